What follows belongs to an exercise in optimizing a design on an open flow for small area, a short achievable clock period and few clock cycles per item; a production flow would make more cautious choices.
Where RTL was checked, it was by simulation tests only, not by an equivalence proof against the original.
Runs are listed by start time; runs that overlapped did not see each other's results, and the first one shown may already differ from the original design.
Some runs may be left out. An edit can pass the tests and still lose a function that they never use.
No functional check of the RTL was part of runs 1 to 10, 12, 17, 18, 23 to 26 and 29.
Power is estimated from default activity; no workload was simulated.

## design/flow/config.mk

```make
export PLATFORM = sky130hd
export DESIGN_NAME = tlv_stream_parser_top
export DESIGN_NICKNAME = tlv_stream_parser_top
export VERILOG_FILES = /design/flow/design.v
export SDC_FILE = /design/flow/constraint.sdc
export NUM_CORES = 4
export LEC_CHECK = 0
export CAP_MARGIN = 20
export CORE_MARGIN = 2
export CORE_UTILIZATION = 40
export SLEW_MARGIN = 20
```

## design/flow/constraint.sdc

```tcl
create_clock -name core_clock -period 8.5 [get_ports {clk}]
set_input_delay 1.7000 -clock core_clock [delete_from_list [all_inputs] [get_ports {clk}]]
set_output_delay 1.7000 -clock core_clock [all_outputs]
set_load 0.01 [all_outputs]
```

## design/flow/design.v

```verilog
`default_nettype none
package tlvsp_pkg;
	localparam logic [2:0] PH_TAG1  = 3'd0;
	localparam logic [2:0] PH_TAG2  = 3'd1;
	localparam logic [2:0] PH_LEN1  = 3'd2;
	localparam logic [2:0] PH_LENX  = 3'd3;
	localparam logic [2:0] PH_VALUE = 3'd4;
	localparam logic [2:0] PH_ERR   = 3'd5;
	localparam logic [2:0] ST_OK      = 3'd0;
	localparam logic [2:0] ST_TRUNC   = 3'd1;
	localparam logic [2:0] ST_OVERRUN = 3'd2;
	localparam logic [2:0] ST_EMPTY   = 3'd3;
	localparam logic [2:0] ST_DEEP    = 3'd4;
	localparam logic [1:0] ROLE_TAG   = 2'd0;
	localparam logic [1:0] ROLE_LEN   = 2'd1;
	localparam logic [1:0] ROLE_VALUE = 2'd2;
	localparam logic [1:0] ROLE_IGN   = 2'd3;
	localparam logic [7:0]  LEN_ESC16   = 8'hFE;
	localparam logic [7:0]  LEN_ESC32   = 8'hFF;
	localparam logic [31:0] POS_SAT     = 32'hFFFF_FFFF;
	typedef struct packed {
		logic        push;
		logic        pop;
		logic        clear;
		logic [31:0] next_pos;
		logic [31:0] elem_end;
	} stk_ctl_t;
	typedef struct packed {
		logic top_eq;   
		logic end_gt;   
	} stk_stat_t;
	typedef struct packed {
		logic [1:0]  byte_role;
		logic        header_done;
		logic [15:0] tag;
		logic [31:0] value_length;
		logic        constructed;
		logic [3:0]  depth;
		logic [3:0]  levels_closed;
		logic [2:0]  status;
		logic        pdu_done;
	} result_t;
endpackage
`default_nettype wire
`default_nettype none
import tlvsp_pkg::*;
module tlv_stream_parser_top #(
	parameter int MAX_DEPTH = 8
) (
	input  wire         clk,
	input  wire         arst_n,
	input  wire         in_valid,
	output logic        in_stall,
	input  wire  [7:0]  data_byte,
	input  wire         pdu_last,
	output logic        out_valid,
	input  wire         out_stall,
	output logic [1:0]  byte_role,
	output logic        header_done,
	output logic [15:0] tag,
	output logic [31:0] value_length,
	output logic        constructed,
	output logic [3:0]  depth,
	output logic [3:0]  levels_closed,
	output logic [2:0]  status,
	output logic        pdu_done
);
	localparam int NE = MAX_DEPTH - 1;   
	logic       v1_q, v2_q, adv;
	logic [7:0] b;
	logic       last;
	assign adv      = v1_q && (!v2_q || !out_stall);
	assign in_stall = v1_q && v2_q && out_stall;
	always_ff @(posedge clk or negedge arst_n) begin
		if (!arst_n) begin
			v1_q <= 1'b0;
			v2_q <= 1'b0;
		end else begin
			if (in_valid && !in_stall) v1_q <= 1'b1;
			else if (adv)              v1_q <= 1'b0;
			if (adv)                   v2_q <= 1'b1;
			else if (!out_stall)       v2_q <= 1'b0;
		end
	end
	always_ff @(posedge clk) begin
		if (!in_stall) begin
			b    <= data_byte;
			last <= pdu_last;
		end
	end
	logic        ph_tag1, ph_tag2, ph_len1, ph_lenx, ph_value, ph_err;
	logic [15:0] tag_q;
	logic [31:0] len_q;     
	logic [1:0]  cnt_q;     
	logic [31:0] next_q;    
	logic [31:0] pend_q;    
	logic [2:0]  err_q;     
	logic [3:0]  sp_q;      
	logic [3:0]  ne_q;      
	logic [31:0] top_q;     
	logic [3:0]  tcnt_q;    
	logic [31:0] arr_e [NE];
	logic [2:0]  arr_c [NE];
	logic [1:0]  o_role;
	logic        o_hd;
	logic [3:0]  o_depth;
	logic [3:0]  o_lc;
	logic        o_last;
	logic        esc, complete, len0, cons, top_valid, top_eq, gt, ge;
	logic [31:0] lv;
	logic [32:0] sum;
	logic [31:0] elem_end;
	logic [2:0]  err_new, err_fin;
	logic        push, push_new, closing, pop, all_closed, trunc;
	logic [3:0]  close_cnt;
	logic [31:0] arr_top_e;
	logic [2:0]  arr_top_c;
	assign esc       = (b[7:1] == 7'h7F);
	assign complete  = (ph_len1 && !esc) || (ph_lenx && cnt_q == 2'd0);
	assign lv        = {len_q[23:0], b};
	assign len0      = (lv == 32'd0);
	assign cons      = tag_q[15] ? tag_q[14] : tag_q[6];
	assign top_valid = (ne_q != 4'd0);
	assign top_eq    = top_valid && (top_q == next_q);
	assign sum       = {1'b0, next_q} + {1'b0, lv};
	assign elem_end  = sum[32] ? POS_SAT : sum[31:0];
	assign gt        = top_valid && (top_q != POS_SAT) && (sum > {1'b0, top_q});
	assign ge        = top_valid && (sum >= {1'b0, top_q});
	always_comb begin
		err_new = ST_OK;
		if (complete) begin
			if (gt)                         err_new = ST_OVERRUN;
			else if (cons && len0)          err_new = ST_EMPTY;
			else if (cons && sp_q[3])       err_new = ST_DEEP;
		end else if (!ph_value && top_eq) begin
			err_new = ST_OVERRUN;
		end
	end
	assign push       = complete && !gt && cons && !len0 && !sp_q[3];
	assign push_new   = push && !ge;
	assign closing    = (ph_value && next_q == pend_q) ||
	                    (complete && !gt && !cons && len0);
	assign pop        = closing && top_eq;
	assign close_cnt  = top_eq ? tcnt_q : 4'd0;
	assign all_closed = (ne_q == 4'd0) || (ne_q == 4'd1 && top_eq);
	assign trunc      = last && !(closing && all_closed);
	assign err_fin    = (err_new != ST_OK) ? err_new : (trunc ? ST_TRUNC : ST_OK);
	always_comb begin
		arr_top_e = arr_e[0];
		arr_top_c = arr_c[0];
		for (int i = 1; i < NE; i++) begin
			if (ne_q == 4'(i + 2)) begin
				arr_top_e = arr_e[i];
				arr_top_c = arr_c[i];
			end
		end
	end
	always_ff @(posedge clk or negedge arst_n) begin
		if (!arst_n) begin
			ph_tag1  <= 1'b1;
			ph_tag2  <= 1'b0;
			ph_len1  <= 1'b0;
			ph_lenx  <= 1'b0;
			ph_value <= 1'b0;
			ph_err   <= 1'b0;
			next_q   <= 32'd1;
			sp_q     <= 4'd0;
			ne_q     <= 4'd0;
		end else if (adv) begin
			if (last) begin
				ph_tag1  <= 1'b1;
				ph_tag2  <= 1'b0;
				ph_len1  <= 1'b0;
				ph_lenx  <= 1'b0;
				ph_value <= 1'b0;
				ph_err   <= 1'b0;
				next_q   <= 32'd1;
				sp_q     <= 4'd0;
				ne_q     <= 4'd0;
			end else begin
				next_q <= (next_q == POS_SAT) ? next_q : next_q + 32'd1;
				if (!ph_err) begin
					if (err_new != ST_OK) begin
						ph_tag1  <= 1'b0;
						ph_tag2  <= 1'b0;
						ph_len1  <= 1'b0;
						ph_lenx  <= 1'b0;
						ph_value <= 1'b0;
						ph_err   <= 1'b1;
					end else begin
						ph_tag1  <= push || closing;
						ph_tag2  <= ph_tag1 && b[7];
						ph_len1  <= (ph_tag1 && !b[7]) || ph_tag2;
						ph_lenx  <= (ph_len1 && esc) || (ph_lenx && !complete);
						ph_value <= (complete && !push && !closing) || (ph_value && !closing);
					end
					if (push) begin
						sp_q <= sp_q + 4'd1;
						if (push_new) ne_q <= ne_q + 4'd1;
					end else if (closing) begin
						sp_q <= sp_q - close_cnt;
						if (pop) ne_q <= ne_q - 4'd1;
					end
				end
			end
		end
	end
	always_ff @(posedge clk) begin
		if (adv) begin
			if (ph_tag1) begin
				tag_q <= b[7] ? {b, 8'd0} : {8'd0, b};
			end else if (ph_tag2) begin
				tag_q[7:0] <= b;
			end
			len_q <= (ph_tag1 || ph_tag2 || (ph_len1 && esc)) ? 32'd0 : lv;
			cnt_q <= ph_len1 ? (b[0] ? 2'd3 : 2'd1) : cnt_q - 2'd1;
			err_q <= ph_err ? err_q : err_fin;
			if (!ph_err) begin
				if (push) begin
					tcnt_q <= ge ? tcnt_q + 4'd1 : 4'd1;
					if (push_new) top_q <= elem_end;
				end else if (pop) begin
					tcnt_q <= {1'b0, arr_top_c};
					top_q  <= arr_top_e;
				end
			end
			o_role  <= ph_err ? ROLE_IGN : (ph_tag1 || ph_tag2) ? ROLE_TAG :
			           (ph_len1 || ph_lenx) ? ROLE_LEN : ROLE_VALUE;
			o_hd    <= !ph_err && complete;
			o_depth <= ph_err ? 4'd0 : sp_q;
			o_lc    <= (!ph_err && closing && err_fin == ST_OK) ? close_cnt + 4'd1 : 4'd0;
			o_last  <= last;
		end
		if (ph_len1 || ph_lenx) begin
			pend_q <= elem_end;
		end
		for (int i = 0; i < NE; i++) begin
			if (ne_q == 4'(i + 1)) begin
				arr_e[i] <= top_q;
				arr_c[i] <= tcnt_q[2:0];
			end
		end
	end
	assign out_valid     = v2_q;
	assign byte_role     = o_role;
	assign header_done   = o_hd;
	assign tag           = o_hd ? tag_q : 16'd0;
	assign value_length  = o_hd ? len_q : 32'd0;
	assign constructed   = o_hd && cons;
	assign depth         = o_depth;
	assign levels_closed = o_lc;
	assign status        = err_q;
	assign pdu_done      = o_last;
endmodule
`default_nettype wire
```

## design/flow/run.sh

```bash
#!/bin/bash
# synth_recipe.tcl (not shown) runs the flow's synth.tcl, then flattens the netlist and writes it again
# the make line also repeats each setting of config.mk as NAME=value (left out here)
make -C /OpenROAD-flow-scripts/flow DESIGN_CONFIG=/design/flow/config.mk WORK_HOME=/design/flow/orfs CLKGATE_MAP_FILE= SYNTH_SCRIPT=/design/flow/synth_recipe.tcl finish
```

==> results of run 1 <==
## where the power goes
group          internal [mW]  switching [mW]
combinational          0.573           0.949
sequential              2.74           0.164
clock                   1.06           0.838
total                   4.37            1.95
## kinds of logic after synthesis
group | share of synthesized area
multiplexers | 0.0305
XOR/XNOR | 0.0492
buffers and inverters | 0.0289
adder cells (fa/ha/maj) | 0.0464
AND/OR/NAND/NOR | 0.130
flip-flops | 0.600
AO/OA/AOI/OAI | 0.115
## worst max-delay path: stages (launching register included)
cell and delay, ns:
edfxtp_1 0.59, ha_1 0.44, a21oi_1 0.24, o22ai_1 0.15, nor4_2 0.43, a211oi_1 0.22
o211ai_1 0.26, o21ai_0 0.18, a311o_1 0.42, xor2_1 0.30, ha_1 0.32, a21o_1 0.17
a221oi_1 0.28, o21ai_1 0.20, a211oi_2 0.35, a31oi_1 0.14, o21ai_0 0.53, inv_1 0.22
mux2i_4 0.32, and2_1 0.18, buf_4 0.39
## path summary, 6_finish.rpt
check | end | slack, ns
min | v2_q$_DFFE_PN0P_ | 0.52
min in group asynchronous | ph_tag2$_DFFE_PN0P_ | 1.20
max reg2reg | top_q[10]$_DFFE_PP_ | 1.77
max | top_q[10]$_DFFE_PP_ | 1.77
min reg2reg | v2_q$_DFFE_PN0P_ | 0.52
max in group asynchronous | next_q[1]$_DFFE_PN0P_ | 6.82
## placed cells by master (no fill, tap or decap), types with 19 or more instances in the layout
| master | instances |
|---|---|
| and3_1 | 50 |
| a211oi_1 | 76 |
| xnor2_1 | 43 |
| nand2_1 | 77 |
| mux2i_1 | 37 |
| edfxtp_1 | 387 |
| nand3_1 | 21 |
| ha_1 | 76 |
| xor2_1 | 77 |
| and2_1 | 66 |
| clkbuf_16 | 46 |
| nor4_1 | 27 |
| dfrtp_1 | 46 |
| nand4_1 | 33 |
| clkdlybuf4s50_1 | 77 |
| nand2b_1 | 23 |
| inv_1 | 71 |
| a21oi_1 | 153 |
| nor2_1 | 169 |
| o21ai_0 | 54 |
| a21o_1 | 25 |
| mux2_1 | 19 |
## layer usage
metal / wire length, um / global-route usage / vias to the layer above
met1: 25200 / 0.279 / 6986
met4: 1940 / 0.0729 / 0
li1: - / - / 6735
met2: 24900 / 0.308 / 446
met5: 0 / 0 / -
met3: 2940 / 0.0299 / 99
## cells in the mapped netlist (3+ instances only)
cell type / count
edfxtp_1: 387
nor2_1: 169
a21oi_1: 153
nand2_1: 79
xor2_1: 77
a211oi_1: 76
ha_1: 76
inv_1: 72
and2_1: 71
clkbuf_1: 68
o21ai_0: 54
and3_1: 50
dfrtp_1: 46
xnor2_1: 43
mux2i_1: 37
nand4_1: 33
nor4_1: 27
a21o_1: 25
nand2b_1: 23
nand3_1: 22
mux2_1: 19
o211ai_1: 14
or3_1: 13
a31oi_1: 12
nor3_1: 12
buf_2: 9
a21boi_0: 7
nor2b_1: 7
o21ai_1: 6
a22o_1: 5
or2_2: 5
and4_1: 4
mux2_2: 4
o21a_1: 4
o22ai_1: 4
o31ai_1: 4
buf_6: 3
nor2_2: 3
## final cells by class
class | count | share of cell area
sequential | 435 | 0.529
inverter | 72 | 0.0112
clock inverter | 27 | 0.00883
clock buffer | 56 | 0.0490
timing repair buffer | 97 | 0.0382
tap | 688 | 0.0355
multi-input combinational | 1187 | 0.328
## flip-flops by register name, indices dropped and copies added, names as in the netlist, 2 cells and up
| name | cells |
|---|---|
| len_q | 32 |
| pend_q | 32 |
| o_role | 2 |
| next_q | 32 |
| sp_q | 4 |
| cnt_q | 2 |
| b | 8 |
| o_depth | 4 |
| tag_q | 16 |
| top_q | 32 |
| arr_e | 224 |
| arr_c | 21 |
| err_q | 3 |
| ne_q | 4 |
| o_lc | 4 |
| tcnt_q | 4 |
## stage by stage
stage,setup slack (ns),instances,power [mW]
6_report,1.77,2562,6.33
5_1_grt,1.44,2562,6.64
4_1_cts,1.87,2561,6.38
3_5_place_dp,1.89,2478,4.47
3_3_place_gp,1.96,2478,4.43
2_1_floorplan,2.72,1775,3.92
==> flow_summary.json, run 1 <==
{
  "register_area_mm2": 0.0128,
  "synth_area_per_cell_um2": 12.0,
  "skew_ns": 0.0183,
  "cts_tree": "done",
  "ios": 79,
  "synth-warning-count": 3,
  "mappedNetlistArea_mm2": 0.0214,
  "finalSetupViolCount": 0,
  "synth_area_leaders": "edfxtp_1 54%, dfrtp_1 5.4%, ha_1 4.4%, a21oi_1 3.6%, xor2_1 3.2%",
  "p_leak_nw": 9.11,
  "reg2reg_depth": 20,
  "holdPathStages": 1,
  "grt_overflow": 0,
  "maxSlewViolCount": 0,
  "synth_edf_count": 387,
  "post-route-util": 0.460,
  "fp.dieH_um": 235,
  "htreeDepth": 2,
  "grt_max_degree": 75,
  "cp_max_fo": 32,
  "synth_cells": 1775,
  "r2r-start": "b[7]$_DFFE_PN_",
  "dr.pass1.iters": 5,
  "avgViaCountPerCell": 5.57,
  "netlist.area_leader.share": 0.544,
  "cp-startpoint": "b[7]$_DFFE_PN_",
  "cts_buffers": 45,
  "clock_latency_ns": 0.59,
  "synth_largest_area_cell": "edfxtp_1",
  "crit_type": "reg -> reg",
  "ys.flop_type": "edfxtp_1",
  "cap_violations": 0,
  "hpwl_um": 37700,
  "min_period_ns": 6.73,
  "grt_util_all_layers": 0.197,
  "final_area_mm2": 0.0242,
  "p_per_area_mw_per_mm2": 261,
  "hold_start": "v1_q$_DFFE_PN0P_",
  "ctsResizeCount": 0,
  "port_buffers": 78,
  "nNetsFinal": 1929,
  "cts.sinks": 435,
  "initialDrtViolationCount": 1147,
  "finalCritPeriodShare": 0.791,
  "grt_pass1_wl_um": 84700,
  "drtAntennaViolNets": 0,
  "post_cts_buffers": 0,
  "synth.distinct_cells": 77,
  "nFillCells": 4695,
  "antenna_found_initial": 0,
  "crit_path_end_kind": "register",
  "hp-class": "reg -> reg",
  "layout-drive-gt1-share": 0.0640,
  "start_util": 0.406,
  "gp_congestion": 1.03,
  "yosysSeqAreaShare": 0.600,
  "worst_pin_slew_ns": 1.04,
  "drc": 0,
  "critPathLaunchType": "register",
  "grt_setup_unrepaired": "no",
  "slew-limit-headroom": 0.308,
  "syn-num-nets": 1866,
  "wl_um": 55000,
  "placed_area_mm2": 0.0228,
  "required_ns": 8.72,
  "die_w_um": 235,
  "ys_ff_latch": 435,
  "die_area_mm2": 0.0553,
  "holdWs_ns": 0.519,
  "num_antenna_cells": 0,
  "hold_viol": 0,
  "clk_path_buf_depth": 3,
  "vias": 14266,
  "core-area_mm2": 0.0527,
  "ys_async_sr_fraction": 0.110,
  "rows": 84,
  "cts_hold_buf": 0,
  "outcome": "timing/DRC/antenna clean",
  "multi_input_area_mm2": 0.00795,
  "cts-root-buf": "clkbuf_16",
  "vdd_drop_max_uv": 141,
  "avgRoutedWirePerCell_um": 21.5,
  "area_growth_pct": 13.4,
  "fin_setup_tns_ns": 0,
  "grt_pass1_vias": 13921,
  "clkTransAtPathRegs_ns": 0.06,
  "max_clock_freq_mhz": 149,
  "arrival_ns": 6.95
}
==> run 2: changes to the inputs <==
--- a/design/flow/design.v
+++ b/design/flow/design.v
@@ -92,40 +92,50 @@
 	logic [15:0] tag_q;
 	logic [31:0] len_q;     
 	logic [1:0]  cnt_q;     
-	logic [31:0] next_q;    
-	logic [31:0] pend_q;    
+	logic [31:0] hr_q;
+	logic [31:0] room_q;
+	logic [31:0] vrem_q;
 	logic [2:0]  err_q;     
 	logic [3:0]  sp_q;      
 	logic [3:0]  ne_q;      
-	logic [31:0] top_q;     
 	logic [3:0]  tcnt_q;    
-	logic [31:0] arr_e [NE];
+	logic        bsat_q;    
+	logic [31:0] arr_d [NE];
 	logic [2:0]  arr_c [NE];
 	logic [1:0]  o_role;
 	logic        o_hd;
 	logic [3:0]  o_depth;
 	logic [3:0]  o_lc;
 	logic        o_last;
-	logic        esc, complete, len0, cons, top_valid, top_eq, gt, ge;
-	logic [31:0] lv;
-	logic [32:0] sum;
-	logic [31:0] elem_end;
+	logic        esc, complete, len0, cons, top_valid, top_sat, top_eq;
+	logic [31:0] lv, lv_m1, newrem, hr_dec, room_dec;
+	logic        hi_gt_r, hi_eq_r, hi_gt_h, hi_eq_h;
+	logic        gt, eq, ovf, fill;
 	logic [2:0]  err_new, err_fin;
 	logic        push, push_new, closing, pop, all_closed, trunc;
 	logic [3:0]  close_cnt;
-	logic [31:0] arr_top_e;
+	logic [31:0] arr_top_d;
 	logic [2:0]  arr_top_c;
 	assign esc       = (b[7:1] == 7'h7F);
 	assign complete  = (ph_len1 && !esc) || (ph_lenx && cnt_q == 2'd0);
 	assign lv        = {len_q[23:0], b};
-	assign len0      = (lv == 32'd0);
+	assign len0      = (len_q[23:0] == 24'd0) && (b == 8'd0);
 	assign cons      = tag_q[15] ? tag_q[14] : tag_q[6];
 	assign top_valid = (ne_q != 4'd0);
-	assign top_eq    = top_valid && (top_q == next_q);
-	assign sum       = {1'b0, next_q} + {1'b0, lv};
-	assign elem_end  = sum[32] ? POS_SAT : sum[31:0];
-	assign gt        = top_valid && (top_q != POS_SAT) && (sum > {1'b0, top_q});
-	assign ge        = top_valid && (sum >= {1'b0, top_q});
+	assign top_sat   = bsat_q && (ne_q == 4'd1);
+	assign top_eq    = top_valid && (room_q == 32'd0);
+	assign hi_gt_r = len_q[23:0] > room_q[31:8];
+	assign hi_eq_r = len_q[23:0] == room_q[31:8];
+	assign hi_gt_h = len_q[23:0] > hr_q[31:8];
+	assign hi_eq_h = len_q[23:0] == hr_q[31:8];
+	assign gt   = top_valid && !top_sat && (hi_gt_r || (hi_eq_r && b > room_q[7:0]));
+	assign eq   = top_valid && (hi_gt_r || (hi_eq_r && b >= room_q[7:0]));
+	assign ovf  = hi_gt_h || (hi_eq_h && b > hr_q[7:0]);
+	assign fill = hi_gt_h || (hi_eq_h && b >= hr_q[7:0]);
+	assign hr_dec   = (hr_q == 32'd0) ? 32'd0 : hr_q - 32'd1;
+	assign room_dec = (room_q == 32'd0) ? 32'd0 : room_q - 32'd1;
+	assign lv_m1    = (b != 8'd0) ? {len_q[23:0], b - 8'd1} : {len_q[23:0] - 24'd1, 8'hFF};
+	assign newrem   = ovf ? hr_dec : lv_m1;
 	always_comb begin
 		err_new = ST_OK;
 		if (complete) begin
@@ -137,8 +147,8 @@
 		end
 	end
 	assign push       = complete && !gt && cons && !len0 && !sp_q[3];
-	assign push_new   = push && !ge;
-	assign closing    = (ph_value && next_q == pend_q) ||
+	assign push_new   = push && !eq;
+	assign closing    = (ph_value && vrem_q == 32'd0) ||
 	                    (complete && !gt && !cons && len0);
 	assign pop        = closing && top_eq;
 	assign close_cnt  = top_eq ? tcnt_q : 4'd0;
@@ -146,11 +156,11 @@
 	assign trunc      = last && !(closing && all_closed);
 	assign err_fin    = (err_new != ST_OK) ? err_new : (trunc ? ST_TRUNC : ST_OK);
 	always_comb begin
-		arr_top_e = arr_e[0];
+		arr_top_d = arr_d[0];
 		arr_top_c = arr_c[0];
 		for (int i = 1; i < NE; i++) begin
 			if (ne_q == 4'(i + 2)) begin
-				arr_top_e = arr_e[i];
+				arr_top_d = arr_d[i];
 				arr_top_c = arr_c[i];
 			end
 		end
@@ -163,7 +173,7 @@
 			ph_lenx  <= 1'b0;
 			ph_value <= 1'b0;
 			ph_err   <= 1'b0;
-			next_q   <= 32'd1;
+			hr_q     <= 32'hFFFF_FFFE;
 			sp_q     <= 4'd0;
 			ne_q     <= 4'd0;
 		end else if (adv) begin
@@ -174,11 +184,11 @@
 				ph_lenx  <= 1'b0;
 				ph_value <= 1'b0;
 				ph_err   <= 1'b0;
-				next_q   <= 32'd1;
+				hr_q     <= 32'hFFFF_FFFE;
 				sp_q     <= 4'd0;
 				ne_q     <= 4'd0;
 			end else begin
-				next_q <= (next_q == POS_SAT) ? next_q : next_q + 32'd1;
+				hr_q <= hr_dec;
 				if (!ph_err) begin
 					if (err_new != ST_OK) begin
 						ph_tag1  <= 1'b0;
@@ -212,17 +222,20 @@
 			end else if (ph_tag2) begin
 				tag_q[7:0] <= b;
 			end
-			len_q <= (ph_tag1 || ph_tag2 || (ph_len1 && esc)) ? 32'd0 : lv;
-			cnt_q <= ph_len1 ? (b[0] ? 2'd3 : 2'd1) : cnt_q - 2'd1;
-			err_q <= ph_err ? err_q : err_fin;
-			if (!ph_err) begin
-				if (push) begin
-					tcnt_q <= ge ? tcnt_q + 4'd1 : 4'd1;
-					if (push_new) top_q <= elem_end;
-				end else if (pop) begin
-					tcnt_q <= {1'b0, arr_top_c};
-					top_q  <= arr_top_e;
-				end
+			len_q  <= (ph_tag1 || ph_tag2 || (ph_len1 && esc)) ? 32'd0 : lv;
+			cnt_q  <= ph_len1 ? (b[0] ? 2'd3 : 2'd1) : cnt_q - 2'd1;
+			vrem_q <= ph_value ? vrem_q - 32'd1 : newrem;
+			err_q  <= ph_err ? err_q : err_fin;
+			if (!ph_err && push_new) begin
+				room_q <= newrem;
+				tcnt_q <= 4'd1;
+				if (!top_valid) bsat_q <= fill;
+			end else if (!ph_err && pop) begin
+				room_q <= arr_top_d;
+				tcnt_q <= {1'b0, arr_top_c};
+			end else begin
+				room_q <= room_dec;
+				if (!ph_err && push) tcnt_q <= tcnt_q + 4'd1;
 			end
 			o_role  <= ph_err ? ROLE_IGN : (ph_tag1 || ph_tag2) ? ROLE_TAG :
 			           (ph_len1 || ph_lenx) ? ROLE_LEN : ROLE_VALUE;
@@ -231,12 +244,9 @@
 			o_lc    <= (!ph_err && closing && err_fin == ST_OK) ? close_cnt + 4'd1 : 4'd0;
 			o_last  <= last;
 		end
-		if (ph_len1 || ph_lenx) begin
-			pend_q <= elem_end;
-		end
 		for (int i = 0; i < NE; i++) begin
 			if (ne_q == 4'(i + 1)) begin
-				arr_e[i] <= top_q;
+				arr_d[i] <= room_q + ~lv;
 				arr_c[i] <= tcnt_q[2:0];
 			end
 		end
==> flow_summary.json, run 2 <==
{
  "outcome": "timing/DRC/antenna clean",
  "die_area_mm2": 0.0623,
  "gp_congestion": 0.914,
  "synth.distinct_cells": 84,
  "dp.cells": 3012,
  "clock_latency_ns": 0.59,
  "hpwl_um": 42800,
  "grt_max_degree": 77,
  "crit_chain": "inv_2 -> ha_1 -> nand4_1 -> a21oi_1 -> o31ai_1 -> a22oi_1 -> o211ai_4 -> nand2_4 -> a211oi_4 -> buf_4 -> a211oi_1 -> a21oi_1",
  "synth_cells": 2236,
  "mappedNetlistArea_mm2": 0.0241,
  "place_ws_ns": 3.54,
  "worst_pin_slew_ns": 1.23,
  "cts_tree": "done",
  "skew_ns": 0.0125,
  "core-area_mm2": 0.0600,
  "cts_buffers": 47,
  "ctsResizeCount": 0,
  "post-route-util": 0.452,
  "final_common_cell": "edfxtp_1",
  "fp.dieH_um": 250,
  "synth_most_common_cell": "edfxtp_1",
  "finalCritPeriodShare": 0.600,
  "drc": 0,
  "synth_area_leaders": "edfxtp_1 48%, ha_1 5.7%, a21oi_1 3.9%, nor2_1 3.7%, xnor2_1 3.6%",
  "area_growth_pct": 12.4,
  "post_cts_buffers": 0,
  "slew-limit-headroom": 0.176,
  "cp_common_cell": "a21oi_1",
  "syn-num-nets": 2360,
  "grt_overflow": 0,
  "vdd_drop_max_uv": 180,
  "finalSetupViolCount": 0,
  "max_clock_freq_mhz": 196,
  "fin_setup_tns_ns": 0,
  "htreeDepth": 2,
  "die_w_um": 250,
  "crit_type": "reg -> reg",
  "cpPeakStageDelay_ns": 1.00,
  "maxSlewViolCount": 0,
  "yosysSeqAreaShare": 0.534,
  "cts_hold_buf": 0,
  "num_antenna_cells": 0,
  "synth_edf_count": 388,
  "wl_um": 62600,
  "netlist.area_leader.share": 0.483,
  "cp_max_fo": 66,
  "ys.flop_type": "edfxtp_1",
  "grt_util_all_layers": 0.198,
  "hold_viol": 0,
  "critPathLaunchType": "register",
  "layout-drive-gt1-share": 0.0748,
  "hp-class": "reg -> reg",
  "ios": 79,
  "clk_path_buf_depth": 3,
  "avgRoutedWirePerCell_um": 20.2,
  "cts-root-buf": "clkbuf_16",
  "holdWs_ns": 0.509,
  "grt_setup_unrepaired": "no",
  "required_ns": 8.92,
  "p_leak_nw": 9.85,
  "largest_register_ff_count": 224,
  "start_util": 0.402,
  "ys_async_sr_fraction": 0.110,
  "grt_pass1_vias": 17334,
  "slowest_stage": "o31ai_1",
  "rows": 90,
  "layout_common_cells": "388 x edfxtp_1, 238 x nor2_1, 188 x a21oi_1",
  "avgViaCountPerCell": 5.69,
  "initialDrtViolationCount": 1543,
  "dr.pass1.iters": 5,
  "cap_violations": 0,
  "ys_ff_latch": 436,
  "synth_largest_area_cell": "edfxtp_1",
  "port_buffers": 78,
  "clkTransAtPathRegs_ns": 0.06,
  "largest-register": "arr_d",
  "setup_ws_ns": 3.40,
  "final_cells": 3094,
  "cts.sinks": 436,
  "crit_path_end_kind": "register",
  "min_period_ns": 5.10,
  "p_per_area_mw_per_mm2": 263,
  "grt_pass1_wl_um": 98300,
  "synth_common_cells": "388 x edfxtp_1, 238 x nor2_1, 188 x a21oi_1",
  "nNetsFinal": 2403,
  "vias": 17613,
  "drtAntennaViolNets": 0,
  "synth_area_per_cell_um2": 10.8,
  "arrival_ns": 5.51,
  "antenna_found_initial": 0,
  "synth-warning-count": 3
}
==> run 2: metal layers <==
layer	global-route usage	share of wire	wire length [um]	vias to the layer above
li1	-	-	-	8342
met1	0.272	0.45	28100	8714
met2	0.327	0.48	30000	460
met3	0.0261	0.047	2930	97
met4	0.0623	0.025	1580	0
met5	0	0	0	-
==> run 2: area by class of cell <==
type / count / area, um2
well taps: 782 / 978
multi-input cells: 1567 / 10400
fillers: 5562 / 32900
repair buffers: 106 / 993
flip-flops and latches: 436 / 12900
clock inverters: 16 / 133
inverters: 121 / 457
clock buffers: 66 / 1310
==> run 2: power by group <==
group	total [mW]	switching [mW]	internal [mW]
clock	1.98	0.846	1.13
combinational	2.00	1.29	0.707
sequential	3.15	0.260	2.89
==> run 2: cells by family (layout without fill, tap and decap cells) <==
logic type / Yosys count / in the layout / share of synthesized area
XOR/XNOR: 132 / 132 / 0.0479
buffers and inverters: 233 / 309 / 0.0384
flip-flops: 436 / 436 / 0.534
AND/OR/NAND/NOR: 715 / 715 / 0.150
multiplexers: 83 / 83 / 0.0347
adder cells (fa/ha/maj): 111 / 111 / 0.0582
AO/OA/AOI/OAI: 526 / 526 / 0.137
==> run 2: stage by stage <==
stage / total power [mW] / instance area, um2
2_1_floorplan: 4.47 / 24100
3_3_place_gp: 5.13 / 25700
3_5_place_dp: 5.19 / 25700
4_1_cts: 7.18 / 27100
5_1_grt: 7.50 / 27100
6_report: 7.12 / 27100
==> run 2: final timing paths <==
kind	endpoint	cells past startpoint	startpoint	slack, ns
min in group asynchronous	v2_q$_DFFE_PN0P_	2	arst_n	1.22
worst max-delay path	room_q[23]$_DFFE_PP_	12	b[7]$_DFFE_PN_	3.40
max in group asynchronous	sp_q[2]$_DFFE_PN0P_	2	arst_n	6.78
worst max register to register	room_q[23]$_DFFE_PP_	12	b[7]$_DFFE_PN_	3.40
worst min-delay path	hr_q[25]$_DFFE_PN1P_	2	hr_q[25]$_DFFE_PN1P_	0.51
worst min register to register	hr_q[25]$_DFFE_PN1P_	2	hr_q[25]$_DFFE_PN1P_	0.51
==> run 2: worst max-delay path: cells and delay by family, from the launching register on <==
kind	cells	cell delay, ns
simple gates	2	0.33
compound gates	7	2.30
flops	1	0.94
fa+ha+maj	1	0.45
buf+inv	2	0.85
==> run 3: changes to the inputs <==
--- a/design/flow/config.mk
+++ b/design/flow/config.mk
@@ -5,7 +5,9 @@
 export SDC_FILE = /design/flow/constraint.sdc
 export NUM_CORES = 4
 export LEC_CHECK = 0
+export ABC_CLOCK_PERIOD_IN_PS = 3500
 export CAP_MARGIN = 20
 export CORE_MARGIN = 2
 export CORE_UTILIZATION = 40
+export SETUP_SLACK_MARGIN = 4.5
 export SLEW_MARGIN = 20
==> flow_summary.json, run 3 <==
{
  "outcome": "timing/DRC/antenna clean",
  "avgViaCountPerCell": 5.64,
  "initialDrtViolationCount": 1194,
  "synth-warning-count": 3,
  "synth_edf_count": 388,
  "rows": 90,
  "ys.flop_type": "edfxtp_1",
  "htreeDepth": 2,
  "p_leak_nw": 10.2,
  "min_period_ns": 3.93,
  "antenna_found_initial": 1,
  "grt_pass1_vias": 17333,
  "ys_ff_latch": 436,
  "dr.pass1.iters": 5,
  "cts_tree": "done",
  "hold_start": "hr_q[25]$_DFFE_PN1P_",
  "cts.sinks": 436,
  "vdd_drop_max_uv": 205,
  "critPathLaunchType": "register",
  "reg2reg_slack_ns": 4.57,
  "die_w_um": 250,
  "hpwl_um": 43200,
  "finalSetupViolCount": 0,
  "slew-limit-headroom": 0.346,
  "reg2reg_depth": 9,
  "grt_setup_unrepaired": "yes",
  "avgRoutedWirePerCell_um": 20.4,
  "maxSlewViolCount": 0,
  "finalCritPeriodShare": 0.463,
  "crit_path_end_kind": "register",
  "num_antenna_cells": 0,
  "cts-root-buf": "clkbuf_16",
  "fin_setup_tns_ns": 0,
  "synth_area_per_cell_um2": 10.8,
  "grt_max_degree": 74,
  "cts_hold_buf": 0,
  "final_area_mm2": 0.0279,
  "reg2reg_to": "room_q[10]$_DFFE_PP_",
  "largest-register": "arr_d",
  "synth_most_common_cell": "edfxtp_1",
  "synth_largest_area_cell": "edfxtp_1",
  "final_common_cell": "edfxtp_1",
  "arrival_ns": 4.25,
  "post-route-util": 0.465,
  "largest_register_ff_count": 224,
  "cpPeakStageDelay_ns": 0.69,
  "synth.distinct_cells": 84,
  "slowest_stage": "nor3_1",
  "p_per_area_mw_per_mm2": 266,
  "clk_path_buf_depth": 3,
  "grt_overflow": 0,
  "nNetsFinal": 2450,
  "port_buffers": 78,
  "syn-num-nets": 2360,
  "placed_area_mm2": 0.0257,
  "required_ns": 8.82,
  "cp_max_fo": 66,
  "fp.dieH_um": 250,
  "wl_um": 64000,
  "holdPathStages": 2,
  "hold_viol": 0,
  "r2r-start": "b[5]$_DFFE_PN_",
  "max_clock_freq_mhz": 254,
  "synth_area_leaders": "edfxtp_1 48%, ha_1 5.7%, a21oi_1 3.9%, nor2_1 3.7%, xnor2_1 3.6%",
  "hold_path_end": "hr_q[25]$_DFFE_PN1P_",
  "worst_pin_slew_ns": 0.978,
  "layout-drive-gt1-share": 0.112,
  "crit_type": "reg -> reg",
  "crit_chain": "inv_1 -> ha_1 -> a211oi_1 -> nor2_1 -> nor3_1 -> a31oi_1 -> a211oi_4 -> buf_6 -> a21oi_1",
  "synth_common_cells": "388 x edfxtp_1, 238 x nor2_1, 188 x a21oi_1",
  "skew_ns": 0.0230,
  "clkTransAtPathRegs_ns": 0.06,
  "drc": 0,
  "core-area_mm2": 0.0600,
  "die_area_mm2": 0.0623,
  "final_cells": 3146,
  "start_util": 0.402,
  "gp_congestion": 0.871,
  "area_growth_pct": 15.5,
  "netlist.area_leader.share": 0.483,
  "ios": 79,
  "yosysSeqAreaShare": 0.534,
  "layout_common_cells": "388 x edfxtp_1, 238 x nor2_1, 184 x a21oi_1",
  "dp.cells": 3015,
  "drtAntennaViolNets": 0,
  "cts_buffers": 49,
  "cap_violations": 0,
  "ys_async_sr_fraction": 0.110,
  "hp-class": "reg -> reg",
  "synth_cells": 2236,
  "vias": 17728,
  "mappedNetlistArea_mm2": 0.0241,
  "grt_util_all_layers": 0.202,
  "grt_pass1_wl_um": 99500,
  "clock_latency_ns": 0.61
}
==> run 3: kinds of logic after synthesis <==
family	Yosys count	synth area share
AND/OR/NAND/NOR	715	0.150
AO/OA/AOI/OAI	526	0.137
flip-flops	436	0.534
buffers and inverters	233	0.0384
XOR/XNOR	132	0.0479
adder cells (fa/ha/maj)	111	0.0582
multiplexers	83	0.0347
==> run 3: cell type report <==
class                      instances  area [um2]
inverter                         121         459
timing repair buffer             151        1330
tap                              782         978
sequential                       436       12900
clock inverter                    25         293
fill                            5538       32100
multi-input combinational       1567       10600
clock buffer                      64        1380
==> run 3: critical path, delay by kind of cell (launching register included) <==
family	cells	cell delay (ns)
AND/OR/NAND/NOR	2	0.81
adder cells (fa/ha/maj)	1	0.43
AO/OA/AOI/OAI	4	1.07
buffers and inverters	2	0.58
flip-flops	1	0.64
==> run 3: stage by stage <==
step	setup WS, ns	hold slack (ns)	power, mW
after CTS	4.46	0.511	7.43
after global routing	4.39	0.527	7.80
after floorplan	4.48	0.472	4.46
after detailed placement	3.54	0.501	5.19
after global placement	3.56	0.493	5.14
final	4.57	0.514	7.41
==> run 3: what timing repair did <==
item	4_1_cts	5_1_grt
pin swaps	2	4
endpoints found under the setup margin	141	119
gates resized for setup	19	27
setup buffers	6	36
==> run 3: worst max-delay path by stage <==
stage / start / end / slack [ns] / cells past startpoint
final: b[5]$_DFFE_PN_ / room_q[10]$_DFFE_PP_ / 4.57 / 9
after global routing: len_q[3]$_SDFFCE_PP0P_ / sp_q[2]$_DFFE_PN0P_ / 4.39 / 14
after CTS: out_stall / in_stall / 4.46 / 4
after detailed placement: out_stall / in_stall / 3.54 / 4
after global placement: out_stall / in_stall / 3.56 / 4
after floorplan: out_stall / hr_q[26]$_DFFE_PN1P_ / 4.48 / 6
==> run 3: metal layers <==
layer / part of all wire / wire length [um] / vias to the layer above / global-route usage
met1: 0.45 / 28900 / 8793 / 0.280
met4: 0.026 / 1660 / 0 / 0.0637
met3: 0.044 / 2800 / 90 / 0.0211
li1: - / - / 8424 / -
met5: 0 / 0 / - / 0
met2: 0.48 / 30700 / 421 / 0.334
==> run 3: power by group <==
part           switching (mW)  total [mW]  internal (mW)
Clock                   0.908        2.21           1.30
Sequential              0.234        3.12           2.89
Combinational            1.33        2.09          0.751
Total                    2.48        7.41           4.94
==> run 4: changes to the inputs <==
--- a/design/flow/design.v
+++ b/design/flow/design.v
@@ -65,7 +65,7 @@
 	output logic [2:0]  status,
 	output logic        pdu_done
 );
-	localparam int NE = MAX_DEPTH - 1;   
+	localparam int NE = MAX_DEPTH;   
 	logic       v1_q, v2_q, adv;
 	logic [7:0] b;
 	logic       last;
@@ -92,14 +92,12 @@
 	logic [15:0] tag_q;
 	logic [31:0] len_q;     
 	logic [1:0]  cnt_q;     
-	logic [31:0] hr_q;
-	logic [31:0] room_q;
-	logic [31:0] vrem_q;
+	logic        vsat_q;
 	logic [2:0]  err_q;     
 	logic [3:0]  sp_q;      
-	logic [3:0]  ne_q;      
-	logic [3:0]  tcnt_q;    
-	logic        bsat_q;    
+	logic [31:0] room_q;
+	logic [3:0]  tcnt_q;
+	logic [3:0]  ne_q;
 	logic [31:0] arr_d [NE];
 	logic [2:0]  arr_c [NE];
 	logic [1:0]  o_role;
@@ -107,35 +105,28 @@
 	logic [3:0]  o_depth;
 	logic [3:0]  o_lc;
 	logic        o_last;
-	logic        esc, complete, len0, cons, top_valid, top_sat, top_eq;
-	logic [31:0] lv, lv_m1, newrem, hr_dec, room_dec;
-	logic        hi_gt_r, hi_eq_r, hi_gt_h, hi_eq_h;
-	logic        gt, eq, ovf, fill;
+	logic        esc, complete, len0, cons, top_sat, top_eq;
+	logic [31:0] lv, lv_m1, room_dec;
+	logic        hi_gt, hi_eq, gt_raw, ge_raw, gt;
 	logic [2:0]  err_new, err_fin;
-	logic        push, push_new, closing, pop, all_closed, trunc;
+	logic        push, push_new, closing, pop, trunc;
 	logic [3:0]  close_cnt;
 	logic [31:0] arr_top_d;
 	logic [2:0]  arr_top_c;
-	assign esc       = (b[7:1] == 7'h7F);
-	assign complete  = (ph_len1 && !esc) || (ph_lenx && cnt_q == 2'd0);
-	assign lv        = {len_q[23:0], b};
-	assign len0      = (len_q[23:0] == 24'd0) && (b == 8'd0);
-	assign cons      = tag_q[15] ? tag_q[14] : tag_q[6];
-	assign top_valid = (ne_q != 4'd0);
-	assign top_sat   = bsat_q && (ne_q == 4'd1);
-	assign top_eq    = top_valid && (room_q == 32'd0);
-	assign hi_gt_r = len_q[23:0] > room_q[31:8];
-	assign hi_eq_r = len_q[23:0] == room_q[31:8];
-	assign hi_gt_h = len_q[23:0] > hr_q[31:8];
-	assign hi_eq_h = len_q[23:0] == hr_q[31:8];
-	assign gt   = top_valid && !top_sat && (hi_gt_r || (hi_eq_r && b > room_q[7:0]));
-	assign eq   = top_valid && (hi_gt_r || (hi_eq_r && b >= room_q[7:0]));
-	assign ovf  = hi_gt_h || (hi_eq_h && b > hr_q[7:0]);
-	assign fill = hi_gt_h || (hi_eq_h && b >= hr_q[7:0]);
-	assign hr_dec   = (hr_q == 32'd0) ? 32'd0 : hr_q - 32'd1;
+	assign esc      = (b[7:1] == 7'h7F);
+	assign complete = (ph_len1 && !esc) || (ph_lenx && cnt_q == 2'd0);
+	assign lv       = {len_q[23:0], b};
+	assign len0     = (len_q[23:0] == 24'd0) && (b == 8'd0);
+	assign cons     = tag_q[15] ? tag_q[14] : tag_q[6];
+	assign top_sat  = (ne_q == 4'd1);
+	assign top_eq   = (room_q == 32'd0) && (tcnt_q != 4'd0);
+	assign hi_gt  = len_q[23:0] > room_q[31:8];
+	assign hi_eq  = len_q[23:0] == room_q[31:8];
+	assign gt_raw = hi_gt || (hi_eq && b > room_q[7:0]);
+	assign ge_raw = hi_gt || (hi_eq && b >= room_q[7:0]);
+	assign gt     = gt_raw && !top_sat;
 	assign room_dec = (room_q == 32'd0) ? 32'd0 : room_q - 32'd1;
 	assign lv_m1    = (b != 8'd0) ? {len_q[23:0], b - 8'd1} : {len_q[23:0] - 24'd1, 8'hFF};
-	assign newrem   = ovf ? hr_dec : lv_m1;
 	always_comb begin
 		err_new = ST_OK;
 		if (complete) begin
@@ -146,15 +137,14 @@
 			err_new = ST_OVERRUN;
 		end
 	end
-	assign push       = complete && !gt && cons && !len0 && !sp_q[3];
-	assign push_new   = push && !eq;
-	assign closing    = (ph_value && vrem_q == 32'd0) ||
-	                    (complete && !gt && !cons && len0);
-	assign pop        = closing && top_eq;
-	assign close_cnt  = top_eq ? tcnt_q : 4'd0;
-	assign all_closed = (ne_q == 4'd0) || (ne_q == 4'd1 && top_eq);
-	assign trunc      = last && !(closing && all_closed);
-	assign err_fin    = (err_new != ST_OK) ? err_new : (trunc ? ST_TRUNC : ST_OK);
+	assign push      = complete && !gt && cons && !len0 && !sp_q[3];
+	assign push_new  = push && !ge_raw;
+	assign closing   = (ph_value && (vsat_q ? room_q == 32'd0 : len_q == 32'd1)) ||
+	                   (complete && !gt && !cons && len0);
+	assign pop       = closing && top_eq;
+	assign close_cnt = top_eq ? tcnt_q : 4'd0;
+	assign trunc     = last && !(closing && sp_q == close_cnt);
+	assign err_fin   = (err_new != ST_OK) ? err_new : (trunc ? ST_TRUNC : ST_OK);
 	always_comb begin
 		arr_top_d = arr_d[0];
 		arr_top_c = arr_c[0];
@@ -173,9 +163,10 @@
 			ph_lenx  <= 1'b0;
 			ph_value <= 1'b0;
 			ph_err   <= 1'b0;
-			hr_q     <= 32'hFFFF_FFFE;
 			sp_q     <= 4'd0;
-			ne_q     <= 4'd0;
+			room_q   <= 32'hFFFF_FFFE;
+			tcnt_q   <= 4'd0;
+			ne_q     <= 4'd1;
 		end else if (adv) begin
 			if (last) begin
 				ph_tag1  <= 1'b1;
@@ -184,33 +175,44 @@
 				ph_lenx  <= 1'b0;
 				ph_value <= 1'b0;
 				ph_err   <= 1'b0;
-				hr_q     <= 32'hFFFF_FFFE;
 				sp_q     <= 4'd0;
-				ne_q     <= 4'd0;
+				room_q   <= 32'hFFFF_FFFE;
+				tcnt_q   <= 4'd0;
+				ne_q     <= 4'd1;
+			end else if (ph_err) begin
+				room_q <= room_dec;
 			end else begin
-				hr_q <= hr_dec;
-				if (!ph_err) begin
-					if (err_new != ST_OK) begin
-						ph_tag1  <= 1'b0;
-						ph_tag2  <= 1'b0;
-						ph_len1  <= 1'b0;
-						ph_lenx  <= 1'b0;
-						ph_value <= 1'b0;
-						ph_err   <= 1'b1;
-					end else begin
-						ph_tag1  <= push || closing;
-						ph_tag2  <= ph_tag1 && b[7];
-						ph_len1  <= (ph_tag1 && !b[7]) || ph_tag2;
-						ph_lenx  <= (ph_len1 && esc) || (ph_lenx && !complete);
-						ph_value <= (complete && !push && !closing) || (ph_value && !closing);
-					end
-					if (push) begin
-						sp_q <= sp_q + 4'd1;
-						if (push_new) ne_q <= ne_q + 4'd1;
-					end else if (closing) begin
-						sp_q <= sp_q - close_cnt;
-						if (pop) ne_q <= ne_q - 4'd1;
-					end
+				if (err_new != ST_OK) begin
+					ph_tag1  <= 1'b0;
+					ph_tag2  <= 1'b0;
+					ph_len1  <= 1'b0;
+					ph_lenx  <= 1'b0;
+					ph_value <= 1'b0;
+					ph_err   <= 1'b1;
+				end else begin
+					ph_tag1  <= push || closing;
+					ph_tag2  <= ph_tag1 && b[7];
+					ph_len1  <= (ph_tag1 && !b[7]) || ph_tag2;
+					ph_lenx  <= (ph_len1 && esc) || (ph_lenx && !complete);
+					ph_value <= (complete && !push && !closing) || (ph_value && !closing);
+				end
+				if (push) begin
+					sp_q <= sp_q + 4'd1;
+				end else if (closing) begin
+					sp_q <= sp_q - close_cnt;
+				end
+				if (push_new) begin
+					room_q <= lv_m1;
+					tcnt_q <= 4'd1;
+					ne_q   <= ne_q + 4'd1;
+				end else if (pop && !top_sat) begin
+					room_q <= arr_top_d;
+					tcnt_q <= {1'b0, arr_top_c};
+					ne_q   <= ne_q - 4'd1;
+				end else begin
+					room_q <= room_dec;
+					if (push)     tcnt_q <= tcnt_q + 4'd1;
+					else if (pop) tcnt_q <= 4'd0;
 				end
 			end
 		end
@@ -222,21 +224,15 @@
 			end else if (ph_tag2) begin
 				tag_q[7:0] <= b;
 			end
-			len_q  <= (ph_tag1 || ph_tag2 || (ph_len1 && esc)) ? 32'd0 : lv;
+			if (ph_value)
+				len_q <= len_q - 32'd1;
+			else if (ph_tag1 || ph_tag2 || (ph_len1 && esc))
+				len_q <= 32'd0;
+			else
+				len_q <= lv;
+			if (!ph_value) vsat_q <= gt_raw;
 			cnt_q  <= ph_len1 ? (b[0] ? 2'd3 : 2'd1) : cnt_q - 2'd1;
-			vrem_q <= ph_value ? vrem_q - 32'd1 : newrem;
 			err_q  <= ph_err ? err_q : err_fin;
-			if (!ph_err && push_new) begin
-				room_q <= newrem;
-				tcnt_q <= 4'd1;
-				if (!top_valid) bsat_q <= fill;
-			end else if (!ph_err && pop) begin
-				room_q <= arr_top_d;
-				tcnt_q <= {1'b0, arr_top_c};
-			end else begin
-				room_q <= room_dec;
-				if (!ph_err && push) tcnt_q <= tcnt_q + 4'd1;
-			end
 			o_role  <= ph_err ? ROLE_IGN : (ph_tag1 || ph_tag2) ? ROLE_TAG :
 			           (ph_len1 || ph_lenx) ? ROLE_LEN : ROLE_VALUE;
 			o_hd    <= !ph_err && complete;
==> flow_summary.json, run 4 <==
{
  "clkPwrFrac": 0.275,
  "register_area_mm2": 0.0120,
  "netlist.area_leader.share": 0.506,
  "synth_compound_area_frac": 0.165,
  "comb_power_share": 0.325,
  "synthAdderAreaFrac": 0.0476,
  "p_leak_nw": 8.96,
  "cts_tree": "done",
  "skew_ns": 0.0216,
  "clkTransAtPathRegs_ns": 0.06,
  "die_area_mm2": 0.0546,
  "grt_util_all_layers": 0.240,
  "wl_um": 65800,
  "core-area_mm2": 0.0523,
  "outcome": "timing/DRC/antenna clean",
  "port_buffers": 78,
  "critPathLaunchType": "register",
  "ys_async_sr_fraction": 0.128,
  "clock_latency_ns": 0.59,
  "synth_common_cells": "355 x edfxtp_1, 214 x nand2_1, 169 x a21oi_1",
  "ys_ff_latch": 407,
  "cts_buffers": 45,
  "synthSimpleGateAreaFrac": 0.141,
  "placed_area_mm2": 0.0226,
  "area_growth_pct": 18.1,
  "synth.distinct_cells": 77,
  "syn-num-nets": 2047,
  "avgViaCountPerCell": 5.84,
  "ys.flop_type": "edfxtp_1",
  "layout_common_cells": "355 x edfxtp_1, 210 x nand2_1, 166 x a21oi_1",
  "die_w_um": 234,
  "grt_setup_unrepaired": "yes",
  "largest_register_ff_count": 256,
  "avgRoutedWirePerCell_um": 23.6,
  "fin_setup_tns_ns": 0,
  "yosysSeqAreaShare": 0.569,
  "arrival_ns": 4.42,
  "largest-register": "arr_d",
  "final_common_cell": "edfxtp_1",
  "gp_congestion": 0.931,
  "largest_registers": "arr_d (256), len_q (32), room_q (32)",
  "ios": 79,
  "switching_share": 0.356,
  "maxSlewViolCount": 0,
  "grt_pass1_wl_um": 98700,
  "cts-root-buf": "clkbuf_16",
  "drtAntennaViolNets": 0,
  "start_util": 0.403,
  "finalSetupViolCount": 0,
  "vdd_drop_max_uv": 233,
  "p_per_area_mw_per_mm2": 319,
  "synth_most_common_cell": "edfxtp_1",
  "mappedNetlistArea_mm2": 0.0211,
  "initialDrtViolationCount": 1448,
  "hpwl_um": 44200,
  "synth_xor_xnor_area_share": 0.0386,
  "cp_max_fo": 8,
  "synth_largest_area_cell": "edfxtp_1",
  "final_cells": 2790,
  "dr.pass1.iters": 7,
  "grt_pass1_vias": 15769,
  "hold_viol": 0,
  "min_period_ns": 3.90,
  "synthMuxAreaShare": 0.00190,
  "fp.dieH_um": 234,
  "crit_type": "reg -> reg",
  "clk_path_buf_depth": 3,
  "p_int_mw": 5.12,
  "nNetsFinal": 2157,
  "cts_hold_buf": 0,
  "synth_area_per_cell_um2": 10.8,
  "rows": 84,
  "r2r-start": "len_q[5]$_DFFE_PP_",
  "p_switching_mw": 2.83,
  "synth_cells": 1955,
  "dp.cells": 2650,
  "synth_area_leaders": "edfxtp_1 51%, ha_1 4.6%, dfstp_2 4.1%, a21oi_1 4.0%, nand2_1 3.8%",
  "cap_violations": 0,
  "htreeDepth": 2,
  "seqPwrFrac": 0.400,
  "crit_path_end_kind": "register",
  "antenna_found_initial": 0,
  "max_clock_freq_mhz": 256,
  "slew-limit-headroom": 0.322,
  "grt_max_degree": 72,
  "worst_pin_slew_ns": 1.01,
  "power.total_mw": 7.95,
  "nFillCells": 4827,
  "grt_overflow": 0,
  "layout-drive-gt1-share": 0.125,
  "synth-warning-count": 3,
  "required_ns": 9.02,
  "final_area_mm2": 0.0249,
  "num_antenna_cells": 0,
  "multi_input_area_mm2": 0.00852,
  "vias": 16307,
  "cp-startpoint": "len_q[5]$_DFFE_PP_",
  "hold_start": "last$_DFFE_PN_",
  "cts.sinks": 407,
  "synth_edf_count": 355,
  "drc": 0,
  "post-route-util": 0.476,
  "finalCritPeriodShare": 0.459,
  "hp-class": "reg -> reg",
  "synth_comb_area_leader": "compound AO/OA/AOI/OAI gates"
}
[run 4: cell count changes after synthesis, sizes merged, moves of 32 or more]
cell | before | now
edfxtp | 388 | 355
mux2i | 78 | 4
a211oi | 111 | 23
nor2 | 240 | 144
a311oi | 0 | 39
nor3 | 92 | 51
ha | 109 | 77
nand2 | 95 | 214
o22ai | 3 | 38
and3 | 51 | 10
[run 4: layout make-up]
cell class	instances	share of cell area
Clock buffer	51	0.0474
Tap cell	688	0.0346
Timing Repair Buffer	167	0.0592
Clock inverter	33	0.0191
Multi-Input combinational cell	1346	0.342
Inverter	98	0.0154
Sequential cell	407	0.482
[run 4: per-layer routing]
metal | GRT usage | up-vias | share of wire
li1 | - | 7494 | -
met1 | 0.333 | 8148 | 0.44
met2 | 0.388 | 558 | 0.47
met3 | 0.0378 | 107 | 0.058
met4 | 0.0730 | 0 | 0.027
met5 | 0 | - | 0
[run 4: per-stage QoR]
step	setup slack [ns]	hold slack, ns
after global placement	3.56	0.469
after global routing	4.49	0.491
after CTS	4.45	0.480
after detailed placement	3.56	0.449
final	4.60	0.477
after floorplan	4.61	0.424
[run 4: cells by family after synthesis]
logic type	count (synthesis)
flops	407
buf+inv	202
fa+ha+maj	79
xor+xnor	93
compound gates	548
simple gates	622
mux	4
[run 4: critical path, stage by stage (launching register included)]
cell and delay, ns:
edfxtp_1 0.55, inv_1 0.22, ha_1 0.51, nand2_1 0.13
or2_2 0.31, a31oi_1 0.19, o31ai_1 0.12, o211a_1 0.16
o21a_1 0.22, o31a_2 0.38, buf_4 0.17, or2_4 0.30
o311ai_1 0.35, a21boi_1 0.21
[run 4: repair_timing]
item                                    CTS  global route
endpoints found under the setup margin  154           119
resized for setup                        36            33
hold endpoints to repair                  0             0
cloned                                    0             0
pin swaps                                 3             9
setup buffers                            15            41
[run 4: path summary, 6_finish.rpt]
kind	end	slack, ns	cells past startpoint
worst min-delay path	o_last$_DFFE_PP_	0.48	0
worst max-delay path	room_q[25]$_DFFE_PN1P_	4.60	13
min in group asynchronous	sp_q[0]$_DFFE_PN0P_	1.27	2
max in group asynchronous	v2_q$_DFFE_PN0P_	6.68	2
worst min register to register	o_last$_DFFE_PP_	0.48	0
worst max register to register	room_q[25]$_DFFE_PN1P_	4.60	13
[run 4: power by group through the flow]
stage | logic (mW) | registers (mW) | clock network (mW)
2_1_floorplan | 1.62 | 3.12 | 0
3_3_place_gp | 2.45 | 3.22 | 0
3_5_place_dp | 2.48 | 3.23 | 0
4_1_cts | 2.55 | 3.18 | 2.22
5_1_grt | 2.85 | 3.22 | 2.29
6_report | 2.58 | 3.18 | 2.19
==> run 5: changes to the inputs <==
--- a/design/flow/config.mk
+++ b/design/flow/config.mk
@@ -5,9 +5,8 @@
 export SDC_FILE = /design/flow/constraint.sdc
 export NUM_CORES = 4
 export LEC_CHECK = 0
-export ABC_CLOCK_PERIOD_IN_PS = 3500
 export CAP_MARGIN = 20
 export CORE_MARGIN = 2
 export CORE_UTILIZATION = 40
-export SETUP_SLACK_MARGIN = 4.5
+export SETUP_SLACK_MARGIN = 5
 export SLEW_MARGIN = 20
==> flow_summary.json, run 5 <==
{
  "synth_most_common_cell": "edfxtp_1",
  "ios": 79,
  "grt_overflow": 0,
  "crit_type": "in -> out",
  "ys.flop_type": "edfxtp_1",
  "finalSetupViolCount": 0,
  "dr.pass1.iters": 6,
  "avgViaCountPerCell": 5.93,
  "clock_latency_ns": 0.61,
  "synth_area_per_cell_um2": 10.8,
  "p_leak_nw": 9.52,
  "p_per_area_mw_per_mm2": 306,
  "ys_ff_latch": 407,
  "largest_registers": "arr_d (256), len_q (32), room_q (32)",
  "layout_common_cells": "355 x edfxtp_1, 205 x nand2_1, 156 x a21oi_1",
  "hold_viol": 0,
  "slew-limit-headroom": 0.116,
  "max_clock_freq_mhz": 270,
  "synth.distinct_cells": 77,
  "wl_um": 70100,
  "cts_buffers": 45,
  "cap_violations": 0,
  "syn-num-nets": 2047,
  "crit_buf_inv": 3,
  "vias": 16949,
  "clk_path_buf_depth": 3,
  "die_area_mm2": 0.0546,
  "finalCritPeriodShare": 0.436,
  "outcome": "timing/DRC/antenna clean",
  "fp.dieH_um": 234,
  "cts-root-buf": "clkbuf_16",
  "synth-warning-count": 3,
  "fin_setup_tns_ns": 0,
  "worst_pin_slew_ns": 1.32,
  "slowest_stage": "buf_6",
  "skew_ns": 0.0295,
  "vdd_drop_max_uv": 271,
  "start_util": 0.403,
  "grt_pass1_vias": 16169,
  "port_buffers": 78,
  "nFillCells": 4706,
  "ys_async_sr_fraction": 0.128,
  "synth_edf_count": 355,
  "multi_input_area_mm2": 0.00928,
  "cp_top_family": "buffers and inverters",
  "clkTransAtPathRegs_ns": 0.06,
  "netlist.area_leader.share": 0.506,
  "cpPeakStageDelay_ns": 0.11,
  "layout-drive-gt1-share": 0.212,
  "min_period_ns": 3.70,
  "required_ns": 6.80,
  "htreeDepth": 2,
  "largest_register_ff_count": 256,
  "maxSlewViolCount": 0,
  "final_common_cell": "edfxtp_1",
  "arrival_ns": 2.00,
  "crit_path_end_kind": "output pin",
  "die_w_um": 234,
  "drtAntennaViolNets": 0,
  "nNetsFinal": 2232,
  "register_area_mm2": 0.0120,
  "gp_congestion": 0.940,
  "synth_area_leaders": "edfxtp_1 51%, ha_1 4.6%, dfstp_2 4.1%, a21oi_1 4.0%, nand2_1 3.8%",
  "initialDrtViolationCount": 1646,
  "grt_util_all_layers": 0.247,
  "core-area_mm2": 0.0523,
  "critPathLaunchType": "input port",
  "setup_ws_ns": 4.80,
  "yosysSeqAreaShare": 0.569,
  "grt_pass1_wl_um": 101000,
  "largest-register": "arr_d",
  "hp-class": "reg -> reg",
  "num_antenna_cells": 0,
  "synth_cells": 1955,
  "area_growth_pct": 24.0,
  "crit_chain": "buf_8 -> nand3_4 -> inv_2 -> buf_6",
  "mappedNetlistArea_mm2": 0.0211,
  "grt_max_degree": 71,
  "rows": 84,
  "synth_common_cells": "355 x edfxtp_1, 214 x nand2_1, 169 x a21oi_1",
  "cp_max_fo": 2,
  "avgRoutedWirePerCell_um": 24.5,
  "antenna_found_initial": 0,
  "drc": 0,
  "cts_tree": "done",
  "place_ws_ns": 3.78,
  "synth_largest_area_cell": "edfxtp_1",
  "cts.sinks": 407,
  "hpwl_um": 43800,
  "grt_setup_unrepaired": "yes"
}
-- run 5: changes by cell type in the layout (fill, tap and decap cells not counted), sizes merged --
cell,before,now
buf,90,164
clkdlybuf4s50,75,38
clkbuf,52,84
clkinv,23,13
bufinv,11,3
clkinvlp,1,8
dlygate4sd2,1,7
dlymetal6s2s,0,4
and2,57,58
inv,96,97
-- run 5: worst register-to-register path, stage by stage, from the launching register on --
cell        delay (ns)
dfstp_2           0.59
clkinvlp_4        0.19
ha_4              0.33
nand4_1           0.10
buf_6             0.16
nor4_4            0.34
o31ai_2           0.14
o211a_1           0.19
o21a_4            0.25
o31a_4            0.37
or2_4             0.34
or4_4             0.44
o211ai_2          0.09
-- run 5: repair_timing --
action                                  4_1_cts  5_1_grt
hold buffers                                  0        0
endpoints found under the setup margin      242      181
pin swaps                                    22       41
gates resized for setup                     173      201
setup buffers                                77       47
gates cloned                                  2        5
-- run 5: per-stage QoR --
step / hold slack (ns) / cell area [um2] / util / total power [mW] / instances
after global routing: 0.558 / 26100 / 0.499 / 8.40 / 2860
after floorplan: 0.424 / 21100 / - / 4.74 / 1955
after CTS: 0.535 / 25100 / 0.479 / 7.83 / 2808
after global placement: 0.520 / 22600 / 0.431 / 5.66 / 2650
after detailed placement: 0.520 / 22600 / 0.431 / 5.70 / 2650
final: 0.537 / 26100 / 0.499 / 8.01 / 2860
-- run 5: power breakdown --
| group | switching, mW | leakage, nW | total [mW] | internal, mW |
|---|---|---|---|---|
| clock | 0.858 | 0.684 | 1.94 | 1.08 |
| combinational | 1.91 | 4.94 | 2.91 | 0.997 |
| sequential | 0.212 | 3.90 | 3.16 | 2.94 |
| total | 2.98 | 9.52 | 8.01 | 5.03 |
-- run 5: area by class of cell --
type,count,share of cell area
clock inverter,22,0.00962
sequential,407,0.459
inverter,98,0.0157
multi-input combinational,1347,0.355
timing repair inverter,1,0.000335
clock buffer,57,0.0448
tap,688,0.0329
timing repair buffer,240,0.0822
-- run 5: cell families after synthesis --
kind of cell	count (synthesis)	synth area share
and+or+nand+nor	622	0.141
AOI/OAI and AO/OA	548	0.165
DFF	407	0.569
buffers and inverters	202	0.0366
xor gates and xnor gates	93	0.0386
adders and majority gates	79	0.0476
muxes	4	0.00190
-- run 5: worst paths after layout --
path	endpoint	slack, ns	from	cells after the start
setup / recovery	in_stall	4.80	out_stall	4
hold / removal	ph_tag2$_DFFE_PN0P_	0.54	ph_tag2$_DFFE_PN0P_	2
setup reg to reg	room_q[13]$_DFFE_PN1P_	4.91	room_q[31]$_DFFE_PN1P_	12
hold reg to reg	ph_tag2$_DFFE_PN0P_	0.54	ph_tag2$_DFFE_PN0P_	2
max in group asynchronous	v1_q$_DFFE_PN0P_	6.71	arst_n	2
min in group asynchronous	ph_len1$_DFFE_PN0P_	1.26	arst_n	2
-- run 5: layer usage --
metal / track usage / vias to the layer above / routed length (um)
li1: - / 7660 / -
met5: 0 / - / 0
met1: 0.343 / 8596 / 31200
met3: 0.0448 / 116 / 3900
met4: 0.0825 / 0 / 2180
met2: 0.389 / 577 / 32800
==> run 6: changes to the inputs <==
--- a/design/flow/config.mk
+++ b/design/flow/config.mk
@@ -8,5 +8,6 @@
 export CAP_MARGIN = 20
 export CORE_MARGIN = 2
 export CORE_UTILIZATION = 40
+export CTS_BUF_LIST = sky130_fd_sc_hd__clkbuf_4 sky130_fd_sc_hd__clkbuf_8
 export SETUP_SLACK_MARGIN = 5
 export SLEW_MARGIN = 20
==> flow_summary.json, run 6 <==
{
  "outcome": "timing/DRC/antenna clean",
  "skew_ns": 0.0357,
  "critPathLaunchType": "input port",
  "cp-startpoint": "out_stall",
  "syn-num-nets": 2047,
  "max_clock_freq_mhz": 270,
  "switching_share": 0.373,
  "synth_area_per_cell_um2": 10.8,
  "arrival_ns": 2.00,
  "grt_util_all_layers": 0.249,
  "p_leak_nw": 9.91,
  "min_period_ns": 3.70,
  "cts_hold_buf": 0,
  "nNetsFinal": 2282,
  "synth_area_leaders": "edfxtp_1 51%, ha_1 4.6%, dfstp_2 4.1%, a21oi_1 4.0%, nand2_1 3.8%",
  "synth_common_cells": "355 x edfxtp_1, 214 x nand2_1, 169 x a21oi_1",
  "netlist.area_leader.share": 0.506,
  "ys_ff_latch": 407,
  "post-route-util": 0.504,
  "final_common_cell": "edfxtp_1",
  "maxSlewViolCount": 0,
  "die_area_mm2": 0.0546,
  "area_growth_pct": 25.1,
  "port_buffers": 78,
  "largest-register": "arr_d",
  "antenna_found_initial": 1,
  "vias": 17228,
  "synth_largest_area_cell": "edfxtp_1",
  "synth_cells": 1955,
  "grt_pass1_vias": 16583,
  "synth.distinct_cells": 77,
  "wl_um": 70600,
  "cts_buffers": 73,
  "start_util": 0.403,
  "fp.dieH_um": 234,
  "setup_ws_ns": 4.80,
  "clkPwrFrac": 0.247,
  "clock_latency_ns": 0.69,
  "dr.pass1.iters": 6,
  "drtAntennaViolNets": 0,
  "layout-drive-gt1-share": 0.242,
  "synth_edf_count": 355,
  "grt_setup_unrepaired": "yes",
  "hpwl_um": 43800,
  "fin_setup_tns_ns": 0,
  "cts.sinks": 407,
  "crit_type": "in -> out",
  "finalCritPeriodShare": 0.436,
  "ys_async_sr_fraction": 0.128,
  "cts_tree": "done",
  "gp_congestion": 0.940,
  "avgViaCountPerCell": 5.87,
  "p_switching_mw": 3.01,
  "die_w_um": 234,
  "grt_pass1_wl_um": 102000,
  "num_antenna_cells": 0,
  "crit_path_end_kind": "output pin",
  "comb_power_share": 0.362,
  "yosysSeqAreaShare": 0.569,
  "reg2reg_depth": 16,
  "slew-limit-headroom": 0.242,
  "seqPwrFrac": 0.390,
  "r2r-start": "room_q[28]$_DFFE_PN1P_",
  "largest_registers": "arr_d (256), len_q (32), room_q (32)",
  "mappedNetlistArea_mm2": 0.0211,
  "dp.cells": 2650,
  "rows": 84,
  "htreeDepth": 3,
  "cap_violations": 0,
  "vdd_drop_max_uv": 200,
  "final_cells": 2934,
  "clk_path_buf_depth": 3,
  "drc": 0,
  "cp_max_fo": 2,
  "cts-root-buf": "clkbuf_8",
  "layout_common_cells": "355 x edfxtp_1, 203 x nand2_1, 156 x a21oi_1",
  "synth_most_common_cell": "edfxtp_1",
  "place_ws_ns": 3.78,
  "ios": 79,
  "worst_pin_slew_ns": 1.13,
  "synth-warning-count": 3,
  "reg2reg_slack_ns": 4.92,
  "largest_register_ff_count": 256,
  "p_per_area_mw_per_mm2": 306,
  "initialDrtViolationCount": 1655,
  "reg2reg_to": "room_q[31]$_DFFE_PN1P_",
  "hold_viol": 0,
  "grt_overflow": 0,
  "p_int_mw": 5.06,
  "grt_max_degree": 71,
  "hold_path_end": "room_q[1]$_DFFE_PN1P_",
  "nFillCells": 4700,
  "finalSetupViolCount": 0,
  "holdPathStages": 1,
  "hold_start": "room_q[1]$_DFFE_PN1P_",
  "hp-class": "reg -> reg",
  "core-area_mm2": 0.0523,
  "power.total_mw": 8.07,
  "ys.flop_type": "edfxtp_1",
  "required_ns": 6.80,
  "clkTransAtPathRegs_ns": 0.06,
  "avgRoutedWirePerCell_um": 24.1
}
run 6: metrics by stage:
stage	area [um2]	hold slack, ns
floorplan	21100	0.424
global placement	22600	0.520
detailed placement	22600	0.520
CTS	25200	0.535
global route	26400	0.557
finish	26400	0.537
run 6: cell families after synthesis:
group / count (synthesis) / share of synthesized area
AOI/OAI and AO/OA: 548 / 0.165
adders and majority gates: 79 / 0.0476
DFF: 407 / 0.569
and+or+nand+nor: 622 / 0.141
xor gates and xnor gates: 93 / 0.0386
buffers and inverters: 202 / 0.0366
muxes: 4 / 0.00190
run 6: per-layer routing:
metal	vias to the layer above	GRT usage	wire, um
met4	0	0.0941	2330
met5	-	0	0
met2	671	0.391	32900
met3	164	0.0497	4960
li1	7759	-	-
met1	8634	0.339	30400
run 6: worst max-delay path, cell delays in order:
cell     delay (ns)
buf_8          0.10
nand3_4        0.06
inv_2          0.04
buf_6          0.11
run 6: worst max-delay path by stage:
stage	to	cells after the start
after floorplan	in_stall	2
after global placement	in_stall	4
after detailed placement	in_stall	4
after CTS	value_length[31]	3
after global routing	in_stall	4
final	in_stall	4
run 6: power by group through the flow:
stage,registers (mW),clock network [mW],logic [mW]
6_report,3.15,2.00,2.93
5_1_grt,3.19,2.11,3.18
4_1_cts,3.15,2.03,2.71
3_5_place_dp,3.23,0,2.47
3_3_place_gp,3.22,0,2.44
2_1_floorplan,3.12,0,1.62
run 6: area by class of cell:
type	count	area, um2	share of cell area
timing repair inverter	1	8.76	0.000332
sequential	407	12000	0.455
inverter	98	409	0.0155
timing repair buffer	262	2320	0.0880
clock buffer	100	1230	0.0467
multi-input combinational	1347	9210	0.349
tap	688	861	0.0326
clock inverter	31	324	0.0123
run 6: timing repair:
action                                  CTS  global route
endpoints found under the setup margin  242           187
gates cloned                              1             6
pin swaps                                22            46
resized for setup                       136           243
setup buffers                            87            59
==> run 7: changes to the inputs <==
--- a/design/flow/design.v
+++ b/design/flow/design.v
@@ -66,26 +66,33 @@
 	output logic        pdu_done
 );
 	localparam int NE = MAX_DEPTH;   
-	logic       v1_q, v2_q, adv;
-	logic [7:0] b;
-	logic       last;
+	logic       v1_q, v2_q, sk_q, adv, load;
+	logic [7:0] b, sk_b;
+	logic       last, sk_last;
 	assign adv      = v1_q && (!v2_q || !out_stall);
-	assign in_stall = v1_q && v2_q && out_stall;
+	assign load     = adv || !v1_q;
+	assign in_stall = sk_q;
 	always_ff @(posedge clk or negedge arst_n) begin
 		if (!arst_n) begin
 			v1_q <= 1'b0;
 			v2_q <= 1'b0;
+			sk_q <= 1'b0;
 		end else begin
-			if (in_valid && !in_stall) v1_q <= 1'b1;
-			else if (adv)              v1_q <= 1'b0;
+			if (load)                  v1_q <= sk_q || in_valid;
+			if (load)                  sk_q <= 1'b0;
+			else if (in_valid && !sk_q) sk_q <= 1'b1;
 			if (adv)                   v2_q <= 1'b1;
 			else if (!out_stall)       v2_q <= 1'b0;
 		end
 	end
 	always_ff @(posedge clk) begin
-		if (!in_stall) begin
-			b    <= data_byte;
-			last <= pdu_last;
+		if (load) begin
+			b    <= sk_q ? sk_b : data_byte;
+			last <= sk_q ? sk_last : pdu_last;
+		end
+		if (!sk_q) begin
+			sk_b    <= data_byte;
+			sk_last <= pdu_last;
 		end
 	end
 	logic        ph_tag1, ph_tag2, ph_len1, ph_lenx, ph_value, ph_err;
--- a/design/flow/config.mk
+++ b/design/flow/config.mk
@@ -8,6 +8,5 @@
 export CAP_MARGIN = 20
 export CORE_MARGIN = 2
 export CORE_UTILIZATION = 40
-export CTS_BUF_LIST = sky130_fd_sc_hd__clkbuf_4 sky130_fd_sc_hd__clkbuf_8
 export SETUP_SLACK_MARGIN = 5
 export SLEW_MARGIN = 20
==> flow_summary.json, run 7 <==
{
  "arrival_ns": 1.95,
  "die_w_um": 238,
  "cts-root-buf": "clkbuf_16",
  "start_util": 0.407,
  "synth_cells": 1994,
  "gp_congestion": 0.998,
  "synth_largest_area_cell": "edfxtp_1",
  "cp_max_fo": 25,
  "clock_latency_ns": 0.61,
  "ys_async_sr_fraction": 0.127,
  "dr.pass1.iters": 6,
  "ys_ff_latch": 417,
  "die_area_mm2": 0.0568,
  "outcome": "timing/DRC/antenna clean",
  "grt_setup_unrepaired": "yes",
  "syn-num-nets": 2086,
  "wl_um": 75100,
  "register_area_mm2": 0.0122,
  "cap_violations": 0,
  "port_buffers": 78,
  "comb_power_share": 0.444,
  "nFillCells": 4730,
  "synth_area_per_cell_um2": 11.0,
  "mappedNetlistArea_mm2": 0.0220,
  "switching_share": 0.399,
  "max_clock_freq_mhz": 274,
  "ios": 79,
  "synth_most_common_cell": "edfxtp_1",
  "cp-startpoint": "o_hd$_DFFE_PP_",
  "fin_setup_tns_ns": 0,
  "largest-register": "arr_d",
  "largest_registers": "arr_d (256), len_q (32), room_q (32)",
  "power.total_mw": 10.1,
  "cts.sinks": 417,
  "area_growth_pct": 24.2,
  "fp.dieH_um": 238,
  "largest_register_ff_count": 256,
  "layout-drive-gt1-share": 0.234,
  "netlist.area_leader.share": 0.485,
  "final_cells": 2933,
  "clk_path_buf_depth": 3,
  "final_area_mm2": 0.0273,
  "initialDrtViolationCount": 2001,
  "p_switching_mw": 4.02,
  "synth.distinct_cells": 97,
  "yosysSeqAreaShare": 0.556,
  "skew_ns": 0.0254,
  "clkPwrFrac": 0.197,
  "hpwl_um": 47900,
  "p_int_mw": 6.06,
  "grt_max_degree": 70,
  "cts_hold_buf": 0,
  "clkTransAtPathRegs_ns": 0.06,
  "vias": 17755,
  "synth-warning-count": 3,
  "grt_pass1_vias": 17027,
  "multi_input_area_mm2": 0.00992,
  "holdWs_ns": 0.475,
  "crit_type": "reg -> out",
  "finalCritPeriodShare": 0.430,
  "ys.flop_type": "edfxtp_1",
  "nNetsFinal": 2290,
  "dp.cells": 2695,
  "vdd_drop_max_uv": 210,
  "final_common_cell": "edfxtp_1",
  "hp-class": "reg -> reg",
  "layout_common_cells": "355 x edfxtp_1, 156 x nor2_1, 147 x buf_4",
  "core-area_mm2": 0.0540,
  "grt_util_all_layers": 0.255,
  "synth_common_cells": "355 x edfxtp_1, 162 x nor2_1, 150 x a21oi_1, 150 x nand2_1, 115 x o21ai_0",
  "cts_tree": "done",
  "avgRoutedWirePerCell_um": 25.6,
  "grt_overflow": 0,
  "maxSlewViolCount": 0,
  "crit_path_end_kind": "output pin",
  "reg2reg_slack_ns": 4.91,
  "hold_viol": 0,
  "hold_start": "sk_last$_DFF_P_",
  "finalSetupViolCount": 0,
  "worst_pin_slew_ns": 1.05,
  "slew-limit-headroom": 0.295,
  "required_ns": 6.80,
  "grt_pass1_wl_um": 109000,
  "p_per_area_mw_per_mm2": 370,
  "critPathLaunchType": "register",
  "htreeDepth": 2,
  "drtAntennaViolNets": 0,
  "cts_buffers": 48,
  "seqPwrFrac": 0.359,
  "drc": 0,
  "min_period_ns": 3.65,
  "rows": 85,
  "p_leak_nw": 10.1,
  "synth_area_leaders": "edfxtp_1 49%, ha_1 4.4%, dfstp_2 3.9%, a21oi_1 3.4%, xnor2_1 3.0%",
  "avgViaCountPerCell": 6.05,
  "antenna_found_initial": 0,
  "r2r-start": "room_q[31]$_DFFE_PN1P_",
  "placed_area_mm2": 0.0234,
  "synth_edf_count": 355
}
[run 7: changes by cell type in the layout (fill, tap and decap cells not counted), sizes merged, moves of 10 or more]
cell and change:
a211oi +36, mux2i +33, clkbuf -52, a21o +10
nand2 -64, clkdlybuf4s50 +22, nor3 +21, nor2 +19
a311oi -33, mux2 +10, dlymetal6s2s -15, a21oi -18
[run 7: worst paths after layout]
path                                         endpoint  depth (start not counted)
worst max register to register  room_q[9]$_DFFE_PN1P_                         13
worst min-delay path                  sk_last$_DFF_P_                          1
min in group asynchronous         sp_q[1]$_DFFE_PN0P_                          2
worst min register to register        sk_last$_DFF_P_                          1
worst max-delay path                  value_length[1]                          3
max in group asynchronous            sk_q$_DFFE_PN0P_                          2
[run 7: layout make-up]
type,instances,share of cell area
Timing Repair inverter,1,0.000321
Timing Repair Buffer,261,0.0867
Multi-Input combinational cell,1372,0.364
Antenna cell,1,0.0000917
Clock buffer,56,0.0451
Clock inverter,32,0.0101
Sequential cell,417,0.448
Tap cell,696,0.0319
Inverter,97,0.0143
[run 7: layer usage]
layer / global-route usage / vias to the layer above / share of wire
li1: - / 7886 / -
met5: 0 / - / 0
met2: 0.400 / 899 / 0.46
met3: 0.0486 / 222 / 0.082
met4: 0.102 / 0 / 0.043
met1: 0.350 / 8748 / 0.42
[run 7: power by group through the flow]
| stage | combinational [mW] | clock (mW) | sequential, mW |
|---|---|---|---|
| floorplan | 2.34 | 0 | 3.54 |
| finish | 4.47 | 1.99 | 3.62 |
| CTS | 4.06 | 2.02 | 3.60 |
| global route | 4.78 | 2.09 | 3.66 |
| global placement | 3.58 | 0 | 3.71 |
| detailed placement | 3.61 | 0 | 3.72 |
[run 7: kinds of logic (layout without fill, tap and decap cells)]
group                    after synthesis  in the layout  share of synthesized area
AND/OR/NAND/NOR                      606            607                      0.139
flip-flops                           417            417                      0.556
adder cells (fa/ha/maj)               79             79                     0.0457
AO/OA/AOI/OAI                        552            552                      0.165
multiplexers                          47             47                     0.0220
other                                  0              1                          0
buffers and inverters                206            447                     0.0384
XOR/XNOR                              87             87                     0.0347
[run 7: through the flow]
stage,setup slack [ns],util
6_report,4.85,0.505
5_1_grt,4.82,0.505
4_1_cts,4.84,0.486
3_5_place_dp,3.76,0.434
3_3_place_gp,3.83,0.434
2_1_floorplan,4.98,-
[run 7: worst max-delay path: stages (launching register included)]
cell             delay, ns
edfxtp_1              0.40
buf_12                0.19
and2_4                0.21
clkdlybuf4s50_1       0.54
[run 7: what timing repair did]
item                                    in CTS  in global routing
cloned                                       3                  3
setup buffers                               83                 60
gates resized for setup                    179                173
endpoints found under the setup margin     272                185
endpoints found under the hold margin        0                  0
pin swaps                                   25                 59
==> run 8: changes to the inputs <==
--- a/design/flow/design.v
+++ b/design/flow/design.v
@@ -118,7 +118,9 @@
 	logic [2:0]  err_new, err_fin;
 	logic        push, push_new, closing, pop, trunc;
 	logic [3:0]  close_cnt;
-	logic [31:0] arr_top_d;
+	logic [31:0] arr_top_d, arr_new;
+	logic [8:0]  an_lo;
+	logic [23:0] an_hi0, an_hi1;
 	logic [2:0]  arr_top_c;
 	assign esc      = (b[7:1] == 7'h7F);
 	assign complete = (ph_len1 && !esc) || (ph_lenx && cnt_q == 2'd0);
@@ -145,13 +147,17 @@
 		end
 	end
 	assign push      = complete && !gt && cons && !len0 && !sp_q[3];
-	assign push_new  = push && !ge_raw;
+	assign push_new  = complete && !ge_raw && cons && !len0 && !sp_q[3];
 	assign closing   = (ph_value && (vsat_q ? room_q == 32'd0 : len_q == 32'd1)) ||
-	                   (complete && !gt && !cons && len0);
+	                   (complete && !cons && len0);
 	assign pop       = closing && top_eq;
 	assign close_cnt = top_eq ? tcnt_q : 4'd0;
 	assign trunc     = last && !(closing && sp_q == close_cnt);
 	assign err_fin   = (err_new != ST_OK) ? err_new : (trunc ? ST_TRUNC : ST_OK);
+	assign an_lo   = {1'b0, room_q[7:0]} + {1'b0, ~b};
+	assign an_hi0  = room_q[31:8] + ~len_q[23:0];
+	assign an_hi1  = an_hi0 + 24'd1;
+	assign arr_new = {an_lo[8] ? an_hi1 : an_hi0, an_lo[7:0]};
 	always_comb begin
 		arr_top_d = arr_d[0];
 		arr_top_c = arr_c[0];
@@ -249,7 +255,7 @@
 		end
 		for (int i = 0; i < NE; i++) begin
 			if (ne_q == 4'(i + 1)) begin
-				arr_d[i] <= room_q + ~lv;
+				arr_d[i] <= arr_new;
 				arr_c[i] <= tcnt_q[2:0];
 			end
 		end
==> flow_summary.json, run 8 <==
{
  "skew_ns": 0.0132,
  "synth_cells": 2094,
  "final_cells": 3099,
  "clk_path_buf_depth": 3,
  "vias": 18885,
  "avgRoutedWirePerCell_um": 25.1,
  "clock_latency_ns": 0.59,
  "power.total_mw": 9.60,
  "synth_largest_area_cell": "edfxtp_1",
  "area_growth_pct": 29.3,
  "ys_async_sr_fraction": 0.127,
  "slew-limit-headroom": 0.188,
  "hp-class": "reg -> reg",
  "gp_congestion": 0.951,
  "post-route-util": 0.523,
  "required_ns": 8.95,
  "synth.distinct_cells": 83,
  "mappedNetlistArea_mm2": 0.0222,
  "grt_setup_unrepaired": "yes",
  "vdd_drop_max_uv": 173,
  "layout_common_cells": "355 x edfxtp_1, 195 x nand2_1, 170 x nor2_1",
  "fp.dieH_um": 240,
  "clkTransAtPathRegs_ns": 0.06,
  "hpwl_um": 46600,
  "cap_violations": 0,
  "hold_viol": 0,
  "syn-num-nets": 2190,
  "ys.flop_type": "edfxtp_1",
  "antenna_found_initial": 1,
  "grt_util_all_layers": 0.257,
  "ys_ff_latch": 417,
  "outcome": "timing/DRC/antenna clean",
  "ios": 79,
  "synth-warning-count": 3,
  "grt_pass1_vias": 17797,
  "largest-register": "arr_d",
  "grt_max_degree": 83,
  "wl_um": 77800,
  "cts_buffers": 47,
  "final_area_mm2": 0.0287,
  "cp_max_fo": 7,
  "max_clock_freq_mhz": 274,
  "min_period_ns": 3.65,
  "p_per_area_mw_per_mm2": 334,
  "synth_most_common_cell": "edfxtp_1",
  "num_antenna_cells": 0,
  "synth_area_leaders": "edfxtp_1 48%, ha_1 4.5%, dfstp_2 3.9%, nand2_1 3.4%, xnor2_1 3.4%",
  "yosysSeqAreaShare": 0.549,
  "drc": 0,
  "dr.pass1.iters": 7,
  "synth_common_cells": "355 x edfxtp_1, 203 x nand2_1, 180 x nor2_1",
  "start_util": 0.404,
  "nNetsFinal": 2411,
  "final_common_cell": "edfxtp_1",
  "finalSetupViolCount": 0,
  "maxSlewViolCount": 0,
  "rows": 86,
  "layout-drive-gt1-share": 0.232,
  "die_w_um": 240,
  "p_leak_nw": 10.9,
  "grt_pass1_wl_um": 111000,
  "finalCritPeriodShare": 0.430,
  "port_buffers": 78,
  "critPathLaunchType": "register",
  "avgViaCountPerCell": 6.09,
  "arrival_ns": 4.10,
  "drtAntennaViolNets": 0,
  "die_area_mm2": 0.0575,
  "synth_area_per_cell_um2": 10.6,
  "cts.sinks": 417,
  "cts-root-buf": "clkbuf_16",
  "worst_pin_slew_ns": 1.20,
  "htreeDepth": 2,
  "cts_tree": "done",
  "fin_setup_tns_ns": 0,
  "crit_path_end_kind": "register",
  "netlist.area_leader.share": 0.480,
  "placed_area_mm2": 0.0238,
  "synth_edf_count": 355,
  "crit_type": "reg -> reg",
  "dp.cells": 2833,
  "largest_register_ff_count": 256,
  "grt_overflow": 0,
  "largest_registers": "arr_d (256), len_q (32), room_q (32)",
  "initialDrtViolationCount": 2324,
  "core-area_mm2": 0.0550
}
run 8: cell count changes after synthesis, sizes merged, moves of 15 or more:
| cell | previous run | this run |
|---|---|---|
| nand2 | 150 | 204 |
| o21ai | 117 | 153 |
| clkbuf | 80 | 108 |
| a311oi | 6 | 32 |
| mux2i | 37 | 13 |
| o22ai | 40 | 18 |
| a21oi | 151 | 133 |
| buf | 29 | 11 |
| nor2 | 163 | 181 |
| nor3 | 72 | 57 |
run 8: area by class of cell:
class | instances | area, um2
Sequential cell | 417 | 12200
Inverter | 107 | 447
Multi-Input combinational cell | 1454 | 10800
Fill cell | 4746 | 26200
Timing Repair inverter | 2 | 13.8
Clock inverter | 24 | 258
Clock buffer | 61 | 1240
Timing Repair Buffer | 286 | 2880
Tap cell | 748 | 936
run 8: cell families after synthesis:
| group | count (synthesis) | synth area share |
|---|---|---|
| compound gates | 569 | 0.168 |
| xor+xnor | 105 | 0.0414 |
| fa+ha+maj | 83 | 0.0477 |
| buf+inv | 226 | 0.0387 |
| flops | 417 | 0.549 |
| mux | 24 | 0.0114 |
| simple gates | 670 | 0.143 |
run 8: report_power, final:
part | internal (mW) | switching [mW] | total (mW)
sequential | 3.12 | 0.251 | 3.37
combinational | 1.51 | 2.69 | 4.20
clock | 1.18 | 0.843 | 2.02
total | 5.82 | 3.78 | 9.60
run 8: through the flow:
step                worst slack, ns  hold slack, ns
floorplan                      4.97           0.446
global route                   4.79           0.481
detailed placement             3.57           0.462
CTS                            4.80           0.472
finish                         4.85           0.473
global placement               3.62           0.454
run 8: metal layers:
layer / share of wire / track usage / up-vias
met4: 0.042 / 0.105 / 2
met3: 0.088 / 0.0437 / 215
met1: 0.41 / 0.354 / 9389
li1: - / - / 8250
met2: 0.46 / 0.403 / 1029
met5: 0.00017 / 0 / -
run 8: timing repair:
item	CTS	global route
pin swaps	63	59
setup endpoints to repair	238	185
cloned	7	8
resized for setup	231	177
hold buffers	0	0
endpoints found under the hold margin	0	0
setup buffers	107	59
run 8: worst paths after layout:
check / start / end / slack [ns] / cells after the start
setup reg to reg: room_q[8]$_DFFE_PN1P_ / o_lc[2]$_SDFFCE_PN0P_ / 4.85 / 13
min in group asynchronous: arst_n / ph_value$_DFFE_PN0P_ / 1.30 / 2
hold reg to reg: sk_b[3]$_DFF_P_ / sk_b[3]$_DFF_P_ / 0.47 / 1
setup / recovery: room_q[8]$_DFFE_PN1P_ / o_lc[2]$_SDFFCE_PN0P_ / 4.85 / 13
hold / removal: sk_b[3]$_DFF_P_ / sk_b[3]$_DFF_P_ / 0.47 / 1
max in group asynchronous: arst_n / sk_q$_DFFE_PN0P_ / 6.60 / 2
run 8: critical path: stages (launching register included):
cell and delay (ns):
dfstp_2 0.40, buf_4 0.17, nor4_1 0.48, nand4_1 0.38, nor4b_4 0.35, buf_6 0.19
buf_16 0.11, and2_4 0.15, nand2_4 0.07, ha_4 0.30, nand4_1 0.11, a22o_1 0.23
or4_4 0.46, nor2_2 0.10
==> run 9: changes to the inputs <==
==> design/flow/design.v: back to that of run 4 <==
==> design/flow/flow/run.sh (new file) <==
#!/bin/bash
# The standard layout (standard synthesis, floorplan, placement, CTS, routing), with one
# change: the port buffers that global placement adds are buf_2 cells rather than the
# clock-delay buffers buffer_ports picks on its own. Every port still gets its buffer.
# The make output goes to standard.log in this folder; ORFS keeps each step's log under orfs/logs.
set -euo pipefail
export BUFFER_PORTS_ARGS="-buffer_cell sky130_fd_sc_hd__buf_2"
bash standard.sh > standard.log 2>&1
==> design/flow/standard.sh (new file) <==
#!/bin/bash
# synth_recipe.tcl (not shown) runs the flow's synth.tcl, then flattens the netlist and writes it again
# the make line also repeats each setting of config.mk as NAME=value (left out here)
make -C /OpenROAD-flow-scripts/flow DESIGN_CONFIG=/design/flow/config.mk WORK_HOME=/design/flow/orfs CLKGATE_MAP_FILE= SYNTH_SCRIPT=/design/flow/synth_recipe.tcl "${@:-finish}"
removed: design/flow/run.sh
==> flow_summary.json, run 9 <==
{
  "cp-startpoint": "out_stall",
  "clkTransAtPathRegs_ns": 0.06,
  "fp.dieH_um": 234,
  "cts_tree": "done",
  "cts.sinks": 407,
  "die_w_um": 234,
  "cts-root-buf": "clkbuf_16",
  "endpoint": "in_stall",
  "fin_setup_tns_ns": 0,
  "reg2reg_depth": 12,
  "grt_pass1_wl_um": 102000,
  "comb_power_share": 0.357,
  "synth_area_per_cell_um2": 10.8,
  "synth.distinct_cells": 77,
  "post-route-util": 0.488,
  "r2r-start": "room_q[28]$_DFFE_PN1P_",
  "num_antenna_cells": 0,
  "p_switching_mw": 2.95,
  "finalSetupViolCount": 0,
  "worst_pin_slew_ns": 1.13,
  "finalCritPeriodShare": 0.437,
  "clk_path_buf_depth": 3,
  "grt_pass1_vias": 16183,
  "synth_cells": 1955,
  "yosysSeqAreaShare": 0.569,
  "rows": 84,
  "ios": 79,
  "arrival_ns": 2.02,
  "max_clock_freq_mhz": 269,
  "cp_max_fo": 2,
  "core-area_mm2": 0.0523,
  "htreeDepth": 2,
  "hpwl_um": 44700,
  "grt_max_degree": 72,
  "required_ns": 6.80,
  "mappedNetlistArea_mm2": 0.0211,
  "largest_registers": "arr_d (256), len_q (32), room_q (32)",
  "netlist.area_leader.share": 0.506,
  "min_period_ns": 3.72,
  "maxSlewViolCount": 0,
  "largest_register_ff_count": 256,
  "layout_common_cells": "355 x edfxtp_1, 209 x nand2_1, 156 x a21oi_1",
  "dr.pass1.iters": 5,
  "clock_latency_ns": 0.60,
  "clkPwrFrac": 0.246,
  "grt_util_all_layers": 0.247,
  "hold_viol": 0,
  "start_util": 0.403,
  "critPathLaunchType": "input port",
  "gr-usage-met3": 0.0363,
  "cap_violations": 0,
  "avgRoutedWirePerCell_um": 24.1,
  "ys_async_sr_fraction": 0.128,
  "gp_congestion": 0.980,
  "synth_largest_area_cell": "edfxtp_1",
  "syn-num-nets": 2047,
  "seqPwrFrac": 0.397,
  "synth_area_leaders": "edfxtp_1 51%, ha_1 4.6%, dfstp_2 4.1%, a21oi_1 4.0%, nand2_1 3.8%",
  "drc": 0,
  "skew_ns": 0.0200,
  "p_leak_nw": 9.42,
  "ys_ff_latch": 407,
  "antenna_found_initial": 0,
  "vias": 17164,
  "p_per_area_mw_per_mm2": 311,
  "avgViaCountPerCell": 6.00,
  "grt_setup_unrepaired": "yes",
  "dp.cells": 2647,
  "slew-limit-headroom": 0.245,
  "port_buffers": 78,
  "synth_common_cells": "355 x edfxtp_1, 214 x nand2_1, 169 x a21oi_1",
  "drtAntennaViolNets": 0,
  "cts_buffers": 46,
  "reg2reg_to": "room_q[13]$_DFFE_PN1P_",
  "wl_um": 68900,
  "met1_usage": 0.339,
  "vdd_drop_max_uv": 228,
  "ys.flop_type": "edfxtp_1",
  "nNetsFinal": 2228,
  "die_area_mm2": 0.0546,
  "synth-warning-count": 3,
  "synth_edf_count": 355,
  "power.total_mw": 7.95,
  "synth_most_common_cell": "edfxtp_1",
  "final_common_cell": "edfxtp_1",
  "top_usage_layer": "met2",
  "hp-class": "reg -> reg",
  "p_int_mw": 5.00,
  "met2_usage": 0.396,
  "grt_overflow": 0,
  "switching_share": 0.371,
  "initialDrtViolationCount": 1702,
  "crit_path_end_kind": "output pin",
  "area_growth_pct": 21.3,
  "outcome": "timing/DRC/antenna clean",
  "crit_type": "in -> out",
  "layout-drive-gt1-share": 0.227,
  "largest-register": "arr_d",
  "final_cells": 2860,
  "reg2reg_slack_ns": 4.86
}
==> run 9: worst max-delay path: stages <==
cell,delay (ns)
buf_6,0.10
nand3_4,0.07
inv_2,0.04
buf_6,0.11
==> run 9: power by group through the flow <==
stage	Sequential [mW]	Combinational, mW	Clock [mW]
after floorplan	3.12	1.62	0
after global placement	3.20	2.45	0
after detailed placement	3.22	2.46	0
after CTS	3.15	2.72	1.98
after global routing	3.19	3.09	2.06
final	3.16	2.84	1.95
==> run 9: timing repair <==
action / CTS / global route
pin swaps: 28 / 35
hold buffers: 0 / 0
setup buffers: 84 / 42
gates cloned: 1 / 2
endpoints found under the setup margin: 216 / 153
gates resized for setup: 119 / 97
==> run 9: logic make-up after synthesis <==
group	Yosys count	synth area share
AO/OA/AOI/OAI	548	0.165
XOR/XNOR	93	0.0386
adder cells (fa/ha/maj)	79	0.0476
buffers and inverters	202	0.0366
flip-flops	407	0.569
multiplexers	4	0.00190
AND/OR/NAND/NOR	622	0.141
==> run 9: stage by stage <==
step	hold slack [ns]	instance area (um2)	worst slack, ns
floorplan	0.424	21100	4.88
global placement	0.516	22200	3.33
detailed placement	0.521	22200	3.63
CTS	0.537	24800	4.78
global route	0.559	25600	4.76
finish	0.542	25600	4.78
==> run 9: metal layers <==
layer | vias up | wire, um
li1 | 7648 | -
met4 | 0 | 2980
met5 | - | 0
met1 | 8610 | 29100
met2 | 731 | 32000
met3 | 175 | 4840
==> run 9: area by class of cell <==
| class | instances | area (um2) |
|---|---|---|
| Fill cell | 4779 | 26800 |
| Multi-Input combinational cell | 1347 | 9080 |
| Timing Repair Buffer | 236 | 1760 |
| Inverter | 98 | 402 |
| Tap cell | 688 | 861 |
| Sequential cell | 407 | 12000 |
| Clock buffer | 55 | 1190 |
| Clock inverter | 29 | 265 |
==> run 9: worst min path at each step <==
stage                                      from                    end  slack, ns  depth (start not counted)
after floorplan                  last$_DFFE_PN_       o_last$_DFFE_PP_       0.42                          0
after CTS                   ph_tag2$_DFFE_PN0P_    ph_tag2$_DFFE_PN0P_       0.54                          2
final                       ph_tag2$_DFFE_PN0P_    ph_tag2$_DFFE_PN0P_       0.54                          2
after global placement      ph_tag2$_DFFE_PN0P_    ph_tag2$_DFFE_PN0P_       0.52                          2
after global routing      room_q[1]$_DFFE_PN1P_  room_q[1]$_DFFE_PN1P_       0.56                          1
after detailed placement    ph_tag2$_DFFE_PN0P_    ph_tag2$_DFFE_PN0P_       0.52                          2
==> run 10: changes to the inputs <==
--- a/design/flow/design.v
+++ b/design/flow/design.v
@@ -66,26 +66,33 @@
 	output logic        pdu_done
 );
 	localparam int NE = MAX_DEPTH;   
-	logic       v1_q, v2_q, adv;
-	logic [7:0] b;
-	logic       last;
+	logic       v1_q, v2_q, sk_q, adv, load;
+	logic [7:0] b, sk_b;
+	logic       last, sk_last;
 	assign adv      = v1_q && (!v2_q || !out_stall);
-	assign in_stall = v1_q && v2_q && out_stall;
+	assign load     = adv || !v1_q;
+	assign in_stall = sk_q;
 	always_ff @(posedge clk or negedge arst_n) begin
 		if (!arst_n) begin
 			v1_q <= 1'b0;
 			v2_q <= 1'b0;
+			sk_q <= 1'b0;
 		end else begin
-			if (in_valid && !in_stall) v1_q <= 1'b1;
-			else if (adv)              v1_q <= 1'b0;
+			if (load)                  v1_q <= sk_q || in_valid;
+			if (load)                  sk_q <= 1'b0;
+			else if (in_valid && !sk_q) sk_q <= 1'b1;
 			if (adv)                   v2_q <= 1'b1;
 			else if (!out_stall)       v2_q <= 1'b0;
 		end
 	end
 	always_ff @(posedge clk) begin
-		if (!in_stall) begin
-			b    <= data_byte;
-			last <= pdu_last;
+		if (load) begin
+			b    <= sk_q ? sk_b : data_byte;
+			last <= sk_q ? sk_last : pdu_last;
+		end
+		if (!sk_q) begin
+			sk_b    <= data_byte;
+			sk_last <= pdu_last;
 		end
 	end
 	logic        ph_tag1, ph_tag2, ph_len1, ph_lenx, ph_value, ph_err;
==> flow_summary.json, run 10 <==
{
  "core-area_mm2": 0.0540,
  "reg2reg_slack_ns": 4.95,
  "worst_pin_slew_ns": 1.22,
  "synth_area_leaders": "edfxtp_1 49%, ha_1 4.4%, dfstp_2 3.9%, a21oi_1 3.4%, xnor2_1 3.0%",
  "top_usage_layer": "met2",
  "nNetsFinal": 2272,
  "synth_edf_count": 355,
  "dp.cells": 2691,
  "synth_area_per_cell_um2": 11.0,
  "dr.pass1.iters": 5,
  "power.total_mw": 9.80,
  "required_ns": 9.03,
  "mappedNetlistArea_mm2": 0.0220,
  "ys_ff_latch": 417,
  "grt_pass1_vias": 16696,
  "antenna_found_initial": 1,
  "synth_largest_area_cell": "edfxtp_1",
  "cts_hold_buf": 0,
  "ys_async_sr_fraction": 0.127,
  "clk_path_buf_depth": 3,
  "vias": 17529,
  "critPathLaunchType": "register",
  "port_buffers": 78,
  "crit_type": "reg -> reg",
  "largest_registers": "arr_d (256), len_q (32), room_q (32)",
  "place_ws_ns": 3.86,
  "die_area_mm2": 0.0568,
  "hpwl_um": 47200,
  "wl_um": 73700,
  "cts.sinks": 417,
  "synth_common_cells": "355 x edfxtp_1, 162 x nor2_1, 150 x a21oi_1, 150 x nand2_1, 115 x o21ai_0",
  "hp-class": "reg -> reg",
  "cts_tree": "done",
  "avgRoutedWirePerCell_um": 25.3,
  "finalCritPeriodShare": 0.418,
  "max_clock_freq_mhz": 282,
  "maxSlewViolCount": 0,
  "start_util": 0.407,
  "grt_max_degree": 70,
  "final_common_cell": "edfxtp_1",
  "layout_common_cells": "355 x edfxtp_1, 155 x nor2_1, 144 x a21oi_1",
  "hold_viol": 0,
  "crit_path_end_kind": "register",
  "min_period_ns": 3.55,
  "cap_violations": 0,
  "synth_most_common_cell": "edfxtp_1",
  "fp.dieH_um": 238,
  "cts_buffers": 45,
  "initialDrtViolationCount": 1799,
  "synth.distinct_cells": 97,
  "clkTransAtPathRegs_ns": 0.07,
  "ys.flop_type": "edfxtp_1",
  "synth_cells": 1994,
  "outcome": "timing/DRC/antenna clean",
  "drtAntennaViolNets": 0,
  "clock_latency_ns": 0.62,
  "gr-usage-met3": 0.0453,
  "skew_ns": 0.0483,
  "drc": 0,
  "p_leak_nw": 10.0,
  "die_w_um": 238,
  "setup_ws_ns": 4.95,
  "gp_congestion": 0.975,
  "cts-root-buf": "clkbuf_16",
  "largest_register_ff_count": 256,
  "area_growth_pct": 21.6,
  "grt_overflow": 0,
  "post-route-util": 0.495,
  "ios": 79,
  "finalSetupViolCount": 0,
  "htreeDepth": 2,
  "netlist.area_leader.share": 0.485,
  "slew-limit-headroom": 0.167,
  "grt_setup_unrepaired": "yes",
  "rows": 85,
  "p_per_area_mw_per_mm2": 367,
  "met1_usage": 0.346,
  "arrival_ns": 4.08,
  "avgViaCountPerCell": 6.02,
  "synth-warning-count": 3,
  "grt_pass1_wl_um": 108000,
  "final_cells": 2912,
  "met2_usage": 0.406,
  "grt_util_all_layers": 0.256,
  "layout-drive-gt1-share": 0.241,
  "largest-register": "arr_d",
  "yosysSeqAreaShare": 0.556,
  "cp_max_fo": 5,
  "vdd_drop_max_uv": 198,
  "syn-num-nets": 2086,
  "fin_setup_tns_ns": 0
}
## run 10: cell count changes in the layout (fill, tap and decap cells not counted), sizes merged, moves of 8 or more
cell    before  now
nand2      214  150
mux2i        4   37
xor2        20   12
nor3        51   72
a221oi      11    2
buf        234  243
a311oi      39    6
nor2       144  163
dfxtp        0    9
a211oi      23   59
a21oi      169  151
a21o        20   30
mux2         0   10
## run 10: where the power goes
group / internal, mW / switching [mW]
logic: 1.58 / 2.72
registers: 3.30 / 0.317
clock network: 1.02 / 0.854
total: 5.90 / 3.89
## run 10: worst paths after layout
| check | endpoint | from | cells after the start |
|---|---|---|---|
| setup / recovery | room_q[28]$_DFFE_PN1P_ | room_q[0]$_DFFE_PN0P_ | 13 |
| hold / removal | sk_last$_DFF_P_ | sk_last$_DFF_P_ | 1 |
| setup reg to reg | room_q[28]$_DFFE_PN1P_ | room_q[0]$_DFFE_PN0P_ | 13 |
| hold reg to reg | sk_last$_DFF_P_ | sk_last$_DFF_P_ | 1 |
| max in group asynchronous | sk_q$_DFFE_PN0P_ | arst_n | 2 |
| min in group asynchronous | sp_q[0]$_DFFE_PN0P_ | arst_n | 2 |
## run 10: cell families after synthesis
group                      after synthesis  share of synthesized area
buffers and inverters                  206                     0.0384
xor gates and xnor gates                87                     0.0347
and+or+nand+nor                        606                      0.139
AOI/OAI and AO/OA                      552                      0.165
adders and majority gates               79                     0.0457
muxes                                   47                     0.0220
DFF                                    417                      0.556
## run 10: metrics by stage
step	hold slack, ns	instance area [um2]
after floorplan	0.446	22000
after global placement	0.458	23000
after detailed placement	0.474	23000
after CTS	0.488	25700
after global routing	0.495	26700
final	0.490	26700
## run 10: layer usage
metal  wire length (um)  part of all wire
met2              34200              0.46
met3               5360             0.073
met1              30800              0.42
met5                  0                 0
met4               3340             0.045
## run 10: layout make-up
| class | instances | area (um2) |
|---|---|---|
| Clock inverter | 29 | 233 |
| Tap cell | 696 | 871 |
| Multi-Input combinational cell | 1371 | 9840 |
| Clock buffer | 53 | 1160 |
| Inverter | 97 | 374 |
| Sequential cell | 417 | 12200 |
| Fill cell | 4863 | 27300 |
| Antenna cell | 1 | 2.50 |
| Timing Repair Buffer | 248 | 2040 |
## run 10: timing repair
action / CTS / global route
setup endpoints to repair: 196 / 147
cloned: 4 / 1
gates resized for setup: 140 / 104
pin swaps: 27 / 45
setup buffers: 68 / 65
## run 10: critical path, cell delays in order (launching register included)
cell and delay (ns):
dfrtp_1 0.41, inv_2 0.10, ha_4 0.15, or4b_4 0.49
nor4_4 0.36, buf_4 0.21, nand4_1 0.15, or4_4 0.47
o32ai_4 0.30, buf_12 0.16, nand3_4 0.15, buf_12 0.21
o211ai_1 0.17, a22o_1 0.15
==> run 11: changes to the inputs <==
--- a/design/flow/design.v
+++ b/design/flow/design.v
@@ -103,6 +103,8 @@
 	logic [2:0]  err_q;     
 	logic [3:0]  sp_q;      
 	logic [31:0] room_q;
+	logic        roomz_q;   
+	logic        lenone_q;  
 	logic [3:0]  tcnt_q;
 	logic [3:0]  ne_q;
 	logic [31:0] arr_d [NE];
@@ -114,6 +116,7 @@
 	logic        o_last;
 	logic        esc, complete, len0, cons, top_sat, top_eq;
 	logic [31:0] lv, lv_m1, room_dec;
+	logic        lv_one, room_le1;
 	logic        hi_gt, hi_eq, gt_raw, ge_raw, gt;
 	logic [2:0]  err_new, err_fin;
 	logic        push, push_new, closing, pop, trunc;
@@ -126,13 +129,15 @@
 	assign len0     = (len_q[23:0] == 24'd0) && (b == 8'd0);
 	assign cons     = tag_q[15] ? tag_q[14] : tag_q[6];
 	assign top_sat  = (ne_q == 4'd1);
-	assign top_eq   = (room_q == 32'd0) && (tcnt_q != 4'd0);
+	assign top_eq   = roomz_q && (tcnt_q != 4'd0);
 	assign hi_gt  = len_q[23:0] > room_q[31:8];
 	assign hi_eq  = len_q[23:0] == room_q[31:8];
 	assign gt_raw = hi_gt || (hi_eq && b > room_q[7:0]);
 	assign ge_raw = hi_gt || (hi_eq && b >= room_q[7:0]);
 	assign gt     = gt_raw && !top_sat;
-	assign room_dec = (room_q == 32'd0) ? 32'd0 : room_q - 32'd1;
+	assign room_dec = roomz_q ? 32'd0 : room_q - 32'd1;
+	assign lv_one   = (len_q[23:0] == 24'd0) && (b == 8'd1);
+	assign room_le1 = roomz_q || (room_q == 32'd1);
 	assign lv_m1    = (b != 8'd0) ? {len_q[23:0], b - 8'd1} : {len_q[23:0] - 24'd1, 8'hFF};
 	always_comb begin
 		err_new = ST_OK;
@@ -146,7 +151,7 @@
 	end
 	assign push      = complete && !gt && cons && !len0 && !sp_q[3];
 	assign push_new  = push && !ge_raw;
-	assign closing   = (ph_value && (vsat_q ? room_q == 32'd0 : len_q == 32'd1)) ||
+	assign closing   = (ph_value && (vsat_q ? roomz_q : lenone_q)) ||
 	                   (complete && !gt && !cons && len0);
 	assign pop       = closing && top_eq;
 	assign close_cnt = top_eq ? tcnt_q : 4'd0;
@@ -172,6 +177,7 @@
 			ph_err   <= 1'b0;
 			sp_q     <= 4'd0;
 			room_q   <= 32'hFFFF_FFFE;
+			roomz_q  <= 1'b0;
 			tcnt_q   <= 4'd0;
 			ne_q     <= 4'd1;
 		end else if (adv) begin
@@ -184,10 +190,12 @@
 				ph_err   <= 1'b0;
 				sp_q     <= 4'd0;
 				room_q   <= 32'hFFFF_FFFE;
+				roomz_q  <= 1'b0;
 				tcnt_q   <= 4'd0;
 				ne_q     <= 4'd1;
 			end else if (ph_err) begin
-				room_q <= room_dec;
+				room_q  <= room_dec;
+				roomz_q <= room_le1;
 			end else begin
 				if (err_new != ST_OK) begin
 					ph_tag1  <= 1'b0;
@@ -209,15 +217,18 @@
 					sp_q <= sp_q - close_cnt;
 				end
 				if (push_new) begin
-					room_q <= lv_m1;
-					tcnt_q <= 4'd1;
+					room_q  <= lv_m1;
+					roomz_q <= lv_one;
+					tcnt_q  <= 4'd1;
 					ne_q   <= ne_q + 4'd1;
 				end else if (pop && !top_sat) begin
-					room_q <= arr_top_d;
-					tcnt_q <= {1'b0, arr_top_c};
+					room_q  <= arr_top_d;
+					roomz_q <= (arr_top_d == 32'd0);
+					tcnt_q  <= {1'b0, arr_top_c};
 					ne_q   <= ne_q - 4'd1;
 				end else begin
-					room_q <= room_dec;
+					room_q  <= room_dec;
+					roomz_q <= room_le1;
 					if (push)     tcnt_q <= tcnt_q + 4'd1;
 					else if (pop) tcnt_q <= 4'd0;
 				end
@@ -238,6 +249,7 @@
 			else
 				len_q <= lv;
 			if (!ph_value) vsat_q <= gt_raw;
+			lenone_q <= ph_value ? (len_q == 32'd2) : (!(ph_tag1 || ph_tag2 || (ph_len1 && esc)) && lv_one);
 			cnt_q  <= ph_len1 ? (b[0] ? 2'd3 : 2'd1) : cnt_q - 2'd1;
 			err_q  <= ph_err ? err_q : err_fin;
 			o_role  <= ph_err ? ROLE_IGN : (ph_tag1 || ph_tag2) ? ROLE_TAG :
==> flow_summary.json, run 11 <==
{
  "netlist.area_leader.share": 0.482,
  "final_area_mm2": 0.0262,
  "critPathLaunchType": "register",
  "hp-class": "reg -> reg",
  "synth_area_per_cell_um2": 10.8,
  "wl_met3_um": 6660,
  "reg2reg_slack_ns": 5.01,
  "crit_path_end_kind": "register",
  "cts_tree": "done",
  "cp_common_cell": "inv_1",
  "cts-root-buf": "clkbuf_16",
  "synth-warning-count": 3,
  "slowest_stage": "or4_1",
  "largest_register_ff_count": 256,
  "rows": 86,
  "outcome": "timing/DRC/antenna clean",
  "grt_pass1_vias": 17037,
  "largest_registers": "arr_d (256), len_q (32), room_q (32)",
  "dp.cells": 2798,
  "fp.dieH_um": 239,
  "wl_met1_um": 32200,
  "max_clock_freq_mhz": 287,
  "synth_edf_count": 356,
  "arrival_ns": 3.99,
  "skew_ns": 0.0305,
  "synth_largest_area_cell": "edfxtp_1",
  "grt_setup_unrepaired": "yes",
  "start_util": 0.403,
  "ys_async_sr_fraction": 0.129,
  "grt_util_all_layers": 0.263,
  "synth_most_common_cell": "edfxtp_1",
  "hold_viol": 0,
  "register_area_mm2": 0.0123,
  "vdd_drop_max_uv": 162,
  "avgViaCountPerCell": 6.11,
  "grt_overflow": 0,
  "ys.flop_type": "edfxtp_1",
  "avgRoutedWirePerCell_um": 26.2,
  "clk_path_buf_depth": 3,
  "holdWs_ns": 0.472,
  "power.total_mw": 9.43,
  "hpwl_um": 50400,
  "post-route-util": 0.477,
  "die_w_um": 239,
  "core-area_mm2": 0.0550,
  "wl_met2_um": 35600,
  "final_common_cell": "edfxtp_1",
  "maxSlewViolCount": 0,
  "cp_max_fo": 16,
  "drc": 0,
  "port_buffers": 78,
  "clkTransAtPathRegs_ns": 0.06,
  "wl_um": 77600,
  "htreeDepth": 2,
  "synth_common_cells": "356 x edfxtp_1, 165 x a21oi_1, 157 x nor2_1",
  "crit_chain": "inv_1 -> ha_2 -> buf_12 -> inv_1 -> a21o_2 -> a221oi_2 -> o32ai_1 -> nor2_1 -> nand4_1 -> or4_1 -> nor4_2 -> o21ai_1 -> a21oi_1",
  "die_area_mm2": 0.0573,
  "nNetsFinal": 2270,
  "cap_violations": 0,
  "ys_ff_latch": 419,
  "gp_congestion": 0.964,
  "required_ns": 9.00,
  "layout_common_cells": "356 x edfxtp_1, 159 x a21oi_1, 148 x nor2_1",
  "synth_cells": 2051,
  "worst_pin_slew_ns": 1.09,
  "largest-register": "arr_d",
  "setup_ws_ns": 5.01,
  "cts_buffers": 46,
  "drtAntennaViolNets": 0,
  "layout-drive-gt1-share": 0.202,
  "mappedNetlistArea_mm2": 0.0222,
  "nFillCells": 4995,
  "antenna_found_initial": 2,
  "finalCritPeriodShare": 0.411,
  "final_cells": 2959,
  "cpPeakStageDelay_ns": 0.54,
  "fin_setup_tns_ns": 0,
  "synth_area_leaders": "edfxtp_1 48%, ha_1 4.5%, dfstp_2 3.9%, a21oi_1 3.7%, xnor2_1 3.2%",
  "min_period_ns": 3.49,
  "initialDrtViolationCount": 2214,
  "clock_latency_ns": 0.60,
  "crit_type": "reg -> reg",
  "syn-num-nets": 2145,
  "top_layer": "met4",
  "ios": 79,
  "placed_area_mm2": 0.0233,
  "yosysSeqAreaShare": 0.553,
  "p_leak_nw": 9.58,
  "dr.pass1.iters": 6,
  "cts.sinks": 419,
  "multi_input_area_mm2": 0.00963,
  "finalSetupViolCount": 0,
  "synth.distinct_cells": 87,
  "slew-limit-headroom": 0.273,
  "grt_pass1_wl_um": 113000,
  "place_ws_ns": 3.81,
  "grt_max_degree": 55,
  "p_per_area_mw_per_mm2": 360,
  "vias": 18090,
  "area_growth_pct": 18.4
}
## run 11: kinds of logic (layout without fill, tap and decap cells)
family	count (synthesis)	count (layout)	share of synthesized area
DFF	419	419	0.553
AOI/OAI and AO/OA	607	607	0.179
other	0	1	0
buffers and inverters	247	403	0.0429
xor gates and xnor gates	97	97	0.0383
and+or+nand+nor	583	586	0.132
muxes	17	17	0.00819
adders and majority gates	81	81	0.0464
## run 11: repair_timing
item | 4_1_cts | 5_1_grt
endpoints found under the hold margin | 0 | 0
hold buffers | 0 | 0
setup buffers | 38 | 32
pin swaps | 17 | 10
cloned | 3 | 5
resized for setup | 100 | 74
setup endpoints to repair | 270 | 167
## run 11: path summary, 6_finish.rpt
kind	cells past startpoint	end	from
setup / recovery	13	roomz_q$_DFFE_PN0P_	ne_q[1]$_DFFE_PN0P_
hold / removal	1	sk_last$_DFF_P_	sk_last$_DFF_P_
setup reg to reg	13	roomz_q$_DFFE_PN0P_	ne_q[1]$_DFFE_PN0P_
hold reg to reg	1	sk_last$_DFF_P_	sk_last$_DFF_P_
max in group asynchronous	2	room_q[0]$_DFFE_PN0P_	arst_n
min in group asynchronous	2	sp_q[3]$_DFFE_PN0P_	arst_n
## run 11: area by class of cell
cell class	count	area share
diodes	1	0.0000954
clock buffers	60	0.0466
clock inverters	22	0.00863
inverters	131	0.0197
multi-input cells	1388	0.367
flip-flops and latches	419	0.467
well taps	748	0.0357
repair buffers	190	0.0549
## run 11: per-layer routing
| metal | up-vias | global-route usage |
|---|---|---|
| met5 | - | 0 |
| met4 | 0 | 0.0964 |
| met3 | 176 | 0.0405 |
| met2 | 974 | 0.414 |
| met1 | 9015 | 0.368 |
| li1 | 7925 | - |
## run 11: power breakdown
group | switching (mW) | internal (mW)
Combinational | 2.77 | 1.37
Sequential | 0.238 | 3.08
Clock | 0.847 | 1.14
Total | 3.85 | 5.58
## run 11: critical path: cells and delay by family, from the launching register on
| kind | cells | cell delay (ns) |
|---|---|---|
| flip-flops | 1 | 0.47 |
| AO/OA/AOI/OAI | 5 | 0.99 |
| AND/OR/NAND/NOR | 4 | 1.14 |
| adder cells (fa/ha/maj) | 1 | 0.29 |
| buffers and inverters | 3 | 0.48 |
Testbench counts for the RTL of run 11, summed over its fixed seeds: cycles 34,023, items 34,007.
==> run 12: changes to the inputs <==
--- a/design/flow/design.v
+++ b/design/flow/design.v
@@ -117,7 +117,8 @@
 	logic        esc, complete, len0, cons, top_sat, top_eq;
 	logic [31:0] lv, lv_m1, room_dec;
 	logic        lv_one, room_le1;
-	logic        hi_gt, hi_eq, gt_raw, ge_raw, gt;
+	logic        hi_eq, gt_raw, ge_raw, gt;
+	logic [32:0] rsum;
 	logic [2:0]  err_new, err_fin;
 	logic        push, push_new, closing, pop, trunc;
 	logic [3:0]  close_cnt;
@@ -130,10 +131,10 @@
 	assign cons     = tag_q[15] ? tag_q[14] : tag_q[6];
 	assign top_sat  = (ne_q == 4'd1);
 	assign top_eq   = roomz_q && (tcnt_q != 4'd0);
-	assign hi_gt  = len_q[23:0] > room_q[31:8];
+	assign rsum   = {1'b0, room_q} + {1'b0, ~lv};
 	assign hi_eq  = len_q[23:0] == room_q[31:8];
-	assign gt_raw = hi_gt || (hi_eq && b > room_q[7:0]);
-	assign ge_raw = hi_gt || (hi_eq && b >= room_q[7:0]);
+	assign ge_raw = !rsum[32];
+	assign gt_raw = !rsum[32] && !(hi_eq && b == room_q[7:0]);
 	assign gt     = gt_raw && !top_sat;
 	assign room_dec = roomz_q ? 32'd0 : room_q - 32'd1;
 	assign lv_one   = (len_q[23:0] == 24'd0) && (b == 8'd1);
@@ -261,7 +262,7 @@
 		end
 		for (int i = 0; i < NE; i++) begin
 			if (ne_q == 4'(i + 1)) begin
-				arr_d[i] <= room_q + ~lv;
+				arr_d[i] <= rsum[31:0];
 				arr_c[i] <= tcnt_q[2:0];
 			end
 		end
==> design/flow/flow/run.sh (replaced) <==
#!/bin/bash
# The standard layout (standard synthesis, floorplan, placement, CTS, routing), with two
# changes:
#  - the port buffers that global placement adds are buf_2 cells rather than the clock-delay
#    buffers buffer_ports picks on its own (every port still gets its buffer);
#  - clock tree synthesis clusters up to 24 flip-flops within 60 um per leaf buffer and adds no
#    dummy loads.
# The make output goes to standard.log in this folder; ORFS keeps each step's log under orfs/logs.
set -euo pipefail
export BUFFER_PORTS_ARGS="-buffer_cell sky130_fd_sc_hd__buf_2"
export CTS_ARGS="-sink_clustering_enable -repair_clock_nets -dont_use_dummy_load -sink_clustering_size 24 -sink_clustering_max_diameter 60"
bash standard.sh > standard.log 2>&1
==> flow_summary.json, run 12 <==
{
  "hp-class": "reg -> reg",
  "placed_area_mm2": 0.0227,
  "core-area_mm2": 0.0536,
  "grt_overflow": 0,
  "maxSlewViolCount": 0,
  "r2r-start": "ne_q[0]$_DFFE_PN1P_",
  "antenna_found_initial": 0,
  "area_growth_pct": 20.2,
  "cts.sinks": 419,
  "port_buffers": 78,
  "multi_input_area_mm2": 0.00949,
  "start_util": 0.402,
  "syn-num-nets": 2029,
  "ys_ff_latch": 419,
  "synth_largest_area_cell": "edfxtp_1",
  "largest_register_ff_count": 256,
  "finalSetupViolCount": 0,
  "hpwl_um": 47300,
  "p_leak_nw": 9.20,
  "die_w_um": 236,
  "cts_tree": "done",
  "synth_most_common_cell": "edfxtp_1",
  "p_per_area_mw_per_mm2": 308,
  "grt_pass1_vias": 16700,
  "p_switching_mw": 3.14,
  "reg2reg_to": "roomz_q$_DFFE_PN0P_",
  "clk_path_buf_depth": 3,
  "clock_latency_ns": 0.58,
  "outcome": "timing/DRC/antenna clean",
  "cts_hold_buf": 0,
  "netlist.area_leader.share": 0.496,
  "crit_type": "reg -> reg",
  "vias": 17297,
  "synth_area_leaders": "edfxtp_1 50%, dfstp_2 4.0%, nor2_1 3.6%, xnor2_1 3.5%, a21oi_1 3.1%",
  "required_ns": 8.91,
  "synth_area_per_cell_um2": 11.0,
  "ys.flop_type": "edfxtp_1",
  "mappedNetlistArea_mm2": 0.0216,
  "seqPwrFrac": 0.397,
  "rows": 85,
  "grt_setup_unrepaired": "yes",
  "finalCritPeriodShare": 0.430,
  "nNetsFinal": 2223,
  "hold_start": "sk_last$_DFF_P_",
  "crit_path_end_kind": "register",
  "synth_edf_count": 356,
  "yosysSeqAreaShare": 0.569,
  "vdd_drop_max_uv": 207,
  "cts_buffers": 36,
  "synth-warning-count": 3,
  "critPathLaunchType": "register",
  "hold_path_end": "sk_last$_DFF_P_",
  "dr.pass1.iters": 5,
  "wl_met1_um": 30600,
  "gp_congestion": 0.959,
  "p_int_mw": 4.84,
  "slew-limit-headroom": 0.216,
  "clkPwrFrac": 0.183,
  "drtAntennaViolNets": 0,
  "setup_ws_ns": 4.84,
  "place_ws_ns": 3.53,
  "synth_common_cells": "356 x edfxtp_1, 207 x nor2_1, 133 x nand2_1",
  "avgViaCountPerCell": 6.06,
  "switching_share": 0.394,
  "avgRoutedWirePerCell_um": 25.6,
  "wl_met3_um": 5790,
  "layout-drive-gt1-share": 0.237,
  "layout_common_cells": "356 x edfxtp_1, 198 x nor2_1, 147 x buf_4",
  "cts-root-buf": "clkbuf_16",
  "ios": 79,
  "num_antenna_cells": 0,
  "reg2reg_slack_ns": 4.84,
  "grt_pass1_wl_um": 107000,
  "worst_pin_slew_ns": 1.17,
  "nFillCells": 4893,
  "final_area_mm2": 0.0259,
  "comb_power_share": 0.420,
  "largest-register": "arr_d",
  "htreeDepth": 2,
  "synth.distinct_cells": 84,
  "final_common_cell": "edfxtp_1",
  "cp-startpoint": "ne_q[0]$_DFFE_PN1P_",
  "fin_setup_tns_ns": 0,
  "synth_cells": 1964,
  "largest_registers": "arr_d (256), len_q (32), room_q (32)",
  "top_layer": "met4",
  "register_area_mm2": 0.0123,
  "holdPathStages": 1,
  "drc": 0,
  "max_clock_freq_mhz": 273,
  "wl_um": 72900,
  "clkTransAtPathRegs_ns": 0.06,
  "arrival_ns": 4.07,
  "cap_violations": 0,
  "die_area_mm2": 0.0558,
  "skew_ns": 0.0556,
  "grt_util_all_layers": 0.254,
  "fp.dieH_um": 236,
  "cp_max_fo": 20,
  "min_period_ns": 3.66,
  "initialDrtViolationCount": 1597,
  "ys_async_sr_fraction": 0.129,
  "grt_max_degree": 55,
  "wl_met2_um": 33700,
  "reg2reg_depth": 13,
  "hold_viol": 0
}
-- run 12: cell types whose count changed after synthesis, moves of 17 or more --
cell and delta:
o22ai_1 -31, inv_1 -37, nand2_1 -19, a211oi_1 +17
ha_1 -29, a21oi_1 -33, mux2i_1 +17, nor2_1 +50
-- run 12: final cells by class --
class	instances	area share
repair buffers	254	0.0762
multi-input cells	1350	0.366
clock buffers	36	0.0348
inverters	97	0.0156
well taps	696	0.0336
flip-flops and latches	419	0.473
-- run 12: cells by family (layout without fill, tap and decap cells) --
group | after synthesis | count (layout) | share of synthesized area
simple gates | 596 | 596 | 0.134
xor+xnor | 108 | 108 | 0.0439
mux | 36 | 36 | 0.0174
flops | 419 | 419 | 0.569
buf+inv | 199 | 387 | 0.0355
compound gates | 554 | 558 | 0.169
fa+ha+maj | 52 | 52 | 0.0309
-- run 12: how the worst max path moves through the flow --
stage,slack (ns),to,cells after the start
final,4.84,roomz_q$_DFFE_PN0P_,13
after CTS,4.84,roomz_q$_DFFE_PN0P_,13
after global placement,3.60,roomz_q$_DFFE_PN0P_,13
after detailed placement,3.53,roomz_q$_DFFE_PN0P_,15
after floorplan,5.00,arr_d[0][30]$_DFFE_PP_,14
after global routing,4.78,roomz_q$_DFFE_PN0P_,14
-- run 12: what timing repair did --
item | 4_1_cts | 5_1_grt
setup buffers | 75 | 61
pin swaps | 33 | 53
cloned | 5 | 2
resized for setup | 137 | 101
endpoints found under the setup margin | 224 | 122
-- run 12: metrics by stage --
| stage | utilization | total power [mW] | cells | hold slack [ns] |
|---|---|---|---|---|
| final | 0.483 | 7.98 | 2852 | 0.476 |
| after global routing | 0.483 | 8.29 | 2852 | 0.490 |
| after CTS | 0.466 | 7.68 | 2789 | 0.481 |
| after detailed placement | 0.424 | 5.93 | 2673 | 0.462 |
| after global placement | 0.424 | 5.89 | 2673 | 0.453 |
| after floorplan | - | 4.81 | 1964 | 0.424 |
-- run 12: critical path: stages (launching register included) --
cell and delay, ns:
dfstp_2 0.64, clkinvlp_4 0.20, ha_4 0.21, buf_8 0.18
or2_2 0.39, o21ai_4 0.33, o2bb2ai_1 0.16, a21oi_1 0.12
o22ai_2 0.37, nor4_2 0.11, and4_1 0.24, o211ai_1 0.15
nor4_4 0.07, or3_1 0.36
-- run 12: metal layers --
metal,GRT usage,vias to the layer above
li1,-,7719
met1,0.351,8638
met2,0.403,796
met3,0.0429,144
met4,0.0984,0
met5,0,-
-- run 12: power groups by stage --
| stage | Combinational, mW | Clock [mW] | Sequential (mW) |
|---|---|---|---|
| finish | 3.35 | 1.46 | 3.17 |
| global route | 3.55 | 1.55 | 3.20 |
| CTS | 3.04 | 1.48 | 3.16 |
| detailed placement | 2.68 | 0 | 3.24 |
| global placement | 2.66 | 0 | 3.23 |
| floorplan | 1.70 | 0 | 3.11 |
==> run 13: changes to the inputs <==
--- a/design/flow/design.v
+++ b/design/flow/design.v
@@ -117,8 +117,7 @@
 	logic        esc, complete, len0, cons, top_sat, top_eq;
 	logic [31:0] lv, lv_m1, room_dec;
 	logic        lv_one, room_le1;
-	logic        hi_eq, gt_raw, ge_raw, gt;
-	logic [32:0] rsum;
+	logic        hi_gt, hi_eq, gt_raw, ge_raw, gt;
 	logic [2:0]  err_new, err_fin;
 	logic        push, push_new, closing, pop, trunc;
 	logic [3:0]  close_cnt;
@@ -131,10 +130,10 @@
 	assign cons     = tag_q[15] ? tag_q[14] : tag_q[6];
 	assign top_sat  = (ne_q == 4'd1);
 	assign top_eq   = roomz_q && (tcnt_q != 4'd0);
-	assign rsum   = {1'b0, room_q} + {1'b0, ~lv};
+	assign hi_gt  = len_q[23:0] > room_q[31:8];
 	assign hi_eq  = len_q[23:0] == room_q[31:8];
-	assign ge_raw = !rsum[32];
-	assign gt_raw = !rsum[32] && !(hi_eq && b == room_q[7:0]);
+	assign gt_raw = hi_gt || (hi_eq && b > room_q[7:0]);
+	assign ge_raw = hi_gt || (hi_eq && b >= room_q[7:0]);
 	assign gt     = gt_raw && !top_sat;
 	assign room_dec = roomz_q ? 32'd0 : room_q - 32'd1;
 	assign lv_one   = (len_q[23:0] == 24'd0) && (b == 8'd1);
@@ -262,7 +261,7 @@
 		end
 		for (int i = 0; i < NE; i++) begin
 			if (ne_q == 4'(i + 1)) begin
-				arr_d[i] <= rsum[31:0];
+				arr_d[i] <= room_q + ~lv;
 				arr_c[i] <= tcnt_q[2:0];
 			end
 		end
==> design/flow/flow/run.sh (replaced) <==
#!/bin/bash
# The standard layout (standard synthesis, floorplan, placement, CTS, routing), with three
# changes:
#  - the port buffers that global placement adds are buf_2 cells rather than the clock-delay
#    buffers buffer_ports picks on its own (every port still gets its buffer);
#  - clock tree synthesis clusters up to 24 flip-flops within 60 um per leaf buffer and adds no
#    dummy loads;
set -euo pipefail
# repair timing aims for 5.3 ns of setup slack at the 8.5 ns clock (the clock itself is unchanged)
export SETUP_SLACK_MARGIN=5.3
export BUFFER_PORTS_ARGS="-buffer_cell sky130_fd_sc_hd__buf_2"
export CTS_ARGS="-sink_clustering_enable -repair_clock_nets -dont_use_dummy_load -sink_clustering_size 24 -sink_clustering_max_diameter 60"
bash standard.sh > standard.log 2>&1
--- a/design/flow/config.mk
+++ b/design/flow/config.mk
@@ -8,5 +8,4 @@
 export CAP_MARGIN = 20
 export CORE_MARGIN = 2
 export CORE_UTILIZATION = 40
-export SETUP_SLACK_MARGIN = 5
 export SLEW_MARGIN = 20
==> flow_summary.json, run 13 <==
{
  "min_period_ns": 3.33,
  "grt_overflow": 0,
  "hpwl_um": 50600,
  "slew-limit-headroom": 0.284,
  "arrival_ns": 3.83,
  "final_area_mm2": 0.0284,
  "nFillCells": 4774,
  "synth_edf_count": 356,
  "cts_tree": "done",
  "holdWs_ns": 0.477,
  "endpoint": "roomz_q$_DFFE_PN0P_",
  "fin_setup_tns_ns": 0,
  "synth_largest_area_cell": "edfxtp_1",
  "cts.sinks": 419,
  "core-area_mm2": 0.0550,
  "ios": 79,
  "clock_latency_ns": 0.59,
  "ys_async_sr_fraction": 0.129,
  "num_antenna_cells": 0,
  "cpPeakStageDelay_ns": 0.53,
  "clkTransAtPathRegs_ns": 0.07,
  "grt_pass1_vias": 17847,
  "placed_area_mm2": 0.0233,
  "synth_most_common_cell": "edfxtp_1",
  "largest_registers": "arr_d (256), len_q (32), room_q (32)",
  "fp.dieH_um": 239,
  "start_util": 0.403,
  "outcome": "timing/DRC/antenna clean",
  "cap_violations": 0,
  "area_growth_pct": 27.9,
  "die_w_um": 239,
  "grt_max_degree": 55,
  "power.total_mw": 9.94,
  "final_cells": 3049,
  "antenna_found_initial": 1,
  "gp_congestion": 0.966,
  "final_common_cell": "edfxtp_1",
  "wl_um": 82800,
  "place_ws_ns": 3.84,
  "dr.pass1.iters": 6,
  "synth.distinct_cells": 87,
  "synth_common_cells": "356 x edfxtp_1, 165 x a21oi_1, 157 x nor2_1",
  "post-route-util": 0.516,
  "p_per_area_mw_per_mm2": 351,
  "r2r-start": "ne_q[1]$_DFFE_PN0P_",
  "port_buffers": 78,
  "cp_top_family": "simple AND/OR/NAND/NOR gates",
  "vias": 18770,
  "slowest_stage": "or4_4",
  "cts_hold_buf": 0,
  "rows": 86,
  "reg2reg_to": "roomz_q$_DFFE_PN0P_",
  "crit_buf_inv": 4,
  "synth_area_leaders": "edfxtp_1 48%, ha_1 4.5%, dfstp_2 3.9%, a21oi_1 3.7%, xnor2_1 3.2%",
  "die_area_mm2": 0.0573,
  "ys_ff_latch": 419,
  "cts-root-buf": "clkbuf_16",
  "grt_util_all_layers": 0.278,
  "synth-warning-count": 3,
  "reg2reg_depth": 14,
  "initialDrtViolationCount": 2278,
  "layout_common_cells": "356 x edfxtp_1, 185 x buf_4, 146 x a21oi_1",
  "crit_chain": "inv_2 -> ha_4 -> nand3b_1 -> buf_4 -> buf_4 -> buf_4 -> o211ai_1 -> o32ai_1 -> nor2_1 -> nand4_1 -> or4_4 -> nor4_4 -> o21ai_1 -> a21oi_1",
  "mappedNetlistArea_mm2": 0.0222,
  "netlist.area_leader.share": 0.482,
  "syn-num-nets": 2145,
  "layout-drive-gt1-share": 0.313,
  "cp_max_fo": 7,
  "synth_area_per_cell_um2": 10.8,
  "maxSlewViolCount": 0,
  "finalCritPeriodShare": 0.391,
  "hold_viol": 0,
  "largest-register": "arr_d",
  "drc": 0,
  "skew_ns": 0.0599,
  "avgViaCountPerCell": 6.16,
  "max_clock_freq_mhz": 301,
  "reg2reg_slack_ns": 5.17,
  "htreeDepth": 2,
  "required_ns": 9.00,
  "largest_register_ff_count": 256,
  "cp_common_cell": "buf_4",
  "grt_setup_unrepaired": "yes",
  "cp.depth": 14,
  "crit_type": "reg -> reg",
  "yosysSeqAreaShare": 0.553,
  "p_leak_nw": 10.4,
  "synth_cells": 2051,
  "drtAntennaViolNets": 0,
  "worst_pin_slew_ns": 1.07,
  "vdd_drop_max_uv": 167,
  "cp-startpoint": "ne_q[1]$_DFFE_PN0P_",
  "critPathLaunchType": "register",
  "cts_buffers": 39,
  "dp.cells": 2796,
  "avgRoutedWirePerCell_um": 27.2,
  "clk_path_buf_depth": 3,
  "hp-class": "reg -> reg",
  "nNetsFinal": 2397,
  "setup_ws_ns": 5.17,
  "crit_path_end_kind": "register",
  "grt_pass1_wl_um": 118000,
  "finalSetupViolCount": 0,
  "ys.flop_type": "edfxtp_1"
}
run 13: cells by family after synthesis:
logic type                 synth area share
adders and majority gates            0.0464
buffers and inverters                0.0429
and+or+nand+nor                       0.132
xor gates and xnor gates             0.0383
muxes                               0.00819
DFF                                   0.553
AOI/OAI and AO/OA                     0.179
run 13: layer usage:
layer	wire, um	share of wire	GRT usage	up-vias
met3	7240	0.087	0.0434	213
met4	3900	0.047	0.119	0
met1	34000	0.41	0.391	9295
li1	-	-	-	8158
met2	37600	0.45	0.428	1104
met5	0	0	0	-
run 13: cell type report:
cell class	count	area, um2	share of cell area
sequential	419	12300	0.433
inverter	131	559	0.0197
multi-input combinational	1390	10600	0.375
tap	748	936	0.0330
clock buffer	39	976	0.0344
timing repair buffer	322	3000	0.106
run 13: worst min-delay path by stage:
stage	from	to	slack, ns	cells after the start
after global placement	sk_b[4]$_DFF_P_	sk_b[4]$_DFF_P_	0.46	1
after detailed placement	sk_b[4]$_DFF_P_	sk_b[4]$_DFF_P_	0.46	1
after CTS	sk_b[4]$_DFF_P_	sk_b[4]$_DFF_P_	0.48	1
after floorplan	sk_b[0]$_DFF_P_	sk_b[0]$_DFF_P_	0.45	1
final	sk_b[4]$_DFF_P_	sk_b[4]$_DFF_P_	0.48	1
after global routing	sk_b[2]$_DFF_P_	sk_b[2]$_DFF_P_	0.50	1
run 13: timing repair:
item / CTS / global route
resized for setup: 253 / 214
setup buffers: 120 / 74
pin swaps: 40 / 81
cloned: 10 / 9
endpoints found under the setup margin: 364 / 206
run 13: power breakdown:
| group | leakage (nW) | internal (mW) | switching [mW] | total, mW |
|---|---|---|---|---|
| registers | 4.01 | 3.07 | 0.239 | 3.31 |
| clock network | 0.481 | 0.807 | 0.751 | 1.56 |
| logic | 5.90 | 1.98 | 3.10 | 5.07 |
| total | 10.4 | 5.86 | 4.09 | 9.94 |
Testbench counts for the RTL of run 13, summed over its fixed seeds: cycles 34,023, items 34,007.
==> run 14: changes to the inputs <==
==> design/flow/flow/run.sh (replaced) <==
#!/bin/bash
# The standard layout (standard synthesis, floorplan, placement, CTS, routing), with two
# changes:
#  - the port buffers that global placement adds are buf_2 cells rather than the clock-delay
#    buffers buffer_ports picks on its own (every port still gets its buffer);
#  - clock tree synthesis clusters up to 24 flip-flops within 60 um per leaf buffer and adds no
#    dummy loads.
# The make output goes to standard.log in this folder; ORFS keeps each step's log under orfs/logs.
set -euo pipefail
export BUFFER_PORTS_ARGS="-buffer_cell sky130_fd_sc_hd__buf_2"
export CTS_ARGS="-sink_clustering_enable -repair_clock_nets -dont_use_dummy_load -sink_clustering_size 24 -sink_clustering_max_diameter 60"
bash standard.sh > standard.log 2>&1
--- a/design/flow/config.mk
+++ b/design/flow/config.mk
@@ -7,5 +7,6 @@
 export LEC_CHECK = 0
 export CAP_MARGIN = 20
 export CORE_MARGIN = 2
-export CORE_UTILIZATION = 40
+export CORE_UTILIZATION = 60
+export SETUP_SLACK_MARGIN = 5
 export SLEW_MARGIN = 20
==> flow_summary.json, run 14 <==
{
  "outcome": "timing/DRC/antenna clean",
  "netlist.area_leader.share": 0.482,
  "hpwl_um": 48100,
  "reg2reg_slack_ns": 4.83,
  "cp_max_fo": 31,
  "die_w_um": 196,
  "avgRoutedWirePerCell_um": 26.9,
  "cts_tree": "done",
  "dr.pass1.iters": 8,
  "finalSetupViolCount": 0,
  "setup_ws_ns": 4.83,
  "arrival_ns": 4.13,
  "slew-limit-headroom": 0.281,
  "crit_chain": "inv_1 -> ha_1 -> buf_8 -> nor2b_2 -> and2_2 -> a221oi_1 -> a2bb2oi_1 -> o22ai_1 -> nor4_2 -> nand4_1 -> nor4_1 -> o21ai_1 -> a21oi_1",
  "synth_most_common_cell": "edfxtp_1",
  "grt_max_degree": 55,
  "synth_area_leaders": "edfxtp_1 48%, ha_1 4.5%, dfstp_2 3.9%, a21oi_1 3.7%, xnor2_1 3.2%",
  "layout_common_cells": "356 x edfxtp_1, 159 x a21oi_1, 147 x nor2_1, 147 x nand2_1, 129 x buf_4",
  "hold_start": "sk_b[1]$_DFF_P_",
  "wl_um": 71600,
  "yosysSeqAreaShare": 0.553,
  "rows": 70,
  "vdd_drop_max_uv": 182,
  "port_buffers": 78,
  "drc": 0,
  "holdPathStages": 1,
  "clk_path_buf_depth": 3,
  "r2r-start": "ne_q[0]$_DFFE_PN1P_",
  "fp.dieH_um": 196,
  "core-area_mm2": 0.0365,
  "finalCritPeriodShare": 0.432,
  "cap_violations": 0,
  "start_util": 0.607,
  "crit_buf_inv": 2,
  "final_common_cell": "edfxtp_1",
  "ys_async_sr_fraction": 0.129,
  "synth-warning-count": 3,
  "die_area_mm2": 0.0385,
  "avgViaCountPerCell": 6.80,
  "synth_common_cells": "356 x edfxtp_1, 165 x a21oi_1, 157 x nor2_1",
  "crit_type": "reg -> reg",
  "cp_top_family": "simple AND/OR/NAND/NOR gates",
  "largest_registers": "arr_d (256), len_q (32), room_q (32)",
  "grt_util_all_layers": 0.366,
  "min_period_ns": 3.67,
  "reg2reg_to": "roomz_q$_DFFE_PN0P_",
  "max_clock_freq_mhz": 272,
  "slowest_stage": "dfstp_2",
  "ios": 79,
  "synth_area_per_cell_um2": 10.8,
  "drtAntennaViolNets": 0,
  "hold_viol": 0,
  "largest_register_ff_count": 256,
  "required_ns": 8.96,
  "reg2reg_depth": 13,
  "p_per_area_mw_per_mm2": 343,
  "largest-register": "arr_d",
  "initialDrtViolationCount": 2040,
  "layout-drive-gt1-share": 0.199,
  "cts.sinks": 419,
  "synth_edf_count": 356,
  "area_growth_pct": 14.6,
  "multi_input_area_mm2": 0.00953,
  "vias": 18086,
  "grt_overflow": 0,
  "hold_path_end": "sk_b[1]$_DFF_P_",
  "syn-num-nets": 2145,
  "synth_largest_area_cell": "edfxtp_1",
  "cts_buffers": 36,
  "nFillCells": 2724,
  "synth_cells": 2051,
  "worst_pin_slew_ns": 1.08,
  "grt_setup_unrepaired": "yes",
  "gp_congestion": 1.05,
  "mappedNetlistArea_mm2": 0.0222,
  "skew_ns": 0.0495,
  "clock_latency_ns": 0.57,
  "synth.distinct_cells": 87,
  "crit_path_end_kind": "register",
  "ys_ff_latch": 419,
  "antenna_found_initial": 0,
  "register_area_mm2": 0.0123,
  "critPathLaunchType": "register",
  "grt_pass1_wl_um": 105000,
  "clkTransAtPathRegs_ns": 0.05,
  "ys.flop_type": "edfxtp_1",
  "grt_pass1_vias": 16865,
  "fin_setup_tns_ns": 0,
  "hp-class": "reg -> reg",
  "htreeDepth": 2,
  "p_leak_nw": 9.42,
  "nNetsFinal": 2288,
  "place_ws_ns": 3.66,
  "maxSlewViolCount": 0,
  "cpPeakStageDelay_ns": 0.57,
  "cts-root-buf": "clkbuf_16"
}
## run 14: changes by cell type in the layout (fill, tap and decap cells not counted), moves of 13 or more
cell / before / now
a21oi_1: 146 / 159
a21oi_2: 18 / 5
and2_1: 22 / 54
and2_4: 35 / 2
buf_2: 50 / 78
buf_4: 185 / 129
buf_6: 49 / 6
ha_1: 42 / 63
ha_4: 27 / 4
inv_1: 97 / 118
inv_2: 16 / 3
## run 14: how the worst max path moves through the flow
stage,slack (ns),to,from,depth (start not counted)
after global placement,3.62,roomz_q$_DFFE_PN0P_,ne_q[2]$_DFFE_PN0P_,13
after floorplan,5.03,tcnt_q[0]$_DFFE_PN0P_,ne_q[0]$_DFFE_PN1P_,11
after CTS,4.70,roomz_q$_DFFE_PN0P_,ne_q[2]$_DFFE_PN0P_,13
after global routing,4.73,roomz_q$_DFFE_PN0P_,ne_q[0]$_DFFE_PN1P_,13
after detailed placement,3.66,roomz_q$_DFFE_PN0P_,ne_q[2]$_DFFE_PN0P_,13
final,4.83,roomz_q$_DFFE_PN0P_,ne_q[0]$_DFFE_PN1P_,13
## run 14: layout make-up
| cell class | count | area share |
|---|---|---|
| flip-flops and latches | 419 | 0.483 |
| multi-input cells | 1386 | 0.375 |
| repair buffers | 220 | 0.0611 |
| clock buffers | 36 | 0.0355 |
| well taps | 468 | 0.0230 |
| inverters | 131 | 0.0222 |
| diodes | 1 | 0.0000985 |
## run 14: timing repair
item / CTS / global route
setup endpoints to repair: 195 / 157
setup buffers: 17 / 86
pin swaps: 7 / 17
resized for setup: 83 / 82
gates cloned: 0 / 1
hold buffers: 0 / 0
## run 14: through the flow
step	power [mW]	hold WS (ns)	area (um2)	instances	util
3_5_place_dp	6.72	0.458	23000	2520	0.630
2_1_floorplan	5.41	0.446	22200	2051	-
4_1_cts	8.32	0.473	24400	2573	0.667
3_3_place_gp	6.65	0.456	23000	2518	0.629
5_1_grt	9.04	0.485	25400	2660	0.696
6_report	8.71	0.478	25400	2661	0.696
## run 14: kinds of logic (layout without fill, tap and decap cells)
kind of cell             count (synthesis)  in the layout  share of synthesized area
AND/OR/NAND/NOR                        583            584                      0.132
adder cells (fa/ha/maj)                 81             81                     0.0464
XOR/XNOR                                97             97                     0.0383
other                                    0              1                          0
flip-flops                             419            419                      0.553
multiplexers                            17             17                    0.00819
buffers and inverters                  247            387                     0.0429
AO/OA/AOI/OAI                          607            607                      0.179
## run 14: per-layer routing
metal  track usage  vias to the layer above  wire (um)
li1              -                     7907          -
met1         0.503                     8844      28700
met2         0.568                     1136      32400
met3        0.0820                      199       7470
met4         0.150                        0       2940
met5             0                        -          0
## run 14: report_power, final
part	switching, mW	internal [mW]	total (mW)
Sequential	0.241	3.07	3.31
Combinational	2.61	1.32	3.94
Clock	0.707	0.748	1.46
==> run 15: changes to the inputs <==
==> design/flow/flow/run.sh (replaced) <==
#!/bin/bash
# The standard layout (standard synthesis, floorplan, placement, CTS, routing), with two
# changes:
#  - the port buffers that global placement adds are buf_2 cells rather than the clock-delay
#    buffers buffer_ports picks on its own (every port still gets its buffer);
set -euo pipefail
export BUFFER_PORTS_ARGS="-buffer_cell sky130_fd_sc_hd__buf_2"
export CTS_ARGS="-sink_clustering_enable -repair_clock_nets -dont_use_dummy_load -sink_clustering_size 24 -sink_clustering_max_diameter 60"
bash standard.sh > standard.log 2>&1
--- a/design/flow/config.mk
+++ b/design/flow/config.mk
@@ -7,6 +7,6 @@
 export LEC_CHECK = 0
 export CAP_MARGIN = 20
 export CORE_MARGIN = 2
-export CORE_UTILIZATION = 60
-export SETUP_SLACK_MARGIN = 5
+export CORE_UTILIZATION = 40
+export SETUP_SLACK_MARGIN = 4.7
 export SLEW_MARGIN = 20
==> flow_summary.json, run 15 <==
{
  "cp_top_family": "compound AO/OA/AOI/OAI gates",
  "drtAntennaViolNets": 0,
  "cts_buffers": 36,
  "syn-num-nets": 2145,
  "gp_congestion": 0.964,
  "hold_viol": 0,
  "die_area_mm2": 0.0573,
  "synth_edf_count": 356,
  "synth.distinct_cells": 87,
  "clkTransAtPathRegs_ns": 0.08,
  "p_leak_nw": 9.03,
  "nNetsFinal": 2223,
  "largest-register": "arr_d",
  "slowest_stage": "o31ai_1",
  "vdd_drop_max_uv": 144,
  "dp.cells": 2798,
  "holdPathStages": 1,
  "die_w_um": 239,
  "cp_max_fo": 37,
  "synth_cells": 2051,
  "grt_pass1_vias": 16608,
  "skew_ns": 0.0570,
  "avgViaCountPerCell": 6.11,
  "wl_um": 74400,
  "ys_ff_latch": 419,
  "final_cells": 2876,
  "crit_buf_inv": 2,
  "initialDrtViolationCount": 2102,
  "crit_type": "reg -> reg",
  "largest_registers": "arr_d (256), len_q (32), room_q (32)",
  "ys.flop_type": "edfxtp_1",
  "synth_common_cells": "356 x edfxtp_1, 165 x a21oi_1, 157 x nor2_1",
  "finalSetupViolCount": 0,
  "cts-root-buf": "clkbuf_16",
  "core-area_mm2": 0.0550,
  "grt_util_all_layers": 0.258,
  "grt_pass1_wl_um": 110000,
  "hpwl_um": 50400,
  "grt_max_degree": 55,
  "ios": 79,
  "antenna_found_initial": 2,
  "synth-warning-count": 3,
  "avgRoutedWirePerCell_um": 25.9,
  "drc": 0,
  "reg2reg_depth": 9,
  "hp-class": "reg -> reg",
  "grt_setup_unrepaired": "yes",
  "htreeDepth": 2,
  "synth_most_common_cell": "edfxtp_1",
  "max_clock_freq_mhz": 259,
  "layout-drive-gt1-share": 0.156,
  "min_period_ns": 3.86,
  "cap_violations": 0,
  "post-route-util": 0.452,
  "synth_area_per_cell_um2": 10.8,
  "cpPeakStageDelay_ns": 0.79,
  "yosysSeqAreaShare": 0.553,
  "synth_area_leaders": "edfxtp_1 48%, ha_1 4.5%, dfstp_2 3.9%, a21oi_1 3.7%, xnor2_1 3.2%",
  "required_ns": 8.93,
  "final_common_cell": "edfxtp_1",
  "area_growth_pct": 12.2,
  "finalCritPeriodShare": 0.455,
  "slew-limit-headroom": 0.219,
  "mappedNetlistArea_mm2": 0.0222,
  "p_per_area_mw_per_mm2": 343,
  "fin_setup_tns_ns": 0,
  "largest_register_ff_count": 256,
  "cts_tree": "done",
  "critPathLaunchType": "register",
  "grt_overflow": 0,
  "dr.pass1.iters": 6,
  "crit_chain": "buf_6 -> clkinv_1 -> nand2_2 -> o21ai_0 -> o31ai_1 -> or4_1 -> nor4_1 -> o21ai_1 -> a21oi_1",
  "port_buffers": 78,
  "layout_common_cells": "356 x edfxtp_1, 162 x a21oi_1, 151 x nor2_1",
  "cts.sinks": 419,
  "arrival_ns": 4.29,
  "crit_path_end_kind": "register",
  "rows": 86,
  "power.total_mw": 8.52,
  "clk_path_buf_depth": 3,
  "synth_largest_area_cell": "edfxtp_1",
  "worst_pin_slew_ns": 1.16,
  "ys_async_sr_fraction": 0.129,
  "fp.dieH_um": 239,
  "maxSlewViolCount": 0,
  "cp.depth": 9,
  "netlist.area_leader.share": 0.482,
  "vias": 17582,
  "outcome": "timing/DRC/antenna clean",
  "cts_hold_buf": 0,
  "start_util": 0.403,
  "clock_latency_ns": 0.59
}
-- run 15: cell count changes in the layout (fill, tap and decap cells not counted), moves of 4 or more --
cell / delta
a221oi_1: +6
a221oi_2: -6
buf_12: -4
buf_4: -60
ha_1: +10
ha_2: -6
ha_4: -4
nor2_1: +4
-- run 15: final cells by class --
type	instances	area, um2
fill	5143	30100
sequential	419	12300
multi-input combinational	1387	9260
timing repair buffer	154	993
tap	748	936
clock buffer	36	901
inverter	131	514
antenna	1	2.50
-- run 15: cells by family after synthesis --
family / Yosys count / synth area share
AOI/OAI and AO/OA: 607 / 0.179
xor gates and xnor gates: 97 / 0.0383
adders and majority gates: 81 / 0.0464
buffers and inverters: 247 / 0.0429
DFF: 419 / 0.553
muxes: 17 / 0.00819
and+or+nand+nor: 583 / 0.132
-- run 15: metrics by stage --
stage	worst slack, ns	hold slack (ns)	area (um2)
global route	4.49	0.496	24900
detailed placement	3.81	0.462	23300
floorplan	5.03	0.446	22200
finish	4.64	0.477	24900
global placement	3.80	0.459	23300
CTS	4.58	0.481	24500
-- run 15: repair_timing --
| action | in CTS | in global routing |
|---|---|---|
| gates resized for setup | 45 | 37 |
| endpoints found under the setup margin | 162 | 136 |
| pin swaps | 6 | 4 |
| setup buffers | 10 | 29 |
| cloned | 1 | 1 |
-- run 15: report_power, final --
group	leakage [nW]	switching [mW]	internal [mW]
registers	4.01	0.263	3.08
logic	4.58	2.56	1.15
clock network	0.444	0.729	0.748
total	9.03	3.55	4.97
-- run 15: layer usage --
layer	vias to the layer above	GRT usage	part of all wire
li1	7786	-	-
met1	8778	0.362	0.43
met2	878	0.403	0.46
met3	140	0.0423	0.080
met4	0	0.0909	0.035
met5	-	0	0
-- run 15: path summary, 6_finish.rpt --
| kind | to | from | slack [ns] |
|---|---|---|---|
| max | roomz_q$_DFFE_PN0P_ | ne_q[2]$_DFFE_PN0P_ | 4.64 |
| min | sk_last$_DFF_P_ | sk_last$_DFF_P_ | 0.48 |
| max reg2reg | roomz_q$_DFFE_PN0P_ | ne_q[2]$_DFFE_PN0P_ | 4.64 |
| min reg2reg | sk_last$_DFF_P_ | sk_last$_DFF_P_ | 0.48 |
| max in group asynchronous | ph_lenx$_DFFE_PN0P_ | arst_n | 6.57 |
| min in group asynchronous | tcnt_q[2]$_DFFE_PN0P_ | arst_n | 1.34 |
==> run 16: changes to the inputs <==
--- a/design/flow/flow/run.sh
+++ b/design/flow/flow/run.sh
@@ -3,6 +3,9 @@
 # changes:
 #  - the port buffers that global placement adds are buf_2 cells rather than the clock-delay
 #    buffers buffer_ports picks on its own (every port still gets its buffer);
+#  - clock tree synthesis clusters up to 24 flip-flops within 60 um per leaf buffer and adds no
+#    dummy loads.
+# The make output goes to standard.log in this folder; ORFS keeps each step's log under orfs/logs.
 set -euo pipefail
 export BUFFER_PORTS_ARGS="-buffer_cell sky130_fd_sc_hd__buf_2"
 export CTS_ARGS="-sink_clustering_enable -repair_clock_nets -dont_use_dummy_load -sink_clustering_size 24 -sink_clustering_max_diameter 60"
--- a/design/flow/config.mk
+++ b/design/flow/config.mk
@@ -8,5 +8,5 @@
 export CAP_MARGIN = 20
 export CORE_MARGIN = 2
 export CORE_UTILIZATION = 40
-export SETUP_SLACK_MARGIN = 4.7
+export SETUP_SLACK_MARGIN = 5
 export SLEW_MARGIN = 20
==> flow_summary.json, run 16 <==
{
  "fp.dieH_um": 239,
  "cts_tree": "done",
  "drtAntennaViolNets": 0,
  "largest-register": "arr_d",
  "layout-drive-gt1-share": 0.201,
  "outcome": "timing/DRC/antenna clean",
  "hpwl_um": 50400,
  "finalSetupViolCount": 0,
  "num_antenna_cells": 0,
  "hold_viol": 0,
  "fin_setup_tns_ns": 0,
  "hold_start": "sk_last$_DFF_P_",
  "synth_edf_count": 356,
  "layout_common_cells": "356 x edfxtp_1, 160 x a21oi_1, 146 x nor2_1",
  "ys_async_sr_fraction": 0.129,
  "netlist.area_leader.share": 0.482,
  "synth_xor_xnor_area_share": 0.0383,
  "arrival_ns": 3.98,
  "finalCritPeriodShare": 0.414,
  "hold_path_end": "sk_last$_DFF_P_",
  "largest_registers": "arr_d (256), len_q (32), room_q (32)",
  "clock_latency_ns": 0.59,
  "reg2reg_slack_ns": 4.99,
  "place_ws_ns": 3.81,
  "htreeDepth": 2,
  "synth_cells": 2051,
  "skew_ns": 0.0589,
  "holdWs_ns": 0.477,
  "synth.distinct_cells": 87,
  "die_area_mm2": 0.0573,
  "gp_congestion": 0.964,
  "slowest_stage": "dfstp_2",
  "cap_violations": 0,
  "synth_comb_area_leader": "compound AO/OA/AOI/OAI gates",
  "mappedNetlistArea_mm2": 0.0222,
  "largest_register_ff_count": 256,
  "synthSimpleGateAreaFrac": 0.132,
  "slew-limit-headroom": 0.249,
  "core-area_mm2": 0.0550,
  "start_util": 0.403,
  "final_common_cell": "edfxtp_1",
  "wl_um": 76600,
  "hp-class": "reg -> reg",
  "reg2reg_depth": 12,
  "r2r-start": "ne_q[0]$_DFFE_PN1P_",
  "crit_type": "reg -> reg",
  "grt_pass1_wl_um": 111000,
  "synth_compound_area_frac": 0.179,
  "synth_area_leaders": "edfxtp_1 48%, ha_1 4.5%, dfstp_2 3.9%, a21oi_1 3.7%, xnor2_1 3.2%",
  "drc": 0,
  "cts-root-buf": "clkbuf_16",
  "required_ns": 8.97,
  "avgRoutedWirePerCell_um": 26.2,
  "critPathLaunchType": "register",
  "reg2reg_to": "roomz_q$_DFFE_PN0P_",
  "setup_ws_ns": 4.99,
  "die_w_um": 239,
  "ios": 79,
  "yosysSeqAreaShare": 0.553,
  "min_period_ns": 3.51,
  "p_leak_nw": 9.34,
  "area_growth_pct": 16.2,
  "synthAdderAreaFrac": 0.0464,
  "clkTransAtPathRegs_ns": 0.08,
  "grt_pass1_vias": 16767,
  "placed_area_mm2": 0.0233,
  "initialDrtViolationCount": 2146,
  "holdPathStages": 1,
  "dr.pass1.iters": 8,
  "grt_setup_unrepaired": "yes",
  "synth_area_per_cell_um2": 10.8,
  "cp_common_cell": "nor2_1",
  "maxSlewViolCount": 0,
  "max_clock_freq_mhz": 285,
  "crit_buf_inv": 1,
  "cp_max_fo": 25,
  "synthMuxAreaShare": 0.00819,
  "syn-num-nets": 2145,
  "antenna_found_initial": 2,
  "synth-warning-count": 3,
  "port_buffers": 78,
  "synth_most_common_cell": "edfxtp_1",
  "synth_common_cells": "356 x edfxtp_1, 165 x a21oi_1, 157 x nor2_1",
  "rows": 86,
  "cp_top_family": "simple AND/OR/NAND/NOR gates",
  "grt_overflow": 0,
  "cpPeakStageDelay_ns": 0.62,
  "vdd_drop_max_uv": 139,
  "post-route-util": 0.468,
  "avgViaCountPerCell": 6.14,
  "nNetsFinal": 2266,
  "cts_buffers": 36,
  "ys_ff_latch": 419,
  "grt_util_all_layers": 0.261,
  "crit_chain": "ha_4 -> buf_12 -> nor2_1 -> a21o_2 -> a221oi_4 -> o32ai_1 -> nor2_1 -> nand4_1 -> or4_1 -> nor4_2 -> o21ai_1 -> a21oi_1",
  "crit_path_end_kind": "register",
  "vias": 17908,
  "clk_path_buf_depth": 3,
  "p_per_area_mw_per_mm2": 345,
  "final_area_mm2": 0.0257,
  "worst_pin_slew_ns": 1.12,
  "synth_largest_area_cell": "edfxtp_1",
  "grt_max_degree": 55,
  "cts.sinks": 419,
  "ys.flop_type": "edfxtp_1"
}
==> run 16: cell counts after synthesis <==
Identical to the previous run, type by type.
==> run 16: timing repair <==
item	4_1_cts	5_1_grt
gates resized for setup	90	103
pin swaps	16	17
hold buffers	0	0
cloned	2	5
setup buffers	35	42
setup endpoints to repair	242	173
==> run 16: metrics by stage <==
stage	power (mW)	std cells
6_report	8.89	2918
5_1_grt	9.27	2918
3_5_place_dp	6.79	2798
4_1_cts	8.48	2871
3_3_place_gp	6.72	2796
2_1_floorplan	5.41	2051
==> run 16: layout make-up <==
cell class	instances	area [um2]
timing repair buffer	195	1450
sequential	419	12300
inverter	131	518
clock buffer	36	901
fill	5021	29200
tap	748	936
multi-input combinational	1389	9680
==> run 16: how the worst max path moves through the flow <==
| stage | from | endpoint | cells past startpoint | slack, ns |
|---|---|---|---|---|
| 4_1_cts | ne_q[0]$_DFFE_PN1P_ | roomz_q$_DFFE_PN0P_ | 12 | 4.80 |
| 3_5_place_dp | ne_q[2]$_DFFE_PN0P_ | roomz_q$_DFFE_PN0P_ | 13 | 3.81 |
| 3_3_place_gp | ne_q[2]$_DFFE_PN0P_ | roomz_q$_DFFE_PN0P_ | 13 | 3.80 |
| 2_1_floorplan | ne_q[0]$_DFFE_PN1P_ | tcnt_q[0]$_DFFE_PN0P_ | 11 | 5.03 |
| 5_1_grt | ne_q[0]$_DFFE_PN1P_ | roomz_q$_DFFE_PN0P_ | 12 | 4.86 |
| 6_report | ne_q[0]$_DFFE_PN1P_ | roomz_q$_DFFE_PN0P_ | 12 | 4.99 |
==> run 16: cells by family after synthesis <==
group	count (synthesis)
AOI/OAI and AO/OA	607
adders and majority gates	81
DFF	419
muxes	17
xor gates and xnor gates	97
buffers and inverters	247
and+or+nand+nor	583
==> run 16: layer usage <==
layer,vias up,global-route usage,part of all wire
met5,-,0,0
met4,0,0.0920,0.036
met3,151,0.0406,0.084
met2,994,0.410,0.46
met1,8885,0.367,0.42
li1,7878,-,-
==> run 16: power by group <==
part,internal [mW],leakage (nW),switching [mW]
clock network,0.748,0.444,0.728
logic,1.37,4.88,2.72
registers,3.07,4.01,0.247
==> run 17: changes to the inputs <==
--- a/design/flow/design.v
+++ b/design/flow/design.v
@@ -121,7 +121,8 @@
 	logic [2:0]  err_new, err_fin;
 	logic        push, push_new, closing, pop, trunc;
 	logic [3:0]  close_cnt;
-	logic [31:0] arr_top_d;
+	logic [31:0] arr_top_d, arr_wd;
+	logic        fix_q;     
 	logic [2:0]  arr_top_c;
 	assign esc      = (b[7:1] == 7'h7F);
 	assign complete = (ph_len1 && !esc) || (ph_lenx && cnt_q == 2'd0);
@@ -157,6 +158,11 @@
 	assign close_cnt = top_eq ? tcnt_q : 4'd0;
 	assign trunc     = last && !(closing && sp_q == close_cnt);
 	assign err_fin   = (err_new != ST_OK) ? err_new : (trunc ? ST_TRUNC : ST_OK);
+	assign arr_wd = fix_q ? arr_top_d + ~room_q : room_dec;
+	always_ff @(posedge clk or negedge arst_n) begin
+		if (!arst_n) fix_q <= 1'b0;
+		else         fix_q <= adv && !last && !ph_err && push_new;
+	end
 	always_comb begin
 		arr_top_d = arr_d[0];
 		arr_top_c = arr_c[0];
@@ -260,8 +266,10 @@
 			o_last  <= last;
 		end
 		for (int i = 0; i < NE; i++) begin
-			if (ne_q == 4'(i + 1)) begin
-				arr_d[i] <= room_q + ~lv;
+			if (fix_q ? (ne_q == 4'(i + 2)) : (ne_q == 4'(i + 1))) begin
+				arr_d[i] <= arr_wd;
+			end
+			if (!fix_q && ne_q == 4'(i + 1)) begin
 				arr_c[i] <= tcnt_q[2:0];
 			end
 		end
==> flow_summary.json, run 17 <==
{
  "outcome": "timing/DRC/antenna clean",
  "ios": 79,
  "cp_common_cell": "a21oi_2",
  "final_common_cell": "edfxtp_1",
  "area_growth_pct": 28.5,
  "required_ns": 8.86,
  "htreeDepth": 1,
  "crit_path_end_kind": "register",
  "synth_area_per_cell_um2": 11.0,
  "clock_latency_ns": 0.62,
  "crit_type": "reg -> reg",
  "grt_setup_unrepaired": "yes",
  "clkTransAtPathRegs_ns": 0.08,
  "initialDrtViolationCount": 1607,
  "num_antenna_cells": 0,
  "max_clock_freq_mhz": 218,
  "finalSetupViolCount": 0,
  "cp_top_family": "compound AO/OA/AOI/OAI gates",
  "port_buffers": 78,
  "synth_cells": 1991,
  "cts-root-buf": "clkbuf_16",
  "vias": 17668,
  "netlist.area_leader.share": 0.487,
  "rows": 85,
  "setup_ws_ns": 3.92,
  "post-route-util": 0.522,
  "grt_overflow": 0,
  "gp_congestion": 0.925,
  "layout-drive-gt1-share": 0.319,
  "largest_register_ff_count": 256,
  "cpPeakStageDelay_ns": 0.61,
  "dp.cells": 2689,
  "synth_area_leaders": "edfxtp_1 49%, ha_1 4.6%, dfstp_2 4.0%, a21oi_1 3.6%, o21ai_0 3.2%",
  "dr.pass1.iters": 5,
  "cap_violations": 0,
  "drc": 0,
  "hold_viol": 0,
  "grt_pass1_wl_um": 110000,
  "critPathLaunchType": "register",
  "largest_registers": "arr_d (256), len_q (32), room_q (32)",
  "avgViaCountPerCell": 5.96,
  "antenna_found_initial": 0,
  "ys_async_sr_fraction": 0.131,
  "syn-num-nets": 2087,
  "cp_max_fo": 9,
  "layout_common_cells": "356 x edfxtp_1, 204 x buf_4, 169 x nand2_1",
  "start_util": 0.406,
  "drtAntennaViolNets": 0,
  "slowest_stage": "dfstp_2",
  "worst_pin_slew_ns": 1.11,
  "min_period_ns": 4.58,
  "grt_pass1_vias": 17240,
  "avgRoutedWirePerCell_um": 25.2,
  "placed_area_mm2": 0.0233,
  "synth-warning-count": 3,
  "cts_tree": "done",
  "ys_ff_latch": 420,
  "core-area_mm2": 0.0540,
  "grt_util_all_layers": 0.256,
  "crit_buf_inv": 4,
  "finalCritPeriodShare": 0.539,
  "clk_path_buf_depth": 3,
  "arrival_ns": 4.94,
  "slew-limit-headroom": 0.250,
  "synth_edf_count": 356,
  "crit_chain": "ha_4 -> nor3b_4 -> buf_4 -> buf_6 -> buf_16 -> a21oi_1 -> o2bb2ai_1 -> o21ai_0 -> o221ai_1 -> a21oi_2 -> ha_4 -> and4_1 -> nand2_1 -> or2_2 -> a21oi_2 -> o31ai_2 -> nand2b_1 -> a31oi_4 -> o21ai_2 -> xnor2_2 -> a21oi_2 -> buf_6",
  "nNetsFinal": 2366,
  "wl_um": 74800,
  "ys.flop_type": "edfxtp_1",
  "power.total_mw": 10.4,
  "die_area_mm2": 0.0568,
  "maxSlewViolCount": 0,
  "die_w_um": 238,
  "yosysSeqAreaShare": 0.560,
  "cts_hold_buf": 0,
  "hp-class": "reg -> reg",
  "p_per_area_mw_per_mm2": 370,
  "cts_buffers": 31,
  "hpwl_um": 46800,
  "final_area_mm2": 0.0282,
  "grt_max_degree": 65,
  "largest-register": "arr_d",
  "nFillCells": 4657,
  "synth_most_common_cell": "edfxtp_1",
  "holdWs_ns": 0.477,
  "final_cells": 2964,
  "fp.dieH_um": 238,
  "cts.sinks": 420,
  "place_ws_ns": 2.78,
  "mappedNetlistArea_mm2": 0.0220,
  "synth_largest_area_cell": "edfxtp_1",
  "synth.distinct_cells": 85,
  "fin_setup_tns_ns": 0,
  "vdd_drop_max_uv": 210,
  "skew_ns": 0.0565,
  "synth_common_cells": "356 x edfxtp_1, 187 x nand2_1, 160 x a21oi_1",
  "p_leak_nw": 10.3
}
run 17: cell types whose count changed in the layout (fill, tap and decap cells not counted), moves of 22 or more:
cell      change
a21oi_1      -33
ha_4         +24
nand2_1      +24
a21oi_2      +22
a221oi_1     -38
o21ai_2      +29
o21ai_0      -34
buf_6        +34
buf_4       +104
xor2_1       +24
inv_1        -55
nor2_1       -32
o22ai_1      -27
run 17: metal layers:
metal	GRT usage	routed length (um)	vias up
met1	0.351	32000	8863
met4	0.0839	2850	0
met5	0	0	-
met2	0.428	35700	690
li1	-	-	7984
met3	0.0258	4260	131
run 17: final timing paths:
check / startpoint / slack [ns] / endpoint / depth (start not counted)
max in group asynchronous: arst_n / 6.61 / tcnt_q[0]$_DFFE_PN0P_ / 2
min reg2reg: sk_b[2]$_DFF_P_ / 0.48 / sk_b[2]$_DFF_P_ / 1
max: ne_q[0]$_DFFE_PN1P_ / 3.92 / arr_d[1][31]$_DFFE_PP_ / 22
min: sk_b[2]$_DFF_P_ / 0.48 / sk_b[2]$_DFF_P_ / 1
min in group asynchronous: arst_n / 1.25 / ph_len1$_DFFE_PN0P_ / 2
max reg2reg: ne_q[0]$_DFFE_PN1P_ / 3.92 / arr_d[1][31]$_DFFE_PP_ / 22
run 17: cells by family after synthesis:
group / count (synthesis) / share of synthesized area
AND/OR/NAND/NOR: 596 / 0.136
AO/OA/AOI/OAI: 569 / 0.164
flip-flops: 420 / 0.560
buffers and inverters: 183 / 0.0333
XOR/XNOR: 109 / 0.0435
adder cells (fa/ha/maj): 83 / 0.0480
multiplexers: 31 / 0.0150
run 17: final cells by class:
type / instances / area, um2 / area share
Sequential cell: 420 / 12300 / 0.436
Multi-Input combinational cell: 1390 / 10900 / 0.386
Timing Repair Buffer: 354 / 3070 / 0.109
Tap cell: 696 / 871 / 0.0309
Clock buffer: 31 / 776 / 0.0275
Inverter: 73 / 304 / 0.0108
run 17: repair_timing:
| item | CTS | global route |
|---|---|---|
| resized for setup | 264 | 139 |
| pin swaps | 96 | 105 |
| gates cloned | 9 | 2 |
| endpoints found under the setup margin | 356 | 300 |
| setup buffers | 163 | 70 |
run 17: report_power, final:
part           internal [mW]  switching, mW  total (mW)  leakage [nW]
clock network          0.637          0.691        1.33         0.382
registers               2.78          0.272        3.05          3.76
logic                   2.67           3.39        6.06          6.16
total                   6.09           4.35        10.4          10.3
==> run 18: changes to the inputs <==
--- a/design/flow/design.v
+++ b/design/flow/design.v
@@ -106,7 +106,7 @@
 	logic        roomz_q;   
 	logic        lenone_q;  
 	logic [3:0]  tcnt_q;
-	logic [3:0]  ne_q;
+	logic [NE+1:1] ne_q;
 	logic [31:0] arr_d [NE];
 	logic [2:0]  arr_c [NE];
 	logic [1:0]  o_role;
@@ -129,7 +129,7 @@
 	assign lv       = {len_q[23:0], b};
 	assign len0     = (len_q[23:0] == 24'd0) && (b == 8'd0);
 	assign cons     = tag_q[15] ? tag_q[14] : tag_q[6];
-	assign top_sat  = (ne_q == 4'd1);
+	assign top_sat  = ne_q[1];
 	assign top_eq   = roomz_q && (tcnt_q != 4'd0);
 	assign hi_gt  = len_q[23:0] > room_q[31:8];
 	assign hi_eq  = len_q[23:0] == room_q[31:8];
@@ -167,7 +167,7 @@
 		arr_top_d = arr_d[0];
 		arr_top_c = arr_c[0];
 		for (int i = 1; i < NE; i++) begin
-			if (ne_q == 4'(i + 2)) begin
+			if (ne_q[i + 2]) begin
 				arr_top_d = arr_d[i];
 				arr_top_c = arr_c[i];
 			end
@@ -185,7 +185,7 @@
 			room_q   <= 32'hFFFF_FFFE;
 			roomz_q  <= 1'b0;
 			tcnt_q   <= 4'd0;
-			ne_q     <= 4'd1;
+			ne_q     <= (NE+1)'(1);
 		end else if (adv) begin
 			if (last) begin
 				ph_tag1  <= 1'b1;
@@ -198,7 +198,7 @@
 				room_q   <= 32'hFFFF_FFFE;
 				roomz_q  <= 1'b0;
 				tcnt_q   <= 4'd0;
-				ne_q     <= 4'd1;
+				ne_q     <= (NE+1)'(1);
 			end else if (ph_err) begin
 				room_q  <= room_dec;
 				roomz_q <= room_le1;
@@ -226,12 +226,12 @@
 					room_q  <= lv_m1;
 					roomz_q <= lv_one;
 					tcnt_q  <= 4'd1;
-					ne_q   <= ne_q + 4'd1;
+					ne_q   <= ne_q << 1;
 				end else if (pop && !top_sat) begin
 					room_q  <= arr_top_d;
 					roomz_q <= (arr_top_d == 32'd0);
 					tcnt_q  <= {1'b0, arr_top_c};
-					ne_q   <= ne_q - 4'd1;
+					ne_q   <= ne_q >> 1;
 				end else begin
 					room_q  <= room_dec;
 					roomz_q <= room_le1;
@@ -266,10 +266,10 @@
 			o_last  <= last;
 		end
 		for (int i = 0; i < NE; i++) begin
-			if (fix_q ? (ne_q == 4'(i + 2)) : (ne_q == 4'(i + 1))) begin
+			if (fix_q ? ne_q[i + 2] : ne_q[i + 1]) begin
 				arr_d[i] <= arr_wd;
 			end
-			if (!fix_q && ne_q == 4'(i + 1)) begin
+			if (!fix_q && ne_q[i + 1]) begin
 				arr_c[i] <= tcnt_q[2:0];
 			end
 		end
==> flow_summary.json, run 18 <==
{
  "p_leak_nw": 10.2,
  "holdPathStages": 1,
  "synth_most_common_cell": "edfxtp_1",
  "fin_setup_tns_ns": 0,
  "drtAntennaViolNets": 0,
  "mappedNetlistArea_mm2": 0.0227,
  "vias": 18277,
  "reg2reg_depth": 16,
  "layout-drive-gt1-share": 0.302,
  "cp-startpoint": "ne_q[3]$_DFFE_PN0P_",
  "synth_cells": 2054,
  "post-route-util": 0.508,
  "r2r-start": "ne_q[3]$_DFFE_PN0P_",
  "finalCritPeriodShare": 0.495,
  "ys.flop_type": "edfxtp_1",
  "largest_registers": "arr_d (256), len_q (32), room_q (32)",
  "clkPwrFrac": 0.192,
  "grt_overflow": 0,
  "fp.dieH_um": 242,
  "rows": 87,
  "slew-limit-headroom": 0.268,
  "wl_um": 75500,
  "synth_area_per_cell_um2": 11.0,
  "avgRoutedWirePerCell_um": 24.9,
  "seqPwrFrac": 0.352,
  "yosysSeqAreaShare": 0.548,
  "placed_area_mm2": 0.0239,
  "crit_buf_inv": 1,
  "crit_chain": "buf_12 -> mux2_2 -> mux2i_1 -> o21ai_1 -> a221o_2 -> ha_4 -> fa_2 -> a21oi_2 -> o211a_1 -> a21oi_4 -> a22oi_2 -> a31oi_4 -> a211o_1 -> a21oi_2 -> xnor2_1 -> mux2_4",
  "grt_pass1_vias": 17339,
  "p_int_mw": 5.09,
  "grt_setup_unrepaired": "yes",
  "outcome": "timing/DRC/antenna clean",
  "switching_share": 0.365,
  "clock_latency_ns": 0.60,
  "required_ns": 8.79,
  "num_antenna_cells": 0,
  "synth_common_cells": "356 x edfxtp_1, 157 x nand2_1, 142 x nor2_1, 142 x o21ai_0, 120 x a21oi_1",
  "drc": 0,
  "final_common_cell": "edfxtp_1",
  "htreeDepth": 2,
  "largest_register_ff_count": 256,
  "syn-num-nets": 2146,
  "hpwl_um": 45200,
  "cts_buffers": 39,
  "min_period_ns": 4.21,
  "holdWs_ns": 0.478,
  "reg2reg_to": "arr_d[4][30]$_DFFE_PP_",
  "initialDrtViolationCount": 2057,
  "area_growth_pct": 26.0,
  "synth_largest_area_cell": "edfxtp_1",
  "netlist.area_leader.share": 0.472,
  "grt_max_degree": 75,
  "largest-register": "arr_d",
  "clk_path_buf_depth": 3,
  "synth-warning-count": 3,
  "synth_area_leaders": "edfxtp_1 47%, ha_1 4.3%, dfstp_2 3.8%, o21ai_0 3.1%, dfrtp_1 3.0%",
  "start_util": 0.403,
  "core-area_mm2": 0.0562,
  "nNetsFinal": 2372,
  "p_switching_mw": 2.92,
  "arrival_ns": 4.50,
  "max_clock_freq_mhz": 238,
  "synth.distinct_cells": 81,
  "comb_power_share": 0.457,
  "dr.pass1.iters": 5,
  "die_w_um": 242,
  "gp_congestion": 0.930,
  "vdd_drop_max_uv": 180,
  "nFillCells": 5012,
  "hp-class": "reg -> reg",
  "grt_util_all_layers": 0.245,
  "cp.depth": 16,
  "power.total_mw": 8.01,
  "critPathLaunchType": "register",
  "p_per_area_mw_per_mm2": 281,
  "hold_viol": 0,
  "port_buffers": 78,
  "cp_top_family": "compound AO/OA/AOI/OAI gates",
  "cts-root-buf": "clkbuf_16",
  "final_area_mm2": 0.0285,
  "cts_tree": "done",
  "slowest_stage": "dfrtp_4",
  "cp_common_cell": "a21oi_2",
  "crit_path_end_kind": "register",
  "worst_pin_slew_ns": 1.09,
  "ys_async_sr_fraction": 0.141,
  "endpoint": "arr_d[4][30]$_DFFE_PP_",
  "cts_hold_buf": 0,
  "cp_max_fo": 8,
  "synth_edf_count": 356,
  "finalSetupViolCount": 0,
  "crit_type": "reg -> reg",
  "skew_ns": 0.0800,
  "cts.sinks": 425,
  "ios": 79,
  "reg2reg_slack_ns": 4.29,
  "antenna_found_initial": 0,
  "cpPeakStageDelay_ns": 0.55,
  "layout_common_cells": "356 x edfxtp_1, 163 x buf_4, 151 x nand2_1",
  "clkTransAtPathRegs_ns": 0.08,
  "ys_ff_latch": 425,
  "grt_pass1_wl_um": 110000,
  "cap_violations": 0,
  "die_area_mm2": 0.0586,
  "avgViaCountPerCell": 6.02,
  "maxSlewViolCount": 0
}
==> run 18: cell types whose count changed in the layout (fill, tap and decap cells not counted), sizes merged, moves of 14 or more <==
cell and delta:
a21oi -38, buf -47, inv +17, mux2i +45, nand2 -31, nand3 +24
nor2 +20, nor2b +17, o221ai -14, o22ai -26, o31ai +20
==> run 18: how the worst min path moves through the flow <==
stage | slack, ns | start | to
after floorplan | 0.42 | last$_DFFE_PN_ | o_last$_DFFE_PP_
after global placement | 0.45 | sk_b[5]$_DFF_P_ | sk_b[5]$_DFF_P_
after detailed placement | 0.46 | sk_b[4]$_DFF_P_ | sk_b[4]$_DFF_P_
after CTS | 0.48 | sk_b[4]$_DFF_P_ | sk_b[4]$_DFF_P_
after global routing | 0.49 | sk_b[5]$_DFF_P_ | sk_b[5]$_DFF_P_
final | 0.48 | sk_b[4]$_DFF_P_ | sk_b[4]$_DFF_P_
==> run 18: per-stage QoR <==
step           std cells  setup slack [ns]
2_1_floorplan       2054              4.76
3_3_place_gp        2802              3.48
3_5_place_dp        2802              3.32
4_1_cts             2965              4.35
5_1_grt             3034              4.12
6_report            3034              4.29
==> run 18: cell families (layout without fill, tap and decap cells) <==
| logic type | after synthesis | count (layout) | share of synthesized area |
|---|---|---|---|
| simple gates | 581 | 581 | 0.125 |
| compound gates | 558 | 560 | 0.162 |
| flops | 425 | 425 | 0.548 |
| buf+inv | 216 | 438 | 0.0385 |
| xor+xnor | 106 | 106 | 0.0410 |
| mux | 89 | 89 | 0.0409 |
| fa+ha+maj | 79 | 79 | 0.0443 |
==> run 18: area by class of cell <==
class,instances,area [um2],share of cell area
timing repair buffer,308,2740,0.0961
sequential,425,12400,0.435
multi-input combinational,1415,11100,0.388
clock buffer,39,976,0.0342
tap,756,946,0.0331
inverter,91,373,0.0131
==> run 18: routing by layer <==
layer	track usage	wire, um
met4	0.0839	2430
met5	0	0
met3	0.0310	5490
met2	0.393	35500
met1	0.344	32100
==> run 18: power groups by stage <==
| stage | Sequential [mW] | Combinational (mW) | Clock (mW) |
|---|---|---|---|
| after floorplan | 2.75 | 1.84 | 0 |
| after CTS | 2.81 | 3.15 | 1.56 |
| after global routing | 2.84 | 3.91 | 1.64 |
| after global placement | 2.87 | 2.43 | 0 |
| final | 2.82 | 3.66 | 1.54 |
| after detailed placement | 2.87 | 2.44 | 0 |
==> run 18: worst register-to-register path: stages (launching register included) <==
cell and delay [ns]:
dfrtp_4 0.55, buf_12 0.16, mux2_2 0.33, mux2i_1 0.13, o21ai_1 0.08, a221o_2 0.40, ha_4 0.18, fa_2 0.35
a21oi_2 0.15, o211a_1 0.21, a21oi_4 0.10, a22oi_2 0.28, a31oi_4 0.15, a211o_1 0.33, a21oi_2 0.14, xnor2_1 0.08
mux2_4 0.30
==> run 18: what timing repair did <==
action                     4_1_cts  5_1_grt
hold endpoints to repair         0        0
setup endpoints to repair      366      277
cloned                          10        5
setup buffers                  114       64
resized for setup              236      167
pin swaps                       61       92
==> run 19: changes to the inputs <==
==> design/flow/design.v: back to that of run 11 <==
--- a/design/flow/config.mk
+++ b/design/flow/config.mk
@@ -8,5 +8,6 @@
 export CAP_MARGIN = 20
 export CORE_MARGIN = 2
 export CORE_UTILIZATION = 40
+export GPL_TIMING_DRIVEN = 0
 export SETUP_SLACK_MARGIN = 5
 export SLEW_MARGIN = 20
==> flow_summary.json, run 19 <==
{
  "ios": 79,
  "synth_area_leaders": "edfxtp_1 48%, ha_1 4.5%, dfstp_2 3.9%, a21oi_1 3.7%, xnor2_1 3.2%",
  "outcome": "timing/DRC/antenna clean",
  "synthSimpleGateAreaFrac": 0.132,
  "synthAdderAreaFrac": 0.0464,
  "synth.distinct_cells": 87,
  "antenna_found_initial": 1,
  "critPathLaunchType": "register",
  "synth_comb_area_leader": "compound AO/OA/AOI/OAI gates",
  "crit_path_end_kind": "register",
  "synth_xor_xnor_area_share": 0.0383,
  "layout-drive-gt1-share": 0.214,
  "cts_hold_buf": 0,
  "largest_registers": "arr_d (256), len_q (32), room_q (32)",
  "port_buffers": 78,
  "synthMuxAreaShare": 0.00819,
  "area_growth_pct": 18.4,
  "avgRoutedWirePerCell_um": 26.1,
  "hold_start": "sk_b[6]$_DFF_P_",
  "ys_ff_latch": 419,
  "drtAntennaViolNets": 0,
  "cp_top_family": "simple AND/OR/NAND/NOR gates",
  "synth_most_common_cell": "edfxtp_1",
  "fin_setup_tns_ns": 0,
  "fp.dieH_um": 239,
  "grt_pass1_vias": 17581,
  "skew_ns": 0.0711,
  "gp_congestion": 0.984,
  "crit_type": "reg -> reg",
  "nNetsFinal": 2355,
  "max_clock_freq_mhz": 279,
  "cp.depth": 12,
  "holdPathStages": 1,
  "maxSlewViolCount": 0,
  "cts-root-buf": "clkbuf_16",
  "grt_max_degree": 51,
  "synth_cells": 2051,
  "cts.sinks": 419,
  "ys.flop_type": "edfxtp_1",
  "grt_overflow": 0,
  "core-area_mm2": 0.0550,
  "vdd_drop_max_uv": 147,
  "hold_path_end": "sk_b[6]$_DFF_P_",
  "slowest_stage": "dfstp_2",
  "largest_register_ff_count": 256,
  "reg2reg_slack_ns": 4.91,
  "synth_compound_area_frac": 0.179,
  "mappedNetlistArea_mm2": 0.0222,
  "cpPeakStageDelay_ns": 0.57,
  "start_util": 0.403,
  "synth_largest_area_cell": "edfxtp_1",
  "reg2reg_depth": 12,
  "largest-register": "arr_d",
  "clk_path_buf_depth": 3,
  "syn-num-nets": 2145,
  "cts_tree": "done",
  "min_period_ns": 3.59,
  "synth-warning-count": 3,
  "initialDrtViolationCount": 1804,
  "hp-class": "reg -> reg",
  "yosysSeqAreaShare": 0.553,
  "crit_buf_inv": 2,
  "rows": 86,
  "final_common_cell": "edfxtp_1",
  "die_area_mm2": 0.0573,
  "clock_latency_ns": 0.59,
  "synth_area_per_cell_um2": 10.8,
  "hpwl_um": 57100,
  "wl_um": 78500,
  "r2r-start": "ne_q[0]$_DFFE_PN1P_",
  "finalCritPeriodShare": 0.422,
  "required_ns": 8.97,
  "grt_setup_unrepaired": "yes",
  "die_w_um": 239,
  "avgViaCountPerCell": 6.07,
  "cp_max_fo": 10,
  "slew-limit-headroom": 0.307,
  "drc": 0,
  "p_per_area_mw_per_mm2": 343,
  "num_antenna_cells": 0,
  "finalSetupViolCount": 0,
  "cap_violations": 0,
  "crit_chain": "ha_1 -> buf_2 -> nor3b_4 -> buf_4 -> mux2i_1 -> a2111oi_0 -> nor2_1 -> nand4_1 -> or4_1 -> nor4_1 -> o21ai_1 -> a21oi_1",
  "worst_pin_slew_ns": 1.03,
  "dr.pass1.iters": 6,
  "vias": 18256,
  "p_leak_nw": 9.61,
  "grt_util_all_layers": 0.271,
  "reg2reg_to": "roomz_q$_DFFE_PN0P_",
  "grt_pass1_wl_um": 115000,
  "layout_common_cells": "356 x edfxtp_1, 153 x a21oi_1, 148 x nand2_1",
  "netlist.area_leader.share": 0.482,
  "htreeDepth": 2,
  "synth_common_cells": "356 x edfxtp_1, 165 x a21oi_1, 157 x nor2_1",
  "holdWs_ns": 0.470,
  "synth_edf_count": 356,
  "clkTransAtPathRegs_ns": 0.06,
  "arrival_ns": 4.06,
  "cts_buffers": 37,
  "ys_async_sr_fraction": 0.129,
  "hold_viol": 0
}
[run 19: cell count changes after synthesis, sizes merged, moves of 19 or more]
| cell | before | now |
|---|---|---|
| a21oi | 123 | 165 |
| a221oi | 14 | 48 |
| o21ai | 147 | 118 |
| o22ai | 17 | 71 |
| xor2 | 41 | 17 |
| inv | 91 | 128 |
| a22oi | 28 | 9 |
| mux2 | 29 | 9 |
| mux2i | 60 | 8 |
[run 19: repair_timing]
action / in CTS / in global routing
endpoints found under the setup margin: 266 / 155
gates cloned: 1 / 0
gates resized for setup: 171 / 112
hold endpoints to repair: 0 / 0
setup buffers: 56 / 26
pin swaps: 22 / 23
[run 19: worst reg2reg max path: stages (launching register included)]
cell	delay, ns
dfstp_2	0.57
ha_1	0.18
buf_2	0.22
nor3b_4	0.33
buf_4	0.20
mux2i_1	0.22
a2111oi_0	0.13
nor2_1	0.41
nand4_1	0.23
or4_1	0.50
nor4_1	0.21
o21ai_1	0.14
a21oi_1	0.15
[run 19: power by group]
part	switching [mW]	total, mW	leakage, nW	internal (mW)
Combinational	2.78	4.21	5.15	1.43
Clock	0.729	1.50	0.456	0.767
Sequential	0.223	3.29	4.01	3.07
Total	3.73	9.00	9.61	5.26
[run 19: metrics by stage]
step                      power [mW]  cells  cell area (um2)  worst slack, ns   util
final                           9.00   3007            26200             4.91  0.477
after global routing            9.35   3007            26200             4.81  0.477
after CTS                       8.76   2981            25700             4.98  0.467
after detailed placement        6.86   2887            23700             3.73  0.431
after global placement          6.76   2877            23500             3.06  0.427
after floorplan                 5.41   2051            22200             5.03      -
[run 19: worst max path at each step]
stage,from,endpoint
after detailed placement,b[0]$_DFFE_PN_,arr_d[3][28]$_DFFE_PP_
after floorplan,ne_q[0]$_DFFE_PN1P_,tcnt_q[0]$_DFFE_PN0P_
after CTS,len_q[7]$_DFFE_PP_,room_q[30]$_DFFE_PN1P_
after global placement,ne_q[0]$_DFFE_PN1P_,room_q[7]$_DFFE_PN1P_
final,ne_q[0]$_DFFE_PN1P_,roomz_q$_DFFE_PN0P_
after global routing,ne_q[2]$_DFFE_PN0P_,roomz_q$_DFFE_PN0P_
[run 19: layout make-up]
cell class	instances	area [um2]
plain buffers	116	681
repair buffers	171	1250
fillers	5074	28700
well taps	748	936
multi-input cells	1385	9680
clock buffers	37	926
flip-flops and latches	419	12300
inverters	131	510
[run 19: layer usage]
metal,up-vias,part of all wire,global-route usage
li1,8047,-,-
met1,9101,0.41,0.368
met4,0,0.044,0.117
met2,917,0.47,0.439
met5,-,0,0
met3,191,0.076,0.0309
[run 19: kinds of logic (layout without fill, tap and decap cells)]
kind of cell | after synthesis | after routing
buf+inv | 247 | 455
mux | 17 | 17
simple gates | 583 | 583
compound gates | 607 | 607
flops | 419 | 419
xor+xnor | 97 | 97
fa+ha+maj | 81 | 81
Testbench counts for the RTL of run 19, summed over its fixed seeds: cycles 34,023, items 34,007.
==> run 20: changes to the inputs <==
==> design/flow/flow/run.sh (replaced) <==
#!/bin/bash
# The standard layout (standard synthesis, floorplan, placement, CTS, routing), with two
# changes:
#  - the port buffers that global placement adds are buf_2 cells rather than the clock-delay
#    buffers buffer_ports picks on its own (every port still gets its buffer);
#  - clock tree synthesis clusters up to 32 flip-flops within 75 um per leaf buffer and adds no
#    dummy loads.
# The make output goes to standard.log in this folder; ORFS keeps each step's log under orfs/logs.
set -euo pipefail
export BUFFER_PORTS_ARGS="-buffer_cell sky130_fd_sc_hd__buf_2"
export CTS_ARGS="-sink_clustering_enable -repair_clock_nets -dont_use_dummy_load -sink_clustering_size 32 -sink_clustering_max_diameter 75"
bash standard.sh > standard.log 2>&1
--- a/design/flow/config.mk
+++ b/design/flow/config.mk
@@ -8,6 +8,5 @@
 export CAP_MARGIN = 20
 export CORE_MARGIN = 2
 export CORE_UTILIZATION = 40
-export GPL_TIMING_DRIVEN = 0
 export SETUP_SLACK_MARGIN = 5
 export SLEW_MARGIN = 20
==> flow_summary.json, run 20 <==
{
  "hold_start": "sk_b[3]$_DFF_P_",
  "seqPwrFrac": 0.380,
  "cp_top_family": "simple AND/OR/NAND/NOR gates",
  "largest-register": "arr_d",
  "cpPeakStageDelay_ns": 0.63,
  "switching_share": 0.423,
  "register_area_mm2": 0.0123,
  "cp-startpoint": "ne_q[0]$_DFFE_PN1P_",
  "largest_registers": "arr_d (256), len_q (32), room_q (32)",
  "fin_setup_tns_ns": 0,
  "p_switching_mw": 3.69,
  "hold_viol": 0,
  "core-area_mm2": 0.0550,
  "power.total_mw": 8.72,
  "synth.distinct_cells": 87,
  "cts_tree": "done",
  "grt_setup_unrepaired": "yes",
  "post-route-util": 0.465,
  "cp_max_fo": 52,
  "num_antenna_cells": 0,
  "crit_buf_inv": 3,
  "cts.sinks": 419,
  "die_w_um": 239,
  "htreeDepth": 1,
  "crit_path_end_kind": "register",
  "fp.dieH_um": 239,
  "port_buffers": 78,
  "mappedNetlistArea_mm2": 0.0222,
  "reg2reg_slack_ns": 5.01,
  "grt_overflow": 0,
  "cts_buffers": 27,
  "crit_type": "reg -> reg",
  "synth_common_cells": "356 x edfxtp_1, 165 x a21oi_1, 157 x nor2_1",
  "grt_util_all_layers": 0.259,
  "arrival_ns": 3.98,
  "dr.pass1.iters": 6,
  "dp.cells": 2798,
  "vdd_drop_max_uv": 180,
  "cts_hold_buf": 0,
  "maxSlewViolCount": 0,
  "avgRoutedWirePerCell_um": 26.4,
  "layout_common_cells": "356 x edfxtp_1, 159 x a21oi_1, 146 x nor2_1",
  "nNetsFinal": 2257,
  "place_ws_ns": 3.81,
  "multi_input_area_mm2": 0.00970,
  "clk_path_buf_depth": 3,
  "p_int_mw": 5.03,
  "p_per_area_mw_per_mm2": 341,
  "synth_cells": 2051,
  "required_ns": 8.99,
  "synth_area_leaders": "edfxtp_1 48%, ha_1 4.5%, dfstp_2 3.9%, a21oi_1 3.7%, xnor2_1 3.2%",
  "grt_pass1_wl_um": 111000,
  "area_growth_pct": 15.4,
  "r2r-start": "ne_q[0]$_DFFE_PN1P_",
  "wl_um": 76800,
  "slew-limit-headroom": 0.265,
  "p_leak_nw": 9.27,
  "skew_ns": 0.0595,
  "final_common_cell": "edfxtp_1",
  "hpwl_um": 50400,
  "max_clock_freq_mhz": 286,
  "finalSetupViolCount": 0,
  "initialDrtViolationCount": 2151,
  "slowest_stage": "dfstp_2",
  "min_period_ns": 3.49,
  "ys_async_sr_fraction": 0.129,
  "hp-class": "reg -> reg",
  "layout-drive-gt1-share": 0.196,
  "cap_violations": 0,
  "die_area_mm2": 0.0573,
  "yosysSeqAreaShare": 0.553,
  "antenna_found_initial": 0,
  "outcome": "timing/DRC/antenna clean",
  "synth-warning-count": 3,
  "syn-num-nets": 2145,
  "grt_pass1_vias": 16791,
  "synth_most_common_cell": "edfxtp_1",
  "cts-root-buf": "clkbuf_16",
  "ys.flop_type": "edfxtp_1",
  "finalCritPeriodShare": 0.411,
  "grt_max_degree": 55,
  "final_cells": 2909,
  "clkTransAtPathRegs_ns": 0.09,
  "avgViaCountPerCell": 6.14,
  "comb_power_share": 0.478,
  "critPathLaunchType": "register",
  "drtAntennaViolNets": 0,
  "ios": 79,
  "gp_congestion": 0.964,
  "drc": 0,
  "clkPwrFrac": 0.143,
  "vias": 17873,
  "synth_area_per_cell_um2": 10.8,
  "cp_common_cell": "inv_2",
  "crit_chain": "inv_2 -> ha_2 -> nand3b_1 -> inv_2 -> buf_12 -> a221oi_2 -> o32ai_1 -> nor2_2 -> nand4_1 -> or4_4 -> nor4_4 -> o21ai_1 -> a21oi_1",
  "rows": 86,
  "synth_edf_count": 356,
  "ys_ff_latch": 419,
  "start_util": 0.403,
  "setup_ws_ns": 5.01,
  "netlist.area_leader.share": 0.482,
  "nFillCells": 5042,
  "largest_register_ff_count": 256,
  "clock_latency_ns": 0.62,
  "worst_pin_slew_ns": 1.09,
  "synth_largest_area_cell": "edfxtp_1"
}
[run 20: cell counts after synthesis]
Identical to the previous run, type by type.
[run 20: worst register-to-register path, cell delays in order, from the launching register on]
cell	delay, ns
dfstp_2	0.63
inv_2	0.10
ha_2	0.22
nand3b_1	0.20
inv_2	0.08
buf_12	0.21
a221oi_2	0.31
o32ai_1	0.15
nor2_2	0.27
nand4_1	0.18
or4_4	0.53
nor4_4	0.26
o21ai_1	0.10
a21oi_1	0.14
[run 20: cell type report]
type | instances | area share
flip-flops and latches | 419 | 0.480
inverters | 131 | 0.0201
repair buffers | 196 | 0.0583
multi-input cells | 1388 | 0.379
clock buffers | 27 | 0.0264
well taps | 748 | 0.0366
[run 20: power by group through the flow]
stage | clock, mW | sequential, mW | combinational, mW
2_1_floorplan | 0 | 3.28 | 2.13
3_3_place_gp | 0 | 3.38 | 3.34
3_5_place_dp | 0 | 3.39 | 3.40
4_1_cts | 1.26 | 3.30 | 3.72
5_1_grt | 1.33 | 3.35 | 4.41
6_report | 1.24 | 3.31 | 4.16
[run 20: cells by family (layout without fill, tap and decap cells)]
family,Yosys count,in the layout,synth area share
buffers and inverters,247,354,0.0429
adders and majority gates,81,81,0.0464
AOI/OAI and AO/OA,607,607,0.179
DFF,419,419,0.553
muxes,17,17,0.00819
xor gates and xnor gates,97,97,0.0383
and+or+nand+nor,583,586,0.132
[run 20: layer usage]
metal	GRT usage	wire (um)
met2	0.413	35400
met1	0.364	32300
met3	0.0332	6420
met5	0	0
met4	0.0896	2630
[run 20: path summary, 6_finish.rpt]
check                                      end  cells after the start
max reg2reg                roomz_q$_DFFE_PN0P_                     13
min reg2reg                    sk_b[3]$_DFF_P_                      1
max                        roomz_q$_DFFE_PN0P_                     13
min                            sk_b[3]$_DFF_P_                      1
min in group asynchronous   ph_err$_DFFE_PN0P_                      2
max in group asynchronous  ne_q[1]$_DFFE_PN0P_                      2
[run 20: stage by stage]
| stage | hold slack (ns) | cell area, um2 |
|---|---|---|
| 6_report | 0.479 | 25600 |
| 3_5_place_dp | 0.462 | 23300 |
| 5_1_grt | 0.498 | 25600 |
| 2_1_floorplan | 0.446 | 22200 |
| 3_3_place_gp | 0.459 | 23300 |
| 4_1_cts | 0.483 | 24700 |
[run 20: repair_timing]
action                                  CTS  global route
cloned                                    3             5
pin swaps                                16            11
setup buffers                            38            38
endpoints found under the setup margin  266           170
gates resized for setup                 100            94
==> run 21: changes to the inputs <==
--- a/design/flow/design.v
+++ b/design/flow/design.v
@@ -150,9 +150,9 @@
 		end
 	end
 	assign push      = complete && !gt && cons && !len0 && !sp_q[3];
-	assign push_new  = push && !ge_raw;
+	assign push_new  = complete && !ge_raw && cons && !len0 && !sp_q[3];
 	assign closing   = (ph_value && (vsat_q ? roomz_q : lenone_q)) ||
-	                   (complete && !gt && !cons && len0);
+	                   (complete && !cons && len0);
 	assign pop       = closing && top_eq;
 	assign close_cnt = top_eq ? tcnt_q : 4'd0;
 	assign trunc     = last && !(closing && sp_q == close_cnt);
@@ -193,10 +193,7 @@
 				roomz_q  <= 1'b0;
 				tcnt_q   <= 4'd0;
 				ne_q     <= 4'd1;
-			end else if (ph_err) begin
-				room_q  <= room_dec;
-				roomz_q <= room_le1;
-			end else begin
+			end else if (!ph_err) begin
 				if (err_new != ST_OK) begin
 					ph_tag1  <= 1'b0;
 					ph_tag2  <= 1'b0;
--- a/design/flow/config.mk
+++ b/design/flow/config.mk
@@ -5,8 +5,8 @@
 export SDC_FILE = /design/flow/constraint.sdc
 export NUM_CORES = 4
 export LEC_CHECK = 0
-export CAP_MARGIN = 20
+export CAP_MARGIN = 5
 export CORE_MARGIN = 2
 export CORE_UTILIZATION = 40
 export SETUP_SLACK_MARGIN = 5
-export SLEW_MARGIN = 20
+export SLEW_MARGIN = 5
==> flow_summary.json, run 21 <==
{
  "slew-limit-headroom": 0.298,
  "finalSetupViolCount": 0,
  "mappedNetlistArea_mm2": 0.0219,
  "hp-class": "reg -> reg",
  "ys_async_sr_fraction": 0.129,
  "largest_register_ff_count": 256,
  "cpPeakStageDelay_ns": 0.41,
  "hpwl_um": 44200,
  "synth_cells": 1967,
  "grt_setup_unrepaired": "yes",
  "synth.distinct_cells": 83,
  "syn-num-nets": 2063,
  "layout_common_cells": "356 x edfxtp_1, 176 x nor2_1, 113 x o21ai_0",
  "dr.pass1.iters": 5,
  "die_area_mm2": 0.0567,
  "synth_common_cells": "356 x edfxtp_1, 182 x nor2_1, 123 x o21ai_0",
  "hold_viol": 0,
  "slowest_stage": "edfxtp_1",
  "vdd_drop_max_uv": 179,
  "synth_area_leaders": "edfxtp_1 49%, ha_1 4.6%, xnor2_1 4.0%, dfstp_2 4.0%, nor2_1 3.1%",
  "cts_hold_buf": 0,
  "nNetsFinal": 2172,
  "crit_chain": "inv_1 -> ha_1 -> fa_1 -> a21oi_1 -> o211ai_1 -> nand3_1 -> nand3_1 -> a21o_1 -> a21boi_1 -> o21bai_1 -> a21oi_1 -> xnor2_2",
  "drtAntennaViolNets": 0,
  "cp_top_family": "compound AO/OA/AOI/OAI gates",
  "grt_max_degree": 58,
  "holdWs_ns": 0.478,
  "crit_type": "reg -> reg",
  "synthAdderAreaFrac": 0.0480,
  "cts_tree": "done",
  "required_ns": 8.80,
  "place_ws_ns": 3.86,
  "clkTransAtPathRegs_ns": 0.08,
  "gp_congestion": 0.958,
  "clk_path_buf_depth": 3,
  "yosysSeqAreaShare": 0.559,
  "cts_buffers": 27,
  "fp.dieH_um": 238,
  "num_antenna_cells": 0,
  "netlist.area_leader.share": 0.487,
  "cp.depth": 12,
  "crit_path_end_kind": "register",
  "arrival_ns": 3.79,
  "drc": 0,
  "cp_max_fo": 8,
  "grt_pass1_vias": 15916,
  "holdPathStages": 1,
  "final_area_mm2": 0.0252,
  "final_common_cell": "edfxtp_1",
  "synth-warning-count": 3,
  "cap_violations": 0,
  "cp-startpoint": "b[0]$_DFFE_PN_",
  "layout-drive-gt1-share": 0.193,
  "htreeDepth": 1,
  "start_util": 0.406,
  "largest-register": "arr_d",
  "synth_area_per_cell_um2": 11.2,
  "max_clock_freq_mhz": 287,
  "skew_ns": 0.0751,
  "synth_comb_area_leader": "compound AO/OA/AOI/OAI gates",
  "critPathLaunchType": "register",
  "clock_latency_ns": 0.60,
  "reg2reg_depth": 12,
  "maxSlewViolCount": 0,
  "p_leak_nw": 9.07,
  "grt_util_all_layers": 0.232,
  "grt_overflow": 0,
  "placed_area_mm2": 0.0231,
  "initialDrtViolationCount": 1692,
  "synth_edf_count": 356,
  "synth_compound_area_frac": 0.164,
  "avgViaCountPerCell": 5.98,
  "vias": 16551,
  "endpoint": "arr_d[1][30]$_DFFE_PN_",
  "largest_registers": "arr_d (256), len_q (32), room_q (32)",
  "min_period_ns": 3.49,
  "ys.flop_type": "edfxtp_1",
  "synth_largest_area_cell": "edfxtp_1",
  "port_buffers": 78,
  "area_growth_pct": 14.7,
  "die_w_um": 238,
  "ios": 79,
  "worst_pin_slew_ns": 1.05,
  "setup_ws_ns": 5.01,
  "avgRoutedWirePerCell_um": 24.6,
  "reg2reg_slack_ns": 5.01,
  "grt_pass1_wl_um": 101000,
  "reg2reg_to": "arr_d[1][30]$_DFFE_PN_",
  "finalCritPeriodShare": 0.410,
  "wl_um": 68100,
  "fin_setup_tns_ns": 0,
  "core-area_mm2": 0.0540,
  "antenna_found_initial": 0,
  "p_per_area_mw_per_mm2": 306,
  "cts-root-buf": "clkbuf_16",
  "outcome": "timing/DRC/antenna clean",
  "synthMuxAreaShare": 0.0204,
  "ys_ff_latch": 419,
  "synth_most_common_cell": "edfxtp_1",
  "synthSimpleGateAreaFrac": 0.121,
  "rows": 85,
  "synth_xor_xnor_area_share": 0.0459,
  "r2r-start": "b[0]$_DFFE_PN_",
  "crit_buf_inv": 1,
  "cts.sinks": 419
}
## run 21: changes by cell type after synthesis, sizes merged, moves of 12 or more
cell    previous run  this run
nand3             31        44
o22ai             71        19
nand2            153       106
nor3              55        32
nor2             159       182
mux2i              8        29
o22a              13         1
xnor2             80       100
a21oi            165       117
a22oi              9        53
inv              128       112
o221ai             8        45
a221oi            48        29
## run 21: per-stage QoR
stage / util / cells / power, mW
6_report: 0.466 / 2770 / 7.69
5_1_grt: 0.466 / 2770 / 8.02
4_1_cts: 0.453 / 2716 / 7.47
3_5_place_dp: 0.427 / 2656 / 6.01
3_3_place_gp: 0.427 / 2656 / 5.95
2_1_floorplan: - / 1967 / 4.92
## run 21: cells by family after synthesis
kind of cell,after synthesis
compound gates,540
xor+xnor,115
fa+ha+maj,83
buf+inv,229
flops,419
mux,43
simple gates,538
## run 21: cell type report
type	count	area [um2]
Timing Repair inverter	1	5.00
Tap cell	696	871
Multi-Input combinational cell	1319	9460
Inverter	112	447
Sequential cell	419	12300
Timing Repair Buffer	196	1440
Clock buffer	27	676
Fill cell	4939	28900
## run 21: how the worst min path moves through the flow
stage / end / slack [ns] / from
after floorplan: o_last$_DFFE_PP_ / 0.44 / last$_DFFE_PN_
after global placement: sk_b[6]$_DFF_P_ / 0.46 / sk_b[6]$_DFF_P_
after detailed placement: sk_b[2]$_DFF_P_ / 0.46 / sk_b[2]$_DFF_P_
after CTS: sk_b[2]$_DFF_P_ / 0.48 / sk_b[2]$_DFF_P_
after global routing: sk_b[1]$_DFF_P_ / 0.49 / sk_b[1]$_DFF_P_
final: sk_b[1]$_DFF_P_ / 0.48 / sk_b[1]$_DFF_P_
## run 21: layer usage
metal / up-vias / track usage / wire length (um)
met3: 117 / 0.0304 / 5000
li1: 7514 / - / -
met2: 750 / 0.379 / 31900
met4: 0 / 0.0672 / 2200
met1: 8170 / 0.325 / 29000
met5: - / 0 / 0
## run 21: power by group
group / total [mW] / switching, mW / internal (mW)
clock: 1.23 / 0.667 / 0.560
sequential: 3.18 / 0.222 / 2.96
combinational: 3.28 / 2.16 / 1.12
total: 7.69 / 3.05 / 4.64
## run 21: worst register-to-register path: stages (launching register included)
cell and delay, ns:
edfxtp_1 0.41, inv_1 0.18, ha_1 0.28, fa_1 0.40
a21oi_1 0.29, o211ai_1 0.19, nand3_1 0.15, nand3_1 0.15
a21o_1 0.29, a21boi_1 0.27, o21bai_1 0.09, a21oi_1 0.25
xnor2_2 0.26
## run 21: repair_timing
item                                    in CTS  in global routing
endpoints found under the setup margin     186                148
pin swaps                                    7                 13
setup buffers                               30                 53
resized for setup                           79                 58
gates cloned                                 3                  1
Testbench counts for the RTL of run 21, summed over its fixed seeds: cycles 34,023, items 34,007.
==> run 22: changes to the inputs <==
--- a/design/flow/config.mk
+++ b/design/flow/config.mk
@@ -5,8 +5,8 @@
 export SDC_FILE = /design/flow/constraint.sdc
 export NUM_CORES = 4
 export LEC_CHECK = 0
-export CAP_MARGIN = 5
+export CAP_MARGIN = 20
 export CORE_MARGIN = 2
 export CORE_UTILIZATION = 40
 export SETUP_SLACK_MARGIN = 5
-export SLEW_MARGIN = 5
+export SLEW_MARGIN = 20
==> flow_summary.json, run 22 <==
{
  "synth_most_common_cell": "edfxtp_1",
  "post-route-util": 0.464,
  "htreeDepth": 1,
  "crit_path_end_kind": "register",
  "avgViaCountPerCell": 6.03,
  "fp.dieH_um": 238,
  "clk_path_buf_depth": 3,
  "synth_area_per_cell_um2": 11.2,
  "arrival_ns": 3.94,
  "hpwl_um": 44300,
  "drtAntennaViolNets": 0,
  "hold_viol": 0,
  "die_area_mm2": 0.0567,
  "min_period_ns": 3.45,
  "largest_registers": "arr_d (256), len_q (32), room_q (32)",
  "rows": 85,
  "grt_overflow": 0,
  "cts_hold_buf": 0,
  "holdPathStages": 1,
  "finalSetupViolCount": 0,
  "hold_path_end": "sk_b[1]$_DFF_P_",
  "p_per_area_mw_per_mm2": 306,
  "worst_pin_slew_ns": 1.06,
  "grt_pass1_wl_um": 101000,
  "reg2reg_slack_ns": 5.05,
  "slew-limit-headroom": 0.289,
  "grt_max_degree": 58,
  "outcome": "timing/DRC/antenna clean",
  "cp_max_fo": 15,
  "dp.cells": 2658,
  "synth_common_cells": "356 x edfxtp_1, 182 x nor2_1, 123 x o21ai_0",
  "nFillCells": 4949,
  "cap_violations": 0,
  "synth_largest_area_cell": "edfxtp_1",
  "gp_congestion": 0.958,
  "start_util": 0.406,
  "yosysSeqAreaShare": 0.559,
  "core-area_mm2": 0.0540,
  "p_leak_nw": 9.02,
  "clkTransAtPathRegs_ns": 0.08,
  "max_clock_freq_mhz": 290,
  "fin_setup_tns_ns": 0,
  "area_growth_pct": 14.3,
  "maxSlewViolCount": 0,
  "ys_async_sr_fraction": 0.129,
  "mappedNetlistArea_mm2": 0.0219,
  "layout-drive-gt1-share": 0.190,
  "vias": 16651,
  "final_cells": 2763,
  "largest_register_ff_count": 256,
  "wl_um": 68000,
  "avgRoutedWirePerCell_um": 24.6,
  "reg2reg_depth": 12,
  "skew_ns": 0.0501,
  "grt_setup_unrepaired": "yes",
  "antenna_found_initial": 0,
  "largest-register": "arr_d",
  "synth-warning-count": 3,
  "initialDrtViolationCount": 1854,
  "crit_type": "reg -> reg",
  "dr.pass1.iters": 6,
  "port_buffers": 78,
  "cts.sinks": 419,
  "drc": 0,
  "cts_tree": "done",
  "reg2reg_to": "ne_q[2]$_DFFE_PN0P_",
  "ys_ff_latch": 419,
  "num_antenna_cells": 0,
  "grt_pass1_vias": 15988,
  "critPathLaunchType": "register",
  "multi_input_area_mm2": 0.00943,
  "synth_area_leaders": "edfxtp_1 49%, ha_1 4.6%, xnor2_1 4.0%, dfstp_2 4.0%, nor2_1 3.1%",
  "register_area_mm2": 0.0123,
  "synth_cells": 1967,
  "layout_common_cells": "356 x edfxtp_1, 176 x nor2_1, 114 x o21ai_0",
  "final_common_cell": "edfxtp_1",
  "hold_start": "sk_b[1]$_DFF_P_",
  "netlist.area_leader.share": 0.487,
  "hp-class": "reg -> reg",
  "ys.flop_type": "edfxtp_1",
  "cts-root-buf": "clkbuf_16",
  "clock_latency_ns": 0.60,
  "die_w_um": 238,
  "synth_edf_count": 356,
  "grt_util_all_layers": 0.231,
  "cp-startpoint": "len_q[13]$_DFFE_PP_",
  "vdd_drop_max_uv": 182,
  "r2r-start": "len_q[13]$_DFFE_PP_",
  "nNetsFinal": 2165,
  "cts_buffers": 27,
  "syn-num-nets": 2063,
  "finalCritPeriodShare": 0.406,
  "synth.distinct_cells": 83,
  "ios": 79,
  "required_ns": 8.99
}
[run 22: cell families (layout without fill, tap and decap cells)]
| kind of cell | count (synthesis) | in the layout | share of synthesized area |
|---|---|---|---|
| xor+xnor | 115 | 115 | 0.0459 |
| compound gates | 540 | 540 | 0.164 |
| fa+ha+maj | 83 | 83 | 0.0480 |
| buf+inv | 229 | 329 | 0.0416 |
| simple gates | 538 | 538 | 0.121 |
| flops | 419 | 419 | 0.559 |
| mux | 43 | 43 | 0.0204 |
[run 22: worst max-delay path by stage]
stage	slack, ns	cells after the start	endpoint
after floorplan	4.88	9	ne_q[3]$_DFFE_PN0P_
after global placement	3.90	12	tcnt_q[3]$_DFFE_PN0P_
after detailed placement	3.84	12	tcnt_q[3]$_DFFE_PN0P_
after CTS	4.92	12	tcnt_q[3]$_DFFE_PN0P_
after global routing	4.87	12	tcnt_q[3]$_DFFE_PN0P_
final	5.05	12	ne_q[2]$_DFFE_PN0P_
[run 22: repair_timing]
action | CTS | global route
gates resized for setup | 66 | 69
setup buffers | 31 | 42
gates cloned | 2 | 3
pin swaps | 7 | 15
endpoints found under the setup margin | 174 | 173
[run 22: per-stage QoR]
stage               hold WS, ns  total power, mW  setup slack, ns  instance area, um2
global route              0.492             8.02             4.87               25100
finish                    0.476             7.68             5.05               25100
floorplan                 0.442             4.92             4.88               22000
CTS                       0.477             7.43             4.92               24400
detailed placement        0.460             6.02             3.84               23100
global placement          0.457             5.95             3.90               23100
[run 22: power breakdown]
part           internal (mW)  switching, mW
Clock                  0.561          0.667
Sequential              2.96          0.230
Combinational           1.11           2.15
[run 22: critical path, cell delays in order (launching register included)]
cell and delay [ns]:
edfxtp_1 0.49, inv_2 0.12, ha_4 0.34, nand4_1 0.28, nor3_4 0.33, buf_4 0.15, nand4_1 0.14, nor4b_4 0.36
o21ai_4 0.11, buf_12 0.20, nor3b_4 0.18, or4_1 0.50, a21oi_1 0.16
[run 22: layout make-up]
type | count | area share
Sequential cell | 419 | 0.489
Multi-Input combinational cell | 1319 | 0.376
Timing Repair Buffer | 189 | 0.0552
Tap cell | 696 | 0.0347
Clock buffer | 27 | 0.0269
Inverter | 112 | 0.0178
Timing Repair inverter | 1 | 0.000200
[run 22: per-layer routing]
metal | wire length (um) | GRT usage | part of all wire
met1 | 29000 | 0.324 | 0.43
met2 | 31700 | 0.376 | 0.47
met3 | 5150 | 0.0309 | 0.076
met4 | 2080 | 0.0684 | 0.031
met5 | 0 | 0 | 0
==> run 23: changes to the inputs <==
--- a/design/flow/design.v
+++ b/design/flow/design.v
@@ -253,7 +253,7 @@
 			           (ph_len1 || ph_lenx) ? ROLE_LEN : ROLE_VALUE;
 			o_hd    <= !ph_err && complete;
 			o_depth <= ph_err ? 4'd0 : sp_q;
-			o_lc    <= (!ph_err && closing && err_fin == ST_OK) ? close_cnt + 4'd1 : 4'd0;
+			o_lc    <= (!ph_err && closing && !(last && sp_q != close_cnt)) ? close_cnt + 4'd1 : 4'd0;
 			o_last  <= last;
 		end
 		for (int i = 0; i < NE; i++) begin
==> flow_summary.json, run 23 <==
{
  "finalSetupViolCount": 0,
  "worst_pin_slew_ns": 1.12,
  "p_per_area_mw_per_mm2": 336,
  "cap_violations": 0,
  "syn-num-nets": 2003,
  "max_clock_freq_mhz": 288,
  "grt_max_degree": 62,
  "layout_common_cells": "356 x edfxtp_1, 137 x nor2_1, 111 x nand2_1",
  "power.total_mw": 8.39,
  "avgRoutedWirePerCell_um": 25.1,
  "vias": 16365,
  "vdd_drop_max_uv": 183,
  "final_common_cell": "edfxtp_1",
  "netlist.area_leader.share": 0.492,
  "cts.sinks": 419,
  "drc": 0,
  "grt_pass1_vias": 15978,
  "largest_registers": "arr_d (256), len_q (32), room_q (32)",
  "synth_common_cells": "356 x edfxtp_1, 141 x nor2_1, 114 x nand2_1",
  "synth-warning-count": 3,
  "core-area_mm2": 0.0538,
  "crit_buf_inv": 2,
  "cts_tree": "done",
  "met2_usage": 0.383,
  "cp_max_fo": 18,
  "outcome": "timing/DRC/antenna clean",
  "grt_overflow": 0,
  "top_usage_layer": "met2",
  "ys.flop_type": "edfxtp_1",
  "finalCritPeriodShare": 0.408,
  "hpwl_um": 45000,
  "synth.distinct_cells": 90,
  "fin_setup_tns_ns": 0,
  "port_buffers": 78,
  "synth_area_per_cell_um2": 11.4,
  "area_growth_pct": 15.0,
  "yosysSeqAreaShare": 0.564,
  "synth_most_common_cell": "edfxtp_1",
  "largest_register_ff_count": 256,
  "ys_ff_latch": 419,
  "cp_top_family": "simple AND/OR/NAND/NOR gates",
  "mappedNetlistArea_mm2": 0.0217,
  "ys_async_sr_fraction": 0.129,
  "required_ns": 9.00,
  "holdWs_ns": 0.489,
  "crit_chain": "ha_1 -> buf_6 -> nor3b_4 -> clkbuf_16 -> mux2i_1 -> a211oi_1 -> a21oi_1 -> o31a_1 -> or3b_2 -> nor4_2 -> nand4_1 -> o211ai_1",
  "rows": 85,
  "dr.pass1.iters": 5,
  "largest-register": "arr_d",
  "synth_largest_area_cell": "edfxtp_1",
  "initialDrtViolationCount": 1413,
  "maxSlewViolCount": 0,
  "die_w_um": 237,
  "antenna_found_initial": 0,
  "met1_usage": 0.332,
  "start_util": 0.404,
  "avgViaCountPerCell": 5.98,
  "synth_area_leaders": "edfxtp_1 49%, ha_1 4.7%, xnor2_1 4.0%, dfstp_2 4.0%, o22ai_1 2.5%",
  "slowest_stage": "dfstp_2",
  "skew_ns": 0.0879,
  "slew-limit-headroom": 0.253,
  "crit_path_end_kind": "register",
  "hp-class": "reg -> reg",
  "gp_congestion": 0.923,
  "num_antenna_cells": 0,
  "cts-root-buf": "clkbuf_16",
  "drtAntennaViolNets": 0,
  "clock_latency_ns": 0.61,
  "die_area_mm2": 0.0562,
  "nNetsFinal": 2139,
  "min_period_ns": 3.47,
  "synth_cells": 1906,
  "hold_viol": 0,
  "crit_type": "reg -> reg",
  "layout-drive-gt1-share": 0.192,
  "grt_util_all_layers": 0.238,
  "clk_path_buf_depth": 3,
  "critPathLaunchType": "register",
  "arrival_ns": 3.97,
  "ios": 79,
  "synth_edf_count": 356,
  "nFillCells": 4962,
  "htreeDepth": 1,
  "cpPeakStageDelay_ns": 0.60,
  "gr-usage-met3": 0.0384,
  "fp.dieH_um": 237,
  "wl_um": 68600,
  "grt_pass1_wl_um": 102000,
  "grt_setup_unrepaired": "yes",
  "p_leak_nw": 9.05,
  "cts_buffers": 26,
  "clkTransAtPathRegs_ns": 0.12
}
-- run 23: changes by cell type in the layout (fill, tap and decap cells not counted), sizes merged, moves of 10 or more --
cell | previous run | this run
a211oi | 23 | 35
a21oi | 117 | 90
a221oi | 29 | 15
a22o | 4 | 14
buf | 186 | 202
nor2 | 182 | 141
nor3 | 32 | 50
o21ai | 128 | 93
o221ai | 45 | 15
o22ai | 19 | 87
-- run 23: final timing paths --
path,depth (start not counted),from,endpoint,slack (ns)
max,12,ne_q[0]$_DFFE_PN1P_,roomz_q$_DFFE_PN0P_,5.03
min,1,sk_last$_DFF_P_,sk_last$_DFF_P_,0.49
max reg2reg,12,ne_q[0]$_DFFE_PN1P_,roomz_q$_DFFE_PN0P_,5.03
min reg2reg,1,sk_last$_DFF_P_,sk_last$_DFF_P_,0.49
max in group asynchronous,2,arst_n,tcnt_q[2]$_DFFE_PN0P_,6.62
min in group asynchronous,2,arst_n,sk_q$_DFFE_PN0P_,1.25
-- run 23: kinds of logic (layout without fill, tap and decap cells) --
| group | after synthesis | after routing | share of synthesized area |
|---|---|---|---|
| muxes | 48 | 48 | 0.0227 |
| and+or+nand+nor | 515 | 516 | 0.120 |
| AOI/OAI and AO/OA | 523 | 524 | 0.162 |
| buffers and inverters | 204 | 336 | 0.0373 |
| adders and majority gates | 84 | 84 | 0.0491 |
| DFF | 419 | 419 | 0.564 |
| xor gates and xnor gates | 113 | 113 | 0.0455 |
-- run 23: layout make-up --
type	count	area, um2	share of cell area
Tap cell	696	871	0.0349
Sequential cell	419	12300	0.491
Inverter	104	433	0.0173
Multi-Input combinational cell	1285	9230	0.370
Timing Repair Buffer	205	1530	0.0611
Clock buffer	26	651	0.0260
Timing Repair inverter	1	5.00	0.000200
-- run 23: worst reg2reg max path, stage by stage (launching register included) --
cell and delay (ns):
dfstp_2 0.60, ha_1 0.19, buf_6 0.22, nor3b_4 0.34
clkbuf_16 0.28, mux2i_1 0.23, a211oi_1 0.10, a21oi_1 0.27
o31a_1 0.27, or3b_2 0.47, nor4_2 0.15, nand4_1 0.14
o211ai_1 0.19
-- run 23: where the power goes --
| group | total, mW | switching (mW) | internal (mW) |
|---|---|---|---|
| combinational | 3.83 | 2.53 | 1.30 |
| clock | 1.20 | 0.661 | 0.541 |
| sequential | 3.36 | 0.260 | 3.10 |
-- run 23: stage by stage --
stage,cells,instance area [um2],setup slack [ns],util
3_5_place_dp,2611,22900,3.88,0.425
4_1_cts,2678,24200,4.85,0.449
5_1_grt,2736,25000,4.90,0.464
3_3_place_gp,2609,22900,3.87,0.425
6_report,2736,25000,5.03,0.464
2_1_floorplan,1906,21800,5.02,-
-- run 23: repair_timing --
| action | in CTS | in global routing |
|---|---|---|
| gates cloned | 3 | 3 |
| hold buffers | 0 | 0 |
| pin swaps | 14 | 11 |
| resized for setup | 66 | 81 |
| setup buffers | 38 | 55 |
| endpoints found under the setup margin | 211 | 163 |
-- run 23: metal layers --
| layer | share of wire | wire, um |
|---|---|---|
| met3 | 0.076 | 5200 |
| met5 | 0 | 0 |
| met1 | 0.43 | 29300 |
| met2 | 0.46 | 31800 |
| met4 | 0.034 | 2320 |
==> run 24: changes to the inputs <==
==> design/flow/flow/run.sh (replaced) <==
#!/bin/bash
# The standard layout (standard synthesis, floorplan, placement, CTS, routing), with two
# changes:
#  - the port buffers that global placement adds are buf_2 cells rather than the clock-delay
#    buffers buffer_ports picks on its own (every port still gets its buffer);
#  - clock tree synthesis clusters up to 24 flip-flops within 60 um per leaf buffer and adds no
#    dummy loads.
# The make output goes to standard.log in this folder; ORFS keeps each step's log under orfs/logs.
set -euo pipefail
export BUFFER_PORTS_ARGS="-buffer_cell sky130_fd_sc_hd__buf_2"
export CTS_ARGS="-sink_clustering_enable -repair_clock_nets -dont_use_dummy_load -sink_clustering_size 24 -sink_clustering_max_diameter 60"
bash standard.sh > standard.log 2>&1
==> flow_summary.json, run 24 <==
{
  "slowest_stage": "o21ai_1",
  "p_int_mw": 5.07,
  "outcome": "timing/DRC/antenna clean",
  "hold_viol": 0,
  "core-area_mm2": 0.0538,
  "start_util": 0.404,
  "largest_register_ff_count": 256,
  "r2r-start": "ne_q[0]$_DFFE_PN1P_",
  "grt_setup_unrepaired": "yes",
  "area_growth_pct": 15.1,
  "cpPeakStageDelay_ns": 0.71,
  "comb_power_share": 0.438,
  "synthMuxAreaShare": 0.0227,
  "largest_registers": "arr_d (256), len_q (32), room_q (32)",
  "initialDrtViolationCount": 1410,
  "post-route-util": 0.465,
  "wl_met2_um": 31800,
  "grt_pass1_wl_um": 103000,
  "reg2reg_slack_ns": 5.00,
  "crit_path_end_kind": "register",
  "nFillCells": 4948,
  "cts-root-buf": "clkbuf_16",
  "worst_pin_slew_ns": 1.08,
  "antenna_found_initial": 0,
  "switching_share": 0.408,
  "ys_ff_latch": 419,
  "wl_met3_um": 4820,
  "synth_xor_xnor_area_share": 0.0455,
  "p_per_area_mw_per_mm2": 342,
  "slew-limit-headroom": 0.276,
  "crit_type": "reg -> reg",
  "hold_path_end": "sk_last$_DFF_P_",
  "synth_area_leaders": "edfxtp_1 49%, ha_1 4.7%, xnor2_1 4.0%, dfstp_2 4.0%, o22ai_1 2.5%",
  "final_cells": 2731,
  "clkTransAtPathRegs_ns": 0.07,
  "synth_common_cells": "356 x edfxtp_1, 141 x nor2_1, 114 x nand2_1",
  "vias": 16450,
  "yosysSeqAreaShare": 0.564,
  "synth_edf_count": 356,
  "grt_overflow": 0,
  "cp_top_family": "compound AO/OA/AOI/OAI gates",
  "cts_buffers": 35,
  "crit_buf_inv": 2,
  "maxSlewViolCount": 0,
  "holdPathStages": 1,
  "netlist.area_leader.share": 0.492,
  "avgRoutedWirePerCell_um": 25.4,
  "synth_compound_area_frac": 0.162,
  "cp_common_cell": "and4_1",
  "syn-num-nets": 2003,
  "layout_common_cells": "356 x edfxtp_1, 137 x nor2_1, 110 x nand2_1",
  "p_switching_mw": 3.49,
  "synthAdderAreaFrac": 0.0491,
  "required_ns": 8.96,
  "synth_area_per_cell_um2": 11.4,
  "finalCritPeriodShare": 0.412,
  "clkPwrFrac": 0.169,
  "setup_ws_ns": 5.00,
  "die_w_um": 237,
  "dr.pass1.iters": 5,
  "cp_max_fo": 27,
  "fp.dieH_um": 237,
  "num_antenna_cells": 0,
  "wl_um": 69300,
  "dp.cells": 2611,
  "seqPwrFrac": 0.393,
  "reg2reg_depth": 10,
  "cts_hold_buf": 0,
  "drc": 0,
  "clock_latency_ns": 0.58,
  "clk_path_buf_depth": 3,
  "hold_start": "sk_last$_DFF_P_",
  "synthSimpleGateAreaFrac": 0.120,
  "die_area_mm2": 0.0562,
  "cap_violations": 0,
  "ys_async_sr_fraction": 0.129,
  "rows": 85,
  "synth_most_common_cell": "edfxtp_1",
  "gp_congestion": 0.923,
  "synth-warning-count": 3,
  "ios": 79,
  "hpwl_um": 45000,
  "min_period_ns": 3.50,
  "reg2reg_to": "roomz_q$_DFFE_PN0P_",
  "synth_cells": 1906,
  "grt_pass1_vias": 16071,
  "wl_met1_um": 30100,
  "avgViaCountPerCell": 6.02,
  "grt_max_degree": 62,
  "finalSetupViolCount": 0,
  "drtAntennaViolNets": 0,
  "ys.flop_type": "edfxtp_1",
  "mappedNetlistArea_mm2": 0.0217,
  "synth.distinct_cells": 90,
  "largest-register": "arr_d",
  "final_common_cell": "edfxtp_1",
  "crit_chain": "inv_1 -> ha_1 -> buf_4 -> o21ai_2 -> nand3_1 -> o21ai_1 -> and4_1 -> and4_1 -> nand4_1 -> o211ai_1",
  "nNetsFinal": 2134,
  "vdd_drop_max_uv": 165,
  "cts.sinks": 419,
  "layout-drive-gt1-share": 0.186,
  "hp-class": "reg -> reg",
  "fin_setup_tns_ns": 0,
  "place_ws_ns": 3.88,
  "critPathLaunchType": "register",
  "max_clock_freq_mhz": 286,
  "synth_largest_area_cell": "edfxtp_1",
  "skew_ns": 0.0608,
  "htreeDepth": 2,
  "grt_util_all_layers": 0.242,
  "top_layer": "met4",
  "p_leak_nw": 9.06,
  "cts_tree": "done",
  "arrival_ns": 3.96,
  "port_buffers": 78,
  "power.total_mw": 8.56,
  "synth_comb_area_leader": "compound AO/OA/AOI/OAI gates"
}
run 24: cell counts after synthesis:
Identical to the previous run, type by type.
run 24: worst max path at each step:
stage                                    from                    to  cells after the start
after detailed placement  ne_q[2]$_DFFE_PN0P_   roomz_q$_DFFE_PN0P_                     12
after CTS                 ne_q[1]$_DFFE_PN0P_   roomz_q$_DFFE_PN0P_                     12
after global placement    ne_q[3]$_DFFE_PN0P_   roomz_q$_DFFE_PN0P_                     11
after global routing      ne_q[0]$_DFFE_PN1P_   roomz_q$_DFFE_PN0P_                     12
after floorplan                     out_stall  ph_value$_DFFE_PN0P_                      7
final                     ne_q[0]$_DFFE_PN1P_   roomz_q$_DFFE_PN0P_                     10
run 24: metal layers:
metal,global-route usage,vias to the layer above
met5,0,-
met4,0.0852,0
met3,0.0374,127
met2,0.386,704
met1,0.337,8207
li1,-,7412
run 24: cell type report:
cell class,instances,area (um2),share of cell area
inverters,104,420,0.0168
repair buffers,190,1400,0.0558
well taps,696,871,0.0348
flip-flops and latches,419,12300,0.490
multi-input cells,1286,9170,0.367
clock buffers,35,876,0.0350
repair inverters,1,5.00,0.000200
run 24: logic make-up (layout without fill, tap and decap cells):
| group | count (synthesis) | count (layout) |
|---|---|---|
| AO/OA/AOI/OAI | 523 | 524 |
| AND/OR/NAND/NOR | 515 | 517 |
| flip-flops | 419 | 419 |
| buffers and inverters | 204 | 330 |
| XOR/XNOR | 113 | 113 |
| adder cells (fa/ha/maj) | 84 | 84 |
| multiplexers | 48 | 48 |
run 24: per-stage QoR:
stage	area, um2	hold WS [ns]
floorplan	21800	0.446
global placement	22900	0.456
detailed placement	22900	0.462
CTS	24400	0.482
global route	25000	0.508
finish	25000	0.479
run 24: power groups by stage:
stage	sequential (mW)	combinational [mW]	clock [mW]
final	3.36	3.75	1.44
after global routing	3.41	3.99	1.53
after CTS	3.38	3.50	1.47
after detailed placement	3.43	3.24	0
after global placement	3.42	3.19	0
after floorplan	3.31	2.02	0
run 24: what timing repair did:
action,in CTS,in global routing
endpoints found under the setup margin,211,170
resized for setup,63,64
setup buffers,31,47
pin swaps,13,12
gates cloned,4,3
==> run 25: changes to the inputs <==
==> design/flow/flow/run.sh (replaced) <==
#!/bin/bash
# The standard layout (standard synthesis, floorplan, placement, CTS, routing), with two
# changes:
#  - the port buffers that global placement adds are buf_2 cells rather than the clock-delay
#    buffers buffer_ports picks on its own (every port still gets its buffer);
#  - clock tree synthesis clusters up to 16 flip-flops within 45 um per leaf buffer (a clkbuf_8)
#    and adds no
#    dummy loads.
# The make output goes to standard.log in this folder; ORFS keeps each step's log under orfs/logs.
set -euo pipefail
export BUFFER_PORTS_ARGS="-buffer_cell sky130_fd_sc_hd__buf_2"
export CTS_ARGS="-sink_clustering_enable -repair_clock_nets -dont_use_dummy_load -sink_clustering_size 16 -sink_clustering_max_diameter 45 -sink_clustering_buffer sky130_fd_sc_hd__clkbuf_8"
bash standard.sh > standard.log 2>&1
==> flow_summary.json, run 25 <==
{
  "ys.flop_type": "edfxtp_1",
  "mappedNetlistArea_mm2": 0.0217,
  "p_switching_mw": 3.47,
  "grt_overflow": 0,
  "nNetsFinal": 2156,
  "final_area_mm2": 0.0249,
  "gp_congestion": 0.923,
  "die_w_um": 237,
  "clkPwrFrac": 0.155,
  "cp_max_fo": 34,
  "avgViaCountPerCell": 6.02,
  "largest-register": "arr_d",
  "comb_power_share": 0.444,
  "outcome": "timing/DRC/antenna clean",
  "clk_path_buf_depth": 3,
  "worst_pin_slew_ns": 1.08,
  "crit_buf_inv": 3,
  "holdWs_ns": 0.476,
  "syn-num-nets": 2003,
  "largest_registers": "arr_d (256), len_q (32), room_q (32)",
  "multi_input_area_mm2": 0.00911,
  "synth_edf_count": 356,
  "num_antenna_cells": 0,
  "layout_common_cells": "356 x edfxtp_1, 136 x nor2_1, 111 x nand2_1",
  "grt_util_all_layers": 0.244,
  "grt_setup_unrepaired": "yes",
  "hold_viol": 0,
  "cts.sinks": 419,
  "wl_um": 69600,
  "vias": 16581,
  "avgRoutedWirePerCell_um": 25.3,
  "fin_setup_tns_ns": 0,
  "cts_tree": "done",
  "critPathLaunchType": "register",
  "seqPwrFrac": 0.401,
  "ys_async_sr_fraction": 0.129,
  "p_int_mw": 4.91,
  "crit_path_end_kind": "register",
  "grt_pass1_wl_um": 103000,
  "placed_area_mm2": 0.0229,
  "min_period_ns": 3.49,
  "skew_ns": 0.0712,
  "crit_type": "reg -> reg",
  "layout-drive-gt1-share": 0.190,
  "synth_largest_area_cell": "edfxtp_1",
  "cp_top_family": "simple AND/OR/NAND/NOR gates",
  "cts-root-buf": "clkbuf_16",
  "synth_cells": 1906,
  "post-route-util": 0.463,
  "nFillCells": 4975,
  "final_common_cell": "edfxtp_1",
  "cap_violations": 0,
  "core-area_mm2": 0.0538,
  "dr.pass1.iters": 5,
  "grt_max_degree": 62,
  "arrival_ns": 3.99,
  "synth_common_cells": "356 x edfxtp_1, 141 x nor2_1, 114 x nand2_1",
  "clkTransAtPathRegs_ns": 0.08,
  "area_growth_pct": 14.7,
  "vdd_drop_max_uv": 154,
  "port_buffers": 78,
  "ios": 79,
  "synth_area_leaders": "edfxtp_1 49%, ha_1 4.7%, xnor2_1 4.0%, dfstp_2 4.0%, o22ai_1 2.5%",
  "htreeDepth": 2,
  "finalSetupViolCount": 0,
  "cts_hold_buf": 0,
  "register_area_mm2": 0.0123,
  "drc": 0,
  "ys_ff_latch": 419,
  "fp.dieH_um": 237,
  "cts_buffers": 51,
  "drtAntennaViolNets": 0,
  "p_per_area_mw_per_mm2": 336,
  "synth.distinct_cells": 90,
  "max_clock_freq_mhz": 286,
  "synth-warning-count": 3,
  "antenna_found_initial": 0,
  "cpPeakStageDelay_ns": 0.72,
  "maxSlewViolCount": 0,
  "required_ns": 9.00,
  "switching_share": 0.414,
  "rows": 85,
  "synth_most_common_cell": "edfxtp_1",
  "p_leak_nw": 9.06,
  "hp-class": "reg -> reg",
  "netlist.area_leader.share": 0.492,
  "initialDrtViolationCount": 1497,
  "synth_area_per_cell_um2": 11.4,
  "yosysSeqAreaShare": 0.564,
  "slowest_stage": "o21ai_1",
  "start_util": 0.404,
  "power.total_mw": 8.38,
  "grt_pass1_vias": 16203,
  "largest_register_ff_count": 256,
  "hpwl_um": 45000,
  "slew-limit-headroom": 0.279,
  "die_area_mm2": 0.0562,
  "finalCritPeriodShare": 0.411,
  "clock_latency_ns": 0.59,
  "crit_chain": "inv_1 -> ha_1 -> buf_4 -> nand2_1 -> clkinv_4 -> nand2_1 -> nand3_1 -> o21ai_1 -> and4_1 -> and4_1 -> nand4_1 -> o211ai_1"
}
==> run 25: cell types whose count changed in the layout (fill, tap and decap cells not counted), sizes merged <==
cell    delta
buf        +7
clkbuf    +16
clkinv     +1
inv        -1
nand3      -1
==> run 25: area by class of cell <==
cell class	instances	area share
Clock buffer	51	0.0304
Inverter	104	0.0169
Multi-Input combinational cell	1285	0.365
Sequential cell	419	0.492
Tap cell	696	0.0350
Timing Repair Buffer	197	0.0598
Timing Repair inverter	1	0.000201
==> run 25: metal layers <==
layer,track usage,vias up,part of all wire
met1,0.333,8290,0.43
met2,0.387,714,0.46
met5,0,-,0
met4,0.0873,0,0.035
li1,-,7439,-
met3,0.0483,138,0.075
==> run 25: power groups by stage <==
stage	Sequential [mW]	Clock (mW)	Combinational (mW)
global route	3.41	1.40	3.98
finish	3.36	1.30	3.72
floorplan	3.31	0	2.02
detailed placement	3.43	0	3.24
global placement	3.42	0	3.19
CTS	3.37	1.32	3.51
==> run 25: stage by stage <==
| stage | setup WS, ns | std cells |
|---|---|---|
| after floorplan | 5.02 | 1906 |
| after global placement | 3.87 | 2609 |
| after detailed placement | 3.88 | 2611 |
| after CTS | 4.91 | 2700 |
| after global routing | 4.89 | 2753 |
| final | 5.01 | 2753 |
==> run 25: logic make-up (layout without fill, tap and decap cells) <==
group           count (synthesis)  in the layout  share of synthesized area
compound gates                523            524                      0.162
simple gates                  515            516                      0.120
flops                         419            419                      0.564
buf+inv                       204            353                     0.0373
xor+xnor                      113            113                     0.0455
fa+ha+maj                      84             84                     0.0491
mux                            48             48                     0.0227
==> run 25: final timing paths <==
kind                       slack [ns]  depth (start not counted)                     to           startpoint
max                              5.01                         12    roomz_q$_DFFE_PN0P_  ne_q[1]$_DFFE_PN0P_
min                              0.48                          1        sk_last$_DFF_P_      sk_last$_DFF_P_
max reg2reg                      5.01                         12    roomz_q$_DFFE_PN0P_  ne_q[1]$_DFFE_PN0P_
min reg2reg                      0.48                          1        sk_last$_DFF_P_      sk_last$_DFF_P_
max in group asynchronous        6.63                          2  tcnt_q[2]$_DFFE_PN0P_               arst_n
min in group asynchronous        1.31                          2       sk_q$_DFFE_PN0P_               arst_n
==> run 25: timing repair <==
| item | CTS | global route |
|---|---|---|
| endpoints found under the setup margin | 205 | 175 |
| resized for setup | 65 | 51 |
| cloned | 4 | 2 |
| pin swaps | 13 | 10 |
| setup buffers | 34 | 50 |
==> run 26: changes to the inputs <==
--- a/design/flow/config.mk
+++ b/design/flow/config.mk
@@ -8,5 +8,6 @@
 export CAP_MARGIN = 20
 export CORE_MARGIN = 2
 export CORE_UTILIZATION = 40
+export PLACE_DENSITY = 0.7
 export SETUP_SLACK_MARGIN = 5
 export SLEW_MARGIN = 20
==> flow_summary.json, run 26 <==
{
  "area_growth_pct": 14.3,
  "crit_type": "reg -> reg",
  "p_per_area_mw_per_mm2": 332,
  "min_period_ns": 3.60,
  "critPathLaunchType": "register",
  "initialDrtViolationCount": 1740,
  "port_buffers": 78,
  "synth_cells": 1906,
  "cp_common_cell": "buf_6",
  "vias": 16782,
  "ys.flop_type": "edfxtp_1",
  "ys_ff_latch": 419,
  "core-area_mm2": 0.0538,
  "hpwl_um": 44300,
  "die_area_mm2": 0.0562,
  "rows": 85,
  "drtAntennaViolNets": 0,
  "layout_common_cells": "356 x edfxtp_1, 138 x nor2_1, 111 x nand2_1",
  "nNetsFinal": 2152,
  "cp_top_family": "buffers and inverters",
  "skew_ns": 0.0741,
  "ys_async_sr_fraction": 0.129,
  "final_area_mm2": 0.0248,
  "synth.distinct_cells": 90,
  "yosysSeqAreaShare": 0.564,
  "cpPeakStageDelay_ns": 0.62,
  "grt_pass1_vias": 16326,
  "synth_common_cells": "356 x edfxtp_1, 141 x nor2_1, 114 x nand2_1",
  "clk_path_buf_depth": 3,
  "cp_max_fo": 29,
  "cap_violations": 0,
  "cts-root-buf": "clkbuf_16",
  "avgRoutedWirePerCell_um": 24.4,
  "grt_setup_unrepaired": "yes",
  "drc": 0,
  "grt_max_degree": 57,
  "synth_largest_area_cell": "edfxtp_1",
  "arrival_ns": 4.04,
  "placed_area_mm2": 0.0229,
  "crit_chain": "inv_1 -> ha_2 -> nand3b_1 -> buf_6 -> inv_4 -> buf_6 -> a22oi_1 -> nor2_1 -> a2111oi_2 -> buf_4 -> nand4b_1 -> nor4_4 -> nand4_1 -> o211ai_1",
  "setup_ws_ns": 4.90,
  "cts_tree": "done",
  "final_cells": 2749,
  "hp-class": "reg -> reg",
  "required_ns": 8.94,
  "synth_most_common_cell": "edfxtp_1",
  "htreeDepth": 2,
  "synth_area_per_cell_um2": 11.4,
  "cts.sinks": 419,
  "fp.dieH_um": 237,
  "grt_overflow": 0,
  "synth-warning-count": 3,
  "fin_setup_tns_ns": 0,
  "syn-num-nets": 2003,
  "worst_pin_slew_ns": 1.10,
  "grt_pass1_wl_um": 100000,
  "antenna_found_initial": 0,
  "dp.cells": 2614,
  "ios": 79,
  "crit_buf_inv": 5,
  "start_util": 0.404,
  "outcome": "timing/DRC/antenna clean",
  "place_ws_ns": 3.88,
  "vdd_drop_max_uv": 138,
  "synth_area_leaders": "edfxtp_1 49%, ha_1 4.7%, xnor2_1 4.0%, dfstp_2 4.0%, o22ai_1 2.5%",
  "gp_congestion": 0.958,
  "finalSetupViolCount": 0,
  "hold_viol": 0,
  "largest-register": "arr_d",
  "grt_util_all_layers": 0.232,
  "clock_latency_ns": 0.55,
  "die_w_um": 237,
  "synth_edf_count": 356,
  "dr.pass1.iters": 5,
  "crit_path_end_kind": "register",
  "max_clock_freq_mhz": 278,
  "final_common_cell": "edfxtp_1",
  "finalCritPeriodShare": 0.423,
  "clkTransAtPathRegs_ns": 0.08,
  "layout-drive-gt1-share": 0.189,
  "netlist.area_leader.share": 0.492,
  "slew-limit-headroom": 0.265,
  "maxSlewViolCount": 0,
  "avgViaCountPerCell": 6.10,
  "num_antenna_cells": 0,
  "p_leak_nw": 9.02,
  "mappedNetlistArea_mm2": 0.0217,
  "wl_um": 67100,
  "slowest_stage": "dfstp_2",
  "largest_register_ff_count": 256,
  "cts_buffers": 43,
  "largest_registers": "arr_d (256), len_q (32), room_q (32)"
}
## run 26: cell counts after synthesis
No cell type changed its count.
## run 26: per-layer routing
metal / GRT usage / vias up / part of all wire
li1: - / 7440 / -
met1: 0.314 / 8218 / 0.40
met2: 0.371 / 946 / 0.46
met3: 0.0365 / 178 / 0.091
met4: 0.101 / 0 / 0.046
met5: 0 / - / 0
## run 26: what timing repair did
action | CTS | global route
endpoints found under the setup margin | 193 | 162
cloned | 5 | 3
setup buffers | 35 | 49
hold buffers | 0 | 0
pin swaps | 10 | 12
gates resized for setup | 65 | 46
## run 26: worst paths after layout
path                                      from                     to  slack (ns)  cells past startpoint
max                        ne_q[0]$_DFFE_PN1P_    roomz_q$_DFFE_PN0P_        4.90                     14
min                            sk_b[3]$_DFF_P_        sk_b[3]$_DFF_P_        0.48                      1
max reg2reg                ne_q[0]$_DFFE_PN1P_    roomz_q$_DFFE_PN0P_        4.90                     14
min reg2reg                    sk_b[3]$_DFF_P_        sk_b[3]$_DFF_P_        0.48                      1
max in group asynchronous               arst_n  room_q[0]$_DFFE_PN0P_        6.59                      2
min in group asynchronous               arst_n       sk_q$_DFFE_PN0P_        1.34                      2
## run 26: cells by family after synthesis
family / Yosys count / share of synthesized area
fa+ha+maj: 84 / 0.0491
buf+inv: 204 / 0.0373
mux: 48 / 0.0227
flops: 419 / 0.564
compound gates: 523 / 0.162
xor+xnor: 113 / 0.0455
simple gates: 515 / 0.120
## run 26: cell type report
type                            count  area (um2)
Clock buffer                       43         648
Fill cell                        4912       29000
Inverter                          104         408
Multi-Input combinational cell   1287        9140
Sequential cell                   419       12300
Tap cell                          696         871
Timing Repair Buffer              200        1510
## run 26: report_power, final
group	switching (mW)	leakage [nW]	total [mW]	internal [mW]
logic	2.49	4.67	3.74	1.25
registers	0.247	4.01	3.34	3.10
clock network	0.668	0.335	1.17	0.506
total	3.40	9.02	8.26	4.86
## run 26: stage by stage
stage	hold slack (ns)	util	total power, mW
2_1_floorplan	0.446	-	5.34
3_3_place_gp	0.457	0.425	6.57
3_5_place_dp	0.461	0.425	6.65
4_1_cts	0.479	0.450	8.02
5_1_grt	0.494	0.462	8.61
6_report	0.476	0.462	8.26
==> run 27: changes to the inputs <==
--- a/design/flow/design.v
+++ b/design/flow/design.v
@@ -253,7 +253,7 @@
 			           (ph_len1 || ph_lenx) ? ROLE_LEN : ROLE_VALUE;
 			o_hd    <= !ph_err && complete;
 			o_depth <= ph_err ? 4'd0 : sp_q;
-			o_lc    <= (!ph_err && closing && !(last && sp_q != close_cnt)) ? close_cnt + 4'd1 : 4'd0;
+			o_lc    <= (!ph_err && closing && err_fin == ST_OK) ? close_cnt + 4'd1 : 4'd0;
 			o_last  <= last;
 		end
 		for (int i = 0; i < NE; i++) begin
--- a/design/flow/config.mk
+++ b/design/flow/config.mk
@@ -8,6 +8,5 @@
 export CAP_MARGIN = 20
 export CORE_MARGIN = 2
 export CORE_UTILIZATION = 40
-export PLACE_DENSITY = 0.7
 export SETUP_SLACK_MARGIN = 5
 export SLEW_MARGIN = 20
==> flow_summary.json, run 27 <==
{
  "wl_um": 69000,
  "hpwl_um": 44300,
  "endpoint": "ne_q[2]$_DFFE_PN0P_",
  "cp-startpoint": "len_q[16]$_DFFE_PP_",
  "grt_util_all_layers": 0.235,
  "yosysSeqAreaShare": 0.559,
  "min_period_ns": 3.45,
  "synth_largest_area_cell": "edfxtp_1",
  "register_area_mm2": 0.0123,
  "cp_max_fo": 7,
  "layout_common_cells": "356 x edfxtp_1, 175 x nor2_1, 113 x o21ai_0",
  "ys_async_sr_fraction": 0.129,
  "start_util": 0.406,
  "finalCritPeriodShare": 0.406,
  "synth_cells": 1967,
  "synth.distinct_cells": 83,
  "num_antenna_cells": 0,
  "initialDrtViolationCount": 1943,
  "critPathLaunchType": "register",
  "nNetsFinal": 2206,
  "grt_setup_unrepaired": "yes",
  "worst_pin_slew_ns": 1.07,
  "skew_ns": 0.0608,
  "fp.dieH_um": 238,
  "reg2reg_slack_ns": 5.05,
  "synthSimpleGateAreaFrac": 0.121,
  "post-route-util": 0.470,
  "r2r-start": "len_q[16]$_DFFE_PP_",
  "p_leak_nw": 9.18,
  "final_common_cell": "edfxtp_1",
  "p_per_area_mw_per_mm2": 307,
  "placed_area_mm2": 0.0231,
  "ios": 79,
  "fin_setup_tns_ns": 0,
  "finalSetupViolCount": 0,
  "synth_compound_area_frac": 0.164,
  "ys.flop_type": "edfxtp_1",
  "synth-warning-count": 3,
  "synthAdderAreaFrac": 0.0480,
  "synth_edf_count": 356,
  "antenna_found_initial": 0,
  "clkTransAtPathRegs_ns": 0.09,
  "drc": 0,
  "synth_area_per_cell_um2": 11.2,
  "dp.cells": 2658,
  "synth_common_cells": "356 x edfxtp_1, 182 x nor2_1, 123 x o21ai_0",
  "hp-class": "reg -> reg",
  "nFillCells": 4930,
  "synthMuxAreaShare": 0.0204,
  "mappedNetlistArea_mm2": 0.0219,
  "synth_area_leaders": "edfxtp_1 49%, ha_1 4.6%, xnor2_1 4.0%, dfstp_2 4.0%, nor2_1 3.1%",
  "cts-root-buf": "clkbuf_16",
  "slew-limit-headroom": 0.286,
  "grt_pass1_vias": 16314,
  "netlist.area_leader.share": 0.487,
  "reg2reg_depth": 11,
  "grt_overflow": 0,
  "power.total_mw": 7.79,
  "htreeDepth": 2,
  "drtAntennaViolNets": 0,
  "cap_violations": 0,
  "hold_viol": 0,
  "outcome": "timing/DRC/antenna clean",
  "clock_latency_ns": 0.57,
  "crit_type": "reg -> reg",
  "cts_tree": "done",
  "cts_buffers": 52,
  "die_w_um": 238,
  "grt_pass1_wl_um": 102000,
  "grt_max_degree": 58,
  "cts_hold_buf": 0,
  "synth_comb_area_leader": "compound AO/OA/AOI/OAI gates",
  "arrival_ns": 3.93,
  "multi_input_area_mm2": 0.00953,
  "ys_ff_latch": 419,
  "max_clock_freq_mhz": 290,
  "syn-num-nets": 2063,
  "vias": 16939,
  "dr.pass1.iters": 8,
  "avgRoutedWirePerCell_um": 24.6,
  "rows": 85,
  "gp_congestion": 0.958,
  "die_area_mm2": 0.0567,
  "final_area_mm2": 0.0254,
  "core-area_mm2": 0.0540,
  "layout-drive-gt1-share": 0.212,
  "required_ns": 8.98,
  "avgViaCountPerCell": 6.04,
  "reg2reg_to": "ne_q[2]$_DFFE_PN0P_",
  "cts.sinks": 419,
  "crit_path_end_kind": "register",
  "final_cells": 2804,
  "synth_xor_xnor_area_share": 0.0459,
  "area_growth_pct": 15.7,
  "largest-register": "arr_d",
  "largest_registers": "arr_d (256), len_q (32), room_q (32)",
  "vdd_drop_max_uv": 136,
  "clk_path_buf_depth": 3,
  "maxSlewViolCount": 0,
  "synth_most_common_cell": "edfxtp_1",
  "port_buffers": 78,
  "largest_register_ff_count": 256
}
-- run 27: through the flow --
| stage | hold WS, ns | worst slack, ns |
|---|---|---|
| finish | 0.473 | 5.05 |
| global placement | 0.457 | 3.90 |
| floorplan | 0.442 | 4.88 |
| CTS | 0.479 | 4.96 |
| detailed placement | 0.460 | 3.84 |
| global route | 0.488 | 4.94 |
-- run 27: layout make-up --
cell class / instances / area share
flip-flops and latches: 419 / 0.483
inverters: 112 / 0.0176
repair buffers: 204 / 0.0593
well taps: 696 / 0.0343
repair inverters: 1 / 0.000197
multi-input cells: 1320 / 0.375
clock buffers: 52 / 0.0304
-- run 27: routing by layer --
metal | wire length, um | global-route usage | part of all wire | vias to the layer above
met3 | 5290 | 0.0359 | 0.077 | 155
met2 | 31900 | 0.378 | 0.46 | 844
met5 | 0 | 0 | 0 | -
met4 | 2460 | 0.0790 | 0.036 | 0
li1 | - | - | - | 7583
met1 | 29300 | 0.325 | 0.42 | 8357
-- run 27: power breakdown --
part / total (mW) / internal, mW / switching [mW] / leakage (nW)
Clock: 1.30 / 0.596 / 0.703 / 0.400
Sequential: 3.18 / 2.96 / 0.218 / 4.02
Combinational: 3.31 / 1.14 / 2.17 / 4.77
-- run 27: how the worst min path moves through the flow --
stage | start | end | depth (start not counted)
after floorplan | last$_DFFE_PN_ | o_last$_DFFE_PP_ | 0
after global placement | sk_b[6]$_DFF_P_ | sk_b[6]$_DFF_P_ | 1
after detailed placement | sk_b[1]$_DFF_P_ | sk_b[1]$_DFF_P_ | 1
after CTS | sk_b[6]$_DFF_P_ | sk_b[6]$_DFF_P_ | 1
after global routing | sk_b[4]$_DFF_P_ | sk_b[4]$_DFF_P_ | 1
final | sk_b[6]$_DFF_P_ | sk_b[6]$_DFF_P_ | 1
-- run 27: kinds of logic after synthesis --
group | count (synthesis)
and+or+nand+nor | 538
adders and majority gates | 83
buffers and inverters | 229
muxes | 43
DFF | 419
xor gates and xnor gates | 115
AOI/OAI and AO/OA | 540
-- run 27: timing repair --
action	4_1_cts	5_1_grt
pin swaps	8	21
cloned	2	4
setup endpoints to repair	178	179
setup buffers	37	51
resized for setup	81	71
-- run 27: critical path: stages (launching register included) --
cell and delay (ns):
edfxtp_1 0.49, or4_4 0.60, nor4_4 0.30, buf_4 0.18
nand3_4 0.14, o41a_1 0.42, buf_4 0.17, nor3_4 0.22
buf_12 0.16, nor3b_4 0.06, or4_1 0.49, a21oi_1 0.16
Testbench counts for the RTL of run 27, summed over its fixed seeds: cycles 34,023, items 34,007.
==> run 28: changes to the inputs <==
==> design/flow/flow/run.sh (replaced) <==
#!/bin/bash
# The standard layout (standard synthesis, floorplan, placement, CTS, routing), with two
# changes:
#  - the port buffers that global placement adds are buf_2 cells rather than the clock-delay
#    buffers buffer_ports picks on its own (every port still gets its buffer);
#  - clock tree synthesis clusters up to 32 flip-flops within 75 um per leaf buffer and adds no
#    dummy loads.
# The make output goes to standard.log in this folder; ORFS keeps each step's log under orfs/logs.
set -euo pipefail
# timing repair aims for 5.15 ns of setup slack at the 8.5 ns clock (the clock is unchanged)
export SETUP_SLACK_MARGIN=5.15
export BUFFER_PORTS_ARGS="-buffer_cell sky130_fd_sc_hd__buf_2"
export CTS_ARGS="-sink_clustering_enable -repair_clock_nets -dont_use_dummy_load -sink_clustering_size 32 -sink_clustering_max_diameter 75"
bash standard.sh > standard.log 2>&1
--- a/design/flow/config.mk
+++ b/design/flow/config.mk
@@ -8,5 +8,4 @@
 export CAP_MARGIN = 20
 export CORE_MARGIN = 2
 export CORE_UTILIZATION = 40
-export SETUP_SLACK_MARGIN = 5
 export SLEW_MARGIN = 20
==> flow_summary.json, run 28 <==
{
  "largest-register": "arr_d",
  "hp-class": "reg -> reg",
  "ys_async_sr_fraction": 0.129,
  "min_period_ns": 3.35,
  "clk_path_buf_depth": 3,
  "core-area_mm2": 0.0540,
  "place_ws_ns": 3.79,
  "synth.distinct_cells": 83,
  "finalSetupViolCount": 0,
  "layout-drive-gt1-share": 0.237,
  "hold_start": "sk_b[5]$_DFF_P_",
  "synth_cells": 1967,
  "synth_area_leaders": "edfxtp_1 49%, ha_1 4.6%, xnor2_1 4.0%, dfstp_2 4.0%, nor2_1 3.1%",
  "max_clock_freq_mhz": 298,
  "cts_buffers": 26,
  "ios": 79,
  "area_growth_pct": 19.3,
  "finalCritPeriodShare": 0.394,
  "htreeDepth": 1,
  "placed_area_mm2": 0.0231,
  "switching_share": 0.399,
  "r2r-start": "len_q[10]$_DFFE_PP_",
  "port_buffers": 78,
  "clock_latency_ns": 0.60,
  "start_util": 0.406,
  "synth_most_common_cell": "edfxtp_1",
  "crit_chain": "or4_4 -> nor4_4 -> buf_4 -> nand3_4 -> o41a_4 -> buf_4 -> nor3_4 -> buf_12 -> buf_12 -> nor2_1 -> mux2_2 -> a22oi_1 -> o21ai_1",
  "p_per_area_mw_per_mm2": 305,
  "seqPwrFrac": 0.400,
  "grt_pass1_wl_um": 103000,
  "nFillCells": 4848,
  "cts_tree": "done",
  "synth_largest_area_cell": "edfxtp_1",
  "hpwl_um": 44200,
  "cts_hold_buf": 0,
  "ys_ff_latch": 419,
  "arrival_ns": 3.81,
  "skew_ns": 0.0720,
  "layout_common_cells": "356 x edfxtp_1, 176 x nor2_1, 120 x buf_4",
  "drc": 0,
  "dr.pass1.iters": 5,
  "ys.flop_type": "edfxtp_1",
  "drtAntennaViolNets": 0,
  "final_area_mm2": 0.0262,
  "die_area_mm2": 0.0567,
  "yosysSeqAreaShare": 0.559,
  "cts.sinks": 419,
  "final_common_cell": "edfxtp_1",
  "largest_register_ff_count": 256,
  "cpPeakStageDelay_ns": 0.58,
  "netlist.area_leader.share": 0.487,
  "slew-limit-headroom": 0.358,
  "setup_ws_ns": 5.15,
  "maxSlewViolCount": 0,
  "reg2reg_slack_ns": 5.15,
  "grt_overflow": 0,
  "initialDrtViolationCount": 1579,
  "synth-warning-count": 3,
  "synth_edf_count": 356,
  "largest_registers": "arr_d (256), len_q (32), room_q (32)",
  "fp.dieH_um": 238,
  "cp_max_fo": 5,
  "cap_violations": 0,
  "syn-num-nets": 2063,
  "die_w_um": 238,
  "gp_congestion": 0.991,
  "p_switching_mw": 3.18,
  "comb_power_share": 0.450,
  "synth_area_per_cell_um2": 11.2,
  "cp-startpoint": "len_q[10]$_DFFE_PP_",
  "nNetsFinal": 2207,
  "rows": 85,
  "antenna_found_initial": 1,
  "grt_max_degree": 58,
  "synth_common_cells": "356 x edfxtp_1, 182 x nor2_1, 123 x o21ai_0",
  "grt_pass1_vias": 16321,
  "hold_viol": 0,
  "avgRoutedWirePerCell_um": 25.5,
  "cts-root-buf": "clkbuf_16",
  "mappedNetlistArea_mm2": 0.0219,
  "num_antenna_cells": 0,
  "grt_setup_unrepaired": "yes",
  "worst_pin_slew_ns": 0.957,
  "critPathLaunchType": "register",
  "clkTransAtPathRegs_ns": 0.08,
  "wl_um": 71500,
  "crit_type": "reg -> reg",
  "clkPwrFrac": 0.151,
  "outcome": "timing/DRC/antenna clean",
  "vias": 16884,
  "slowest_stage": "or4_4",
  "vdd_drop_max_uv": 143,
  "required_ns": 8.95,
  "p_leak_nw": 9.46,
  "avgViaCountPerCell": 6.02,
  "crit_path_end_kind": "register",
  "grt_util_all_layers": 0.239,
  "p_int_mw": 4.79,
  "fin_setup_tns_ns": 0
}
==> run 28: per-stage QoR <==
step,utilization,std cells,hold WS (ns),power (mW)
final,0.484,2805,0.475,7.97
after global routing,0.484,2805,0.497,8.31
after floorplan,-,1967,0.442,4.92
after global placement,0.427,2654,0.456,5.95
after CTS,0.463,2756,0.481,7.57
after detailed placement,0.427,2655,0.463,6.01
==> run 28: final cells by class <==
| type | instances | area (um2) | share of cell area |
|---|---|---|---|
| clock buffers | 26 | 651 | 0.0249 |
| inverters | 112 | 459 | 0.0175 |
| multi-input cells | 1321 | 9870 | 0.377 |
| flip-flops and latches | 419 | 12300 | 0.469 |
| well taps | 696 | 871 | 0.0333 |
| repair buffers | 231 | 2050 | 0.0784 |
==> run 28: power by group through the flow <==
stage | logic (mW) | clock network (mW) | registers [mW]
after floorplan | 1.78 | 0 | 3.14
after global placement | 2.71 | 0 | 3.25
after detailed placement | 2.76 | 0 | 3.25
after CTS | 3.17 | 1.22 | 3.18
after global routing | 3.80 | 1.29 | 3.22
final | 3.58 | 1.20 | 3.19
==> run 28: cell families (layout without fill, tap and decap cells) <==
logic type	after synthesis	in the layout	share of synthesized area
AND/OR/NAND/NOR	538	540	0.121
multiplexers	43	43	0.0204
XOR/XNOR	115	115	0.0459
buffers and inverters	229	369	0.0416
AO/OA/AOI/OAI	540	540	0.164
adder cells (fa/ha/maj)	83	83	0.0480
flip-flops	419	419	0.559
==> run 28: what timing repair did <==
item | CTS | global route
cloned | 6 | 10
resized for setup | 136 | 141
setup endpoints to repair | 256 | 190
pin swaps | 8 | 44
setup buffers | 69 | 39
==> run 28: per-layer routing <==
metal / GRT usage / wire length, um
met1: 0.330 / 30100
met2: 0.381 / 33100
met3: 0.0322 / 5350
met4: 0.0943 / 2930
met5: 0 / 0
==> run 28: worst paths after layout <==
path                                       endpoint  cells after the start
worst max-delay path            roomz_q$_DFFE_PN0P_                     13
worst min-delay path                sk_b[5]$_DFF_P_                      1
worst max register to register  roomz_q$_DFFE_PN0P_                     13
worst min register to register      sk_b[5]$_DFF_P_                      1
max in group asynchronous       ne_q[2]$_DFFE_PN0P_                      2
min in group asynchronous       ph_len1$_DFFE_PN0P_                      2
==> run 28: critical path: cells and delay by family (launching register included) <==
family	cells	cell delay [ns]
AOI/OAI and AO/OA	3	0.66
muxes	1	0.26
DFF	1	0.43
and+or+nand+nor	5	1.25
buffers and inverters	4	0.62
==> run 29: changes to the inputs <==
--- a/design/flow/design.v
+++ b/design/flow/design.v
@@ -253,7 +253,7 @@
 			           (ph_len1 || ph_lenx) ? ROLE_LEN : ROLE_VALUE;
 			o_hd    <= !ph_err && complete;
 			o_depth <= ph_err ? 4'd0 : sp_q;
-			o_lc    <= (!ph_err && closing && err_fin == ST_OK) ? close_cnt + 4'd1 : 4'd0;
+			o_lc    <= (!ph_err && closing && !(last && sp_q != close_cnt)) ? close_cnt + 4'd1 : 4'd0;
 			o_last  <= last;
 		end
 		for (int i = 0; i < NE; i++) begin
==> design/flow/flow/run.sh (replaced) <==
#!/bin/bash
# The standard layout (standard synthesis, floorplan, placement, CTS, routing), with two
# changes:
#  - the port buffers that global placement adds are buf_2 cells rather than the clock-delay
#    buffers buffer_ports picks on its own (every port still gets its buffer);
#  - clock tree synthesis clusters up to 16 flip-flops within 45 um per leaf buffer (a clkbuf_8)
#    and adds no
#    dummy loads.
# The make output goes to standard.log in this folder; ORFS keeps each step's log under orfs/logs.
set -euo pipefail
# timing repair aims for 5.15 ns of setup slack at the 8.5 ns clock (the clock is unchanged)
export SETUP_SLACK_MARGIN=5.15
export BUFFER_PORTS_ARGS="-buffer_cell sky130_fd_sc_hd__buf_2"
export CTS_ARGS="-sink_clustering_enable -repair_clock_nets -dont_use_dummy_load -sink_clustering_size 16 -sink_clustering_max_diameter 45 -sink_clustering_buffer sky130_fd_sc_hd__clkbuf_8"
bash standard.sh > standard.log 2>&1
==> flow_summary.json, run 29 <==
{
  "outcome": "timing/DRC/antenna clean",
  "setup_ws_ns": 5.01,
  "cp_common_cell": "and4_1",
  "synth_most_common_cell": "edfxtp_1",
  "hpwl_um": 45700,
  "holdPathStages": 1,
  "vias": 16902,
  "cts_tree": "done",
  "largest-register": "arr_d",
  "area_growth_pct": 17.9,
  "required_ns": 8.92,
  "netlist.area_leader.share": 0.492,
  "clkTransAtPathRegs_ns": 0.09,
  "synth-warning-count": 3,
  "wl_um": 70200,
  "largest_registers": "arr_d (256), len_q (32), room_q (32)",
  "finalSetupViolCount": 0,
  "grt_util_all_layers": 0.243,
  "cts.sinks": 419,
  "nNetsFinal": 2205,
  "port_buffers": 78,
  "die_w_um": 237,
  "final_common_cell": "edfxtp_1",
  "p_per_area_mw_per_mm2": 336,
  "drtAntennaViolNets": 0,
  "maxSlewViolCount": 0,
  "p_leak_nw": 9.34,
  "grt_setup_unrepaired": "yes",
  "cts_hold_buf": 0,
  "avgViaCountPerCell": 6.03,
  "antenna_found_initial": 0,
  "synth_area_leaders": "edfxtp_1 49%, ha_1 4.7%, xnor2_1 4.0%, dfstp_2 4.0%, o22ai_1 2.5%",
  "synth_edf_count": 356,
  "skew_ns": 0.0793,
  "place_ws_ns": 3.87,
  "slew-limit-headroom": 0.298,
  "drc": 0,
  "vdd_drop_max_uv": 137,
  "crit_chain": "inv_1 -> ha_1 -> buf_4 -> o21ai_2 -> nand3_1 -> o21ai_1 -> and4_1 -> and4_1 -> nand4_1 -> o211ai_1",
  "crit_type": "reg -> reg",
  "grt_pass1_vias": 16207,
  "hold_viol": 0,
  "gp_congestion": 0.949,
  "worst_pin_slew_ns": 1.05,
  "grt_max_degree": 58,
  "avgRoutedWirePerCell_um": 25.0,
  "ys_ff_latch": 419,
  "synth_cells": 1906,
  "largest_register_ff_count": 256,
  "grt_pass1_wl_um": 103000,
  "max_clock_freq_mhz": 287,
  "cpPeakStageDelay_ns": 0.65,
  "fp.dieH_um": 237,
  "layout_common_cells": "356 x edfxtp_1, 144 x buf_4, 138 x nor2_1",
  "htreeDepth": 2,
  "mappedNetlistArea_mm2": 0.0217,
  "layout-drive-gt1-share": 0.226,
  "fin_setup_tns_ns": 0,
  "grt_overflow": 0,
  "reg2reg_slack_ns": 5.01,
  "start_util": 0.404,
  "min_period_ns": 3.49,
  "synth_area_per_cell_um2": 11.4,
  "core-area_mm2": 0.0538,
  "rows": 85,
  "num_antenna_cells": 0,
  "ios": 79,
  "slowest_stage": "o21ai_1",
  "hp-class": "reg -> reg",
  "synth_largest_area_cell": "edfxtp_1",
  "initialDrtViolationCount": 1620,
  "yosysSeqAreaShare": 0.564,
  "dr.pass1.iters": 5,
  "ys.flop_type": "edfxtp_1",
  "synth_common_cells": "356 x edfxtp_1, 141 x nor2_1, 114 x nand2_1",
  "cap_violations": 0,
  "clock_latency_ns": 0.57,
  "finalCritPeriodShare": 0.410,
  "critPathLaunchType": "register",
  "reg2reg_depth": 10,
  "crit_path_end_kind": "register",
  "arrival_ns": 3.91,
  "cts-root-buf": "clkbuf_16",
  "die_area_mm2": 0.0562,
  "syn-num-nets": 2003,
  "clk_path_buf_depth": 3,
  "cts_buffers": 49,
  "cp_max_fo": 27,
  "ys_async_sr_fraction": 0.129,
  "synth.distinct_cells": 90
}
## run 29: changes by cell type after synthesis, moves of 11 or more
cell / previous run / this run
o221ai_1: 45 / 14
o22ai_1: 19 / 87
a221oi_1: 29 / 15
a21oi_1: 117 / 90
a211oi_1: 23 / 35
clkbuf_1: 92 / 74
a22o_1: 3 / 14
o21ai_1: 4 / 17
o21ai_0: 123 / 75
nor3_1: 31 / 48
nor2_1: 182 / 141
## run 29: worst max-delay path: cells and delay by family, from the launching register on
family                   cells  cell delay (ns)
flip-flops                   1             0.60
adder cells (fa/ha/maj)      1             0.22
buffers and inverters        2             0.38
AND/OR/NAND/NOR              4             0.75
AO/OA/AOI/OAI                3             1.36
## run 29: worst paths after layout
kind	to	from
setup reg to reg	roomz_q$_DFFE_PN0P_	ne_q[0]$_DFFE_PN1P_
hold reg to reg	sk_b[3]$_DFF_P_	sk_b[3]$_DFF_P_
hold / removal	sk_b[3]$_DFF_P_	sk_b[3]$_DFF_P_
setup / recovery	roomz_q$_DFFE_PN0P_	ne_q[0]$_DFFE_PN1P_
min in group asynchronous	sk_q$_DFFE_PN0P_	arst_n
max in group asynchronous	roomz_q$_DFFE_PN0P_	arst_n
## run 29: power by group
part	leakage, nW	switching, mW	total, mW	internal [mW]
Clock	0.378	0.700	1.27	0.566
Combinational	4.94	2.59	4.01	1.41
Sequential	4.01	0.245	3.34	3.10
Total	9.34	3.54	8.62	5.08
## run 29: repair_timing
action	4_1_cts	5_1_grt
gates cloned	5	3
resized for setup	98	81
endpoints found under the setup margin	222	209
setup buffers	58	69
pin swaps	18	18
## run 29: through the flow
| stage | total power [mW] | hold WS [ns] | area [um2] | utilization | cells |
|---|---|---|---|---|---|
| after CTS | 8.33 | 0.484 | 24700 | 0.459 | 2730 |
| after global placement | 6.65 | 0.456 | 22900 | 0.426 | 2616 |
| final | 8.62 | 0.478 | 25600 | 0.476 | 2802 |
| after floorplan | 5.34 | 0.446 | 21800 | - | 1906 |
| after detailed placement | 6.71 | 0.464 | 23000 | 0.427 | 2618 |
| after global routing | 9.00 | 0.499 | 25600 | 0.476 | 2802 |
## run 29: area by class of cell
cell class	instances	area, um2
clock buffer	49	731
tap	696	871
multi-input combinational	1285	9350
timing repair buffer	249	1980
sequential	419	12300
fill	4962	28200
inverter	104	440
## run 29: cell families after synthesis
kind of cell | after synthesis | share of synthesized area
compound gates | 523 | 0.162
simple gates | 515 | 0.120
flops | 419 | 0.564
buf+inv | 204 | 0.0373
xor+xnor | 113 | 0.0455
fa+ha+maj | 84 | 0.0491
mux | 48 | 0.0227
## run 29: layer usage
metal,up-vias,global-route usage,routed length [um]
met5,-,0,0
met4,0,0.0987,2960
met3,157,0.0456,5090
met2,759,0.382,32100
met1,8425,0.330,30000
li1,7561,-,-

## static timing again, ports no longer ideal
Ports are ideal in the flow. The routed layouts listed here were re-timed in OpenROAD. Step 1: set_driving_cell puts a clkbuf_16 on clk and a buf_2 on each other input, an assumption about the parent block. Step 2 also shifts input and output timing later by t, the mid clock arrival at the registers, as if the neighbouring blocks saw the same clock. Slacks: no drivers / after step 1 / after step 2; pairs: no drivers / after step 1.
run	shift t [ns]	setup WS [ns]	worst setup path after step 2	worst data-port slew with drivers (ns)	cell pins on the clock port's net
run 1	0.639	1.774 / 1.774 / 1.774	register to register	0.04	1
run 2	0.637	3.404 / 3.404 / 3.404	register to register	0.03	1
run 3	0.659	4.566 / 4.566 / 4.267	input to register	0.04	1
run 4	0.639	4.595 / 4.565 / 4.215	input to register	0.04	1
run 5	0.655	4.796 / 4.756 / 4.366	input to register	0.05	1
run 6	0.728	4.795 / 4.756 / 4.399	input to register	0.05	1
run 7	0.652	4.848 / 4.794 / 4.370	input to register	0.04	1
run 8	0.645	4.848 / 4.848 / 4.394	input to register	0.04	1
run 9	0.650	4.783 / 4.749 / 4.456	input to register	0.05	1
run 10	0.651	4.948 / 4.948 / 4.421	input to register	0.05	1
run 11	0.639	5.010 / 5.010 / 4.619	input to register	0.03	1
run 12	0.607	4.843 / 4.843 / 4.494	input to register	0.04	1
run 13	0.614	5.174 / 5.125 / 4.851	input to register	0.03	1
run 14	0.609	4.830 / 4.830 / 4.590	input to register	0.03	1
run 15	0.619	4.636 / 4.636 / 4.252	input to register	0.03	1
run 16	0.617	4.985 / 4.985 / 4.627	input to register	0.03	1
run 17	0.649	3.917 / 3.917 / 3.917	register to register	0.03	1
run 18	0.625	4.291 / 4.291 / 4.291	register to register	0.03	1
run 19	0.619	4.913 / 4.913 / 4.430	input to register	0.03	1
run 20	0.646	5.006 / 5.006 / 4.603	input to register	0.03	1
run 21	0.619	5.013 / 5.013 / 4.525	input to register	0.03	1
run 22	0.631	5.053 / 5.053 / 4.481	input to register	0.03	1
run 23	0.629	5.033 / 5.020 / 4.714	input to register	0.05	1
run 24	0.609	4.999 / 4.999 / 4.660	input to register	0.05	1
run 25	0.613	5.006 / 5.006 / 4.672	input to register	0.04	1
run 26	0.567	4.902 / 4.902 / 4.658	input to register	0.05	1
run 27	0.596	5.048 / 5.048 / 4.493	input to register	0.03	1
run 28	0.625	5.149 / 5.093 / 4.641	input to register	0.03	1
run 29	0.589	5.012 / 5.012 / 5.012	register to register	0.03	1
After both steps setup and hold are still met in every run listed. For run 22, which loses most, drivers alone change the setup slack by 0.000 ns; drivers and shift together by -0.572 ns.
